From an optimization exercise on the open Yosys and OpenROAD flow, aimed at small area, a short achievable clock period and few clock cycles per item; shortcuts taken in it are not production practice. At most, simulation tests tie the RTL to the original design; equivalence was not proved. Order is by start time. A run may have started before the one above it ended, and the first run may already hold edits. Not every run is shown, and edits may drop behaviour that the tests do not exercise. For runs 1, 3 to 8 and 11 to 17, only the layout was checked, not whether the RTL still works. Power is estimated from default activity; no workload was simulated.

## flow/design.v

```verilog
package prplw_pkg;
    localparam int COUNT_BITS = 32;
    localparam int CALC_BITS  = (COUNT_BITS > 28) ? COUNT_BITS : 28;
    localparam int ADDR_BITS  = 64;
    localparam int LEN_BITS   = 28;
    localparam int SLOT_BITS  = 24;
    localparam int SHIFT_BITS = 5;
    localparam logic [SHIFT_BITS-1:0] SHIFT_MIN   = 5'd12;
    localparam logic [SHIFT_BITS-1:0] SHIFT_MAX   = 5'd27;
    localparam logic [SHIFT_BITS-1:0] SHIFT_RESET = 5'd12;
    localparam logic [SHIFT_BITS-1:0] ENTRY_SHIFT = 5'd3;
    localparam logic KIND_START = 1'b0;
    localparam logic KIND_ENTRY = 1'b1;
    typedef enum logic [1:0] {
        RES_SEGMENT    = 2'd0,
        RES_FETCH      = 2'd1,
        RES_NULL       = 2'd2,
        RES_UNEXPECTED = 2'd3
    } result_kind_t;
    typedef struct packed {
        result_kind_t           kind;
        logic [ADDR_BITS-1:0]   address;
        logic [LEN_BITS-1:0]    length;
        logic                   last;
    } result_t;
endpackage
import prplw_pkg::*;
module nvme_prp_list_walker_unit (
    input  logic          aclk,
    input  logic          aresetn,
    input  logic          cfg_valid,
    output logic          cfg_ready,
    input  logic [4:0]    cfg_data,      
    input  logic          s_tvalid,
    output logic          s_tready,
    input  logic [223:0]  s_tdata,       
    input  logic          s_tuser,       
    output logic          m_tvalid,
    input  logic          m_tready,
    output logic [95:0]   m_tdata,       
    output logic [1:0]    m_tuser,       
    output logic          m_tlast        
);
    logic [SHIFT_BITS-1:0] page_shift_reg;
    logic                  in_valid_reg, in_valid_next;
    logic                  in_kind_reg;
    logic [ADDR_BITS-1:0]  in_first_reg;
    logic [ADDR_BITS-1:0]  in_second_reg;
    logic [31:0]           in_count_reg;
    logic [ADDR_BITS-1:0]  in_entry_reg;
    logic [COUNT_BITS-1:0] bytes_left_reg, bytes_left_next;
    logic [ADDR_BITS-1:0]  fetch_address_reg, fetch_address_next;
    logic [SLOT_BITS-1:0]  slot_index_reg, slot_index_next;
    logic                  walking_reg, walking_next;
    prplw_pkg::result_t             out0_reg;
    prplw_pkg::result_t             out0_next;
    prplw_pkg::result_t             out1_reg;
    prplw_pkg::result_t             out1_next;
    logic [1:0]            out_cnt_reg, out_cnt_next;
    logic                  s_accept;
    logic                  pop;
    logic                  process;
    logic [SHIFT_BITS-1:0] shift_eff;
    logic [CALC_BITS-1:0]  page;
    logic [SLOT_BITS-1:0]  last_slot;
    logic [COUNT_BITS-1:0] count_trunc;
    logic [CALC_BITS-1:0]  count_ext;
    logic [CALC_BITS-1:0]  start_len;
    logic [CALC_BITS-1:0]  start_rem;
    logic [CALC_BITS-1:0]  left_ext;
    logic [CALC_BITS-1:0]  seg_len;
    logic [CALC_BITS-1:0]  left_after;
    prplw_pkg::result_t             r0;
    prplw_pkg::result_t             r1;
    logic [1:0]            nres;
    assign cfg_ready = 1'b1;
    assign s_accept  = s_tvalid && s_tready;
    assign pop       = m_tvalid && m_tready;
    assign process   = in_valid_reg && ((out_cnt_reg == 2'd0) || ((out_cnt_reg == 2'd1) && pop));
    assign s_tready  = !in_valid_reg || process;
    assign m_tvalid = (out_cnt_reg != 2'd0);
    assign m_tdata  = {4'b0, out0_reg.length, out0_reg.address};
    assign m_tuser  = out0_reg.kind;
    assign m_tlast  = out0_reg.last;
    always_comb begin
        if (page_shift_reg < SHIFT_MIN) begin
            shift_eff = SHIFT_MIN;
        end else if (page_shift_reg > SHIFT_MAX) begin
            shift_eff = SHIFT_MAX;
        end else begin
            shift_eff = page_shift_reg;
        end
        page        = CALC_BITS'(1) << shift_eff;
        last_slot   = (SLOT_BITS'(1) << (shift_eff - ENTRY_SHIFT)) - SLOT_BITS'(1);
        count_trunc = COUNT_BITS'(in_count_reg);
        count_ext   = CALC_BITS'(count_trunc);
        start_len   = (count_ext < page) ? count_ext : page;
        start_rem   = count_ext - start_len;
        left_ext    = CALC_BITS'(bytes_left_reg);
        seg_len     = (left_ext < page) ? left_ext : page;
        left_after  = left_ext - seg_len;
    end
    always_comb begin
        bytes_left_next    = bytes_left_reg;
        fetch_address_next = fetch_address_reg;
        slot_index_next    = slot_index_reg;
        walking_next       = walking_reg;
        r0                 = {RES_SEGMENT, ADDR_BITS'(0), LEN_BITS'(0), 1'b1};
        r1                 = {RES_SEGMENT, ADDR_BITS'(0), LEN_BITS'(0), 1'b1};
        nres               = 2'd0;
        if (in_kind_reg == KIND_START) begin
            walking_next    = 1'b0;
            bytes_left_next = '0;
            slot_index_next = '0;
            if (count_ext != '0) begin
                r0 = {RES_SEGMENT, in_first_reg, LEN_BITS'(start_len), (start_rem == '0)};
                nres = 2'd1;
                if (start_rem != '0) begin
                    nres = 2'd2;
                    if (start_rem <= page) begin
                        r1 = {RES_SEGMENT, in_second_reg, LEN_BITS'(start_rem), 1'b1};
                    end else begin
                        walking_next       = 1'b1;
                        bytes_left_next    = COUNT_BITS'(start_rem);
                        fetch_address_next = in_second_reg;
                        r1 = {RES_FETCH, in_second_reg, LEN_BITS'(0), 1'b1};
                    end
                end
            end
        end else if (!walking_reg) begin
            r0   = {RES_UNEXPECTED, ADDR_BITS'(0), LEN_BITS'(0), 1'b1};
            nres = 2'd1;
        end else if (in_entry_reg == '0) begin
            walking_next    = 1'b0;
            bytes_left_next = '0;
            r0   = {RES_NULL, ADDR_BITS'(0), LEN_BITS'(0), 1'b1};
            nres = 2'd1;
        end else if ((slot_index_reg >= last_slot) && (left_ext > page)) begin
            fetch_address_next = in_entry_reg;
            slot_index_next    = '0;
            r0   = {RES_FETCH, in_entry_reg, LEN_BITS'(0), 1'b1};
            nres = 2'd1;
        end else begin
            bytes_left_next = COUNT_BITS'(left_after);
            if (left_after == '0) begin
                walking_next    = 1'b0;
                slot_index_next = '0;
                r0   = {RES_SEGMENT, in_entry_reg, LEN_BITS'(seg_len), 1'b1};
                nres = 2'd1;
            end else begin
                slot_index_next    = slot_index_reg + SLOT_BITS'(1);
                fetch_address_next = fetch_address_reg + ADDR_BITS'(8);
                r0   = {RES_SEGMENT, in_entry_reg, LEN_BITS'(seg_len), 1'b0};
                r1   = {RES_FETCH, fetch_address_reg + ADDR_BITS'(8), LEN_BITS'(0), 1'b1};
                nres = 2'd2;
            end
        end
    end
    always_comb begin
        in_valid_next = in_valid_reg;
        if (s_accept) begin
            in_valid_next = 1'b1;
        end else if (process) begin
            in_valid_next = 1'b0;
        end
        out0_next    = out0_reg;
        out1_next    = out1_reg;
        out_cnt_next = out_cnt_reg;
        if (process) begin
            out0_next    = r0;
            out1_next    = r1;
            out_cnt_next = nres;
        end else if (pop) begin
            out0_next    = out1_reg;
            out_cnt_next = out_cnt_reg - 2'd1;
        end
    end
    always_ff @(posedge aclk) begin
        if (s_accept) begin
            in_kind_reg   <= s_tuser;
            in_first_reg  <= s_tdata[63:0];
            in_second_reg <= s_tdata[127:64];
            in_count_reg  <= s_tdata[159:128];
            in_entry_reg  <= s_tdata[223:160];
        end
        out0_reg <= out0_next;
        out1_reg <= out1_next;
        if (!aresetn) begin
            page_shift_reg    <= SHIFT_RESET;
            in_valid_reg      <= 1'b0;
            out_cnt_reg       <= 2'd0;
            bytes_left_reg    <= '0;
            fetch_address_reg <= '0;
            slot_index_reg    <= '0;
            walking_reg       <= 1'b0;
        end else begin
            if (cfg_valid && cfg_ready) begin
                page_shift_reg <= cfg_data;
            end
            in_valid_reg <= in_valid_next;
            out_cnt_reg  <= out_cnt_next;
            if (process) begin
                bytes_left_reg    <= bytes_left_next;
                fetch_address_reg <= fetch_address_next;
                slot_index_reg    <= slot_index_next;
                walking_reg       <= walking_next;
            end
        end
    end
endmodule
```

## flow/run.sh

```bash
#!/bin/bash
# synth_recipe.tcl (not shown) runs the flow's synth.tcl, then flattens the netlist and writes it again
# the make line also repeats each setting of config.mk as NAME=value (left out here)
make -C /OpenROAD-flow-scripts/flow DESIGN_CONFIG=/design/flow/config.mk WORK_HOME=/design/flow/orfs CLKGATE_MAP_FILE= SYNTH_SCRIPT=/design/flow/synth_recipe.tcl finish
```

## flow/config.mk

```make
export PLATFORM = sky130hd
export DESIGN_NAME = nvme_prp_list_walker_unit
export DESIGN_NICKNAME = nvme_prp_list_walker_unit
export VERILOG_FILES = /design/flow/design.v
export SDC_FILE = /design/flow/constraint.sdc
export NUM_CORES = 4
export LEC_CHECK = 0
export CAP_MARGIN = 20
export CORE_MARGIN = 2
export CORE_UTILIZATION = 40
export SLEW_MARGIN = 20
```

## flow/constraint.sdc

```tcl
create_clock -name core_clock -period 8.5 [get_ports {aclk}]
set_input_delay 1.7000 -clock core_clock [delete_from_list [all_inputs] [get_ports {aclk}]]
set_output_delay 1.7000 -clock core_clock [all_outputs]
set_load 0.01 [all_outputs]
```

==> results of run 1 <==
logic make-up (layout without fill, tap and decap cells):
group | after synthesis | in the layout | synth area share
flops | 542 | 542 | 0.483
other cells | 2 | 57 | 0.000242
mux | 70 | 70 | 0.0226
simple gates | 1175 | 1175 | 0.175
fa+ha+maj | 190 | 190 | 0.0771
compound gates | 767 | 774 | 0.169
xor+xnor | 129 | 129 | 0.0364
buf+inv | 265 | 617 | 0.0366
worst min path at each step:
stage                     slack [ns]                    end             startpoint  cells past startpoint
final                           0.46  fetch_address_reg[38]  fetch_address_reg[38]                      2
after global routing            0.51  fetch_address_reg[19]  fetch_address_reg[19]                      2
after CTS                       0.47  fetch_address_reg[38]  fetch_address_reg[38]                      2
after detailed placement        0.46  fetch_address_reg[21]  fetch_address_reg[21]                      2
after global placement          0.44  fetch_address_reg[38]  fetch_address_reg[38]                      2
after floorplan                 0.44  fetch_address_reg[21]  fetch_address_reg[21]                      2
worst reg2reg max path: cells and delay by family, from the launching register on:
family	cells	cell delay [ns]
AND/OR/NAND/NOR	18	3.34
adder cells (fa/ha/maj)	4	1.18
AO/OA/AOI/OAI	10	2.42
buffers and inverters	3	0.39
multiplexers	1	0.17
flip-flops	1	0.40
per-stage QoR:
stage	setup TNS, ns	instance area (µm²)	cells	utilization
finish	0	38000	4594	0.493
CTS	0	37800	4581	0.490
detailed placement	-0.0166	35700	4467	0.464
global route	0	38000	4594	0.493
global placement	0	35700	4467	0.464
floorplan	0	31200	3189	-
what timing repair did:
action | CTS | global route
setup buffers | 0 | 0
setup endpoints to repair | 14 | 89
hold endpoints to repair | 0 | 0
pin swaps | 0 | 4
gates cloned | 0 | 7
gates resized for setup | 1 | 22
final cells by class:
cell class                      count  area share
Timing Repair Buffer              414       0.105
Clock buffer                       66      0.0407
Clock inverter                     48      0.0128
Antenna cell                        6    0.000395
Sequential cell                   542       0.395
Inverter                           89     0.00906
Multi-Input combinational cell   2389       0.403
Tap cell                         1040      0.0343
per-layer routing:
layer / up-vias / wire length [µm] / track usage / share of wire
li1: 12400 / - / - / -
met1: 12400 / 43300 / 0.329 / 0.42
met2: 888 / 48000 / 0.402 / 0.47
met3: 200 / 7460 / 0.0515 / 0.073
met4: 16 / 3530 / 0.0924 / 0.034
met5: - / 92 / 0 / 0.00090
layout by cell type, fill, tap and decap left out, types with 23 or more instances in the layout:
cell type,n
o211ai_1,78
xor2_1,47
nand2_1,386
clkbuf_16,61
ha_1,187
clkdlybuf4s50_1,330
nand4_1,56
buf_4,80
nand3_1,55
and3_1,29
edfxtp_1,413
conb_1,51
nand2b_1,69
a221oi_1,90
nor4_1,37
nor2_1,373
a21oi_1,172
xnor2_1,82
and2_1,23
o22ai_1,65
dfxtp_1,129
inv_1,85
nor3_1,49
mux2i_1,69
a21o_1,47
o21a_1,33
o21ai_0,110
report_power, final:
| part | switching, mW | internal [mW] |
|---|---|---|
| logic | 2.31 | 1.42 |
| clock network | 1.16 | 1.51 |
| registers | 0.225 | 3.38 |
| total | 3.70 | 6.31 |
==> run notes, run 1 <==
status timing/DRC/antenna clean; PD cells roughly 260 mW/mm²; Syn. warnings 1; Worst Path Buf+Inv 3; post-synthesis sequential area ratio 0.483; Top FF cell, synth edfxtp_1; r2r endpoint fetch_address_reg[34]; global-route wire length before repair between 150,000 and 200,000 µm; Synth Register Bits 542; Ports approximately 340; fin crit share 0.940; DRT Wirelength a little over 100,000 µm; Synth top area share 0.400; CTS clk-pin slew, worst paths roughly 0.070 ns; Initial Util 0.402; core outline area 0.0771 mm²; CTS max path bufs 3; Critical Path End Type register; Least-Margin Pin Slew approximately 1.0 ns; total power 10.0 mW; max reg flops 95; area delta synth->final 22.4%; Place WS -0.0101 ns; CP required 9.04 ns; maximum VDD drop 0.000187 V; clock skew roughly 0.037 ns; leak pwr about 15 nW; Worst Path Arrival 8.53 ns; reg2reg start page_shift_reg[4]; unrepaired setup endpoints after global routing no; largest net degree at the start of global routing 150; vias per cell 5.65; cells after synthesis between 3,000 and 4,000; Levels on crit path 36; clock root cell clkbuf_16; min Tclk post-route approximately 8.0 ns; Most common cell on crit path nand2_1; row count 102; RePlAce Congestion slightly below 1; worst hold path type reg2reg; CP Launch Type register; max_cap viols 0; top cells by area, synth edfxtp_1, dfxtp_1, ha_1; Hold Violations, Final 0; Slew Limit Fails 0; register area 0.0150 mm²; GRT Util Overall 0.249; Setup crit end fetch_address_reg[34]; Post-synth EDFFs just over 400; DRT antenna net count 0; cell area after synthesis ~0.031 mm²; via count approximately 26,000; Sink Count roughly 540; Critical Path Max Stage Delay 0.56 ns; Worst Setup SP page_shift_reg[4]; IO Port Bufs about 330; Async SR Flop Fraction 0; endpoints failing setup 0; # fillers roughly 7,200; die height between 200 and 300 µm; Worst-Skew Late Latency about 0.67 ns; drt drc 0; number of cells on the worst reg-to-reg path 36; Iteration-0 DRC Markers about 2,300; # nets final 3,922; vias in the first global route 25,000; cell type with the largest total area after synthesis edfxtp_1; H-tree level count 2; crit path max fanout 15; proportion of layout cells with a drive suffix above 1 0.0674; # hold bufs at CTS 0; Setup WS post-layout between 0.5 and 0.6 ns; CTS Buf Count 61; Remaining Overflow, GRT 0; half-perimeter wire length after placement between 70,000 and 80,000 µm; Pre-antenna DRT Iters 7; Netlist cell types 88; TritonCTS clock tree done; f_max 125 MHz; Final Hold Slack between 0.4 and 0.5 ns; Die X 282 µm; Max-Slew Margin vs Limit 0.301; Avg Cell Area, Syn 9.88 µm²; Crit path max-delay family simple AND/OR/NAND/NOR gates; reg2reg setup slack 0.51 ns; initial antenna violation count 16; CP max-delay cell or4_1; Multi-input gate area ~0.015 mm²; top-count cell post-synth edfxtp_1; Post-synth top cells edfxtp_1, nand2_1, nor2_1, ha_1, a21oi_1; Die ar. about 0.08 mm²; WL per Instance 22.3 µm; WS Path Type reg2reg
==> run 2: changes to the inputs <==
==> flow/design.v (replaced) <==
package prplw_pkg;
    localparam int COUNT_BITS = 32;
    localparam int CALC_BITS  = (COUNT_BITS > 28) ? COUNT_BITS : 28;
    localparam int ADDR_BITS  = 64;
    localparam int LEN_BITS   = 28;
    localparam int SLOT_BITS  = 24;
    localparam int SHIFT_BITS = 5;
    localparam logic [SHIFT_BITS-1:0] SHIFT_MIN   = 5'd12;
    localparam logic [SHIFT_BITS-1:0] SHIFT_MAX   = 5'd27;
    localparam logic [SHIFT_BITS-1:0] SHIFT_RESET = 5'd12;
    localparam logic [SHIFT_BITS-1:0] ENTRY_SHIFT = 5'd3;
    localparam logic KIND_START = 1'b0;
    localparam logic KIND_ENTRY = 1'b1;
    typedef enum logic [1:0] {
        RES_SEGMENT    = 2'd0,
        RES_FETCH      = 2'd1,
        RES_NULL       = 2'd2,
        RES_UNEXPECTED = 2'd3
    } result_kind_t;
    typedef struct packed {
        result_kind_t           kind;
        logic [ADDR_BITS-1:0]   address;
        logic [LEN_BITS-1:0]    length;
        logic                   last;
    } result_t;
endpackage
import prplw_pkg::*;
module nvme_prp_list_walker_unit (
    input  logic          aclk,
    input  logic          aresetn,
    input  logic          cfg_valid,
    output logic          cfg_ready,
    input  logic [4:0]    cfg_data,      
    input  logic          s_tvalid,
    output logic          s_tready,
    input  logic [223:0]  s_tdata,       
    input  logic          s_tuser,       
    output logic          m_tvalid,
    input  logic          m_tready,
    output logic [95:0]   m_tdata,       
    output logic [1:0]    m_tuser,       
    output logic          m_tlast        
);
    logic [3:0]  sh_reg;
    logic        walking_reg;
    logic        pending_reg;
    logic [31:0] left_reg;
    logic [63:0] fetch_reg;
    logic [23:0] slot_reg;
    logic [63:0] in_first, in_second, in_entry;
    logic [31:0] in_count;
    logic        is_start;
    logic [31:0] m_lo0;    
    logic [31:0] m_lo1;    
    logic [31:0] m_hi1;    
    logic [31:0] m_hi2;    
    logic [31:0] m_eq0;    
    logic [31:0] m_eq1;    
    logic [23:0] m_slot;   
    logic [27:0] page;
    logic [31:0] x;
    logic        x_gt_p;
    logic        c_gt_2p;
    logic        c_nz;
    logic        e_zero;
    logic        slot_ge_last;
    logic [31:0] x_sub_p;
    logic        emit_len;
    logic        two;
    logic        accept;
    logic        pop;
    assign in_first  = s_tdata[63:0];
    assign in_second = s_tdata[127:64];
    assign in_count  = s_tdata[159:128];
    assign in_entry  = s_tdata[223:160];
    assign is_start  = (s_tuser == KIND_START);
    always_comb begin
        for (int i = 0; i < 32; i++) begin
            m_lo0[i] = (i < 12) || ((i - 12) < 32'(sh_reg));
            m_lo1[i] = (i < 13) || ((i - 13) < 32'(sh_reg));
            m_eq0[i] = (i >= 12) && ((i - 12) == 32'(sh_reg));
            m_eq1[i] = (i >= 13) && ((i - 13) == 32'(sh_reg));
        end
        for (int i = 0; i < 24; i++) begin
            m_slot[i] = (i < 9) || ((i - 9) < 32'(sh_reg));
        end
    end
    assign m_hi1 = ~m_lo1;
    assign m_hi2 = ~(m_lo1 | m_eq1);
    assign page  = m_eq0[27:0];
    assign x        = is_start ? in_count : left_reg;
    assign x_gt_p   = (|(x & m_hi1)) || ((|(x & m_eq0)) && (|(x & m_lo0)));
    assign c_gt_2p  = (|(in_count & m_hi2)) || ((|(in_count & m_eq1)) && (|(in_count & m_lo1)));
    assign c_nz     = |in_count;
    assign e_zero   = ~|in_entry;
    assign x_sub_p  = x - 32'(page);
    assign slot_ge_last = (|(slot_reg & ~m_slot)) || (&(slot_reg | ~m_slot));
    assign emit_len = is_start || (walking_reg && !e_zero && !(slot_ge_last && x_gt_p));
    assign two      = x_gt_p && (is_start || (walking_reg && !e_zero && !slot_ge_last));
    assign cfg_ready = 1'b1;
    assign s_tready  = !pending_reg && m_tready;
    assign accept    = s_tvalid && s_tready;
    assign m_tvalid  = pending_reg || (s_tvalid && m_tready && (!is_start || c_nz));
    assign pop       = m_tvalid && m_tready;
    always_comb begin
        m_tdata[95:92] = 4'b0;
        if (pending_reg) begin
            m_tuser        = walking_reg ? RES_FETCH : RES_SEGMENT;
            m_tdata[63:0]  = fetch_reg;
            m_tdata[91:64] = walking_reg ? 28'd0 : left_reg[27:0];
            m_tlast        = 1'b1;
        end else begin
            if (is_start)         m_tuser = RES_SEGMENT;
            else if (!walking_reg) m_tuser = RES_UNEXPECTED;
            else if (e_zero)      m_tuser = RES_NULL;
            else if (slot_ge_last && x_gt_p) m_tuser = RES_FETCH;
            else                  m_tuser = RES_SEGMENT;
            m_tdata[63:0]  = is_start ? in_first : (walking_reg ? in_entry : 64'd0);
            m_tdata[91:64] = emit_len ? (x_gt_p ? page : x[27:0]) : 28'd0;
            m_tlast        = !two;
        end
    end
    always_ff @(posedge aclk) begin
        if (accept) begin
            if (is_start) begin
                left_reg  <= x_sub_p;
                fetch_reg <= in_second;
                slot_reg  <= '0;
            end else if (walking_reg && !e_zero) begin
                if (slot_ge_last && x_gt_p) begin
                    fetch_reg <= in_entry;
                    slot_reg  <= '0;
                end else if (x_gt_p) begin
                    left_reg  <= x_sub_p;
                    fetch_reg <= fetch_reg + 64'd8;
                    slot_reg  <= slot_reg + 24'd1;
                end
            end
        end
        if (!aresetn) begin
            sh_reg      <= '0;
            walking_reg <= 1'b0;
            pending_reg <= 1'b0;
        end else begin
            if (cfg_valid) begin
                if (cfg_data < SHIFT_MIN)      sh_reg <= 4'd0;
                else if (cfg_data > SHIFT_MAX) sh_reg <= 4'd15;
                else                           sh_reg <= 4'(cfg_data - SHIFT_MIN);
            end
            if (pending_reg) begin
                if (pop) pending_reg <= 1'b0;
            end else if (accept) begin
                pending_reg <= two;
                if (is_start)
                    walking_reg <= c_gt_2p;
                else if (walking_reg && (e_zero || !x_gt_p))
                    walking_reg <= 1'b0;
            end
        end
    end
endmodule
==> run 2 against run 1 <==
- still clean
- worst setup slack improved by 0.40 ns
- sequential power decreased by 79%
- clock skew decreased by 0.025 ns
- count of clock-buffer cells in the layout decreased by 49
- synthesized area decreased by 62%
- first-iteration DRC count decreased by 46%
- critical path type is now in2out
- critical endpoint is now m_tdata[78]
- largest power group is now clock
- highest routed layer is now met4
==> run notes, run 2 <==
status timing/DRC/antenna clean; Critical Path End Type primary output; fin crit share 0.893; proportion of layout cells with a drive suffix above 1 0.0616; leak pwr 5.38 nW; most common cell after layout, fill and taps aside clkdlybuf4s50_1; total negative slack 0 ns; most frequent cells in the layout clkdlybuf4s50_1, nand2_1, nor2_1; post-synthesis sequential area ratio 0.319; Least-Margin Pin Slew approximately 0.95 ns; WS Path Type in2out; Place WS between 1 and 1.5 ns; Top FF cell, synth edfxtp_1; final std cells w/o fill around 2,100; Post-synth EDFFs 120; GRT Util Overall 0.303; Async SR Flop Fraction 0; WL per Instance between 20 and 25 µm; final core utilization 0.552; post-route cell area around 0.016 mm²; Sink Count roughly 130; via count approximately 12,000; RePlAce Congestion around 0.94; setup bufs post-CTS 0; drt drc 0; Post-Place Cells just over 2,000; clock root cell clkbuf_16; CP Launch Type primary input; Setup WS post-layout 0.913 ns; CTS max path bufs 2; unrepaired setup endpoints after global routing no; # fillers ~2,800; Syn. warnings 1; min Tclk post-route ~7.6 ns; vias in the first global route between 10,000 and 15,000; worst hold path type reg2reg; Slew Limit Fails 0; DRT antenna net count 0; half-perimeter wire length after placement between 30,000 and 40,000 µm; PD cells approximately 130 mW/mm²; Worst Path Arrival 5.89 ns; Placed Instance Area approximately 0.015 mm²; Die X around 170 µm; cell area after synthesis about 0.012 mm²; # hold bufs at CTS 0; Ports 337; Worst-Skew Late Latency ~0.44 ns; cells after synthesis ~1,400; core outline area about 0.029 mm²; initial antenna violation count 4; CP required 6.80 ns; DRT Wirelength around 47,000 µm; IO Port Bufs around 330; Avg Cell Area, Syn around 8 µm²; Pre-antenna DRT Iters 5; Post-CTS Resized 0; CTS clk-pin slew, worst paths 0.06 ns; Netlist cell types 75; TritonCTS clock tree done; cell type with the largest total area after synthesis edfxtp_1; Post-synth top cells nand2_1, nor2_1, edfxtp_1, o21ai_0, nand3_1; max reg flops 64; endpoints failing setup 0; global-route wire length before repair 72,300 µm; area delta synth->final 35.5%; crit path max fanout 46; row count 62; die height between 150 and 200 µm; CTS Buf Count 17; maximum VDD drop between 0.0001 and 0.00015 V; H-tree level count 4; Remaining Overflow, GRT 0; Die ar. 0.0306 mm²; max_cap viols 0; top cells by area, synth edfxtp_1, nand2_1, o21ai_0; Synth Register Bits between 100 and 150; Synth top area share 0.308; Hold Violations, Final 0; Initial Util 0.407; Max-Slew Margin vs Limit 0.367; largest net degree at the start of global routing between 70 and 80; clock skew 0.0126 ns; # nets final between 1,500 and 2,000; Iteration-0 DRC Markers around 1,300; top-count cell post-synth nand2_1; f_max between 100 and 150 MHz; vias per cell between 5 and 6
[run 2: cell count changes after synthesis, sizes merged, moves of 57 or more]
cell,previous run,this run
dfxtp,129,6
o211ai,78,1
a21oi,178,57
nand2b,70,12
a221oi,90,12
o22ai,65,6
nand2,390,176
edfxtp,413,120
ha,188,34
a22oi,4,61
clkbuf,133,67
nor2,376,146
[run 2: stage by stage]
step           hold slack [ns]  total power [mW]
4_1_cts                  0.639              2.03
6_report                 0.641              2.02
2_1_floorplan            0.586              1.00
3_5_place_dp             0.625              1.28
5_1_grt                  0.670              2.11
3_3_place_gp             0.624              1.28
[run 2: power by group]
group          total (mW)  switching [mW]  internal, mW  leakage [nW]
registers           0.745          0.0303         0.714          1.16
clock network       0.747           0.351         0.395         0.287
logic               0.531           0.267         0.263          3.93
[run 2: logic make-up (layout without fill, tap and decap cells)]
logic type | count (synthesis) | in the layout | synth area share
and+or+nand+nor | 569 | 569 | 0.233
DFF | 126 | 126 | 0.319
adders and majority gates | 35 | 35 | 0.0381
muxes | 60 | 60 | 0.0557
buffers and inverters | 161 | 441 | 0.0575
other | 2 | 10 | 0.000643
AOI/OAI and AO/OA | 391 | 391 | 0.225
xor gates and xnor gates | 95 | 95 | 0.0712
[run 2: layer usage]
metal / vias up / track usage / routed length (µm)
met4: 0 / 0.0708 / 711
met3: 50 / 0.0494 / 2810
met2: 474 / 0.506 / 22700
met5: - / 0 / 0
li1: 5897 / - / -
met1: 6019 / 0.412 / 21200
[run 2: cell type report]
class	count	area, µm²	share of cell area
multi-input combinational	1155	7340	0.464
tap	384	480	0.0303
timing repair buffer	351	3470	0.219
antenna	5	12.5	0.000790
sequential	126	3730	0.235
clock inverter	15	158	0.00995
clock buffer	17	425	0.0269
inverter	58	220	0.0139
[run 2: critical path, cell delays in order]
cell and delay, ns:
buf_4 0.47, mux2i_1 0.49, inv_1 0.15, ha_1 0.24, nor4_1 0.39, nand4_1 0.14
a221oi_1 0.45, a31oi_1 0.23, nor3_4 0.42, o31ai_1 0.12, buf_4 0.24, o21ai_0 0.23
clkdlybuf4s50_1 0.59
[run 2: worst paths after layout]
check	from	end	slack [ns]	cells past startpoint
setup / recovery	s_tuser	m_tdata[78]	0.91	13
hold / removal	left_reg[3]	left_reg[3]	0.64	1
setup reg to reg	sh_reg[2]	fetch_reg[8]	3.24	11
hold reg to reg	left_reg[3]	left_reg[3]	0.64	1
Testbench counts for the RTL of run 2, summed over its fixed seeds: cycles 23,375, items 12,000.
==> run 3: changes to the inputs <==
--- a/flow/design.v
+++ b/flow/design.v
@@ -52,2 +52,5 @@
     logic        is_start;
+    logic [15:0] sh_hot;   
+    logic [31:0] m_eq0;    
+    logic [31:0] m_eq1;    
     logic [31:0] m_lo0;    
@@ -56,8 +59,12 @@
     logic [31:0] m_hi2;    
-    logic [31:0] m_eq0;    
-    logic [31:0] m_eq1;    
     logic [23:0] m_slot;   
     logic [27:0] page;
-    logic [31:0] x;
-    logic        x_gt_p;
+    logic        l_gt_p;
+    logic        slot_ge_last;
+    logic        ent_data;     
+    logic        ent_two;      
+    logic        ent_fetch;    
+    logic [27:0] ent_len;
+    logic [63:0] fetch_inc;
+    logic        c_gt_p;
     logic        c_gt_2p;
@@ -65,5 +72,5 @@
     logic        e_zero;
-    logic        slot_ge_last;
+    logic [31:0] x;
+    logic [31:0] x_hi;
     logic [31:0] x_sub_p;
-    logic        emit_len;
     logic        two;
@@ -77,24 +84,37 @@
     always_comb begin
+        for (int i = 0; i < 16; i++) sh_hot[i] = (sh_reg == 4'(i));
+        m_eq0 = 32'({sh_hot, 12'd0});
+        m_eq1 = 32'({sh_hot, 13'd0});
+        m_lo0[0] = 1'b1;
+        for (int i = 1; i < 32; i++) m_lo0[i] = m_lo0[i-1] & ~m_eq0[i-1];
+        m_lo0 = m_lo0 & ~m_eq0;
+        for (int i = 0; i < 32; i++) m_lo0[i] = (i < 12) ? 1'b1 : m_lo0[i];
+        m_lo1 = {m_lo0[30:0], 1'b1};
+        m_hi1 = ~(m_lo0 | m_eq0);
+        m_hi2 = ~(m_lo1 | m_eq1);
+        m_slot = m_lo0[26:3];
+    end
+    assign page = m_eq0[27:0];
+    assign l_gt_p       = (|(left_reg & m_hi1)) || ((|(left_reg & m_eq0)) && (|(left_reg & m_lo0)));
+    assign slot_ge_last = (|(slot_reg & ~m_slot)) || (&(slot_reg | ~m_slot));
+    assign ent_fetch    = walking_reg && slot_ge_last && l_gt_p;
+    assign ent_two      = walking_reg && !slot_ge_last && l_gt_p;
+    assign ent_data     = walking_reg && !(slot_ge_last && l_gt_p);
+    assign ent_len      = l_gt_p ? page : left_reg[27:0];
+    assign fetch_inc    = {fetch_reg[63:3] + 61'd1, fetch_reg[2:0]};
+    assign c_gt_p  = (|(in_count & m_hi1)) || ((|(in_count & m_eq0)) && (|(in_count & m_lo0)));
+    assign c_gt_2p = (|(in_count & m_hi2)) || ((|(in_count & m_eq1)) && (|(in_count & m_lo1)));
+    assign c_nz    = |in_count;
+    assign e_zero  = ~|in_entry;
+    assign x    = is_start ? in_count : left_reg;
+    assign x_hi = x & ~m_lo0;
+    always_comb begin
+        logic any;
+        any = 1'b0;
         for (int i = 0; i < 32; i++) begin
-            m_lo0[i] = (i < 12) || ((i - 12) < 32'(sh_reg));
-            m_lo1[i] = (i < 13) || ((i - 13) < 32'(sh_reg));
-            m_eq0[i] = (i >= 12) && ((i - 12) == 32'(sh_reg));
-            m_eq1[i] = (i >= 13) && ((i - 13) == 32'(sh_reg));
-        end
-        for (int i = 0; i < 24; i++) begin
-            m_slot[i] = (i < 9) || ((i - 9) < 32'(sh_reg));
+            x_sub_p[i] = x[i] ^ (!m_lo0[i] && !any);
+            any = any | x_hi[i];
         end
     end
-    assign m_hi1 = ~m_lo1;
-    assign m_hi2 = ~(m_lo1 | m_eq1);
-    assign page  = m_eq0[27:0];
-    assign x        = is_start ? in_count : left_reg;
-    assign x_gt_p   = (|(x & m_hi1)) || ((|(x & m_eq0)) && (|(x & m_lo0)));
-    assign c_gt_2p  = (|(in_count & m_hi2)) || ((|(in_count & m_eq1)) && (|(in_count & m_lo1)));
-    assign c_nz     = |in_count;
-    assign e_zero   = ~|in_entry;
-    assign x_sub_p  = x - 32'(page);
-    assign slot_ge_last = (|(slot_reg & ~m_slot)) || (&(slot_reg | ~m_slot));
-    assign emit_len = is_start || (walking_reg && !e_zero && !(slot_ge_last && x_gt_p));
-    assign two      = x_gt_p && (is_start || (walking_reg && !e_zero && !slot_ge_last));
+    assign two = is_start ? c_gt_p : (ent_two && !e_zero);
     assign cfg_ready = 1'b1;
@@ -111,11 +131,15 @@
             m_tlast        = 1'b1;
+        end else if (is_start) begin
+            m_tuser        = RES_SEGMENT;
+            m_tdata[63:0]  = in_first;
+            m_tdata[91:64] = c_gt_p ? page : in_count[27:0];
+            m_tlast        = !c_gt_p;
         end else begin
-            if (is_start)         m_tuser = RES_SEGMENT;
-            else if (!walking_reg) m_tuser = RES_UNEXPECTED;
-            else if (e_zero)      m_tuser = RES_NULL;
-            else if (slot_ge_last && x_gt_p) m_tuser = RES_FETCH;
-            else                  m_tuser = RES_SEGMENT;
-            m_tdata[63:0]  = is_start ? in_first : (walking_reg ? in_entry : 64'd0);
-            m_tdata[91:64] = emit_len ? (x_gt_p ? page : x[27:0]) : 28'd0;
-            m_tlast        = !two;
+            if (!walking_reg)   m_tuser = RES_UNEXPECTED;
+            else if (e_zero)    m_tuser = RES_NULL;
+            else if (ent_fetch) m_tuser = RES_FETCH;
+            else                m_tuser = RES_SEGMENT;
+            m_tdata[63:0]  = walking_reg ? in_entry : 64'd0;
+            m_tdata[91:64] = (ent_data && !e_zero) ? ent_len : 28'd0;
+            m_tlast        = !(ent_two && !e_zero);
         end
@@ -128,9 +152,9 @@
                 slot_reg  <= '0;
-            end else if (walking_reg && !e_zero) begin
-                if (slot_ge_last && x_gt_p) begin
+            end else if (!e_zero) begin
+                if (ent_fetch) begin
                     fetch_reg <= in_entry;
                     slot_reg  <= '0;
-                end else if (x_gt_p) begin
+                end else if (ent_two) begin
                     left_reg  <= x_sub_p;
-                    fetch_reg <= fetch_reg + 64'd8;
+                    fetch_reg <= fetch_inc;
                     slot_reg  <= slot_reg + 24'd1;
@@ -155,3 +179,3 @@
                     walking_reg <= c_gt_2p;
-                else if (walking_reg && (e_zero || !x_gt_p))
+                else if (e_zero || !(ent_fetch || ent_two))
                     walking_reg <= 1'b0;
==> run 3 against run 2 <==
- power up 3.8%
- via count up 4.0%
- synthesized cell count up 1.3%
- flip-flop and latch count unchanged
- worst hold slack worse by 0.017 ns
- clock skew up 0.0090 ns
- first-iteration DRC count down 7.4%
- critical path depth down 2
- count of clock-buffer cells in the layout unchanged
==> run notes, run 3 <==
vias per cell just over 6; GRT Util Overall 0.312; r2r endpoint slot_reg[10]; TritonCTS clock tree done; Least-Margin Pin Slew about 1.0 ns; crit path max fanout 16; cells after synthesis 1,457; proportion of layout cells with a drive suffix above 1 0.0540; max reg flops between 60 and 70; Iteration-0 DRC Markers approximately 1,200; IO Port Bufs about 330; row count 62; Avg Cell Area, Syn 8.00 µm²; Initial Util 0.406; cell area after synthesis ~0.012 mm²; CP required roughly 6.8 ns; CTS max path bufs 2; cell type with the largest total area after synthesis edfxtp_1; global-route wire length before repair between 70,000 and 80,000 µm; number of cells on the worst reg-to-reg path 9; total power approximately 2.1 mW; Cell Int Power between 1 and 1.5 mW; Post-synth top cells nand2_1, o21ai_0, edfxtp_1, a21oi_1, nor2_1; WS Path Type in2out; Remaining Overflow, GRT 0; most common cell after layout, fill and taps aside clkdlybuf4s50_1; PD cells between 100 and 150 mW/mm²; switching pwr 0.666 mW; f_max 137 MHz; leak pwr between 5 and 6 nW; Sink Count roughly 130; endpoints failing setup 0; reg2reg start sh_reg[3]; Syn. warnings 1; top cells by area, synth edfxtp_1, nand2_1, o21ai_0; setup bufs post-CTS 0; die height 175 µm; unrepaired setup endpoints after global routing no; Die ar. about 0.031 mm²; Seq pwr share 0.360; Worst Setup SP s_tdata[128]; most frequent cells in the layout clkdlybuf4s50_1, nand2_1, o21ai_0; H-tree level count 4; area delta synth->final 34.4%; Async SR Flop Fraction 0; final std cells w/o fill 2,107; clock root cell clkbuf_16; Post-synth EDFFs 120; min Tclk post-route 7.28 ns; Top FF cell, synth edfxtp_1; CTS Buf Count 17; DRT antenna net count 0; Worst Path Arrival between 5 and 6 ns; Comb power frac 0.271; worst hold path type reg2reg; CP Launch Type primary input; # hold bufs at CTS 0; final core utilization 0.545; Switching Share 0.317; total negative slack 0 ns; Synth Register Bits between 100 and 150; max_cap viols 0; Max-Slew Margin vs Limit 0.292; Synth top area share 0.309; # nets final slightly below 2,000; top-count cell post-synth nand2_1; post-synthesis sequential area ratio 0.320; drt drc 0; clock power share 0.369; CTS clk-pin slew, worst paths about 0.070 ns; Ports roughly 340; Netlist cell types just over 80; Worst-Skew Late Latency between 0.4 and 0.5 ns; DRT Wirelength 49,700 µm; vias in the first global route 12,200; half-perimeter wire length after placement around 36,000 µm; Hold Violations, Final 0; status timing/DRC/antenna clean; fin crit share 0.856; Final Hold Slack 0.623 ns; via count around 13,000; Post-CTS Resized 0; Post-Place Cells slightly above 2,000; RePlAce Congestion approximately 0.98; maximum VDD drop between 0.0001 and 0.00015 V; Slew Limit Fails 0; initial antenna violation count 3; WL per Instance between 20 and 25 µm; Die X between 150 and 200 µm; largest net degree at the start of global routing ~120; Pre-antenna DRT Iters 5; Critical Path End Type primary output; core outline area around 0.029 mm²; reg2reg setup slack 3.90 ns; clock skew between 0.02 and 0.025 ns; Setup crit end m_tdata[65]
run 3: cell count changes after synthesis, sizes merged, moves of 30 or more:
cell / previous run / this run
and3: 20 / 83
a21oi: 57 / 117
ha: 34 / 3
o22ai: 6 / 37
nand3: 73 / 43
mux2i: 29 / 60
nor2: 146 / 111
a22oi: 61 / 5
inv: 57 / 15
run 3: cell families after synthesis:
group	count (synthesis)	share of synthesized area
AOI/OAI and AO/OA	437	0.234
xor gates and xnor gates	103	0.0774
adders and majority gates	4	0.00408
buffers and inverters	146	0.0616
DFF	126	0.320
muxes	66	0.0580
other	2	0.000645
and+or+nand+nor	573	0.245
run 3: how the worst min path moves through the flow:
stage | from | to | slack, ns | cells past startpoint
5_1_grt | slot_reg[7] | slot_reg[7] | 0.65 | 2
3_5_place_dp | slot_reg[7] | slot_reg[7] | 0.61 | 2
2_1_floorplan | slot_reg[7] | slot_reg[7] | 0.57 | 2
4_1_cts | slot_reg[7] | slot_reg[7] | 0.63 | 2
3_3_place_gp | slot_reg[5] | slot_reg[5] | 0.59 | 2
6_report | slot_reg[7] | slot_reg[7] | 0.62 | 2
run 3: power by group through the flow:
stage               Sequential (mW)  Combinational, mW  Clock [mW]
global route                  0.759              0.608       0.809
floorplan                     0.754              0.293           0
global placement              0.767              0.558           0
finish                        0.756              0.569       0.774
detailed placement            0.768              0.561           0
CTS                           0.754              0.563       0.782
run 3: routing by layer:
layer / wire length [µm] / global-route usage / vias up
li1: - / - / 5974
met1: 20900 / 0.411 / 6207
met2: 23700 / 0.521 / 660
met3: 3700 / 0.0509 / 100
met4: 1450 / 0.106 / 2
met5: 9 / 0 / -
run 3: area by class of cell:
type | instances | area, µm²
Tap cell | 384 | 480
Antenna cell | 2 | 5.00
Multi-Input combinational cell | 1188 | 7260
Inverter | 17 | 66.3
Timing Repair Buffer | 358 | 3520
Sequential cell | 126 | 3730
Clock inverter | 15 | 173
Fill cell | 2748 | 13000
Clock buffer | 17 | 425
run 3: per-stage QoR:
step,cell area (µm²),setup WS (ns)
floorplan,11700,1.11
global placement,15000,1.31
detailed placement,15000,1.27
CTS,15600,1.27
global route,15700,1.06
finish,15700,1.22
run 3: worst max-delay path, cell delays in order:
cell	delay [ns]
clkdlybuf4s50_1	0.44
nor4_1	0.45
nand3_1	0.26
nor4b_1	0.33
o311ai_0	0.21
a21oi_2	0.41
nand2_1	0.09
buf_4	0.23
nor2_1	0.65
a22o_1	0.24
clkdlybuf4s50_1	0.55
==> run 4: changes to the inputs <==
==> flow/flow/run.sh (new file) <==
#!/bin/bash
export BUFFER_PORTS_ARGS="-buffer_cell sky130_fd_sc_hd__buf_1"
bash standard.sh SETUP_SLACK_MARGIN=3 finish > standard.log 2>&1
==> flow/standard.sh (new file) <==
#!/bin/bash
# synth_recipe.tcl (not shown) runs the flow's synth.tcl, then flattens the netlist and writes it again
# the make line also repeats each setting of config.mk as NAME=value (left out here)
make -C /OpenROAD-flow-scripts/flow DESIGN_CONFIG=/design/flow/config.mk WORK_HOME=/design/flow/orfs CLKGATE_MAP_FILE= SYNTH_SCRIPT=/design/flow/synth_recipe.tcl "${@:-finish}"
removed: flow/run.sh
==> run 4 against run 3 <==
- critical endpoint is now m_tdata[84]
- wire length decreased by 6.1%
- flip-flop and latch count stayed put
- power down 6.5%
- largest cell class unchanged
- clock skew fell by 0.0065 ns
==> run notes, run 4 <==
Avg Cell Area, Syn roughly 8 µm²; vias per cell 6.11; Iteration-0 DRC Markers 1,408; min Tclk post-route between 5 and 6 ns; post-route cell area 0.0143 mm²; top-count cell post-synth nand2_1; Least-Margin Pin Slew around 1.1 ns; CTS max path bufs 2; total negative slack 0 ns; number of cells on the worst reg-to-reg path 10; clock root cell clkbuf_16; hold path start slot_reg[7]; CP required roughly 6.8 ns; clock skew 0.0151 ns; via count around 13,000; WL per Instance 21.9 µm; reg2reg setup slack about 3.8 ns; Worst-Skew Late Latency 0.42 ns; Critical Path End Type primary output; Async SR Flop Fraction 0; Remaining Overflow, GRT 0; Pre-antenna DRT Iters 8; Post-synth top cells nand2_1, o21ai_0, edfxtp_1, a21oi_1, nor2_1; Top FF cell, synth edfxtp_1; Synth Register Bits approximately 130; r2r endpoint slot_reg[16]; Max-Slew Margin vs Limit 0.246; TritonCTS clock tree done; Placed Instance Area approximately 0.013 mm²; Post-Place Cells just over 2,000; area delta synth->final 23.1%; Synth top area share 0.309; Netlist cell types a little over 80; Die X roughly 170 µm; f_max 179 MHz; reg2reg start sh_reg[1]; final std cells w/o fill approximately 2,100; Initial Util 0.406; GRT Util Overall 0.289; post-synthesis sequential area ratio 0.320; largest net degree at the start of global routing about 110; # hold bufs at CTS 0; end of the worst hold path slot_reg[7]; unrepaired setup endpoints after global routing yes; worst hold path type reg2reg; top cells by area, synth edfxtp_1, nand2_1, o21ai_0; Worst Path Arrival a little under 4 ns; proportion of layout cells with a drive suffix above 1 0.119; cells after synthesis between 1,000 and 1,500; max reg flops 64; crit path max fanout 12; Final Hold Slack 0.624 ns; Sink Count ~130; most common cell after layout, fill and taps aside buf_1; endpoints failing setup 0; Die ar. about 0.03 mm²; status timing/DRC/antenna clean; half-perimeter wire length after placement about 33,000 µm; vias in the first global route around 12,000; Slew Limit Fails 0; Syn. warnings 1; global-route wire length before repair a little under 70,000 µm; fin crit share 0.656; CTS Buf Count 17; cell area after synthesis roughly 0.012 mm²; IO Port Bufs around 330; DRT Wirelength approximately 47,000 µm; Ports between 300 and 400; maximum VDD drop around 0.00012 V; row count between 60 and 70; core outline area about 0.029 mm²; CP Launch Type primary input; H-tree level count 4; most frequent cells in the layout buf_1, nand2_1, edfxtp_1; DRT antenna net count 0; WS Path Type in2out; # nets final between 1,500 and 2,000; Post-synth EDFFs between 100 and 150; Hold Violations, Final 0; cell type with the largest total area after synthesis edfxtp_1; leak pwr 5.07 nW; drt drc 0; die height 175 µm; initial antenna violation count 5; PD cells 137 mW/mm²; WHS Path Cells 2; RePlAce Congestion 0.976; CTS clk-pin slew, worst paths ~0.05 ns; max_cap viols 0
[run 4: how the worst max path moves through the flow]
stage | start | end | cells after the start
3_5_place_dp | s_tdata[156] | m_tdata[75] | 10
5_1_grt | s_tdata[178] | m_tdata[84] | 12
3_3_place_gp | s_tdata[177] | m_tdata[83] | 10
4_1_cts | s_tdata[159] | m_tdata[82] | 11
2_1_floorplan | s_tdata[146] | m_tdata[90] | 10
6_report | s_tdata[150] | m_tdata[84] | 11
[run 4: repair_timing]
action                                  4_1_cts  5_1_grt
setup buffers                                20        5
pin swaps                                    18       31
cloned                                        3        1
gates resized for setup                      98       80
endpoints found under the setup margin       68       33
[run 4: per-stage QoR]
| stage | total power [mW] | setup WS [ns] | util |
|---|---|---|---|
| after floorplan | 1.05 | 3.06 | - |
| after global placement | 1.20 | 1.53 | 0.450 |
| after detailed placement | 1.21 | 1.36 | 0.450 |
| after CTS | 1.95 | 2.92 | 0.488 |
| after global routing | 2.04 | 2.88 | 0.500 |
| final | 1.96 | 2.92 | 0.500 |
[run 4: layout make-up]
cell class | instances | area, µm²
repair buffers | 376 | 1830
inverters | 17 | 70.1
fillers | 2876 | 14400
clock inverters | 14 | 144
well taps | 384 | 480
diodes | 5 | 12.5
clock buffers | 18 | 429
flip-flops and latches | 126 | 3740
multi-input cells | 1191 | 7650
[run 4: kinds of logic (layout without fill, tap and decap cells)]
| kind of cell | count (synthesis) | after routing | share of synthesized area |
|---|---|---|---|
| multiplexers | 66 | 66 | 0.0580 |
| flip-flops | 126 | 126 | 0.320 |
| AO/OA/AOI/OAI | 437 | 439 | 0.234 |
| adder cells (fa/ha/maj) | 4 | 4 | 0.00408 |
| AND/OR/NAND/NOR | 573 | 574 | 0.245 |
| other | 2 | 10 | 0.000645 |
| buffers and inverters | 146 | 425 | 0.0616 |
| XOR/XNOR | 103 | 103 | 0.0774 |
[run 4: metal layers]
metal	global-route usage	routed length (µm)
met4	0.105	1520
met2	0.480	22300
met3	0.0472	3710
met5	0	0
met1	0.378	19200
[run 4: critical path, cell delays in order]
cell      delay (ns)
buf_1           0.51
a21oi_1         0.17
a311oi_1        0.32
a31oi_1         0.07
nand3_1         0.14
a21oi_2         0.10
buf_6           0.15
a21oi_1         0.27
a31oi_4         0.07
o221ai_4        0.19
buf_2           0.17
[run 4: power breakdown]
group	internal [mW]	total, mW	switching (mW)
combinational	0.174	0.470	0.296
sequential	0.719	0.764	0.0454
clock	0.431	0.727	0.296
total	1.32	1.96	0.638
==> run 5: changes to the inputs <==
==> flow/flow/run.sh (replaced) <==
#!/bin/bash
export BUFFER_PORTS_ARGS="-buffer_cell sky130_fd_sc_hd__buf_1"
bash standard.sh SETUP_SLACK_MARGIN=3 ABC_CLOCK_PERIOD_IN_PS=3000 finish > standard.log 2>&1
==> run 5 against run 4 <==
- non-clock buffer count stayed put
- maximum frequency stayed put
- design area stayed put
- sequential share of layout area stayed put
- critical path type unchanged
- largest cell class unchanged
==> run notes, run 5 <==
Worst-Skew Late Latency 0.42 ns; cells after synthesis between 1,000 and 1,500; leak pwr roughly 5.1 nW; Avg Cell Area, Syn 8.00 µm²; CP max-delay cell buf_1; Crit path max-delay family compound AO/OA/AOI/OAI gates; status timing/DRC/antenna clean; Netlist cell types 82; Iteration-0 DRC Markers around 1,400; Place WS ~1.4 ns; fin crit share 0.656; end of the worst hold path slot_reg[7]; Critical Path End Type primary output; Syn. warnings 1; min Tclk post-route 5.58 ns; post-synthesis adder-cell area fraction 0.00408; post-synthesis sequential area ratio 0.320; maximum VDD drop 0.000121 V; Max-Slew Margin vs Limit 0.246; cell type with the largest total area after synthesis edfxtp_1; RePlAce Congestion ~0.98; DRT antenna net count 0; Post-synth EDFFs 120; vias per cell between 6 and 7; proportion of layout cells with a drive suffix above 1 0.119; Top FF cell, synth edfxtp_1; CTS clk-pin slew, worst paths 0.05 ns; cell area after synthesis roughly 0.012 mm²; half-perimeter wire length after placement about 33,000 µm; CP Launch Type primary input; XOR/XNOR Fraction of Synth Area 0.0774; Setup WS post-layout about 3 ns; reg2reg setup slack ~3.8 ns; Least-Margin Pin Slew roughly 1.1 ns; DRT Wirelength approximately 47,000 µm; # fillers 2,876; Pre-antenna DRT Iters 8; Critical Path Max Stage Delay a little over 0.5 ns; Die ar. 0.0305 mm²; row count just over 60; Synth Register Bits 126; Hold Violations, Final 0; GRT Util Overall 0.289; core outline area between 0.02 and 0.03 mm²; post-synthesis mux area share 0.0580; most frequent cells in the layout buf_1, nand2_1, edfxtp_1; simple-gate area share of the yosys netlist 0.245; Ports ~340; WHS Path Cells 2; most common cell after layout, fill and taps aside buf_1; Worst Path Arrival slightly below 4 ns; global-route wire length before repair a little under 70,000 µm; PD cells 137 mW/mm²; hold path start slot_reg[7]; Synth top area share 0.309; number of cells on the worst reg-to-reg path 10; endpoints failing setup 0; Die X around 170 µm; # nets final approximately 2,000; post-synthesis compound-gate area fraction 0.234; Most common cell on crit path a21oi_1; worst hold path type reg2reg; largest family of logic cells by synthesized area simple AND/OR/NAND/NOR gates; die height about 170 µm; IO Port Bufs 331; clock root cell clkbuf_16; Worst Path Buf+Inv 3; CP required a little under 7 ns; r2r endpoint slot_reg[16]; max reg flops 64; CTS max path bufs 2; Async SR Flop Fraction 0; top cells by area, synth edfxtp_1, nand2_1, o21ai_0; area delta synth->final 23.1%; largest net degree at the start of global routing between 100 and 150; reg2reg start sh_reg[1]; max_cap viols 0; H-tree level count 4; total negative slack 0 ns; CTS Buf Count 17; f_max about 180 MHz; WS Path Type in2out; WL per Instance around 22 µm; crit path max fanout 12; unrepaired setup endpoints after global routing yes; Slew Limit Fails 0; vias in the first global route 11,900; # hold bufs at CTS 0; drt drc 0; TritonCTS clock tree done; via count 13,000; worst-path cell chain buf_1 -> a21oi_1 -> a311oi_1 -> a31oi_1 -> nand3_1 -> a21oi_2 -> buf_6 -> a21oi_1 -> a31oi_4 -> o221ai_4 -> buf_2; top-count cell post-synth nand2_1; Remaining Overflow, GRT 0; Initial Util 0.406; Sink Count roughly 130; Post-synth top cells nand2_1, o21ai_0, edfxtp_1, a21oi_1, nor2_1; initial antenna violation count 5; clock skew ~0.015 ns
==> run 5: cell counts in the layout (fill, tap and decap cells not counted) <==
Identical to the previous run, type by type.
==> run 5: timing repair <==
action / 4_1_cts / 5_1_grt
gates resized for setup: 98 / 80
setup buffers: 20 / 5
pin swaps: 18 / 31
setup endpoints to repair: 68 / 33
gates cloned: 3 / 1
==> run 5: routing by layer <==
metal  up-vias  GRT usage  share of wire
met2       682      0.480           0.48
met4         0      0.105          0.033
met3       110     0.0472          0.079
met5         -          0              0
met1      6214      0.378           0.41
li1       6010          -              -
==> run 5: final cells by class <==
type	instances	area, µm²	share of cell area
Antenna cell	5	12.5	0.000872
Clock buffer	18	429	0.0299
Clock inverter	14	144	0.0100
Inverter	17	70.1	0.00488
Multi-Input combinational cell	1191	7650	0.533
Sequential cell	126	3740	0.260
Tap cell	384	480	0.0335
Timing Repair Buffer	376	1830	0.127
==> run 5: kinds of logic after synthesis <==
kind of cell,after synthesis
muxes,66
DFF,126
adders and majority gates,4
other,2
and+or+nand+nor,573
xor gates and xnor gates,103
AOI/OAI and AO/OA,437
buffers and inverters,146
==> run 5: how the worst max path moves through the flow <==
stage,depth (start not counted),to,from,slack [ns]
2_1_floorplan,10,m_tdata[90],s_tdata[146],3.06
5_1_grt,12,m_tdata[84],s_tdata[178],2.88
3_5_place_dp,10,m_tdata[75],s_tdata[156],1.36
3_3_place_gp,10,m_tdata[83],s_tdata[177],1.53
4_1_cts,11,m_tdata[82],s_tdata[159],2.92
6_report,11,m_tdata[84],s_tdata[150],2.92
==> run 5: through the flow <==
stage	hold slack [ns]	instances	power (mW)	cell area (µm²)	utilization
floorplan	0.570	1460	1.05	11700	-
detailed placement	0.615	2065	1.21	12900	0.450
finish	0.624	2131	1.96	14300	0.500
CTS	0.623	2120	1.95	14000	0.488
global placement	0.598	2065	1.20	12900	0.450
global route	0.666	2131	2.04	14300	0.500
==> run 5: report_power, final <==
part	switching, mW	internal (mW)	total [mW]	leakage (nW)
registers	0.0454	0.719	0.764	1.16
clock network	0.296	0.431	0.727	0.270
logic	0.296	0.174	0.470	3.63
total	0.638	1.32	1.96	5.07
==> run 5: worst register-to-register path: stages (launching register included) <==
cell     delay [ns]
dfxtp_4        0.53
buf_4          0.38
nand3_1        0.32
o21ai_0        0.19
nand4_1        0.13
or4_1          0.52
or2_2          0.47
nand3_4        0.47
buf_4          0.60
nand2_1        0.62
nor2_1         0.27
==> run 6: changes to the inputs <==
--- a/flow/design.v
+++ b/flow/design.v
@@ -69,2 +69,4 @@
     logic        c_gt_p;
+    logic        c_ge_p;       
+    logic [27:0] c_len;        
     logic        c_gt_2p;
@@ -105,2 +107,4 @@
     assign c_gt_p  = (|(in_count & m_hi1)) || ((|(in_count & m_eq0)) && (|(in_count & m_lo0)));
+    assign c_ge_p  = |(in_count & ~m_lo0);
+    assign c_len   = c_ge_p ? page : (in_count[27:0] & m_lo0[27:0]);
     assign c_gt_2p = (|(in_count & m_hi2)) || ((|(in_count & m_eq1)) && (|(in_count & m_lo1)));
@@ -134,3 +138,3 @@
             m_tdata[63:0]  = in_first;
-            m_tdata[91:64] = c_gt_p ? page : in_count[27:0];
+            m_tdata[91:64] = c_len;
             m_tlast        = !c_gt_p;
==> flow/flow/run.sh (replaced) <==
#!/bin/bash
# The standard layout (standard.sh), with: port buffers of the smallest buffer cell,
# the settings below, and (if flow/abc_speed.script exists) that ABC mapping script in
# place of ORFS's. Each tool's output stays in its ORFS log; make's output in standard.log.
set -e
if [ -f flow/abc_speed.script ]; then
  rm -rf orfs_scripts
  cp -r "$FLOW_HOME/scripts" orfs_scripts
  cp flow/abc_speed.script orfs_scripts/abc_speed.script
fi
export BUFFER_PORTS_ARGS="-buffer_cell sky130_fd_sc_hd__buf_1"
bash standard.sh  SETUP_SLACK_MARGIN=4 finish > standard.log 2>&1
==> run 6 against run 5 <==
- still clean on timing, DRC and antenna
- largest power group is now clock
- worst hold slack improved by 0.0098 ns
- register-to-register slack improved by 0.37 ns
- largest cell class unchanged
- maximum frequency fell by 1.5%
- critical path depth did not move
- clock skew rose by 0.0023 ns
- design area rose by 8.3%
- critical path type unchanged
==> run notes, run 6 <==
Synth top area share 0.300; clock power share 0.387; CP required around 6.8 ns; proportion of layout cells with a drive suffix above 1 0.190; unrepaired setup endpoints after global routing yes; Cell Int Power 1.37 mW; status timing/DRC/antenna clean; # nets final a little over 2,000; WHS Path Cells 2; Post-synth EDFFs 120; half-perimeter wire length after placement approximately 35,000 µm; Comb power frac 0.242; CTS clk-pin slew, worst paths 0.06 ns; post-route cell area 0.0155 mm²; total power a little over 2 mW; core outline area between 0.02 and 0.03 mm²; crit path max fanout 6; cell type with the largest total area after synthesis edfxtp_1; Avg Cell Area, Syn around 7.8 µm²; simple-gate area share of the yosys netlist 0.266; cells after synthesis around 1,500; RePlAce Congestion slightly above 0.9; cell area after synthesis 0.0120 mm²; Initial Util 0.406; maximum VDD drop ~0.00009 V; Slew Limit Fails 0; initial antenna violation count 3; area delta synth->final 29.4%; clock skew 0.0174 ns; H-tree level count 4; vias in the first global route 13,200; WL per Instance about 24 µm; worst hold path type reg2reg; max reg flops 64; Placed Instance Area 0.0138 mm²; post-synthesis compound-gate area fraction 0.244; post-synthesis adder-cell area fraction 0.00313; Post-synth top cells nand2_1, a21oi_1, edfxtp_1, o21ai_0, nor2_1; Die ar. between 0.03 and 0.04 mm²; Worst-Skew Late Latency 0.43 ns; final core utilization 0.525; Die X 177 µm; IO Port Bufs between 300 and 400; min Tclk post-route between 5 and 6 ns; via count between 10,000 and 15,000; max_cap viols 0; DRT antenna net count 0; Syn. warnings 1; number of cells on the worst reg-to-reg path 11; switching pwr around 0.65 mW; vias per cell about 6.4; top-count cell post-synth nand2_1; Async SR Flop Fraction 0; Final Hold Slack ~0.63 ns; drt drc 0; post-synthesis mux area share 0.0354; endpoints failing setup 0; CP Launch Type primary input; global-route wire length before repair 78,100 µm; fin crit share 0.667; row count 63; WS Path Type in2out; f_max between 150 and 200 MHz; Least-Margin Pin Slew around 1.2 ns; largest net degree at the start of global routing 85; Seq pwr share 0.371; Hold Violations, Final 0; Ports between 300 and 400; Remaining Overflow, GRT 0; total negative slack 0 ns; Netlist cell types 82; PD cells roughly 130 mW/mm²; leak pwr 5.29 nW; clock root cell clkbuf_16; Synth Register Bits roughly 130; CTS max path bufs 2; Top FF cell, synth edfxtp_1; TritonCTS clock tree done; Pre-antenna DRT Iters 6; largest family of logic cells by synthesized area simple AND/OR/NAND/NOR gates; Worst Path Arrival between 3 and 4 ns; most common cell after layout, fill and taps aside buf_1; DRT Wirelength 53,000 µm; post-synthesis sequential area ratio 0.310; Critical Path End Type primary output; top cells by area, synth edfxtp_1, nand2_1, a21oi_1; die height roughly 180 µm; GRT Util Overall 0.325; Switching Share 0.323; most frequent cells in the layout buf_1, nand2_1, edfxtp_1; Sink Count between 100 and 150; CTS Buf Count 17; XOR/XNOR Fraction of Synth Area 0.0752; Max-Slew Margin vs Limit 0.206; Iteration-0 DRC Markers 1,595
-- run 6: changes by cell type after synthesis, sizes merged, moves of 13 or more --
cell     before  now
a21oi       117  136
mux2i        60   29
clkbuf       77   93
o21ai       124  110
a31oi        35   11
nor3         20   50
o31ai         4   32
o22ai        37   11
nor2        111   98
nand4        28   74
nand2       183  196
o2bb2ai       4   17
o311ai        1   37
-- run 6: cell families after synthesis --
family,after synthesis
muxes,40
adders and majority gates,3
buffers and inverters,176
xor gates and xnor gates,103
and+or+nand+nor,635
AOI/OAI and AO/OA,448
DFF,126
other,2
-- run 6: critical path: stages --
cell      delay, ns
buf_1          0.11
nor4_2         0.28
nand4_1        0.29
or4_4          0.65
nand2_4        0.11
o41ai_4        0.13
buf_4          0.19
buf_8          0.14
nand2_1        0.06
o211ai_1       0.13
clkbuf_2       0.16
-- run 6: final cells by class --
| type | instances | area [µm²] |
|---|---|---|
| Antenna cell | 2 | 5.00 |
| Clock buffer | 17 | 425 |
| Clock inverter | 15 | 184 |
| Fill cell | 2868 | 14000 |
| Inverter | 27 | 121 |
| Multi-Input combinational cell | 1234 | 8250 |
| Sequential cell | 126 | 3740 |
| Tap cell | 390 | 488 |
| Timing Repair Buffer | 393 | 2300 |
| Timing Repair inverter | 2 | 17.5 |
-- run 6: final timing paths --
path,startpoint,to,slack [ns]
hold reg to reg,slot_reg[7],slot_reg[7],0.63
setup reg to reg,sh_reg[2],slot_reg[2],4.20
setup / recovery,s_tdata[184],m_tdata[84],2.83
hold / removal,slot_reg[7],slot_reg[7],0.63
-- run 6: metrics by stage --
stage	cells	setup WS [ns]
2_1_floorplan	1536	3.46
3_3_place_gp	2132	2.49
3_5_place_dp	2132	2.50
4_1_cts	2200	2.97
5_1_grt	2204	2.77
6_report	2206	2.83
-- run 6: power by group through the flow --
stage / registers (mW) / clock network (mW) / logic [mW]
6_report: 0.749 / 0.780 / 0.489
5_1_grt: 0.752 / 0.811 / 0.522
3_5_place_dp: 0.760 / 0 / 0.417
4_1_cts: 0.747 / 0.786 / 0.470
2_1_floorplan: 0.742 / 0 / 0.281
3_3_place_gp: 0.760 / 0 / 0.415
-- run 6: what timing repair did --
action / in CTS / in global routing
pin swaps: 37 / 12
hold buffers: 0 / 0
endpoints found under the setup margin: 153 / 107
endpoints found under the hold margin: 0 / 0
gates resized for setup: 130 / 63
cloned: 12 / 1
setup buffers: 24 / 3
-- run 6: routing by layer --
layer / global-route usage / vias to the layer above / part of all wire
met5: 0 / - / 0.00051
met4: 0.148 / 4 / 0.042
met3: 0.0606 / 161 / 0.088
li1: - / 6367 / -
met2: 0.531 / 828 / 0.47
met1: 0.414 / 6757 / 0.40
==> run 7: changes to the inputs <==
--- a/flow/flow/run.sh
+++ b/flow/flow/run.sh
@@ -11,2 +11,2 @@
 export BUFFER_PORTS_ARGS="-buffer_cell sky130_fd_sc_hd__buf_1"
-bash standard.sh  SETUP_SLACK_MARGIN=4 finish > standard.log 2>&1
+bash standard.sh SCRIPTS_DIR=$PWD/orfs_scripts SETUP_SLACK_MARGIN=4 finish > standard.log 2>&1
==> flow/flow/abc_speed.script (new file) <==
strash
&get -n
&st
&dch
&nf -R 1000
&put
==> run 7 against run 6 <==
- first-iteration DRC count decreased by 11%
- register-to-register slack got worse by 0.16 ns
- worst hold slack got worse by 0.042 ns
- worst setup slack got worse by 0.084 ns
- non-clock buffer count increased by 65
- still clean on timing, DRC and antenna
- sequential power increased by 2%
- global-route usage increased by 1.2 points
- clock power increased by 1%
- synthesized area decreased by 13%
- utilization increased by 8.0 points
- largest cell class unchanged
- final cell count decreased by 4.9%
==> run notes, run 7 <==
status timing/DRC/antenna clean; Worst Setup SP s_tdata[141]; via count 13,600; DRT Wirelength roughly 50,000 µm; cell area after synthesis 0.0105 mm²; hold path start slot_reg[0]; final std cells w/o fill 2,099; Pre-antenna DRT Iters 6; die height between 150 and 200 µm; Synth top area share 0.344; worst-path cell chain buf_12 -> a222oi_1 -> nand3_2 -> nor4bb_2 -> o211ai_1 -> buf_4 -> nor3_4 -> buf_6 -> o21ai_0 -> nor2_1 -> a21oi_2 -> o21ai_0 -> buf_2; Die ar. roughly 0.027 mm²; total negative slack 0 ns; GRT Util Overall 0.336; maximum VDD drop 0.000125 V; Top FF cell, synth edfxtp_1; CP max-delay cell a222oi_1; half-perimeter wire length after placement 31,500 µm; min Tclk post-route ~5.8 ns; Critical Path Max Stage Delay between 0.3 and 0.4 ns; Synth Register Bits between 100 and 150; PD cells between 100 and 150 mW/mm²; # hold bufs at CTS 0; endpoints failing setup 0; Ports approximately 340; Worst Path Arrival around 4 ns; Avg Cell Area, Syn ~8.3 µm²; most frequent cells in the layout buf_1, nand2_1, edfxtp_1; CTS clk-pin slew, worst paths roughly 0.060 ns; Netlist cell types 48; Post-synth EDFFs 120; clock skew ~0.012 ns; TritonCTS clock tree done; CP Launch Type primary input; proportion of layout cells with a drive suffix above 1 0.258; unrepaired setup endpoints after global routing yes; CTS max path bufs 2; Async SR Flop Fraction 0; CTS Buf Count 17; Max-Slew Margin vs Limit 0.259; # nets final approximately 2,000; DRT antenna net count 0; CP required roughly 7 ns; top cells by area, synth edfxtp_1, o21ai_0, nand2_1; reg2reg start sh_reg[1]; Initial Util 0.404; area delta synth->final 49.8%; cell type with the largest total area after synthesis edfxtp_1; Remaining Overflow, GRT 0; Place WS 2.21 ns; worst hold path type reg2reg; drt drc 0; fin crit share 0.677; Least-Margin Pin Slew between 1 and 1.5 ns; Post-Place Cells around 1,900; vias in the first global route approximately 13,000; clock root cell clkbuf_16; Hold Violations, Final 0; IO Port Bufs between 300 and 400; Post-synth top cells nand2_1, o21ai_0, nor2_1, edfxtp_1, a22oi_1; core outline area between 0.02 and 0.03 mm²; leak pwr between 5 and 6 nW; Setup WS post-layout ~2.7 ns; WL per Instance ~24 µm; cells after synthesis between 1,000 and 1,500; Critical Path End Type primary output; global-route wire length before repair between 70,000 and 80,000 µm; vias per cell roughly 6.5; max_cap viols 0; Sink Count around 130; most common cell after layout, fill and taps aside buf_1; Worst-Skew Late Latency 0.43 ns; WS Path Type in2out; total power 2.10 mW; crit path max fanout 6; Slew Limit Fails 0; largest net degree at the start of global routing around 110; row count about 60; H-tree level count 4; f_max between 150 and 200 MHz; top-count cell post-synth nand2_1; Die X about 170 µm; Iteration-0 DRC Markers between 1,000 and 1,500; Most common cell on crit path o21ai_0; RePlAce Congestion 0.999; max reg flops 64; Syn. warnings 1; post-synthesis sequential area ratio 0.356; initial antenna violation count 3
==> run 7: cell count changes after synthesis, sizes merged, moves of 27 or more <==
cell,change
inv,-27
a22oi,+78
o31ai,-31
and3,-62
a21oi,-84
buf,-51
a32oi,+35
o21ai,+77
nor2,+31
o311ai,-37
nor3,-29
clkbuf,-93
==> run 7: per-layer routing <==
| metal | global-route usage | routed length (µm) |
|---|---|---|
| met4 | 0.192 | 2720 |
| met1 | 0.422 | 19300 |
| met5 | 0 | 0 |
| met3 | 0.0634 | 3890 |
| met2 | 0.546 | 24200 |
==> run 7: layout make-up <==
cell class / instances / area (µm²)
Inverter: 20 / 110
Tap cell: 335 / 419
Timing Repair Buffer: 458 / 2910
Timing Repair inverter: 4 / 78.8
Multi-Input combinational cell: 1120 / 7780
Sequential cell: 126 / 3740
Fill cell: 2335 / 10200
Clock buffer: 18 / 429
Clock inverter: 14 / 189
Antenna cell: 4 / 10.0
==> run 7: repair_timing <==
action	in CTS	in global routing
hold endpoints to repair	0	0
pin swaps	37	36
gates resized for setup	275	192
setup endpoints to repair	260	237
cloned	17	4
setup buffers	52	47
==> run 7: worst paths after layout <==
kind / endpoint / slack, ns / cells past startpoint
max: m_tdata[78] / 2.75 / 13
min: slot_reg[0] / 0.59 / 1
max reg2reg: fetch_reg[12] / 4.04 / 16
min reg2reg: slot_reg[0] / 0.59 / 1
==> run 7: cell families after synthesis <==
family / Yosys count / share of synthesized area
and+or+nand+nor: 523 / 0.233
AOI/OAI and AO/OA: 454 / 0.283
DFF: 126 / 0.356
xor gates and xnor gates: 96 / 0.0803
muxes: 33 / 0.0334
buffers and inverters: 25 / 0.0108
adders and majority gates: 3 / 0.00359
other: 2 / 0.000718
==> run 7: per-stage QoR <==
| step | instance area (µm²) | utilization | hold slack, ns |
|---|---|---|---|
| floorplan | 10700 | - | 0.554 |
| global placement | 12500 | 0.481 | 0.583 |
| detailed placement | 12500 | 0.481 | 0.590 |
| CTS | 14600 | 0.565 | 0.598 |
| global route | 15700 | 0.605 | 0.628 |
| finish | 15700 | 0.605 | 0.592 |
==> run 7: power breakdown <==
group / switching [mW] / leakage (nW) / internal [mW]
Clock: 0.300 / 0.288 / 0.491
Sequential: 0.0448 / 1.16 / 0.719
Combinational: 0.318 / 3.75 / 0.222
==> run 7: critical path: cells and delay by family <==
kind | cells | cell delay, ns
buf+inv | 4 | 0.62
compound gates | 5 | 0.80
simple gates | 4 | 0.89
==> run 8: changes to the inputs <==
--- a/flow/design.v
+++ b/flow/design.v
@@ -43,5 +43,9 @@
 );
+    localparam logic [1:0] LEN_ZERO = 2'd0;
+    localparam logic [1:0] LEN_PAGE = 2'd1;
+    localparam logic [1:0] LEN_LEFT = 2'd2;
     logic [3:0]  sh_reg;
     logic        walking_reg;
-    logic        pending_reg;
+    logic        first_reg;      
+    logic        second_reg;     
     logic [31:0] left_reg;
@@ -49,2 +53,5 @@
     logic [23:0] slot_reg;
+    logic [63:0] res_addr_reg;
+    logic [1:0]  res_kind_reg;
+    logic [1:0]  res_len_reg;
     logic [63:0] in_first, in_second, in_entry;
@@ -63,10 +70,6 @@
     logic        slot_ge_last;
-    logic        ent_data;     
     logic        ent_two;      
     logic        ent_fetch;    
-    logic [27:0] ent_len;
     logic [63:0] fetch_inc;
     logic        c_gt_p;
-    logic        c_ge_p;       
-    logic [27:0] c_len;        
     logic        c_gt_2p;
@@ -80,2 +83,3 @@
     logic        pop;
+    logic [1:0]  len_sel;
     assign in_first  = s_tdata[63:0];
@@ -103,8 +107,4 @@
     assign ent_two      = walking_reg && !slot_ge_last && l_gt_p;
-    assign ent_data     = walking_reg && !(slot_ge_last && l_gt_p);
-    assign ent_len      = l_gt_p ? page : left_reg[27:0];
     assign fetch_inc    = {fetch_reg[63:3] + 61'd1, fetch_reg[2:0]};
     assign c_gt_p  = (|(in_count & m_hi1)) || ((|(in_count & m_eq0)) && (|(in_count & m_lo0)));
-    assign c_ge_p  = |(in_count & ~m_lo0);
-    assign c_len   = c_ge_p ? page : (in_count[27:0] & m_lo0[27:0]);
     assign c_gt_2p = (|(in_count & m_hi2)) || ((|(in_count & m_eq1)) && (|(in_count & m_lo1)));
@@ -124,27 +124,24 @@
     assign cfg_ready = 1'b1;
-    assign s_tready  = !pending_reg && m_tready;
+    assign m_tvalid  = first_reg || second_reg;
+    assign pop       = m_tvalid && m_tready;
+    assign s_tready  = !(first_reg || second_reg) || (m_tready && !(first_reg && second_reg));
     assign accept    = s_tvalid && s_tready;
-    assign m_tvalid  = pending_reg || (s_tvalid && m_tready && (!is_start || c_nz));
-    assign pop       = m_tvalid && m_tready;
     always_comb begin
         m_tdata[95:92] = 4'b0;
-        if (pending_reg) begin
-            m_tuser        = walking_reg ? RES_FETCH : RES_SEGMENT;
-            m_tdata[63:0]  = fetch_reg;
-            m_tdata[91:64] = walking_reg ? 28'd0 : left_reg[27:0];
-            m_tlast        = 1'b1;
-        end else if (is_start) begin
-            m_tuser        = RES_SEGMENT;
-            m_tdata[63:0]  = in_first;
-            m_tdata[91:64] = c_len;
-            m_tlast        = !c_gt_p;
+        if (first_reg) begin
+            m_tuser       = res_kind_reg;
+            m_tdata[63:0] = res_addr_reg;
+            len_sel       = res_len_reg;
+            m_tlast       = !second_reg;
         end else begin
-            if (!walking_reg)   m_tuser = RES_UNEXPECTED;
-            else if (e_zero)    m_tuser = RES_NULL;
-            else if (ent_fetch) m_tuser = RES_FETCH;
-            else                m_tuser = RES_SEGMENT;
-            m_tdata[63:0]  = walking_reg ? in_entry : 64'd0;
-            m_tdata[91:64] = (ent_data && !e_zero) ? ent_len : 28'd0;
-            m_tlast        = !(ent_two && !e_zero);
-        end
+            m_tuser       = walking_reg ? RES_FETCH : RES_SEGMENT;
+            m_tdata[63:0] = fetch_reg;
+            len_sel       = walking_reg ? LEN_ZERO : LEN_LEFT;
+            m_tlast       = 1'b1;
+        end
+        case (len_sel)
+            LEN_PAGE: m_tdata[91:64] = page;
+            LEN_LEFT: m_tdata[91:64] = left_reg[27:0];
+            default:  m_tdata[91:64] = 28'd0;
+        endcase
     end
@@ -153,13 +150,31 @@
             if (is_start) begin
-                left_reg  <= x_sub_p;
-                fetch_reg <= in_second;
-                slot_reg  <= '0;
-            end else if (!e_zero) begin
-                if (ent_fetch) begin
-                    fetch_reg <= in_entry;
-                    slot_reg  <= '0;
-                end else if (ent_two) begin
-                    left_reg  <= x_sub_p;
-                    fetch_reg <= fetch_inc;
-                    slot_reg  <= slot_reg + 24'd1;
+                res_kind_reg <= RES_SEGMENT;
+                res_addr_reg <= in_first;
+                res_len_reg  <= c_gt_p ? LEN_PAGE : LEN_LEFT;
+                left_reg     <= c_gt_p ? x_sub_p : in_count;
+                fetch_reg    <= in_second;
+                slot_reg     <= '0;
+            end else begin
+                res_addr_reg <= walking_reg ? in_entry : 64'd0;
+                if (!walking_reg) begin
+                    res_kind_reg <= RES_UNEXPECTED;
+                    res_len_reg  <= LEN_ZERO;
+                end else if (e_zero) begin
+                    res_kind_reg <= RES_NULL;
+                    res_len_reg  <= LEN_ZERO;
+                end else if (ent_fetch) begin
+                    res_kind_reg <= RES_FETCH;
+                    res_len_reg  <= LEN_ZERO;
+                    fetch_reg    <= in_entry;
+                    slot_reg     <= '0;
+                end else begin
+                    res_kind_reg <= RES_SEGMENT;
+                    if (ent_two) begin
+                        res_len_reg <= LEN_PAGE;
+                        left_reg    <= x_sub_p;
+                        fetch_reg   <= fetch_inc;
+                        slot_reg    <= slot_reg + 24'd1;
+                    end else begin
+                        res_len_reg <= LEN_LEFT;
+                    end
                 end
@@ -170,3 +185,4 @@
             walking_reg <= 1'b0;
-            pending_reg <= 1'b0;
+            first_reg   <= 1'b0;
+            second_reg  <= 1'b0;
         end else begin
@@ -177,6 +193,5 @@
             end
-            if (pending_reg) begin
-                if (pop) pending_reg <= 1'b0;
-            end else if (accept) begin
-                pending_reg <= two;
+            if (accept) begin
+                first_reg  <= !is_start || c_nz;
+                second_reg <= two;
                 if (is_start)
@@ -185,2 +200,5 @@
                     walking_reg <= 1'b0;
+            end else if (pop) begin
+                if (first_reg) first_reg  <= 1'b0;
+                else           second_reg <= 1'b0;
             end
--- a/flow/flow/run.sh
+++ b/flow/flow/run.sh
@@ -11,2 +11,2 @@
 export BUFFER_PORTS_ARGS="-buffer_cell sky130_fd_sc_hd__buf_1"
-bash standard.sh SCRIPTS_DIR=$PWD/orfs_scripts SETUP_SLACK_MARGIN=4 finish > standard.log 2>&1
+bash standard.sh  SETUP_SLACK_MARGIN=4.5 finish > standard.log 2>&1
removed: flow/flow/abc_speed.script
==> run 8 against run 7 <==
- sequential power is 53% higher
- maximum frequency is 44% higher
- clock skew is 0.0043 ns higher
- wire length is 0.97% higher
- via count is 1.8% lower
- combinational power is 4% higher
- non-clock buffer count is 81 lower
- clock power is 2% higher
==> run notes, run 8 <==
status timing/DRC/antenna clean; Top FF cell, synth edfxtp_1; worst hold path type reg2reg; half-perimeter wire length after placement ~34,000 µm; DRT Wirelength 50,600 µm; vias in the first global route about 13,000; fin crit share 0.469; CTS clk-pin slew, worst paths 0.07 ns; Least-Margin Pin Slew between 1 and 1.5 ns; Ports roughly 340; max_cap viols 0; largest net degree at the start of global routing 100; area delta synth->final 18.5%; global-route wire length before repair 75,200 µm; largest family of logic cells by synthesized area compound AO/OA/AOI/OAI gates; reg2reg start sh_reg[3]; CTS Buf Count 17; total power between 2 and 3 mW; f_max about 250 MHz; PD cells 153 mW/mm²; Slew Limit Fails 0; Max-Slew Margin vs Limit 0.309; Synth top area share 0.404; CTS max path bufs 2; Remaining Overflow, GRT 0; top-count cell post-synth edfxtp_1; CP Launch Type primary input; Iteration-0 DRC Markers roughly 1,500; Avg Cell Area, Syn 9.38 µm²; top cells by area, synth edfxtp_1, mux2_2, a22o_1; hold path start sh_reg[0]; die height around 190 µm; endpoints failing setup 0; Syn. warnings 1; Pre-antenna DRT Iters 5; # nets final 2,001; crit path max fanout 9; Final Hold Slack ~0.50 ns; total negative slack 0 ns; simple-gate area share of the yosys netlist 0.173; clock root cell clkbuf_16; cell type with the largest total area after synthesis edfxtp_1; Sink Count approximately 200; Critical Path End Type register; Hold Violations, Final 0; Post-synth EDFFs ~190; Critical Path Max Stage Delay roughly 0.58 ns; cells after synthesis approximately 1,500; maximum VDD drop approximately 0.00015 V; reg2reg setup slack ~4.8 ns; Netlist cell types 74; via count 13,300; min Tclk post-route between 3 and 4 ns; most common cell after layout, fill and taps aside buf_1; DRT antenna net count 0; cell area after synthesis about 0.014 mm²; post-synthesis sequential area ratio 0.414; WL per Instance roughly 23 µm; post-synthesis compound-gate area fraction 0.191; Worst Path Arrival around 4.2 ns; IO Port Bufs ~330; TritonCTS clock tree done; Die ar. 0.0365 mm²; Die X approximately 190 µm; post-synthesis adder-cell area fraction 0.00751; drt drc 0; Post-synth top cells edfxtp_1, nand2_1, nor2_1, o21ai_0, clkbuf_1; # fillers approximately 3,400; XOR/XNOR Fraction of Synth Area 0.0620; Initial Util 0.406; # hold bufs at CTS 0; Worst-Skew Late Latency 0.46 ns; worst-path cell chain clkbuf_16 -> buf_4 -> mux2_4 -> a21oi_4 -> o221ai_4 -> or4_4 -> or4b_4 -> nor3b_2 -> xor2_1 -> nor2_1; Worst Setup SP s_tuser; RePlAce Congestion 0.944; post-synthesis mux area share 0.0990; proportion of layout cells with a drive suffix above 1 0.111; GRT Util Overall 0.268; H-tree level count 4; CP required between 8 and 9 ns; Async SR Flop Fraction 0; CP max-delay cell or4b_4; leak pwr slightly below 6 nW; row count 68; unrepaired setup endpoints after global routing yes; initial antenna violation count 0; Synth Register Bits between 150 and 200; vias per cell around 6; most frequent cells in the layout buf_1, edfxtp_1, nand2_1; WS Path Type in2reg; clock skew 0.0162 ns; core outline area about 0.034 mm²
run 8: cell types whose count changed after synthesis, moves of 21 or more:
cell,delta
a22o_1,+70
nand2_1,-48
clkbuf_1,+81
a32oi_1,-39
edfxtp_1,+68
mux2i_1,+42
o21ai_0,-95
a21oi_1,+21
mux2_2,+65
buf_2,+24
a22oi_1,-62
nand4_1,-24
inv_1,+44
run 8: repair_timing:
item | in CTS | in global routing
resized for setup | 25 | 27
setup buffers | 14 | 8
endpoints found under the setup margin | 180 | 111
hold endpoints to repair | 0 | 0
gates cloned | 4 | 2
pin swaps | 3 | 4
run 8: path summary, 6_finish.rpt:
| check | to | cells after the start |
|---|---|---|
| max | left_reg[31] | 10 |
| min | sh_reg[0] | 2 |
| max reg2reg | fetch_reg[37] | 12 |
| min reg2reg | sh_reg[0] | 2 |
run 8: metrics by stage:
stage	util	cell area, µm²	std cells	setup WS [ns]
global placement	0.449	15500	2168	3.16
global route	0.481	16600	2228	4.43
CTS	0.475	16400	2218	4.47
finish	0.481	16600	2230	4.51
floorplan	-	14100	1495	3.76
detailed placement	0.449	15500	2168	3.12
run 8: worst max-delay path: cells and delay by family:
family	cells	cell delay, ns
AOI/OAI and AO/OA	2	0.32
muxes	1	0.30
xor gates and xnor gates	1	0.16
and+or+nand+nor	4	1.41
buffers and inverters	2	0.29
run 8: kinds of logic (layout without fill, tap and decap cells):
group,Yosys count,count (layout)
simple gates,495,495
flops,195,195
compound gates,387,388
xor+xnor,99,99
mux,128,128
buf+inv,177,454
other cells,2,7
fa+ha+maj,9,9
run 8: per-layer routing:
metal / track usage / vias to the layer above / part of all wire
met4: 0.0978 / 0 / 0.030
met5: 0 / - / 0
li1: - / 6133 / -
met2: 0.441 / 679 / 0.47
met3: 0.0468 / 113 / 0.088
met1: 0.353 / 6405 / 0.42
run 8: area by class of cell:
| cell class | instances | area (µm²) | share of cell area |
|---|---|---|---|
| inverters | 45 | 179 | 0.0108 |
| multi-input cells | 1124 | 7670 | 0.463 |
| clock buffers | 17 | 425 | 0.0257 |
| repair buffers | 377 | 1810 | 0.109 |
| clock inverters | 15 | 130 | 0.00785 |
| well taps | 455 | 569 | 0.0343 |
| flip-flops and latches | 195 | 5790 | 0.349 |
| diodes | 2 | 5.00 | 0.000302 |
run 8: report_power, final:
part	internal [mW]	switching, mW	leakage [nW]
combinational	0.219	0.341	3.65
clock	0.408	0.401	0.275
sequential	1.13	0.0435	1.85
total	1.76	0.785	5.78
==> run 9: changes to the inputs <==
--- a/flow/design.v
+++ b/flow/design.v
@@ -48,4 +48,5 @@
     logic        walking_reg;
-    logic        first_reg;      
-    logic        second_reg;     
+    logic        valid_reg;      
+    logic        more_reg;       
+    logic        sub_reg;        
     logic [31:0] left_reg;
@@ -73,2 +74,4 @@
     logic [63:0] fetch_inc;
+    logic [31:0] left_hi;
+    logic [31:0] left_sub_p;
     logic        c_gt_p;
@@ -77,9 +80,5 @@
     logic        e_zero;
-    logic [31:0] x;
-    logic [31:0] x_hi;
-    logic [31:0] x_sub_p;
-    logic        two;
     logic        accept;
     logic        pop;
-    logic [1:0]  len_sel;
+    logic        next;
     assign in_first  = s_tdata[63:0];
@@ -108,2 +107,11 @@
     assign fetch_inc    = {fetch_reg[63:3] + 61'd1, fetch_reg[2:0]};
+    assign left_hi = left_reg & ~m_lo0;
+    always_comb begin
+        logic any;
+        any = 1'b0;
+        for (int i = 0; i < 32; i++) begin
+            left_sub_p[i] = left_reg[i] ^ (!m_lo0[i] && !any);
+            any = any | left_hi[i];
+        end
+    end
     assign c_gt_p  = (|(in_count & m_hi1)) || ((|(in_count & m_eq0)) && (|(in_count & m_lo0)));
@@ -112,32 +120,14 @@
     assign e_zero  = ~|in_entry;
-    assign x    = is_start ? in_count : left_reg;
-    assign x_hi = x & ~m_lo0;
+    assign cfg_ready = 1'b1;
+    assign m_tvalid  = valid_reg;
+    assign pop       = valid_reg && m_tready;
+    assign next      = pop && more_reg;
+    assign s_tready  = !valid_reg || (m_tready && !more_reg);
+    assign accept    = s_tvalid && s_tready;
+    assign m_tuser        = res_kind_reg;
+    assign m_tlast        = !more_reg;
+    assign m_tdata[95:92] = 4'b0;
+    assign m_tdata[63:0]  = res_addr_reg;
     always_comb begin
-        logic any;
-        any = 1'b0;
-        for (int i = 0; i < 32; i++) begin
-            x_sub_p[i] = x[i] ^ (!m_lo0[i] && !any);
-            any = any | x_hi[i];
-        end
-    end
-    assign two = is_start ? c_gt_p : (ent_two && !e_zero);
-    assign cfg_ready = 1'b1;
-    assign m_tvalid  = first_reg || second_reg;
-    assign pop       = m_tvalid && m_tready;
-    assign s_tready  = !(first_reg || second_reg) || (m_tready && !(first_reg && second_reg));
-    assign accept    = s_tvalid && s_tready;
-    always_comb begin
-        m_tdata[95:92] = 4'b0;
-        if (first_reg) begin
-            m_tuser       = res_kind_reg;
-            m_tdata[63:0] = res_addr_reg;
-            len_sel       = res_len_reg;
-            m_tlast       = !second_reg;
-        end else begin
-            m_tuser       = walking_reg ? RES_FETCH : RES_SEGMENT;
-            m_tdata[63:0] = fetch_reg;
-            len_sel       = walking_reg ? LEN_ZERO : LEN_LEFT;
-            m_tlast       = 1'b1;
-        end
-        case (len_sel)
+        case (res_len_reg)
             LEN_PAGE: m_tdata[91:64] = page;
@@ -148,3 +138,7 @@
     always_ff @(posedge aclk) begin
-        if (accept) begin
+        if (next) begin
+            res_addr_reg <= fetch_reg;
+            res_kind_reg <= walking_reg ? RES_FETCH : RES_SEGMENT;
+            res_len_reg  <= walking_reg ? LEN_ZERO : LEN_LEFT;
+        end else if (accept) begin
             if (is_start) begin
@@ -153,5 +147,2 @@
                 res_len_reg  <= c_gt_p ? LEN_PAGE : LEN_LEFT;
-                left_reg     <= c_gt_p ? x_sub_p : in_count;
-                fetch_reg    <= in_second;
-                slot_reg     <= '0;
             end else begin
@@ -167,14 +158,23 @@
                     res_len_reg  <= LEN_ZERO;
-                    fetch_reg    <= in_entry;
-                    slot_reg     <= '0;
                 end else begin
                     res_kind_reg <= RES_SEGMENT;
-                    if (ent_two) begin
-                        res_len_reg <= LEN_PAGE;
-                        left_reg    <= x_sub_p;
-                        fetch_reg   <= fetch_inc;
-                        slot_reg    <= slot_reg + 24'd1;
-                    end else begin
-                        res_len_reg <= LEN_LEFT;
-                    end
+                    res_len_reg  <= ent_two ? LEN_PAGE : LEN_LEFT;
+                end
+            end
+        end
+        if (sub_reg) begin
+            left_reg <= left_sub_p;
+        end else if (accept) begin
+            if (is_start) begin
+                left_reg  <= in_count;
+                fetch_reg <= in_second;
+                slot_reg  <= '0;
+            end else if (!e_zero) begin
+                if (ent_fetch) begin
+                    fetch_reg <= in_entry;
+                    slot_reg  <= '0;
+                end else if (ent_two) begin
+                    left_reg  <= left_sub_p;
+                    fetch_reg <= fetch_inc;
+                    slot_reg  <= slot_reg + 24'd1;
                 end
@@ -185,4 +185,5 @@
             walking_reg <= 1'b0;
-            first_reg   <= 1'b0;
-            second_reg  <= 1'b0;
+            valid_reg   <= 1'b0;
+            more_reg    <= 1'b0;
+            sub_reg     <= 1'b0;
         end else begin
@@ -193,5 +194,6 @@
             end
+            sub_reg <= accept && is_start && c_gt_p;
             if (accept) begin
-                first_reg  <= !is_start || c_nz;
-                second_reg <= two;
+                valid_reg <= !is_start || c_nz;
+                more_reg  <= is_start ? c_gt_p : (ent_two && !e_zero);
                 if (is_start)
@@ -201,4 +203,4 @@
             end else if (pop) begin
-                if (first_reg) first_reg  <= 1'b0;
-                else           second_reg <= 1'b0;
+                if (more_reg) more_reg  <= 1'b0;
+                else          valid_reg <= 1'b0;
             end
--- a/flow/flow/run.sh
+++ b/flow/flow/run.sh
@@ -11,2 +11,2 @@
 export BUFFER_PORTS_ARGS="-buffer_cell sky130_fd_sc_hd__buf_1"
-bash standard.sh  SETUP_SLACK_MARGIN=4.5 finish > standard.log 2>&1
+bash standard.sh SCRIPTS_DIR=$PWD/orfs_scripts SETUP_SLACK_MARGIN=4.5 finish > standard.log 2>&1
==> flow/flow/abc_speed.script (new file) <==
strash
&get -n
&st
&dch
&nf -R 1000
&put
==> run 9 against run 8 <==
- clock skew up 0.0059 ns
- critical endpoint is now m_tdata[91]
- non-clock buffer count down 16
- flip-flop and latch count up 1
- still clean on timing, DRC and antenna
- clock power up 1%
==> run notes, run 9 <==
status timing/DRC/antenna clean; most frequent cells in the layout buf_1, nor2_1, edfxtp_1; clock root cell clkbuf_16; CP required a little under 7 ns; crit path max fanout 12; CTS max path bufs 2; Initial Util 0.405; GR peak layer met2; H-tree level count 4; Synth Register Bits between 150 and 200; CTS clk-pin slew, worst paths 0.08 ns; Syn. warnings 1; unrepaired setup endpoints after global routing yes; TritonCTS clock tree done; DRT antenna net count 0; cell area after synthesis around 0.012 mm²; via count 12,900; PD cells around 160 mW/mm²; Synth top area share 0.458; Pre-antenna DRT Iters 6; Post-synth top cells nor2_1, edfxtp_1, nand2_1, a22oi_1, o21ai_0; Remaining Overflow, GRT 0; post-synthesis sequential area ratio 0.471; Worst Path Arrival roughly 2.3 ns; CP Launch Type register; total negative slack 0 ns; clock skew between 0.02 and 0.025 ns; f_max roughly 250 MHz; area delta synth->final 24.3%; die height around 180 µm; Iteration-0 DRC Markers around 1,300; Ports between 300 and 400; half-perimeter wire length after placement ~34,000 µm; Critical Path End Type primary output; drt drc 0; endpoints failing setup 0; Netlist cell types 45; Sink Count roughly 200; WL per Instance 22.4 µm; RePlAce Congestion 0.962; row count 64; largest net degree at the start of global routing 92; Place WS ~3.5 ns; Max-Slew Margin vs Limit 0.305; min Tclk post-route ~4 ns; Hold Violations, Final 0; Avg Cell Area, Syn between 9 and 10 µm²; Worst-Skew Late Latency ~0.45 ns; IO Port Bufs between 300 and 400; cell type with the largest total area after synthesis edfxtp_1; worst hold path type reg2reg; top cells by area, synth edfxtp_1, nor2_1, a22oi_1; met3 GRT Util 0.0504; GRT met2 Usage 0.450; vias per cell around 6; max_cap viols 0; Top FF cell, synth edfxtp_1; maximum VDD drop 0.000139 V; # fillers 3,026; Async SR Flop Fraction 0; WS Path Type reg2out; leak pwr 4.89 nW; met1 Track Usage GR 0.388; initial antenna violation count 3; final core utilization 0.503; fin crit share 0.471; proportion of layout cells with a drive suffix above 1 0.0775; vias in the first global route about 12,000; Slew Limit Fails 0; total power 2.52 mW; global-route wire length before repair ~72,000 µm; Setup WS post-layout ~4.5 ns; cells after synthesis 1,324; Die ar. between 0.03 and 0.04 mm²; DRT Wirelength approximately 47,000 µm; Least-Margin Pin Slew ~1.0 ns; # nets final just under 2,000; CTS Buf Count 17; top-count cell post-synth nor2_1; Post-synth EDFFs approximately 190; core outline area 0.0304 mm²; most common cell after layout, fill and taps aside buf_1; Die X 179 µm; GRT Util Overall 0.281
run 9: per-layer routing:
layer	vias up	share of wire
li1	5925	-
met1	6229	0.42
met2	702	0.47
met3	81	0.090
met4	0	0.025
met5	-	0
run 9: layout make-up:
class,instances,area (µm²),share of cell area
Tap cell,396,495,0.0324
Antenna cell,3,7.51,0.000490
Sequential cell,196,5820,0.380
Clock buffer,17,425,0.0278
Multi-Input combinational cell,1112,6800,0.444
Clock inverter,15,165,0.0108
Timing Repair Buffer,361,1510,0.0987
Inverter,15,86.3,0.00564
run 9: cells by family (layout without fill, tap and decap cells):
group / count (synthesis) / in the layout / share of synthesized area
and+or+nand+nor: 576 / 576 / 0.215
AOI/OAI and AO/OA: 431 / 432 / 0.233
DFF: 196 / 196 / 0.471
xor gates and xnor gates: 91 / 91 / 0.0647
buffers and inverters: 20 / 408 / 0.00762
adders and majority gates: 7 / 7 / 0.00711
other: 2 / 8 / 0.000610
muxes: 1 / 1 / 0.000914
run 9: worst max-delay path, stage by stage (launching register included):
cell	delay (ns)
dfxtp_4	0.40
buf_4	0.15
nand2_1	0.38
nor2_2	0.54
a22oi_1	0.12
nor2_1	0.12
buf_1	0.16
run 9: final timing paths:
check | from | end | slack (ns) | depth (start not counted)
min | fetch_reg[0] | res_addr_reg[0] | 0.59 | 2
min reg2reg | fetch_reg[0] | res_addr_reg[0] | 0.59 | 2
max reg2reg | sh_reg[0] | left_reg[31] | 4.62 | 23
max | sh_reg[3] | m_tdata[91] | 4.49 | 6
run 9: through the flow:
step                      instances  instance area (µm²)  hold slack (ns)
after floorplan                1327                12500            0.547
after global placement         2059                14200            0.573
after detailed placement       2059                14200            0.574
after CTS                      2098                15100            0.589
after global routing           2115                15300            0.651
final                          2115                15300            0.587
run 9: repair_timing:
| action | CTS | global route |
|---|---|---|
| hold buffers | 0 | 0 |
| pin swaps | 2 | 6 |
| endpoints found under the hold margin | 0 | 0 |
| gates cloned | 1 | 0 |
| gates resized for setup | 49 | 37 |
| setup buffers | 6 | 14 |
| endpoints found under the setup margin | 196 | 209 |
run 9: power by group:
group          internal (mW)  switching (mW)
Sequential              1.15          0.0750
Combinational          0.166           0.305
Clock                  0.396           0.425
Testbench counts for the RTL of run 9, summed over its fixed seeds: cycles 23,383, items 12,000.
==> run 10: changes to the inputs <==
--- a/flow/flow/run.sh
+++ b/flow/flow/run.sh
@@ -11,2 +11,2 @@
 export BUFFER_PORTS_ARGS="-buffer_cell sky130_fd_sc_hd__buf_1"
-bash standard.sh SCRIPTS_DIR=$PWD/orfs_scripts SETUP_SLACK_MARGIN=4.5 finish > standard.log 2>&1
+bash standard.sh  SETUP_SLACK_MARGIN=4.5 finish > standard.log 2>&1
removed: flow/flow/abc_speed.script
==> run 10 against run 9 <==
- maximum frequency up 1.5%
- clock power down 1%
- clock skew down 0.0090 ns
- still clean
- register-to-register slack better by 0.04 ns
- global-route usage down 1.6 points
- sequential share of layout area down 0.90 points
- power up 0.17%
- worst setup slack better by 0.058 ns
- design area up 2.2%
- wire length up 0.90%
- combinational power up 4.5%
==> run notes, run 10 <==
CTS Buf Count 17; largest family of logic cells by synthesized area simple AND/OR/NAND/NOR gates; initial antenna violation count 3; vias per cell around 5.9; Pre-antenna DRT Iters 5; final core utilization 0.470; maximum VDD drop ~0.00014 V; XOR/XNOR Fraction of Synth Area 0.0639; clock root cell clkbuf_16; Post-synth EDFFs ~190; endpoints failing setup 0; post-synthesis compound-gate area fraction 0.181; clock skew 0.0131 ns; # hold bufs at CTS 0; top cells by area, synth edfxtp_1, nor2_1, mux2i_1; # nets final a little under 2,000; Netlist cell types roughly 80; H-tree level count 4; worst hold path type reg2reg; CP Launch Type primary input; crit path max fanout 4; Synth top area share 0.420; Initial Util 0.404; Syn. warnings 1; Critical Path End Type primary output; most frequent cells in the layout buf_1, nor2_1, edfxtp_1; cell area after synthesis 0.0134 mm²; most common cell after layout, fill and taps aside buf_1; top-count cell post-synth nor2_1; CTS clk-pin slew, worst paths ~0.07 ns; CTS max path bufs 2; # fillers ~3,300; Remaining Overflow, GRT 0; status timing/DRC/antenna clean; Hold Violations, Final 0; vias in the first global route approximately 12,000; Ports between 300 and 400; DRT antenna net count 0; Place WS around 3.4 ns; GRT Util Overall 0.265; Slew Limit Fails 0; drt drc 0; RePlAce Congestion 0.903; Die X 187 µm; Setup WS post-layout around 4.6 ns; simple-gate area share of the yosys netlist 0.212; Max-Slew Margin vs Limit 0.305; Async SR Flop Fraction 0; WL per Instance roughly 22 µm; fin crit share 0.464; Final Hold Slack 0.566 ns; proportion of layout cells with a drive suffix above 1 0.0592; post-synthesis adder-cell area fraction 0.00727; post-synthesis sequential area ratio 0.432; Top FF cell, synth edfxtp_1; total power roughly 2.5 mW; f_max roughly 250 MHz; Least-Margin Pin Slew between 1 and 1.5 ns; half-perimeter wire length after placement around 34,000 µm; total negative slack 0 ns; post-synthesis mux area share 0.0551; Post-synth top cells nor2_1, edfxtp_1, nand2_1, o21ai_0, clkbuf_1; Worst Path Arrival 2.25 ns; via count between 10,000 and 15,000; IO Port Bufs roughly 330; Synth Register Bits roughly 200; DRT Wirelength about 48,000 µm; Sink Count 196; global-route wire length before repair between 70,000 and 80,000 µm; max_cap viols 0; PD cells roughly 160 mW/mm²; row count 67; CP required slightly below 7 ns; min Tclk post-route ~3.9 ns; unrepaired setup endpoints after global routing yes; cell type with the largest total area after synthesis edfxtp_1; Worst-Skew Late Latency about 0.46 ns; TritonCTS clock tree done; die height 187 µm; core outline area ~0.033 mm²; WS Path Type in2out; largest net degree at the start of global routing 96; area delta synth->final 16.5%; Die ar. ~0.035 mm²; cells after synthesis 1,491; leak pwr just over 5 nW; Iteration-0 DRC Markers 1,196; Avg Cell Area, Syn about 9 µm²
-- run 10: changes by cell type in the layout (fill, tap and decap cells not counted), sizes merged, moves of 27 or more --
cell,delta
a21oi,-34
a22oi,-93
nand2,+27
o2bb2ai,-63
mux2i,+66
inv,+28
nand4,-34
a221oi,+49
-- run 10: layout make-up --
cell class	count	area [µm²]	share of cell area
antenna	6	15.0	0.000960
clock buffer	17	425	0.0272
clock inverter	15	148	0.00944
inverter	31	123	0.00784
multi-input combinational	1146	7130	0.456
sequential	196	5810	0.371
tap	448	561	0.0358
timing repair buffer	351	1430	0.0917
timing repair inverter	1	5.00	0.000320
-- run 10: worst paths after layout --
path | start | cells past startpoint | slack, ns | to
setup / recovery | m_tready | 4 | 4.55 | s_tready
hold / removal | fetch_reg[2] | 2 | 0.57 | res_addr_reg[2]
setup reg to reg | sh_reg[0] | 11 | 4.66 | fetch_reg[63]
hold reg to reg | fetch_reg[2] | 2 | 0.57 | res_addr_reg[2]
-- run 10: worst max-delay path: stages --
cell     delay [ns]
buf_1          0.12
inv_2          0.08
o21ai_4        0.18
buf_4          0.15
-- run 10: repair_timing --
item | in CTS | in global routing
cloned | 1 | 0
setup buffers | 1 | 0
gates resized for setup | 19 | 12
endpoints found under the setup margin | 177 | 17
-- run 10: cells by family (layout without fill, tap and decap cells) --
family | count (synthesis) | count (layout)
xor gates and xnor gates | 98 | 98
muxes | 72 | 72
buffers and inverters | 152 | 415
adders and majority gates | 8 | 8
and+or+nand+nor | 596 | 596
AOI/OAI and AO/OA | 367 | 367
DFF | 196 | 196
other | 2 | 11
-- run 10: per-stage QoR --
step,area (µm²),cells
detailed placement,14900,2171
CTS,15600,2205
global route,15600,2207
floorplan,13500,1494
global placement,14900,2171
finish,15600,2211
-- run 10: per-layer routing --
| layer | track usage | share of wire |
|---|---|---|
| met5 | 0 | 0.00033 |
| met4 | 0.107 | 0.030 |
| met3 | 0.0456 | 0.087 |
| met2 | 0.429 | 0.47 |
| met1 | 0.352 | 0.41 |
-- run 10: report_power, final --
part | total [mW] | leakage, nW | internal [mW] | switching, mW
registers | 1.22 | 1.88 | 1.16 | 0.0653
clock network | 0.812 | 0.270 | 0.411 | 0.401
logic | 0.492 | 2.99 | 0.177 | 0.315
==> run 11: changes to the inputs <==
--- a/flow/design.v
+++ b/flow/design.v
@@ -106,3 +106,17 @@
     assign ent_two      = walking_reg && !slot_ge_last && l_gt_p;
-    assign fetch_inc    = {fetch_reg[63:3] + 61'd1, fetch_reg[2:0]};
+    logic [23:0] slot_inc;
+    always_comb begin
+        logic c;
+        c = 1'b1;
+        fetch_inc[2:0] = fetch_reg[2:0];
+        for (int i = 3; i < 64; i++) begin
+            fetch_inc[i] = fetch_reg[i] ^ c;
+            c = c & fetch_reg[i];
+        end
+        c = 1'b1;
+        for (int i = 0; i < 24; i++) begin
+            slot_inc[i] = slot_reg[i] ^ c;
+            c = c & slot_reg[i];
+        end
+    end
     assign left_hi = left_reg & ~m_lo0;
--- a/flow/flow/run.sh
+++ b/flow/flow/run.sh
@@ -11,2 +11,2 @@
 export BUFFER_PORTS_ARGS="-buffer_cell sky130_fd_sc_hd__buf_1"
-bash standard.sh  SETUP_SLACK_MARGIN=4.5 finish > standard.log 2>&1
+bash standard.sh SCRIPTS_DIR=$PWD/orfs_scripts SETUP_SLACK_MARGIN=4.5 finish > standard.log 2>&1
==> flow/flow/abc_speed.script (new file) <==
strash
&get -n
&st
&dch
&nf -R 1000
&put
==> run 11 against run 10 <==
- the layout now fails its checks (negative setup slack)
- sequential power hardly changed
- global-route usage is 0.35 points higher
- worst setup slack worse by 6.2 ns
- die area is 11% lower
- register-to-register slack worse by 6.3 ns
- wire length is 6.9% lower
- non-clock buffer count is 52 higher
- via count is 7.0% lower
- largest cell class unchanged
==> run notes, run 11 <==
Synth Register Bits 196; vias per cell just under 6; Place WS -1.73 ns; Async SR Flop Fraction 0; maximum VDD drop around 0.00011 V; Critical Path Max Stage Delay 0.40 ns; Syn. warnings 1; most common cell after layout, fill and taps aside buf_1; top cells by area, synth edfxtp_1, nor2_1, ha_1; proportion of layout cells with a drive suffix above 1 0.172; row count 63; Slew Limit Fails 0; Netlist cell types 48; most frequent cells in the layout buf_1, nor2_1, edfxtp_1; total power between 2 and 2.5 mW; Least-Margin Pin Slew 1.07 ns; Avg Cell Area, Syn slightly below 10 µm²; # nets final approximately 1,900; Remaining Overflow, GRT 0; TritonCTS clock tree done; Critical Path End Type register; CTS max path bufs 2; # hold bufs at CTS 0; area delta synth->final 36.8%; Top FF cell, synth edfxtp_1; unrepaired setup endpoints after global routing yes; met2 wire len roughly 22,000 µm; Final Hold Slack around 0.59 ns; GRT Util Overall 0.268; global-route wire length before repair roughly 65,000 µm; Post-synth top cells nor2_1, edfxtp_1, a22oi_1, o21ai_0, a21oi_1; Hold Violations, Final 0; number of cells on the worst reg-to-reg path 62; PD cells between 150 and 200 mW/mm²; Post-synth EDFFs between 150 and 200; Die ar. just over 0.03 mm²; max_cap viols 0; Pre-antenna DRT Iters 6; metal1 wirelength between 15,000 and 20,000 µm; endpoints failing setup 12; H-tree level count 4; Synth top area share 0.475; CTS clk-pin slew, worst paths 0.07 ns; WS Path Type reg2reg; worst hold path type reg2reg; Placed Instance Area 0.0146 mm²; reg2reg start fetch_reg[4]; top-count cell post-synth nor2_1; Worst-Skew Late Latency 0.44 ns; CP Launch Type register; min Tclk post-route around 10 ns; hold path start fetch_reg[2]; leak pwr ~5.4 nW; die height 176 µm; WL per Instance between 20 and 25 µm; Iteration-0 DRC Markers 1,137; DRT Wirelength 44,600 µm; fin crit share 1.20; drt drc 0; f_max between 90 and 100 MHz; post-route cell area 0.0163 mm²; initial antenna violation count 2; Worst Path Arrival a little over 10 ns; vias in the first global route roughly 11,000; Most common cell on crit path ha_4; SO Viols negative setup slack; cell type with the largest total area after synthesis edfxtp_1; RePlAce Congestion approximately 0.97; post-synthesis sequential area ratio 0.489; Worst Setup SP fetch_reg[4]; crit path max fanout 2; half-perimeter wire length after placement between 30,000 and 40,000 µm; Setup WS post-layout -1.68 ns; largest net degree at the start of global routing 86; clock root cell clkbuf_16; CP required roughly 8.7 ns; Sink Count approximately 200; via count around 12,000; Die X 176 µm; Max-Slew Margin vs Limit 0.284; IO Port Bufs 331; DR top layer met4; cell area after synthesis about 0.012 mm²; final core utilization 0.552; CP max-delay cell edfxtp_1; core outline area 0.0295 mm²; clock skew 0.0114 ns; WHS Path Cells 2; metal3 WL 3310 µm; Initial Util 0.403; cells after synthesis roughly 1,200; DRT antenna net count 0; Ports between 300 and 400; status complete, but fails checks; CTS Buf Count 17
run 11: cell count changes after synthesis, sizes merged, moves of 49 or more:
| cell | delta |
|---|---|
| ha | +58 |
| clkbuf | -80 |
| a221oi | -49 |
| a22oi | +80 |
| o2bb2ai | +62 |
| nand2 | -64 |
| mux2i | -66 |
run 11: worst paths after layout:
kind / to / slack (ns)
worst max-delay path: fetch_reg[63] / -1.68
worst min-delay path: res_addr_reg[2] / 0.59
worst max register to register: fetch_reg[63] / -1.68
worst min register to register: res_addr_reg[2] / 0.59
run 11: through the flow:
| step | std cells | TNS, ns |
|---|---|---|
| global placement | 1932 | -9.91 |
| global route | 2026 | -12.71 |
| finish | 2028 | -10.49 |
| CTS | 1964 | -10.98 |
| floorplan | 1205 | -8.05 |
| detailed placement | 1932 | -11.32 |
run 11: what timing repair did:
| item | CTS | global route |
|---|---|---|
| setup endpoints to repair | 296 | 309 |
| hold endpoints to repair | 0 | 0 |
| cloned | 1 | 9 |
| setup buffers | 0 | 52 |
| pin swaps | 60 | 36 |
| gates resized for setup | 74 | 91 |
run 11: area by class of cell:
cell class,count,area (µm²)
Antenna cell,2,5.00
Clock buffer,21,440
Clock inverter,10,100
Fill cell,2748,13200
Inverter,17,86.3
Multi-Input combinational cell,989,7370
Sequential cell,196,5820
Tap cell,390,488
Timing Repair Buffer,403,1950
run 11: critical path: cells and delay by family (launching register included):
family	cells	cell delay [ns]
adder cells (fa/ha/maj)	59	9.12
flip-flops	1	0.40
AO/OA/AOI/OAI	2	0.20
XOR/XNOR	1	0.13
run 11: cell families (layout without fill, tap and decap cells):
family | count (synthesis) | in the layout | synth area share
AOI/OAI and AO/OA | 434 | 434 | 0.245
and+or+nand+nor | 456 | 458 | 0.169
DFF | 196 | 196 | 0.489
adders and majority gates | 65 | 65 | 0.0684
other | 2 | 7 | 0.000632
xor gates and xnor gates | 27 | 27 | 0.0199
buffers and inverters | 22 | 451 | 0.00853
run 11: layer usage:
layer | vias to the layer above | GRT usage
met2 | 551 | 0.452
met1 | 5881 | 0.355
met3 | 89 | 0.0416
met5 | - | 0
met4 | 0 | 0.0833
li1 | 5580 | -
run 11: where the power goes:
| part | leakage (nW) | switching, mW | internal (mW) | total, mW |
|---|---|---|---|---|
| combinational | 3.21 | 0.307 | 0.190 | 0.497 |
| clock | 0.258 | 0.378 | 0.407 | 0.785 |
| sequential | 1.89 | 0.0577 | 1.15 | 1.21 |
| total | 5.36 | 0.743 | 1.75 | 2.49 |
==> run 12: changes to the inputs <==
--- a/flow/flow/run.sh
+++ b/flow/flow/run.sh
@@ -11,2 +11,2 @@
 export BUFFER_PORTS_ARGS="-buffer_cell sky130_fd_sc_hd__buf_1"
-bash standard.sh SCRIPTS_DIR=$PWD/orfs_scripts SETUP_SLACK_MARGIN=4.5 finish > standard.log 2>&1
+bash standard.sh  SETUP_SLACK_MARGIN=4.5 finish > standard.log 2>&1
removed: flow/flow/abc_speed.script
==> run 12 against run 11 <==
- still fails the layout checks on negative setup slack
- critical path depth did not move
- via count grew 7.4%
- synthesized area rose by 12%
- count of clock-buffer cells in the layout shrank 1
- non-clock buffer count decreased by 43
- final cell count up 6.2%
- first-iteration DRC count decreased by 3.5%
- design area is 0.11% higher
- clock power rose by 0.6%
- global-route usage is 0.11 points lower
- maximum frequency increased by 0.35%
- wire length grew 7.7%
- largest power group unchanged
==> run notes, run 12 <==
status complete, but fails checks; SO Viols negative setup slack; crit path max fanout 2; TritonCTS clock tree done; post-synthesis sequential area ratio 0.436; Die X 186 µm; Critical Path End Type register; Avg Cell Area, Syn ~9.2 µm²; post-route cell area approximately 0.016 mm²; Most common cell on crit path ha_4; Critical Path Max Stage Delay ~0.4 ns; CTS clk-pin slew, worst paths roughly 0.080 ns; WL per Instance 22.3 µm; row count 66; DRT antenna net count 0; IO Port Bufs between 300 and 400; most common cell after layout, fill and taps aside buf_1; total negative slack -9.99 ns; clock root cell clkbuf_16; XOR/XNOR Fraction of Synth Area 0.0263; largest net degree at the start of global routing between 70 and 80; Worst Path Arrival ~10 ns; cells after synthesis roughly 1,500; WS Path Type reg2reg; Synth Register Bits 196; unrepaired setup endpoints after global routing yes; Worst-Skew Late Latency around 0.45 ns; Max-Slew Margin vs Limit 0.309; core outline area 0.0327 mm²; simple-gate area share of the yosys netlist 0.200; Ports 337; most frequent cells in the layout buf_1, nor2_1, edfxtp_1; cell type with the largest total area after synthesis edfxtp_1; top-count cell post-synth nor2_1; DRT Wirelength between 40,000 and 50,000 µm; drt drc 0; Synth top area share 0.424; half-perimeter wire length after placement 33,200 µm; Place WS -1.69 ns; Netlist cell types 79; Iteration-0 DRC Markers 1,097; post-synthesis mux area share 0.0133; PD cells roughly 150 mW/mm²; Initial Util 0.407; initial antenna violation count 6; maximum VDD drop between 0.0001 and 0.00015 V; Post-synth EDFFs approximately 190; Setup WS post-layout -1.64 ns; # nets final 1,994; Worst Path Buf+Inv 0; # hold bufs at CTS 0; CP max-delay cell edfxtp_1; Async SR Flop Fraction 0; RePlAce Congestion just over 0.9; worst hold path type reg2reg; global-route wire length before repair about 73,000 µm; Remaining Overflow, GRT 0; largest family of logic cells by synthesized area compound AO/OA/AOI/OAI gates; Die ar. ~0.035 mm²; CP required slightly below 9 ns; Syn. warnings 1; f_max around 100 MHz; Crit path max-delay family adder cells; Least-Margin Pin Slew about 1.0 ns; post-synthesis adder-cell area fraction 0.0618; fin crit share 1.19; Hold Violations, Final 0; vias in the first global route ~12,000; vias per cell 6.04; # fillers roughly 3,200; final std cells w/o fill about 2,200; GRT Util Overall 0.267; Placed Instance Area 0.0154 mm²; Pre-antenna DRT Iters 6; CTS Buf Count 17; Top FF cell, synth edfxtp_1; area delta synth->final 22.2%; post-synthesis compound-gate area fraction 0.205; min Tclk post-route ~10 ns; Post-synth top cells nor2_1, edfxtp_1, clkbuf_1, o21ai_0, nand3_1; Slew Limit Fails 0; max_cap viols 0; proportion of layout cells with a drive suffix above 1 0.119; H-tree level count 4; via count 13,000; Post-Place Cells about 2,100; CP Launch Type register; die height ~190 µm; CTS max path bufs 2; top cells by area, synth edfxtp_1, nor2_1, ha_1; clock skew between 0.01 and 0.015 ns; leak pwr approximately 5.3 nW; endpoints failing setup 11; Sink Count 196; cell area after synthesis roughly 0.013 mm²
==> run 12: cell count changes in the layout (fill, tap and decap cells not counted), sizes merged, moves of 10 or more <==
cell     before  now
a21oi        95   50
a221oi       17   68
a22oi       100   18
a31oi         5   70
buf         394  359
clkinv       18    3
inv           5   18
nand2        87   64
nand3        20   83
nor2        242  278
nor3          8   19
o22ai         5   15
o2bb2ai      63    5
xor2          8   22
==> run 12: path summary, 6_finish.rpt <==
kind | startpoint | endpoint | slack, ns | depth (start not counted)
min reg2reg | more_reg | more_reg | 0.58 | 2
max | fetch_reg[3] | fetch_reg[63] | -1.64 | 62
max reg2reg | fetch_reg[3] | fetch_reg[63] | -1.64 | 62
min | more_reg | more_reg | 0.58 | 2
==> run 12: layout make-up <==
type | instances | area (µm²) | area share
Clock buffer | 20 | 437 | 0.0268
Multi-Input combinational cell | 1101 | 7770 | 0.478
Timing Repair Buffer | 360 | 1520 | 0.0933
Antenna cell | 4 | 10.0 | 0.000615
Sequential cell | 196 | 5810 | 0.357
Clock inverter | 12 | 108 | 0.00661
Inverter | 18 | 71.3 | 0.00438
Tap cell | 442 | 553 | 0.0340
==> run 12: kinds of logic (layout without fill, tap and decap cells) <==
logic type	Yosys count	after routing
other	2	9
multiplexers	12	12
AND/OR/NAND/NOR	573	573
XOR/XNOR	40	40
AO/OA/AOI/OAI	405	405
flip-flops	196	196
adder cells (fa/ha/maj)	66	66
buffers and inverters	156	410
==> run 12: tightest hold or removal path: cells and delay by family, from the launching register on <==
family	cells	cell delay, ns
DFF	1	0.38
AOI/OAI and AO/OA	1	0.06
and+or+nand+nor	1	0.10
==> run 12: per-stage QoR <==
step           hold slack [ns]  power (mW)   util
6_report                 0.582        2.49  0.498
5_1_grt                  0.602        2.59  0.498
4_1_cts                  0.578        2.48  0.493
3_5_place_dp             0.555        1.69  0.471
3_3_place_gp             0.542        1.68  0.471
2_1_floorplan            0.480        1.51      -
==> run 12: power breakdown <==
part	total (mW)	internal [mW]	switching, mW	leakage [nW]
logic	0.486	0.178	0.309	3.14
registers	1.21	1.15	0.0597	1.87
clock network	0.790	0.404	0.387	0.240
total	2.49	1.73	0.755	5.25
==> run 12: routing by layer <==
metal | part of all wire | track usage
met1 | 0.42 | 0.364
met2 | 0.47 | 0.434
met3 | 0.080 | 0.0476
met4 | 0.023 | 0.0803
met5 | 0.00027 | 0
==> run 12: what timing repair did <==
action,4_1_cts,5_1_grt
setup buffers,7,0
endpoints found under the setup margin,232,150
cloned,0,0
gates resized for setup,38,35
pin swaps,39,28
hold endpoints to repair,0,0
==> run 13: changes to the inputs <==
--- a/flow/flow/run.sh
+++ b/flow/flow/run.sh
@@ -11,2 +11,2 @@
 export BUFFER_PORTS_ARGS="-buffer_cell sky130_fd_sc_hd__buf_1"
-bash standard.sh  SETUP_SLACK_MARGIN=4.5 finish > standard.log 2>&1
+bash standard.sh  SETUP_SLACK_MARGIN=4.0 finish > standard.log 2>&1
==> run 13 against run 12 <==
- still fails the layout checks on negative setup slack
- register-to-register slack got worse by 0.06 ns
- die area did not move
- largest power group unchanged
- worst setup slack got worse by 0.055 ns
- non-clock buffer count fell by 5
- largest cell class unchanged
- power rose by 2.9%
- global-route usage fell by 0.11 points
==> run notes, run 13 <==
status complete, but fails checks; SO Viols negative setup slack; Slew Limit Fails 0; CTS max path bufs 2; Worst-Skew Late Latency roughly 0.44 ns; crit path max fanout 2; maximum VDD drop approximately 0.00014 V; Worst Path Arrival between 10 and 15 ns; f_max approximately 98 MHz; DRT antenna net count 0; proportion of layout cells with a drive suffix above 1 0.109; Async SR Flop Fraction 0; # nets final approximately 2,000; Multi-input gate area a little under 0.008 mm²; min Tclk post-route 10.20 ns; most frequent cells in the layout buf_1, nor2_1, edfxtp_1; largest net degree at the start of global routing 76; H-tree level count 4; Post-synth top cells nor2_1, edfxtp_1, clkbuf_1, o21ai_0, nand3_1; worst hold path type reg2reg; clock skew between 0.01 and 0.015 ns; CP max-delay cell edfxtp_1; endpoints failing setup 12; post-route cell area about 0.016 mm²; Final Hold Slack ~0.56 ns; fin crit share 1.20; Critical Path End Type register; cell area after synthesis 0.0133 mm²; Critical Path Max Stage Delay 0.40 ns; Setup WS post-layout -1.70 ns; # fillers around 3,100; half-perimeter wire length after placement about 34,000 µm; Switching Share 0.291; Seq pwr share 0.473; Least-Margin Pin Slew roughly 1.0 ns; Synth top area share 0.424; core outline area between 0.03 and 0.04 mm²; die height 186 µm; WL per Instance approximately 22 µm; vias in the first global route 12,200; WS Path Type reg2reg; Sink Count just under 200; top-count cell post-synth nor2_1; Avg Cell Area, Syn 9.19 µm²; Iteration-0 DRC Markers 1,227; clock root cell clkbuf_16; Netlist cell types just under 80; clock power share 0.341; Ports between 300 and 400; cells after synthesis 1,450; global-route wire length before repair 72,100 µm; Synth Register Bits between 150 and 200; post-synthesis sequential area ratio 0.436; Max-Slew Margin vs Limit 0.306; RePlAce Congestion between 0.9 and 1; met1 Track Usage GR 0.359; final std cells w/o fill about 2,100; Cell Int Power 1.81 mW; TritonCTS clock tree done; Top FF cell, synth edfxtp_1; GR peak layer met2; CP required a little under 9 ns; # hold bufs at CTS 0; Hold Violations, Final 0; CTS clk-pin slew, worst paths 0.07 ns; CTS Buf Count 17; IO Port Bufs between 300 and 400; Most common cell on crit path ha_4; area delta synth->final 21.5%; GRT Util Overall 0.266; CP Launch Type register; Comb power frac 0.186; Die ar. 0.0348 mm²; register area approximately 0.0058 mm²; via count 13,000; leak pwr 5.23 nW; row count 66; Post-synth EDFFs 188; top cells by area, synth edfxtp_1, nor2_1, ha_1; met3 GRT Util 0.0500; Syn. warnings 1; Placed Instance Area 0.0154 mm²; cell type with the largest total area after synthesis edfxtp_1; Pre-antenna DRT Iters 6; drt drc 0; Die X roughly 190 µm; GRT met2 Usage 0.431; Post-Place Cells between 2,000 and 2,500; DRT Wirelength roughly 48,000 µm; PD cells roughly 160 mW/mm²; Remaining Overflow, GRT 0; switching pwr 0.745 mW; unrepaired setup endpoints after global routing yes; Initial Util 0.407; max_cap viols 0; initial antenna violation count 7; most common cell after layout, fill and taps aside buf_1; vias per cell 6.05
-- run 13: changes by cell type in the layout (fill, tap and decap cells not counted), sizes merged --
| cell | change |
|---|---|
| buf | -5 |
| diode | +1 |
| bufinv | +3 |
| clkinvlp | -4 |
| clkbuf | -1 |
| inv | +1 |
-- run 13: final cells by class --
type | instances | share of cell area
diodes | 5 | 0.000773
clock buffers | 19 | 0.0268
inverters | 18 | 0.00418
multi-input cells | 1101 | 0.476
clock inverters | 12 | 0.0111
repair buffers | 355 | 0.0884
flip-flops and latches | 196 | 0.359
well taps | 442 | 0.0342
-- run 13: kinds of logic after synthesis --
group                      share of synthesized area
AOI/OAI and AO/OA                              0.205
xor gates and xnor gates                      0.0263
adders and majority gates                     0.0618
buffers and inverters                         0.0567
DFF                                            0.436
muxes                                         0.0133
other                                       0.000564
and+or+nand+nor                                0.200
-- run 13: worst paths after layout --
| check | end | from | slack (ns) | cells past startpoint |
|---|---|---|---|---|
| worst max-delay path | fetch_reg[63] | fetch_reg[3] | -1.70 | 62 |
| worst min-delay path | more_reg | more_reg | 0.56 | 2 |
| worst max register to register | fetch_reg[63] | fetch_reg[3] | -1.70 | 62 |
| worst min register to register | more_reg | more_reg | 0.56 | 2 |
-- run 13: per-stage QoR --
| stage | TNS [ns] | power (mW) | setup WS (ns) | util |
|---|---|---|---|---|
| 3_5_place_dp | -10.52 | 1.69 | -1.70 | 0.471 |
| 2_1_floorplan | -7.52 | 1.51 | -1.39 | - |
| 6_report | -10.47 | 2.56 | -1.70 | 0.495 |
| 3_3_place_gp | -9.39 | 1.69 | -1.60 | 0.471 |
| 5_1_grt | -12.56 | 2.66 | -1.91 | 0.495 |
| 4_1_cts | -10.53 | 2.56 | -1.68 | 0.492 |
-- run 13: routing by layer --
layer | vias to the layer above | wire length (µm)
met4 | 4 | 1170
li1 | 5955 | -
met3 | 77 | 4010
met2 | 635 | 23100
met5 | - | 27
met1 | 6317 | 19600
-- run 13: worst max-delay path, delay by kind of cell, from the launching register on --
family	cells	cell delay, ns
adder cells (fa/ha/maj)	59	9.11
flip-flops	1	0.40
AO/OA/AOI/OAI	2	0.19
XOR/XNOR	1	0.13
-- run 13: power groups by stage --
stage                     Combinational (mW)  Sequential [mW]  Clock, mW
after detailed placement               0.461             1.23          0
after CTS                              0.469             1.21      0.881
after floorplan                        0.286             1.22          0
after global placement                 0.456             1.23          0
final                                  0.477             1.21      0.872
after global routing                   0.524             1.22      0.914
-- run 13: what timing repair did --
item / CTS / global route
setup buffers: 1 / 1
pin swaps: 36 / 27
endpoints found under the setup margin: 38 / 42
gates resized for setup: 20 / 20
==> run 14: changes to the inputs <==
--- a/flow/design.v
+++ b/flow/design.v
@@ -107,25 +107,23 @@
     logic [23:0] slot_inc;
-    always_comb begin
-        logic c;
-        c = 1'b1;
-        fetch_inc[2:0] = fetch_reg[2:0];
-        for (int i = 3; i < 64; i++) begin
-            fetch_inc[i] = fetch_reg[i] ^ c;
-            c = c & fetch_reg[i];
-        end
-        c = 1'b1;
-        for (int i = 0; i < 24; i++) begin
-            slot_inc[i] = slot_reg[i] ^ c;
-            c = c & slot_reg[i];
-        end
-    end
-    assign left_hi = left_reg & ~m_lo0;
-    always_comb begin
-        logic any;
-        any = 1'b0;
-        for (int i = 0; i < 32; i++) begin
-            left_sub_p[i] = left_reg[i] ^ (!m_lo0[i] && !any);
-            any = any | left_hi[i];
-        end
-    end
+    function automatic logic [63:0] prefix_and(input logic [63:0] a);
+        logic [63:0] p;
+        p = a;
+        for (int i = 1; i <= 6; i++)
+            for (int j = (1 << i) - 1; j < 64; j = j + (1 << i))
+                p[j] = p[j] & p[j - (1 << (i - 1))];
+        for (int i = 6; i > 0; i = i - 1)
+            for (int j = (1 << i) + (1 << (i - 1)) - 1; j < 64; j = j + (1 << i))
+                p[j] = p[j] & p[j - (1 << (i - 1))];
+        prefix_and = p;
+    endfunction
+    logic [63:0] fetch_all;
+    logic [63:0] slot_all;
+    assign fetch_all = prefix_and({3'b000, fetch_reg[63:3]});
+    assign slot_all  = prefix_and({40'd0, slot_reg});
+    assign fetch_inc = {fetch_reg[63:3] ^ {fetch_all[59:0], 1'b1}, fetch_reg[2:0]};
+    assign slot_inc  = slot_reg ^ {slot_all[22:0], 1'b1};
+    logic [63:0] left_none;    
+    assign left_hi   = left_reg & ~m_lo0;
+    assign left_none = prefix_and({32'hFFFF_FFFF, ~left_hi});
+    assign left_sub_p = left_reg ^ (~m_lo0 & {left_none[30:0], 1'b1});
     assign c_gt_p  = (|(in_count & m_hi1)) || ((|(in_count & m_eq0)) && (|(in_count & m_lo0)));
--- a/flow/flow/run.sh
+++ b/flow/flow/run.sh
@@ -11,2 +11,2 @@
 export BUFFER_PORTS_ARGS="-buffer_cell sky130_fd_sc_hd__buf_1"
-bash standard.sh  SETUP_SLACK_MARGIN=4.0 finish > standard.log 2>&1
+bash standard.sh  SETUP_SLACK_MARGIN=4.5 finish > standard.log 2>&1
==> run 14 against run 13 <==
- now clean on timing, DRC and antenna
- maximum frequency rose to 2.6 times the previous value
- die area fell by 0.20%
- final cell count rose by 0.79%
- critical path depth decreased by 58
- synthesized cell count grew 0.34%
- highest routed layer is now met4
- critical path type is now in2out
- clock power shrank 3.9%
- count of clock-buffer cells in the layout fell by 2
- flip-flop and latch count unchanged
- utilization down 2.0 points
- combinational power decreased by 2%
- synthesized area decreased by 0.21%
==> run notes, run 14 <==
status timing/DRC/antenna clean; f_max about 250 MHz; WS Path Type in2out; Syn. warnings 1; Synth Register Bits slightly below 200; Critical Path End Type primary output; worst-path cell chain buf_2 -> inv_1 -> o21ai_2 -> buf_4; maximum VDD drop between 0.0001 and 0.00015 V; Die X about 190 µm; final core utilization 0.475; die height 186 µm; r2r endpoint fetch_reg[43]; Crit path max-delay family buffers and inverters; endpoints failing setup 0; max_cap viols 0; post-synthesis sequential area ratio 0.437; Cell Int Power about 1.7 mW; Ports around 340; largest net degree at the start of global routing 109; top-count cell post-synth nor2_1; Initial Util 0.407; number of cells on the worst reg-to-reg path 11; global-route wire length before repair between 60,000 and 70,000 µm; CP required about 7 ns; via count approximately 13,000; Synth top area share 0.425; Worst Path Buf+Inv 3; Worst-Skew Late Latency 0.47 ns; initial antenna violation count 1; clock skew roughly 0.02 ns; Post-Place Cells about 2,100; reg2reg setup slack approximately 4.8 ns; Async SR Flop Fraction 0; row count between 60 and 70; cell type with the largest total area after synthesis edfxtp_1; Avg Cell Area, Syn 9.14 µm²; final std cells w/o fill approximately 2,200; cells after synthesis between 1,000 and 1,500; IO Port Bufs around 330; Netlist cell types 78; WHS Path Cells 2; CP Launch Type primary input; vias per cell 5.78; DRT Wirelength between 40,000 and 50,000 µm; half-perimeter wire length after placement around 33,000 µm; Post-synth EDFFs around 190; Comb power frac 0.186; Worst Path Arrival 2.28 ns; leak pwr ~5.4 nW; RePlAce Congestion roughly 0.93; reg2reg start sh_reg[2]; vias in the first global route between 10,000 and 15,000; area delta synth->final 16.5%; # nets final slightly below 2,000; GRT Util Overall 0.258; unrepaired setup endpoints after global routing no; Top FF cell, synth edfxtp_1; clock root cell clkbuf_16; Switching Share 0.309; clock power share 0.334; core outline area approximately 0.033 mm²; Seq pwr share 0.480; H-tree level count 4; CTS max path bufs 2; hold path start fetch_reg[1]; Critical Path Max Stage Delay about 0.17 ns; drt drc 0; CP max-delay cell o21ai_2; Least-Margin Pin Slew 1.14 ns; Pre-antenna DRT Iters 5; fin crit share 0.468; total negative slack 0 ns; Final Hold Slack approximately 0.58 ns; proportion of layout cells with a drive suffix above 1 0.0610; total power between 2 and 3 mW; min Tclk post-route between 3 and 4 ns; CTS clk-pin slew, worst paths 0.07 ns; DRT antenna net count 0; Post-synth top cells nor2_1, edfxtp_1, nand2_1, a21oi_1, clkbuf_1; Hold Violations, Final 0; Max-Slew Margin vs Limit 0.243; end of the worst hold path res_addr_reg[1]; Sink Count 196; Remaining Overflow, GRT 0; TritonCTS clock tree done; Iteration-0 DRC Markers about 1,200; worst hold path type reg2reg; cell area after synthesis roughly 0.013 mm²; top cells by area, synth edfxtp_1, nor2_1, mux2i_1; PD cells ~160 mW/mm²; switching pwr about 0.78 mW; Die ar. roughly 0.035 mm²; CTS Buf Count 17; most frequent cells in the layout buf_1, nor2_1, edfxtp_1; Slew Limit Fails 0; most common cell after layout, fill and taps aside buf_1; crit path max fanout 4; WL per Instance 21.3 µm
-- run 14: changes by cell type in the layout (fill, tap and decap cells not counted), sizes merged, moves of 12 or more --
cell   previous run  this run
mux2i             2        67
a31oi            70        13
nand3            83        34
nand2            64       109
a21oi            50        92
ha               65        35
xor2             22        52
inv              19        37
and2             20        36
nor2            278       265
o21ai           100        88
-- run 14: stage by stage --
step / worst slack (ns) / area [µm²]
6_report: 4.52 / 15500
2_1_floorplan: 3.70 / 13400
3_5_place_dp: 3.78 / 14700
4_1_cts: 4.49 / 15400
5_1_grt: 4.50 / 15500
3_3_place_gp: 3.84 / 14700
-- run 14: power groups by stage --
stage / Clock (mW) / Combinational (mW) / Sequential, mW
floorplan: 0 / 0.283 / 1.22
global placement: 0 / 0.453 / 1.22
detailed placement: 0 / 0.454 / 1.23
CTS: 0.856 / 0.461 / 1.20
global route: 0.890 / 0.512 / 1.21
finish: 0.838 / 0.467 / 1.20
-- run 14: repair_timing --
item,CTS,global route
gates cloned,1,1
pin swaps,1,3
setup buffers,3,2
setup endpoints to repair,119,150
hold endpoints to repair,0,0
hold buffers,0,0
gates resized for setup,16,18
-- run 14: kinds of logic (layout without fill, tap and decap cells) --
logic type,Yosys count,in the layout,share of synthesized area
adder cells (fa/ha/maj),35,35,0.0329
AO/OA/AOI/OAI,356,356,0.178
other,2,6,0.000565
AND/OR/NAND/NOR,575,575,0.200
flip-flops,196,196,0.437
XOR/XNOR,68,68,0.0448
multiplexers,71,71,0.0538
buffers and inverters,152,416,0.0537
-- run 14: cell type report --
| type | count | area [µm²] |
|---|---|---|
| clock inverters | 15 | 165 |
| repair inverters | 2 | 10.0 |
| multi-input cells | 1110 | 6950 |
| flip-flops and latches | 196 | 5810 |
| clock buffers | 17 | 425 |
| inverters | 32 | 133 |
| diodes | 1 | 2.50 |
| well taps | 442 | 553 |
| fillers | 3198 | 17100 |
| repair buffers | 350 | 1430 |
-- run 14: layer usage --
layer,track usage,part of all wire
met1,0.336,0.42
met3,0.0430,0.076
met4,0.0986,0.033
met5,0,0
met2,0.430,0.47
-- run 14: worst max path at each step --
stage	from	endpoint	slack, ns	cells past startpoint
finish	m_tready	s_tready	4.52	4
global route	m_tready	s_tready	4.50	4
CTS	sh_reg[0]	m_tdata[81]	4.49	6
detailed placement	s_tdata[202]	fetch_reg[41]	3.78	10
global placement	s_tdata[202]	fetch_reg[39]	3.84	10
floorplan	s_tdata[174]	fetch_reg[10]	3.70	7
-- run 14: tightest hold or removal path: stages, from the launching register on --
cell and delay, ns:
edfxtp_1 0.32, nor2_1 0.04, a21oi_1 0.10
==> run 15: changes to the inputs <==
--- a/flow/flow/run.sh
+++ b/flow/flow/run.sh
@@ -11,2 +11,2 @@
 export BUFFER_PORTS_ARGS="-buffer_cell sky130_fd_sc_hd__buf_1"
-bash standard.sh  SETUP_SLACK_MARGIN=4.5 finish > standard.log 2>&1
+bash standard.sh  SETUP_SLACK_MARGIN=4.5 CTS_BUF_LIST=sky130_fd_sc_hd__clkbuf_8 finish > standard.log 2>&1
==> run 15 against run 14 <==
- maximum frequency is essentially flat
- clock power shrank 24%
- critical path type unchanged
- non-clock buffer count is the same
- sequential share of layout area grew 0.46 points
- die area is the same
- clock skew grew 0.0037 ns
- critical path depth is the same
- flip-flop and latch count is the same
- combinational power is essentially flat
- highest routed layer unchanged
- largest power group unchanged
- count of clock-buffer cells in the layout is the same
- worst setup slack is essentially flat
- design area shrank 1.2%
==> run notes, run 15 <==
most common cell after layout, fill and taps aside buf_1; Least-Margin Pin Slew roughly 1.1 ns; post-synthesis sequential area ratio 0.437; area delta synth->final 15.1%; Post-synth EDFFs roughly 190; # hold bufs at CTS 0; CTS Buf Count 17; endpoints failing setup 0; CP Launch Type primary input; DRT antenna net count 0; initial antenna violation count 1; min Tclk post-route ~4 ns; DR top layer met4; vias in the first global route 11,900; CTS clk-pin slew, worst paths 0.10 ns; Crit path max-delay family buffers and inverters; via count about 13,000; GRT Util Overall 0.258; PD cells about 150 mW/mm²; CTS max path bufs 2; crit path max fanout 4; # fillers about 3,200; worst hold path type reg2reg; f_max about 250 MHz; # nets final 1,979; Slew Limit Fails 0; status timing/DRC/antenna clean; Post-synth top cells nor2_1, edfxtp_1, nand2_1, a21oi_1, clkbuf_1; Die X 186 µm; top cells by area, synth edfxtp_1, nor2_1, mux2i_1; CP required between 6 and 7 ns; Syn. warnings 1; met2 wire len between 20,000 and 25,000 µm; H-tree level count 4; Critical Path End Type primary output; global-route wire length before repair roughly 68,000 µm; die height 186 µm; cells after synthesis approximately 1,500; Netlist cell types 78; CP max-delay cell o21ai_2; half-perimeter wire length after placement around 33,000 µm; Ports between 300 and 400; RePlAce Congestion roughly 0.93; fin crit share 0.468; clock skew 0.0235 ns; Pre-antenna DRT Iters 5; top-count cell post-synth nor2_1; max_cap viols 0; WL per Instance roughly 21 µm; vias per cell a little under 6; row count 66; Iteration-0 DRC Markers roughly 1,200; DRT Wirelength around 46,000 µm; total power roughly 2.3 mW; largest net degree at the start of global routing 109; Async SR Flop Fraction 0; Worst Path Arrival ~2.3 ns; metal3 WL approximately 3700 µm; Synth top area share 0.425; TritonCTS clock tree done; IO Port Bufs about 330; proportion of layout cells with a drive suffix above 1 0.0610; cell type with the largest total area after synthesis edfxtp_1; Remaining Overflow, GRT 0; unrepaired setup endpoints after global routing no; Die ar. between 0.03 and 0.04 mm²; drt drc 0; clock root cell clkbuf_8; total negative slack 0 ns; WS Path Type in2out; Hold Violations, Final 0; Sink Count just under 200; core outline area about 0.033 mm²; maximum VDD drop between 0.00009 and 0.0001 V; metal1 wirelength roughly 19,000 µm; Initial Util 0.407; Critical Path Max Stage Delay around 0.17 ns; Synth Register Bits between 150 and 200; leak pwr ~5.3 nW; Top FF cell, synth edfxtp_1; cell area after synthesis roughly 0.013 mm²; most frequent cells in the layout buf_1, nor2_1, edfxtp_1; Max-Slew Margin vs Limit 0.257; Avg Cell Area, Syn ~9.1 µm²; worst-path cell chain buf_2 -> inv_1 -> o21ai_2 -> buf_4; Worst-Skew Late Latency between 0.5 and 0.6 ns; Worst Path Buf+Inv 3
## run 15: through the flow
stage	cell area, µm²	hold WS (ns)	worst slack (ns)	util	std cells
floorplan	13400	0.500	3.70	-	1458
global placement	14700	0.558	3.84	0.451	2125
detailed placement	14700	0.566	3.78	0.451	2125
CTS	15200	0.590	4.50	0.467	2162
global route	15300	0.610	4.50	0.469	2165
finish	15300	0.587	4.52	0.469	2165
## run 15: worst reg2reg max path, delay by kind of cell, from the launching register on
kind,cells,cell delay [ns]
simple gates,6,1.26
compound gates,3,0.76
buf+inv,2,0.54
mux,1,0.35
flops,1,0.34
fa+ha+maj,1,0.21
## run 15: kinds of logic after synthesis
kind of cell / after synthesis / synth area share
AO/OA/AOI/OAI: 356 / 0.178
multiplexers: 71 / 0.0538
buffers and inverters: 152 / 0.0537
other: 2 / 0.000565
flip-flops: 196 / 0.437
XOR/XNOR: 68 / 0.0448
AND/OR/NAND/NOR: 575 / 0.200
adder cells (fa/ha/maj): 35 / 0.0329
## run 15: area by class of cell
type / instances / area, µm² / share of cell area
Clock inverter: 15 / 165 / 0.0108
Timing Repair inverter: 2 / 10.0 / 0.000654
Antenna cell: 1 / 2.50 / 0.000164
Inverter: 32 / 135 / 0.00883
Clock buffer: 17 / 234 / 0.0153
Timing Repair Buffer: 350 / 1430 / 0.0937
Tap cell: 442 / 553 / 0.0362
Sequential cell: 196 / 5810 / 0.380
Multi-Input combinational cell: 1110 / 6950 / 0.455
## run 15: per-layer routing
layer  track usage  vias to the layer above
li1              -                     5864
met1         0.337                     5994
met2         0.427                      651
met3        0.0452                       85
met4        0.0998                        0
met5             0                        -
## run 15: report_power, final
group / switching [mW] / internal [mW] / total [mW] / leakage [nW]
registers: 0.0561 / 1.15 / 1.20 / 1.87
clock network: 0.390 / 0.247 / 0.637 / 0.204
logic: 0.302 / 0.165 / 0.467 / 3.23
## run 15: final timing paths
path | startpoint | end | slack (ns) | cells after the start
hold / removal | fetch_reg[1] | res_addr_reg[1] | 0.59 | 2
hold reg to reg | fetch_reg[1] | res_addr_reg[1] | 0.59 | 2
setup reg to reg | sh_reg[3] | fetch_reg[43] | 4.77 | 13
setup / recovery | m_tready | s_tready | 4.52 | 4
## run 15: what timing repair did
action	CTS	global route
setup buffers	3	2
setup endpoints to repair	119	146
pin swaps	1	3
gates cloned	2	0
resized for setup	19	16
==> run 16: changes to the inputs <==
==> flow/design.v (replaced) <==
package prplw_pkg;
    localparam int COUNT_BITS = 32;
    localparam int CALC_BITS  = (COUNT_BITS > 28) ? COUNT_BITS : 28;
    localparam int ADDR_BITS  = 64;
    localparam int LEN_BITS   = 28;
    localparam int SLOT_BITS  = 24;
    localparam int SHIFT_BITS = 5;
    localparam logic [SHIFT_BITS-1:0] SHIFT_MIN   = 5'd12;
    localparam logic [SHIFT_BITS-1:0] SHIFT_MAX   = 5'd27;
    localparam logic [SHIFT_BITS-1:0] SHIFT_RESET = 5'd12;
    localparam logic [SHIFT_BITS-1:0] ENTRY_SHIFT = 5'd3;
    localparam logic KIND_START = 1'b0;
    localparam logic KIND_ENTRY = 1'b1;
    typedef enum logic [1:0] {
        RES_SEGMENT    = 2'd0,
        RES_FETCH      = 2'd1,
        RES_NULL       = 2'd2,
        RES_UNEXPECTED = 2'd3
    } result_kind_t;
    typedef struct packed {
        result_kind_t           kind;
        logic [ADDR_BITS-1:0]   address;
        logic [LEN_BITS-1:0]    length;
        logic                   last;
    } result_t;
endpackage
import prplw_pkg::*;
module nvme_prp_list_walker_unit (
    input  logic          aclk,
    input  logic          aresetn,
    input  logic          cfg_valid,
    output logic          cfg_ready,
    input  logic [4:0]    cfg_data,      
    input  logic          s_tvalid,
    output logic          s_tready,
    input  logic [223:0]  s_tdata,       
    input  logic          s_tuser,       
    output logic          m_tvalid,
    input  logic          m_tready,
    output logic [95:0]   m_tdata,       
    output logic [1:0]    m_tuser,       
    output logic          m_tlast        
);
    localparam logic [1:0] LEN_ZERO  = 2'd0;
    localparam logic [1:0] LEN_PAGE  = 2'd1;
    localparam logic [1:0] LEN_LEFT  = 2'd2;
    localparam logic [1:0] LEN_COUNT = 2'd3;
    logic [3:0]  sh_reg;
    logic        walking_reg;
    logic        pending_reg;    
    logic [31:0] left_reg;
    logic [63:0] fetch_reg;
    logic [24:0] slot_reg;       
    logic        dec_ok_reg;
    logic        dec_start_reg;
    logic        dec_yield_reg;   
    logic        dec_two_reg;     
    logic        dec_walk_reg;    
    logic        dec_fetch_reg;   
    logic [1:0]  dec_kind_reg;
    logic [1:0]  dec_len_reg;
    logic [63:0] in_first, in_second, in_entry;
    logic [31:0] in_count;
    logic        is_start;
    logic [15:0] sh_hot;   
    logic [31:0] m_eq0;    
    logic [31:0] m_eq1;    
    logic [31:0] m_lo0;    
    logic [31:0] m_lo1;    
    logic [31:0] m_hi1;    
    logic [31:0] m_hi2;    
    logic [24:0] m_slot;   
    logic [27:0] page;
    logic        l_gt_p;
    logic        slot_ge_last;
    logic        ent_two;      
    logic        ent_fetch;    
    logic        c_gt_p;
    logic        c_gt_2p;
    logic        c_nz;
    logic        e_zero;
    logic [63:0] fetch_inc;
    logic [24:0] slot_inc;
    logic [31:0] x;
    logic [31:0] x_hi;
    logic [31:0] x_sub_p;
    logic        accept;
    logic        pop;
    assign in_first  = s_tdata[63:0];
    assign in_second = s_tdata[127:64];
    assign in_count  = s_tdata[159:128];
    assign in_entry  = s_tdata[223:160];
    assign is_start  = (s_tuser == KIND_START);
    always_comb begin
        for (int i = 0; i < 16; i++) sh_hot[i] = (sh_reg == 4'(i));
        m_eq0 = 32'({sh_hot, 12'd0});
        m_eq1 = 32'({sh_hot, 13'd0});
        m_lo0[0] = 1'b1;
        for (int i = 1; i < 32; i++) m_lo0[i] = m_lo0[i-1] & ~m_eq0[i-1];
        m_lo0 = m_lo0 & ~m_eq0;
        for (int i = 0; i < 32; i++) m_lo0[i] = (i < 12) ? 1'b1 : m_lo0[i];
        m_lo1 = {m_lo0[30:0], 1'b1};
        m_hi1 = ~(m_lo0 | m_eq0);
        m_hi2 = ~(m_lo1 | m_eq1);
        m_slot = m_lo0[27:3];
    end
    assign page = m_eq0[27:0];
    function automatic logic [63:0] prefix_and(input logic [63:0] a);
        logic [63:0] p;
        p = a;
        for (int i = 1; i <= 6; i++)
            for (int j = (1 << i) - 1; j < 64; j = j + (1 << i))
                p[j] = p[j] & p[j - (1 << (i - 1))];
        for (int i = 6; i > 0; i = i - 1)
            for (int j = (1 << i) + (1 << (i - 1)) - 1; j < 64; j = j + (1 << i))
                p[j] = p[j] & p[j - (1 << (i - 1))];
        prefix_and = p;
    endfunction
    logic [63:0] fetch_all;
    logic [63:0] slot_all;
    assign fetch_all = prefix_and({3'b000, fetch_reg[63:3]});
    assign slot_all  = prefix_and({39'd0, slot_reg});
    assign fetch_inc = {fetch_reg[63:3] ^ {fetch_all[59:0], 1'b1}, fetch_reg[2:0]};
    assign slot_inc  = slot_reg ^ {slot_all[23:0], 1'b1};
    logic [63:0] x_none;       
    assign x      = dec_start_reg ? in_count : left_reg;
    assign x_hi   = x & ~m_lo0;
    assign x_none = prefix_and({32'hFFFF_FFFF, ~x_hi});
    assign x_sub_p = x ^ (~m_lo0 & {x_none[30:0], 1'b1});
    assign l_gt_p       = (|(left_reg & m_hi1)) || ((|(left_reg & m_eq0)) && (|(left_reg & m_lo0)));
    assign slot_ge_last = |(slot_reg & ~m_slot);
    assign ent_fetch    = walking_reg && slot_ge_last && l_gt_p;
    assign ent_two      = walking_reg && !slot_ge_last && l_gt_p;
    assign c_gt_p  = (|(in_count & m_hi1)) || ((|(in_count & m_eq0)) && (|(in_count & m_lo0)));
    assign c_gt_2p = (|(in_count & m_hi2)) || ((|(in_count & m_eq1)) && (|(in_count & m_lo1)));
    assign c_nz    = |in_count;
    assign e_zero  = ~|in_entry;
    assign cfg_ready = 1'b1;
    assign m_tvalid  = pending_reg || (dec_ok_reg && dec_yield_reg && m_tready);
    assign pop       = m_tvalid && m_tready;
    assign s_tready  = !pending_reg && dec_ok_reg && (m_tready || !dec_yield_reg);
    assign accept    = s_tvalid && s_tready;
    always_comb begin
        logic [1:0] len_sel;
        m_tdata[95:92] = 4'b0;
        if (pending_reg) begin
            m_tuser       = walking_reg ? RES_FETCH : RES_SEGMENT;
            m_tdata[63:0] = fetch_reg;
            len_sel       = walking_reg ? LEN_ZERO : LEN_LEFT;
            m_tlast       = 1'b1;
        end else begin
            m_tuser       = dec_kind_reg;
            m_tdata[63:0] = dec_start_reg ? in_first :
                            ((dec_kind_reg == RES_UNEXPECTED) ? 64'd0 : in_entry);
            len_sel       = dec_len_reg;
            m_tlast       = !dec_two_reg;
        end
        case (len_sel)
            LEN_PAGE:  m_tdata[91:64] = page;
            LEN_LEFT:  m_tdata[91:64] = left_reg[27:0];
            LEN_COUNT: m_tdata[91:64] = in_count[27:0];
            default:   m_tdata[91:64] = 28'd0;
        endcase
    end
    always_ff @(posedge aclk) begin
        dec_start_reg <= is_start;
        if (is_start) begin
            dec_yield_reg <= c_nz;
            dec_two_reg   <= c_gt_p;
            dec_walk_reg  <= c_gt_2p;
            dec_fetch_reg <= 1'b0;
            dec_kind_reg  <= RES_SEGMENT;
            dec_len_reg   <= c_gt_p ? LEN_PAGE : LEN_COUNT;
        end else begin
            dec_yield_reg <= 1'b1;
            dec_two_reg   <= ent_two && !e_zero;
            dec_walk_reg  <= walking_reg && !e_zero && (ent_fetch || ent_two);
            dec_fetch_reg <= ent_fetch && !e_zero;
            if (!walking_reg) begin
                dec_kind_reg <= RES_UNEXPECTED;
                dec_len_reg  <= LEN_ZERO;
            end else if (e_zero) begin
                dec_kind_reg <= RES_NULL;
                dec_len_reg  <= LEN_ZERO;
            end else if (ent_fetch) begin
                dec_kind_reg <= RES_FETCH;
                dec_len_reg  <= LEN_ZERO;
            end else begin
                dec_kind_reg <= RES_SEGMENT;
                dec_len_reg  <= ent_two ? LEN_PAGE : LEN_LEFT;
            end
        end
    end
    always_ff @(posedge aclk) begin
        if (accept) begin
            if (dec_start_reg) begin
                left_reg  <= x_sub_p;
                fetch_reg <= in_second;
                slot_reg  <= 25'd1;
            end else if (dec_fetch_reg) begin
                fetch_reg <= in_entry;
                slot_reg  <= 25'd1;
            end else if (dec_two_reg) begin
                left_reg  <= x_sub_p;
                fetch_reg <= fetch_inc;
                slot_reg  <= slot_inc;
            end
        end
        if (!aresetn) begin
            sh_reg      <= '0;
            walking_reg <= 1'b0;
            pending_reg <= 1'b0;
            dec_ok_reg  <= 1'b0;
        end else begin
            if (cfg_valid) begin
                if (cfg_data < SHIFT_MIN)      sh_reg <= 4'd0;
                else if (cfg_data > SHIFT_MAX) sh_reg <= 4'd15;
                else                           sh_reg <= 4'(cfg_data - SHIFT_MIN);
            end
            dec_ok_reg <= s_tvalid && !accept;
            if (accept) begin
                pending_reg <= dec_two_reg;
                walking_reg <= dec_walk_reg;
            end else if (pop) begin
                pending_reg <= 1'b0;
            end
        end
    end
endmodule
--- a/flow/flow/run.sh
+++ b/flow/flow/run.sh
@@ -11,2 +11,2 @@
 export BUFFER_PORTS_ARGS="-buffer_cell sky130_fd_sc_hd__buf_1"
-bash standard.sh  SETUP_SLACK_MARGIN=4.5 CTS_BUF_LIST=sky130_fd_sc_hd__clkbuf_8 finish > standard.log 2>&1
+bash standard.sh  SETUP_SLACK_MARGIN=4.5 finish > standard.log 2>&1
==> run 16 against run 15 <==
- clock power rose by 13%
- power fell by 19%
- highest routed layer unchanged
- flip-flop and latch count fell by 59
- clock skew fell by 0.013 ns
- worst hold slack got worse by 0.12 ns
==> run notes, run 16 <==
status timing/DRC/antenna clean; worst hold path type reg2reg; H-tree level count 4; RePlAce Congestion 0.929; CTS clk-pin slew, worst paths 0.06 ns; Worst-Skew Late Latency approximately 0.42 ns; unrepaired setup endpoints after global routing yes; leak pwr about 5 nW; Remaining Overflow, GRT 0; largest net degree at the start of global routing 157; # nets final 1,910; area delta synth->final 23.5%; row count slightly above 60; top-count cell post-synth nand2_1; reg2reg start fetch_reg[4]; Least-Margin Pin Slew 1.05 ns; CP required between 6 and 7 ns; Worst Path Arrival around 2.4 ns; fin crit share 0.482; endpoints failing setup 0; Hold Violations, Final 0; Iteration-0 DRC Markers 1,170; half-perimeter wire length after placement approximately 30,000 µm; # fillers between 2,000 and 3,000; core outline area ~0.028 mm²; Synth Register Bits around 140; proportion of layout cells with a drive suffix above 1 0.154; Sink Count around 140; Synth top area share 0.322; global-route wire length before repair 64,500 µm; Syn. warnings 1; reg2reg setup slack ~5.2 ns; total negative slack 0 ns; die height roughly 170 µm; via count around 12,000; initial antenna violation count 4; Critical Path End Type primary output; Setup crit end m_tdata[87]; drt drc 0; WL per Instance between 20 and 25 µm; Top FF cell, synth edfxtp_1; max reg flops 64; cell area after synthesis 0.0113 mm²; most frequent cells in the layout nand2_1, buf_1, edfxtp_1; Initial Util 0.406; CTS Buf Count 17; min Tclk post-route around 4.1 ns; number of cells on the worst reg-to-reg path 12; Post-synth EDFFs 121; Setup WS post-layout 4.41 ns; clock skew between 0.01 and 0.015 ns; max_cap viols 0; Async SR Flop Fraction 0; CP Launch Type primary input; Die ar. ~0.03 mm²; PD cells between 100 and 150 mW/mm²; GRT Util Overall 0.287; top cells by area, synth edfxtp_1, o21ai_0, nand2_1; cell type with the largest total area after synthesis edfxtp_1; Place WS between 4 and 5 ns; final core utilization 0.501; most common cell after layout, fill and taps aside nand2_1; Ports roughly 340; f_max roughly 240 MHz; CTS max path bufs 2; Worst Setup SP s_tdata[151]; TritonCTS clock tree done; clock root cell clkbuf_16; Slew Limit Fails 0; Pre-antenna DRT Iters 5; post-synthesis sequential area ratio 0.351; DRT Wirelength around 44,000 µm; IO Port Bufs between 300 and 400; Avg Cell Area, Syn 8.25 µm²; Max-Slew Margin vs Limit 0.301; WS Path Type in2out; maximum VDD drop around 0.00012 V; vias in the first global route 11,100; cells after synthesis between 1,000 and 1,500; Post-synth top cells nand2_1, o21ai_0, edfxtp_1, nor2_1, clkbuf_1; Netlist cell types 75; crit path max fanout 2; Die X ~170 µm; DRT antenna net count 0; vias per cell ~5.9; r2r endpoint fetch_reg[62]
==> run 16: kinds of logic after synthesis <==
logic type	Yosys count	synth area share
AOI/OAI and AO/OA	440	0.245
xor gates and xnor gates	64	0.0498
adders and majority gates	44	0.0486
buffers and inverters	143	0.0539
DFF	137	0.351
muxes	61	0.0585
other	2	0.000667
and+or+nand+nor	475	0.193
==> run 16: what timing repair did <==
action / in CTS / in global routing
pin swaps: 12 / 13
setup endpoints to repair: 86 / 87
hold buffers: 0 / 0
setup buffers: 11 / 3
gates cloned: 1 / 0
resized for setup: 197 / 116
==> run 16: through the flow <==
| stage | hold slack (ns) | cells | power, mW | cell area, µm² |
|---|---|---|---|---|
| 2_1_floorplan | 0.438 | 1369 | 0.979 | 11300 |
| 3_3_place_gp | 0.451 | 1976 | 1.11 | 12600 |
| 3_5_place_dp | 0.461 | 1976 | 1.12 | 12600 |
| 4_1_cts | 0.466 | 2019 | 1.87 | 13700 |
| 5_1_grt | 0.478 | 2026 | 1.95 | 13900 |
| 6_report | 0.465 | 2026 | 1.88 | 13900 |
==> run 16: area by class of cell <==
class                   instances  area (µm²)  share of cell area
multi-input cells            1090        6870               0.494
flip-flops and latches        137        3970               0.285
repair buffers                358        1930               0.139
well taps                     378         473              0.0340
clock buffers                  17         425              0.0306
clock inverters                14         133             0.00953
inverters                      28         105             0.00755
diodes                          4        10.0            0.000719
==> run 16: power by group <==
part	switching (mW)	total, mW	internal (mW)
Sequential	0.0177	0.766	0.748
Combinational	0.235	0.390	0.154
Clock	0.294	0.720	0.426
Total	0.547	1.88	1.33
==> run 16: critical path, stage by stage <==
cell and delay [ns]:
buf_6 0.10, buf_6 0.12, nand2_2 0.06, o311ai_2 0.09, o21ai_1 0.10, nor2_1 0.05, buf_2 0.17
==> run 16: worst min path at each step <==
| stage | from | endpoint | slack, ns | cells past startpoint |
|---|---|---|---|---|
| floorplan | dec_walk_reg | walking_reg | 0.44 | 2 |
| global placement | dec_walk_reg | walking_reg | 0.45 | 2 |
| detailed placement | dec_walk_reg | walking_reg | 0.46 | 2 |
| CTS | dec_walk_reg | walking_reg | 0.47 | 2 |
| global route | dec_walk_reg | walking_reg | 0.48 | 2 |
| finish | dec_walk_reg | walking_reg | 0.47 | 2 |
==> run 16: layer usage <==
metal / part of all wire / up-vias / GRT usage
li1: - / 5602 / -
met2: 0.46 / 619 / 0.456
met3: 0.080 / 126 / 0.0486
met1: 0.41 / 5667 / 0.376
met4: 0.046 / 0 / 0.146
met5: 0 / - / 0
==> run 17: changes to the inputs <==
--- a/flow/flow/run.sh
+++ b/flow/flow/run.sh
@@ -11,2 +11,2 @@
 export BUFFER_PORTS_ARGS="-buffer_cell sky130_fd_sc_hd__buf_1"
-bash standard.sh  SETUP_SLACK_MARGIN=4.5 finish > standard.log 2>&1
+bash standard.sh  SETUP_SLACK_MARGIN=4.0 finish > standard.log 2>&1
==> run 17 against run 16 <==
- worst setup slack worse by 0.46 ns
- synthesized area unchanged
- still clean
- final cell count fell by 0.59%
- register-to-register slack worse by 0.05 ns
==> run notes, run 17 <==
Async SR Flop Fraction 0; half-perimeter wire length after placement 30,600 µm; RePlAce Congestion around 0.94; max reg flops 64; top-count cell post-synth nand2_1; f_max between 200 and 250 MHz; initial antenna violation count 3; Worst Path Arrival 2.86 ns; total negative slack 0 ns; post-synthesis sequential area ratio 0.351; global-route wire length before repair approximately 62,000 µm; largest net degree at the start of global routing 90; Post-synth EDFFs ~120; die height between 150 and 200 µm; row count between 60 and 70; CTS max path bufs 2; Netlist cell types 75; DRT Wirelength between 40,000 and 50,000 µm; Die ar. 0.0295 mm²; vias in the first global route roughly 11,000; Top FF cell, synth edfxtp_1; CP Launch Type register; clock root cell clkbuf_16; vias per cell just under 6; cell area after synthesis ~0.011 mm²; min Tclk post-route roughly 4.6 ns; worst-path cell chain a21oi_4 -> buf_4 -> a22oi_1 -> o21ai_0 -> buf_1; Pre-antenna DRT Iters 7; DRT antenna net count 0; cell type with the largest total area after synthesis edfxtp_1; PD cells between 100 and 150 mW/mm²; GRT Util Overall 0.275; leak pwr 4.39 nW; status timing/DRC/antenna clean; CP required 6.80 ns; CTS Buf Count 17; crit path max fanout 39; Post-synth top cells nand2_1, o21ai_0, edfxtp_1, nor2_1, clkbuf_1; via count roughly 12,000; fin crit share 0.536; Synth top area share 0.322; # nets final around 1,900; Worst-Skew Late Latency around 0.43 ns; Synth Register Bits approximately 140; Initial Util 0.406; endpoints failing setup 0; Critical Path End Type primary output; Ports 337; CP max-delay cell a21oi_4; Slew Limit Fails 0; Syn. warnings 1; Iteration-0 DRC Markers approximately 1,100; most common cell after layout, fill and taps aside buf_1; maximum VDD drop approximately 0.00010 V; final std cells w/o fill a little over 2,000; H-tree level count 4; max_cap viols 0; Critical Path Max Stage Delay 0.65 ns; worst hold path type reg2reg; proportion of layout cells with a drive suffix above 1 0.0533; Sink Count ~140; IO Port Bufs 331; core outline area 0.0278 mm²; Avg Cell Area, Syn slightly above 8 µm²; Remaining Overflow, GRT 0; WS Path Type reg2out; unrepaired setup endpoints after global routing yes; WL per Instance between 20 and 25 µm; clock skew 0.0159 ns; area delta synth->final 17.6%; top cells by area, synth edfxtp_1, o21ai_0, nand2_1; final core utilization 0.477; cells after synthesis about 1,400; Least-Margin Pin Slew about 1.1 ns; CTS clk-pin slew, worst paths roughly 0.060 ns; most frequent cells in the layout buf_1, nand2_1, o21ai_0; TritonCTS clock tree done; Hold Violations, Final 0; Max-Slew Margin vs Limit 0.269; Die X 172 µm; Post-Place Cells approximately 2,000; drt drc 0
-- run 17: what timing repair did --
item / CTS / global route
setup buffers: 0 / 0
resized for setup: 5 / 12
hold buffers: 0 / 0
setup endpoints to repair: 24 / 26
-- run 17: final timing paths --
path,from,slack (ns),depth (start not counted),end
min reg2reg,dec_walk_reg,0.48,2,walking_reg
max,dec_start_reg,3.94,5,m_tdata[11]
min,dec_walk_reg,0.48,2,walking_reg
max reg2reg,fetch_reg[4],5.16,12,fetch_reg[62]
-- run 17: metrics by stage --
step                      power [mW]  hold WS, ns  worst slack (ns)  cell area [µm²]
after CTS                       1.83        0.476              3.97            13200
final                           1.83        0.478              3.94            13300
after floorplan                0.977        0.438              4.33            11300
after detailed placement        1.12        0.467              3.98            12700
after global routing            1.90        0.507              3.82            13300
after global placement          1.11        0.466              3.98            12700
-- run 17: cell families after synthesis --
| group | count (synthesis) | share of synthesized area |
|---|---|---|
| other | 2 | 0.000667 |
| adder cells (fa/ha/maj) | 44 | 0.0486 |
| AND/OR/NAND/NOR | 475 | 0.193 |
| AO/OA/AOI/OAI | 440 | 0.245 |
| XOR/XNOR | 64 | 0.0498 |
| buffers and inverters | 143 | 0.0539 |
| multiplexers | 61 | 0.0585 |
| flip-flops | 137 | 0.351 |
-- run 17: layer usage --
metal	track usage	up-vias	wire length, µm
li1	-	5576	-
met1	0.356	5642	17500
met2	0.461	543	19900
met3	0.0502	74	3190
met4	0.0943	0	1150
met5	0	-	0
-- run 17: critical path: cells and delay by family, from the launching register on --
family	cells	cell delay, ns
AOI/OAI and AO/OA	3	1.20
DFF	1	0.50
buffers and inverters	2	0.72
-- run 17: power by group --
group / total, mW / switching [mW] / internal [mW]
Clock: 0.718 / 0.291 / 0.427
Combinational: 0.345 / 0.224 / 0.121
Sequential: 0.765 / 0.0174 / 0.748
Total: 1.83 / 0.532 / 1.30
-- run 17: area by class of cell --
type | count | area [µm²]
Sequential cell | 137 | 3970
Fill cell | 2800 | 14500
Tap cell | 378 | 473
Timing Repair Buffer | 348 | 1400
Inverter | 28 | 105
Clock buffer | 18 | 429
Multi-Input combinational cell | 1089 | 6750
Antenna cell | 3 | 7.51
Clock inverter | 13 | 129
==> run 18: changes to the inputs <==
--- a/flow/design.v
+++ b/flow/design.v
@@ -142,24 +142,37 @@
     assign accept    = s_tvalid && s_tready;
+    logic        sel_first;    
+    logic        sel_entry;    
+    logic        sel_count;    
+    logic [63:0] addr_reg_part;
+    logic [27:0] len_reg_part;
+    assign sel_first = !pending_reg && dec_start_reg;
+    assign sel_entry = !pending_reg && !dec_start_reg && (dec_kind_reg != RES_UNEXPECTED);
+    assign sel_count = !pending_reg && (dec_len_reg == LEN_COUNT);
+    assign addr_reg_part = pending_reg ? fetch_reg : 64'd0;
     always_comb begin
         logic [1:0] len_sel;
-        m_tdata[95:92] = 4'b0;
-        if (pending_reg) begin
-            m_tuser       = walking_reg ? RES_FETCH : RES_SEGMENT;
-            m_tdata[63:0] = fetch_reg;
-            len_sel       = walking_reg ? LEN_ZERO : LEN_LEFT;
-            m_tlast       = 1'b1;
-        end else begin
-            m_tuser       = dec_kind_reg;
-            m_tdata[63:0] = dec_start_reg ? in_first :
-                            ((dec_kind_reg == RES_UNEXPECTED) ? 64'd0 : in_entry);
-            len_sel       = dec_len_reg;
-            m_tlast       = !dec_two_reg;
-        end
+        len_sel = pending_reg ? (walking_reg ? LEN_ZERO : LEN_LEFT) : dec_len_reg;
         case (len_sel)
-            LEN_PAGE:  m_tdata[91:64] = page;
-            LEN_LEFT:  m_tdata[91:64] = left_reg[27:0];
-            LEN_COUNT: m_tdata[91:64] = in_count[27:0];
-            default:   m_tdata[91:64] = 28'd0;
+            LEN_PAGE: len_reg_part = page;
+            LEN_LEFT: len_reg_part = left_reg[27:0];
+            default:  len_reg_part = 28'd0;
         endcase
     end
+    prplw_ao #(.W(64)) u_addr_out (
+        .a  (in_first),
+        .sa (sel_first),
+        .b  (in_entry),
+        .sb (sel_entry),
+        .c  (addr_reg_part),
+        .y  (m_tdata[63:0])
+    );
+    prplw_ao1 #(.W(28)) u_len_out (
+        .a  (in_count[27:0]),
+        .sa (sel_count),
+        .c  (len_reg_part),
+        .y  (m_tdata[91:64])
+    );
+    assign m_tdata[95:92] = 4'b0;
+    assign m_tuser = pending_reg ? (walking_reg ? RES_FETCH : RES_SEGMENT) : dec_kind_reg;
+    assign m_tlast = pending_reg || !dec_two_reg;
     always_ff @(posedge aclk) begin
@@ -229 +242,23 @@
 endmodule
+module prplw_ao #(
+    parameter int W = 1
+) (
+    input  logic [W-1:0] a,
+    input  logic         sa,
+    input  logic [W-1:0] b,
+    input  logic         sb,
+    input  logic [W-1:0] c,
+    output logic [W-1:0] y
+);
+    assign y = (a & {W{sa}}) | (b & {W{sb}}) | c;
+endmodule
+module prplw_ao1 #(
+    parameter int W = 1
+) (
+    input  logic [W-1:0] a,
+    input  logic         sa,
+    input  logic [W-1:0] c,
+    output logic [W-1:0] y
+);
+    assign y = (a & {W{sa}}) | c;
+endmodule
--- a/flow/flow/run.sh
+++ b/flow/flow/run.sh
@@ -11,2 +11,2 @@
 export BUFFER_PORTS_ARGS="-buffer_cell sky130_fd_sc_hd__buf_1"
-bash standard.sh  SETUP_SLACK_MARGIN=4.0 finish > standard.log 2>&1
+bash standard.sh  SETUP_SLACK_MARGIN=4.8 SYNTH_HIERARCHICAL=1 SYNTH_MINIMUM_KEEP_SIZE=0 finish > standard.log 2>&1
==> run 18 against run 17 <==
- still clean
- critical path depth fell by 2
- worst setup slack improved by 0.49 ns
- design area rose by 20%
- largest power group unchanged
- highest routed layer is now met5
- utilization up 9.5 points
- via count grew 4.9%
==> run notes, run 18 <==
post-synthesis mux area share 0.0591; Initial Util 0.406; Syn. warnings 7; DRT antenna net count 0; XOR/XNOR Fraction of Synth Area 0.0483; Post-Place Cells between 1,500 and 2,000; GRT Util Overall 0.302; final core utilization 0.572; Worst Path Arrival between 2 and 2.5 ns; # fillers between 2,000 and 2,500; Ports about 340; crit path max fanout 1; Place WS ~3.8 ns; RePlAce Congestion 0.925; die height between 150 and 200 µm; largest net degree at the start of global routing 94; # hold bufs at CTS 0; # nets final a little under 2,000; drt drc 0; reg2reg setup slack 4.98 ns; DRT Wirelength ~47,000 µm; Max-Slew Margin vs Limit 0.391; area delta synth->final 41.0%; clock skew about 0.010 ns; Iteration-0 DRC Markers about 1,300; IO Port Bufs around 330; simple-gate area share of the yosys netlist 0.205; core outline area 0.0277 mm²; post-synthesis compound-gate area fraction 0.225; Critical Path End Type primary output; cell type with the largest total area after synthesis edfxtp_1; post-synthesis sequential area ratio 0.352; WS Path Type in2out; CTS clk-pin slew, worst paths ~0.060 ns; Synth top area share 0.323; via count between 10,000 and 15,000; post-synthesis adder-cell area fraction 0.0512; Hold Violations, Final 0; initial antenna violation count 5; max_cap viols 0; Remaining Overflow, GRT 0; cells after synthesis approximately 1,300; TritonCTS clock tree done; CTS Buf Count 17; Async SR Flop Fraction 0; CP required just under 7 ns; f_max between 200 and 250 MHz; Sink Count 137; fin crit share 0.479; top cells by area, synth edfxtp_1, a221o_1, and2_1; row count between 60 and 70; most frequent cells in the layout buf_1, edfxtp_1, buf_4; Post-synth top cells edfxtp_1, nor2_1, nand2_1, and2_1, o21ai_0; register area around 0.0040 mm²; H-tree level count 4; Synth Register Bits 137; half-perimeter wire length after placement between 30,000 and 40,000 µm; total negative slack 0 ns; PD cells between 100 and 150 mW/mm²; Post-synth EDFFs roughly 120; Pre-antenna DRT Iters 6; Least-Margin Pin Slew between 0.9 and 1 ns; Avg Cell Area, Syn slightly below 9 µm²; global-route wire length before repair 67,300 µm; Die X approximately 170 µm; maximum VDD drop roughly 0.00013 V; vias per cell roughly 6.1; Top FF cell, synth edfxtp_1; final std cells w/o fill 2,043; unrepaired setup endpoints after global routing yes; status timing/DRC/antenna clean; min Tclk post-route 4.07 ns; Netlist cell types 73; WL per Instance roughly 23 µm; worst hold path type reg2reg; largest family of logic cells by synthesized area compound AO/OA/AOI/OAI gates; max reg flops between 60 and 70; clock root cell clkbuf_16; Worst-Skew Late Latency around 0.43 ns; CP Launch Type primary input; Die ar. between 0.02 and 0.03 mm²; most common cell after layout, fill and taps aside buf_1; vias in the first global route about 12,000; top-count cell post-synth edfxtp_1; Slew Limit Fails 0; Multi-input gate area between 0.006 and 0.007 mm²; Setup WS post-layout ~4.4 ns; leak pwr 6.32 nW; proportion of layout cells with a drive suffix above 1 0.257; endpoints failing setup 0; CTS max path bufs 2; cell area after synthesis between 0.01 and 0.015 mm²
[run 18: changes by cell type after synthesis, moves of 16 or more]
cell      previous run  this run
nand2_1            207       111
o21ai_0            176        83
and2_1              20       100
a221o_1              1        66
a22oi_1             74        13
a21o_1               5        24
buf_6                1        17
clkbuf_1            80        64
[run 18: worst paths after layout]
kind,start,end,depth (start not counted)
setup / recovery,s_tdata[1],m_tdata[1],3
hold / removal,dec_walk_reg,walking_reg,2
setup reg to reg,sh_reg[1],left_reg[31],11
hold reg to reg,dec_walk_reg,walking_reg,2
[run 18: cell families (layout without fill, tap and decap cells)]
| group | after synthesis | in the layout |
|---|---|---|
| multiplexers | 63 | 63 |
| XOR/XNOR | 62 | 62 |
| adder cells (fa/ha/maj) | 46 | 46 |
| AND/OR/NAND/NOR | 464 | 464 |
| other | 2 | 10 |
| flip-flops | 137 | 137 |
| AO/OA/AOI/OAI | 358 | 358 |
| buffers and inverters | 129 | 525 |
[run 18: power breakdown]
| part | internal (mW) | switching [mW] | total, mW |
|---|---|---|---|
| combinational | 0.224 | 0.235 | 0.459 |
| clock | 0.432 | 0.309 | 0.741 |
| sequential | 0.747 | 0.0132 | 0.761 |
| total | 1.40 | 0.556 | 1.96 |
[run 18: per-layer routing]
| metal | global-route usage | wire (µm) | share of wire |
|---|---|---|---|
| met5 | 0 | 11 | 0.00024 |
| met4 | 0.175 | 2650 | 0.057 |
| met3 | 0.0513 | 3890 | 0.084 |
| met2 | 0.492 | 22100 | 0.47 |
| met1 | 0.376 | 17900 | 0.39 |
[run 18: final cells by class]
cell class              count  area share
repair buffers            468       0.238
diodes                      5    0.000789
well taps                 378      0.0298
clock buffers              18      0.0271
inverters                  25     0.00695
flip-flops and latches    137       0.250
multi-input cells         998       0.438
clock inverters            14     0.00939
[run 18: repair_timing]
action / in CTS / in global routing
hold endpoints to repair: 0 / 0
resized for setup: 481 / 67
setup buffers: 90 / 31
gates cloned: 2 / 1
pin swaps: 93 / 43
setup endpoints to repair: 166 / 106
[run 18: metrics by stage]
step | area (µm²) | hold WS, ns | power [mW]
floorplan | 11300 | 0.438 | 0.972
detailed placement | 12600 | 0.468 | 1.10
global placement | 12600 | 0.459 | 1.10
global route | 15800 | 0.527 | 2.02
CTS | 15400 | 0.477 | 1.93
finish | 15800 | 0.462 | 1.96
[run 18: worst max-delay path, stage by stage]
cell and delay, ns:
buf_1 0.08, a221o_1 0.41, buf_2 0.18
Testbench counts for the RTL of run 18, summed over its fixed seeds: cycles 24,007, items 12,000.
==> run 19: changes to the inputs <==
--- a/flow/flow/run.sh
+++ b/flow/flow/run.sh
@@ -11,2 +11,2 @@
 export BUFFER_PORTS_ARGS="-buffer_cell sky130_fd_sc_hd__buf_1"
-bash standard.sh  SETUP_SLACK_MARGIN=4.8 SYNTH_HIERARCHICAL=1 SYNTH_MINIMUM_KEEP_SIZE=0 finish > standard.log 2>&1
+bash standard.sh  SETUP_SLACK_MARGIN=4.5 SYNTH_HIERARCHICAL=1 SYNTH_MINIMUM_KEEP_SIZE=0 finish > standard.log 2>&1
==> run 19 against run 18 <==
- count of clock-buffer cells in the layout unchanged
- non-clock buffer count decreased by 108
- flip-flop and latch count unchanged
- critical path depth unchanged
- combinational power decreased by 23%
- worst setup slack improved by 0.056 ns
- power decreased by 1.9%
- clock power increased by 8.9%
- wire length decreased by 7.7%
- die area unchanged
- maximum frequency increased by 1.4%
- final cell count decreased by 4.9%
- critical path type unchanged
- critical endpoint is now m_tdata[32]
- largest cell class unchanged
==> run notes, run 19 <==
Ports 337; CP max-delay cell a221o_1; # nets final around 1,800; post-synthesis sequential area ratio 0.352; via count about 11,000; reg2reg start dec_start_reg; global-route wire length before repair ~61,000 µm; Hold Violations, Final 0; area delta synth->final 22.3%; Top FF cell, synth edfxtp_1; Die ar. 0.0295 mm²; CP required 6.80 ns; Syn. warnings 7; CTS Buf Count 17; Sink Count around 140; TritonCTS clock tree done; final std cells w/o fill 1,942; crit path max fanout 3; Slew Limit Fails 0; CTS clk-pin slew, worst paths roughly 0.06 ns; Initial Util 0.406; status timing/DRC/antenna clean; initial antenna violation count 13; f_max ~250 MHz; Post-synth top cells edfxtp_1, nor2_1, nand2_1, and2_1, o21ai_0; vias in the first global route around 11,000; met3 GRT Util 0.0458; proportion of layout cells with a drive suffix above 1 0.110; Worst-Skew Late Latency 0.42 ns; WL per Instance about 22 µm; drt drc 0; fin crit share 0.472; leak pwr around 5.1 nW; row count approximately 60; hold path start dec_walk_reg; max reg flops 64; PD cells 140 mW/mm²; most frequent cells in the layout buf_1, edfxtp_1, nor2_1; # fillers roughly 2,800; die height ~170 µm; Remaining Overflow, GRT 0; met1 Track Usage GR 0.351; most common cell after layout, fill and taps aside buf_1; worst-path cell chain buf_6 -> a221o_1 -> buf_2; max_cap viols 0; DRT antenna net count 0; final core utilization 0.496; Worst Setup SP s_tdata[192]; DRT Wirelength between 40,000 and 50,000 µm; RePlAce Congestion around 0.89; top cells by area, synth edfxtp_1, a221o_1, and2_1; largest net degree at the start of global routing 93; top-count cell post-synth edfxtp_1; endpoints failing setup 0; Avg Cell Area, Syn 8.91 µm²; Iteration-0 DRC Markers roughly 1,200; Placed Instance Area ~0.013 mm²; CP Launch Type primary input; total negative slack 0 ns; register area 0.00397 mm²; Least-Margin Pin Slew ~1.2 ns; Pre-antenna DRT Iters 5; cell type with the largest total area after synthesis edfxtp_1; maximum VDD drop 0.000111 V; Netlist cell types 73; H-tree level count 4; GRT met2 Usage 0.450; post-route cell area approximately 0.014 mm²; cell area after synthesis around 0.011 mm²; unrepaired setup endpoints after global routing yes; GRT Util Overall 0.278; vias per cell 5.90; Post-synth EDFFs 121; Worst Path Buf+Inv 2; Multi-input gate area between 0.006 and 0.007 mm²; cells after synthesis ~1,300; min Tclk post-route 4.01 ns; Max-Slew Margin vs Limit 0.208; Post-Place Cells approximately 1,900; Die X 172 µm; WS Path Type in2out; core outline area about 0.028 mm²; Synth Register Bits ~140; Critical Path Max Stage Delay ~0.36 ns; Worst Path Arrival between 2 and 2.5 ns; worst hold path type reg2reg; clock root cell clkbuf_16; GR peak layer met2; clock skew between 0.01 and 0.015 ns; Crit path max-delay family compound AO/OA/AOI/OAI gates; IO Port Bufs approximately 330; Final Hold Slack approximately 0.48 ns; CTS max path bufs 2; Synth top area share 0.323; Async SR Flop Fraction 0; Critical Path End Type primary output; half-perimeter wire length after placement 30,900 µm
[run 19: cell counts after synthesis]
Identical to the previous run, type by type.
[run 19: area by class of cell]
type                       instances  area share
timing repair buffer             360       0.130
antenna                           12     0.00218
clock inverter                    14      0.0143
tap                              378      0.0344
multi-input combinational        998       0.493
sequential                       137       0.288
clock buffer                      18      0.0312
inverter                          25     0.00683
[run 19: path summary, 6_finish.rpt]
path | endpoint | slack [ns] | cells past startpoint
max reg2reg | left_reg[31] | 4.71 | 9
min reg2reg | walking_reg | 0.48 | 2
max | m_tdata[32] | 4.49 | 3
min | walking_reg | 0.48 | 2
[run 19: layer usage]
layer / wire (µm) / vias up
met2: 20400 / 548
met5: 11 / -
met4: 1750 / 2
met3: 2930 / 99
met1: 17800 / 5493
li1: - / 5310
[run 19: cells by family (layout without fill, tap and decap cells)]
kind of cell             count (synthesis)  count (layout)  share of synthesized area
AND/OR/NAND/NOR                        464             464                      0.205
AO/OA/AOI/OAI                          358             358                      0.225
flip-flops                             137             137                      0.352
buffers and inverters                  129             417                     0.0592
multiplexers                            63              63                     0.0591
XOR/XNOR                                62              62                     0.0483
adder cells (fa/ha/maj)                 46              46                     0.0512
other                                    2              17                   0.000668
[run 19: repair_timing]
item | in CTS | in global routing
hold buffers | 0 | 0
setup buffers | 9 | 5
endpoints found under the setup margin | 97 | 85
gates cloned | 1 | 1
resized for setup | 68 | 80
pin swaps | 11 | 18
[run 19: stage by stage]
| step | setup slack (ns) | power (mW) |
|---|---|---|
| global route | 4.47 | 1.99 |
| detailed placement | 3.76 | 1.10 |
| CTS | 4.48 | 1.92 |
| floorplan | 4.21 | 0.971 |
| finish | 4.49 | 1.92 |
| global placement | 3.85 | 1.10 |
[run 19: power by group]
| group | switching, mW | total [mW] | internal, mW |
|---|---|---|---|
| combinational | 0.215 | 0.354 | 0.140 |
| clock | 0.313 | 0.807 | 0.494 |
| sequential | 0.0136 | 0.761 | 0.747 |
[run 19: worst register-to-register path, cell delays in order (launching register included)]
cell      delay (ns)
dfxtp_4         0.51
buf_4           0.60
mux2_4          0.41
ha_4            0.16
a21o_1          0.16
a221o_1         0.30
or4b_4          0.55
or3b_4          0.43
or4_4           0.41
o211ai_1        0.10
==> run 20: changes to the inputs <==
--- a/flow/flow/run.sh
+++ b/flow/flow/run.sh
@@ -11,2 +11,2 @@
 export BUFFER_PORTS_ARGS="-buffer_cell sky130_fd_sc_hd__buf_1"
-bash standard.sh  SETUP_SLACK_MARGIN=4.5 SYNTH_HIERARCHICAL=1 SYNTH_MINIMUM_KEEP_SIZE=0 finish > standard.log 2>&1
+bash standard.sh  SETUP_SLACK_MARGIN=4.5 SYNTH_HIERARCHICAL=1 SYNTH_MINIMUM_KEEP_SIZE=0 CTS_CLUSTER_SIZE=30 CTS_CLUSTER_DIAMETER=150 finish > standard.log 2>&1
==> run 20 against run 19 <==
- still clean on timing, DRC and antenna
- sequential share of layout area unchanged
- global-route usage did not move
- synthesized area stayed put
- maximum frequency stayed put
- critical path type unchanged
- critical endpoint unchanged
- highest routed layer unchanged
==> run notes, run 20 <==
Final Hold Slack 0.476 ns; Initial Util 0.406; f_max between 200 and 250 MHz; GRT Util Overall 0.278; cell area after synthesis roughly 0.011 mm²; CTS max path bufs 2; TritonCTS clock tree done; Iteration-0 DRC Markers about 1,200; final std cells w/o fill between 1,500 and 2,000; status timing/DRC/antenna clean; largest net degree at the start of global routing between 90 and 100; Worst Path Arrival between 2 and 2.5 ns; Synth top area share 0.323; Syn. warnings 7; Netlist cell types 73; DRT Wirelength ~43,000 µm; Die X about 170 µm; worst hold path type reg2reg; cell type with the largest total area after synthesis edfxtp_1; maximum VDD drop between 0.0001 and 0.00015 V; clock skew roughly 0.012 ns; leak pwr 5.06 nW; PD cells ~140 mW/mm²; vias in the first global route between 10,000 and 15,000; Post-Place Cells 1,881; Hold Violations, Final 0; # fillers between 2,000 and 3,000; crit path max fanout 3; Worst Setup SP s_tdata[192]; endpoints failing setup 0; top cells by area, synth edfxtp_1, a221o_1, and2_1; DRT antenna net count 0; Synth Register Bits 137; Ports approximately 340; drt drc 0; CTS Buf Count 17; Post-synth EDFFs 121; Crit path max-delay family compound AO/OA/AOI/OAI gates; most frequent cells in the layout buf_1, edfxtp_1, nor2_1; number of cells on the worst reg-to-reg path 9; proportion of layout cells with a drive suffix above 1 0.110; worst-path cell chain buf_6 -> a221o_1 -> buf_2; clock power share 0.420; WS Path Type in2out; total negative slack 0 ns; Worst Path Buf+Inv 2; Least-Margin Pin Slew ~1.2 ns; via count approximately 11,000; Critical Path End Type primary output; initial antenna violation count 13; post-synthesis sequential area ratio 0.352; row count 61; Seq pwr share 0.396; reg2reg setup slack 4.71 ns; Remaining Overflow, GRT 0; Switching Share 0.282; Sink Count ~140; area delta synth->final 22.3%; top-count cell post-synth edfxtp_1; half-perimeter wire length after placement slightly above 30,000 µm; global-route wire length before repair just over 60,000 µm; IO Port Bufs approximately 330; die height 172 µm; Comb power frac 0.184; CP max-delay cell a221o_1; Cell Int Power between 1 and 1.5 mW; switching pwr 0.541 mW; Top FF cell, synth edfxtp_1; Pre-antenna DRT Iters 5; CTS clk-pin slew, worst paths 0.06 ns; CP required a little under 7 ns; Setup WS post-layout 4.49 ns; final core utilization 0.496; r2r endpoint left_reg[31]; WL per Instance 22.1 µm; Critical Path Max Stage Delay 0.36 ns; Die ar. approximately 0.03 mm²; fin crit share 0.472; core outline area 0.0277 mm²; post-route cell area 0.0137 mm²; max_cap viols 0; Async SR Flop Fraction 0; Max-Slew Margin vs Limit 0.208; total power just under 2 mW; max reg flops 64; RePlAce Congestion between 0.8 and 0.9; most common cell after layout, fill and taps aside buf_1; Worst-Skew Late Latency around 0.42 ns; Setup crit end m_tdata[32]; clock root cell clkbuf_16; vias per cell about 6; # nets final between 1,500 and 2,000; reg2reg start dec_start_reg; # hold bufs at CTS 0; Post-synth top cells edfxtp_1, nor2_1, nand2_1, and2_1, o21ai_0; H-tree level count 4; min Tclk post-route 4.01 ns; Avg Cell Area, Syn roughly 8.9 µm²; Levels on crit path 3; CP Launch Type primary input; Placed Instance Area 0.0126 mm²; Place WS ~3.8 ns; cells after synthesis 1,261; unrepaired setup endpoints after global routing yes; Slew Limit Fails 0
==> run 20: cell counts in the layout (fill, tap and decap cells not counted) <==
Identical to the previous run, type by type.
==> run 20: what timing repair did <==
| action | 4_1_cts | 5_1_grt |
|---|---|---|
| setup buffers | 9 | 5 |
| pin swaps | 11 | 18 |
| gates cloned | 1 | 1 |
| resized for setup | 68 | 80 |
| endpoints found under the setup margin | 97 | 85 |
==> run 20: per-layer routing <==
metal	up-vias	track usage	wire length (µm)
li1	5310	-	-
met1	5493	0.351	17800
met2	548	0.450	20400
met3	99	0.0458	2930
met4	2	0.159	1750
met5	-	0	11
==> run 20: final cells by class <==
| class | count | area [µm²] | area share |
|---|---|---|---|
| clock inverters | 14 | 196 | 0.0143 |
| repair buffers | 360 | 1780 | 0.130 |
| clock buffers | 18 | 429 | 0.0312 |
| flip-flops and latches | 137 | 3970 | 0.288 |
| well taps | 378 | 473 | 0.0344 |
| diodes | 12 | 30.0 | 0.00218 |
| multi-input cells | 998 | 6780 | 0.493 |
| inverters | 25 | 93.8 | 0.00683 |
==> run 20: worst min-delay path by stage <==
| stage | slack, ns | from | cells past startpoint | endpoint |
|---|---|---|---|---|
| 6_report | 0.48 | dec_walk_reg | 2 | walking_reg |
| 3_5_place_dp | 0.47 | dec_walk_reg | 2 | walking_reg |
| 3_3_place_gp | 0.46 | dec_walk_reg | 2 | walking_reg |
| 4_1_cts | 0.47 | dec_walk_reg | 2 | walking_reg |
| 5_1_grt | 0.49 | dec_walk_reg | 2 | walking_reg |
| 2_1_floorplan | 0.44 | dec_walk_reg | 2 | walking_reg |
==> run 20: cell families (layout without fill, tap and decap cells) <==
group / after synthesis / in the layout / synth area share
other: 2 / 17 / 0.000668
AND/OR/NAND/NOR: 464 / 464 / 0.205
buffers and inverters: 129 / 417 / 0.0592
multiplexers: 63 / 63 / 0.0591
AO/OA/AOI/OAI: 358 / 358 / 0.225
XOR/XNOR: 62 / 62 / 0.0483
adder cells (fa/ha/maj): 46 / 46 / 0.0512
flip-flops: 137 / 137 / 0.352
==> run 20: worst register-to-register path, cell delays in order (launching register included) <==
cell and delay, ns:
dfxtp_4 0.51, buf_4 0.60, mux2_4 0.41, ha_4 0.16, a21o_1 0.16, a221o_1 0.30, or4b_4 0.55, or3b_4 0.43
or4_4 0.41, o211ai_1 0.10
==> run 20: power groups by stage <==
stage / combinational, mW / sequential (mW) / clock [mW]
CTS: 0.338 / 0.762 / 0.816
global route: 0.383 / 0.762 / 0.846
finish: 0.354 / 0.761 / 0.807
floorplan: 0.202 / 0.769 / 0
detailed placement: 0.319 / 0.781 / 0
global placement: 0.317 / 0.780 / 0
==> run 21: changes to the inputs <==
--- a/flow/design.v
+++ b/flow/design.v
@@ -97,6 +97,4 @@
         m_eq1 = 32'({sh_hot, 13'd0});
-        m_lo0[0] = 1'b1;
-        for (int i = 1; i < 32; i++) m_lo0[i] = m_lo0[i-1] & ~m_eq0[i-1];
-        m_lo0 = m_lo0 & ~m_eq0;
-        for (int i = 0; i < 32; i++) m_lo0[i] = (i < 12) ? 1'b1 : m_lo0[i];
+        for (int i = 0; i < 32; i++)
+            m_lo0[i] = (i < 12) || ((i < 28) && (4'(i - 12) < sh_reg));
         m_lo1 = {m_lo0[30:0], 1'b1};
--- a/flow/flow/run.sh
+++ b/flow/flow/run.sh
@@ -11,2 +11,2 @@
 export BUFFER_PORTS_ARGS="-buffer_cell sky130_fd_sc_hd__buf_1"
-bash standard.sh  SETUP_SLACK_MARGIN=4.5 SYNTH_HIERARCHICAL=1 SYNTH_MINIMUM_KEEP_SIZE=0 CTS_CLUSTER_SIZE=30 CTS_CLUSTER_DIAMETER=150 finish > standard.log 2>&1
+bash standard.sh  SETUP_SLACK_MARGIN=4.65 SYNTH_HIERARCHICAL=1 SYNTH_MINIMUM_KEEP_SIZE=0 finish > standard.log 2>&1
==> run 21 against run 20 <==
- wire length rose by 3.1%
- first-iteration DRC count is 12% higher
- register-to-register slack improved by 0.24 ns
- via count is 4.1% higher
- synthesized area is 1.6% higher
- design area up 11%
- sequential share of layout area fell by 2.9 points
- utilization rose by 5.1 points
- flip-flop and latch count stayed put
- non-clock buffer count increased by 57
- worst hold slack got worse by 0.0055 ns
- count of clock-buffer cells in the layout unchanged
==> run notes, run 21 <==
status timing/DRC/antenna clean; largest family of logic cells by synthesized area compound AO/OA/AOI/OAI gates; IO Port Bufs 331; unrepaired setup endpoints after global routing yes; Critical Path End Type primary output; # fillers between 2,000 and 3,000; final std cells w/o fill between 2,000 and 2,500; max_cap viols 0; initial antenna violation count 2; via count around 12,000; Least-Margin Pin Slew around 1.1 ns; post-synthesis adder-cell area fraction 0.0534; GRT Util Overall 0.282; row count slightly above 60; PD cells ~130 mW/mm²; total negative slack 0 ns; Top FF cell, synth edfxtp_1; Hold Violations, Final 0; CTS max path bufs 2; # nets final 1,897; Post-synth EDFFs 121; final core utilization 0.547; post-synthesis mux area share 0.0588; end of the worst hold path walking_reg; RePlAce Congestion approximately 0.94; CTS Buf Count 17; post-route cell area ~0.015 mm²; Slew Limit Fails 0; worst hold path type reg2reg; area delta synth->final 33.8%; cell area after synthesis between 0.01 and 0.015 mm²; Max-Slew Margin vs Limit 0.278; drt drc 0; Ports roughly 340; proportion of layout cells with a drive suffix above 1 0.228; TritonCTS clock tree done; Avg Cell Area, Syn 8.94 µm²; CTS clk-pin slew, worst paths ~0.060 ns; H-tree level count 4; Sink Count about 140; WL per Instance 22.1 µm; cell type with the largest total area after synthesis edfxtp_1; fin crit share 0.477; Pre-antenna DRT Iters 8; largest net degree at the start of global routing 70; reg2reg start fetch_reg[3]; most frequent cells in the layout buf_1, edfxtp_1, nand2_1; cells after synthesis 1,278; XOR/XNOR Fraction of Synth Area 0.0437; number of cells on the worst reg-to-reg path 12; WS Path Type in2out; min Tclk post-route 4.05 ns; Remaining Overflow, GRT 0; Initial Util 0.409; Iteration-0 DRC Markers approximately 1,300; post-synthesis sequential area ratio 0.346; f_max around 250 MHz; core outline area between 0.02 and 0.03 mm²; top-count cell post-synth edfxtp_1; global-route wire length before repair 66,200 µm; Worst Path Arrival between 2 and 2.5 ns; Die ar. 0.0299 mm²; CP required 6.80 ns; half-perimeter wire length after placement about 31,000 µm; Post-synth top cells edfxtp_1, nor2_1, nand2_1, and2_1, o21ai_0; endpoints failing setup 0; vias in the first global route approximately 11,000; Place WS between 3 and 4 ns; Syn. warnings 7; leak pwr around 6.0 nW; DRT Wirelength approximately 44,000 µm; crit path max fanout 2; Die X 173 µm; Synth top area share 0.318; Async SR Flop Fraction 0; top cells by area, synth edfxtp_1, a221o_1, ha_1; vias per cell slightly below 6; max reg flops between 60 and 70; reg2reg setup slack between 4 and 5 ns; Post-Place Cells about 1,900; CP Launch Type primary input; clock skew 0.00864 ns; simple-gate area share of the yosys netlist 0.207; WHS Path Cells 2; maximum VDD drop approximately 0.00012 V; r2r endpoint fetch_reg[54]; post-synthesis compound-gate area fraction 0.230; DRT antenna net count 0; Synth Register Bits 137; clock root cell clkbuf_16; Netlist cell types 80; Setup WS post-layout about 4.4 ns; hold path start dec_walk_reg; Worst-Skew Late Latency about 0.42 ns; die height between 150 and 200 µm; # hold bufs at CTS 0; Placed Instance Area around 0.013 mm²; most common cell after layout, fill and taps aside buf_1
run 21: changes by cell type after synthesis, sizes merged, moves of 6 or more:
cell	before	now
o21ai	84	97
a221oi	9	1
a31oi	15	7
nand3	22	15
nor2	116	109
nor4	29	36
and2	101	95
o22ai	6	12
run 21: logic make-up after synthesis:
kind of cell | Yosys count
flops | 137
other cells | 2
xor+xnor | 57
compound gates | 373
mux | 64
fa+ha+maj | 49
buf+inv | 132
simple gates | 464
run 21: layout make-up:
type	instances	area, µm²	share of cell area
clock buffer	18	429	0.0281
tap	378	473	0.0309
clock inverter	14	149	0.00974
sequential	137	3970	0.259
timing repair buffer	417	3110	0.204
inverter	28	124	0.00810
multi-input combinational	1013	7030	0.460
antenna	1	2.50	0.000164
run 21: power breakdown:
group / switching [mW] / internal, mW / total, mW
clock: 0.308 / 0.433 / 0.741
sequential: 0.0135 / 0.748 / 0.761
combinational: 0.232 / 0.207 / 0.439
total: 0.553 / 1.39 / 1.94
run 21: timing repair:
action                                  in CTS  in global routing
setup buffers                               54                 19
pin swaps                                   62                 41
cloned                                       1                  0
endpoints found under the setup margin     159                150
gates resized for setup                    398                 92
run 21: worst max-delay path: stages:
cell     delay, ns
buf_8         0.09
a221o_1       0.39
buf_2         0.17
run 21: per-layer routing:
metal / vias to the layer above / track usage / part of all wire
met5: - / 0 / 0.00027
met4: 2 / 0.115 / 0.044
met3: 125 / 0.0605 / 0.089
met2: 682 / 0.446 / 0.46
met1: 5614 / 0.373 / 0.41
li1: 5498 / - / -
run 21: worst max-delay path by stage:
stage          cells after the start     startpoint           end  slack (ns)
2_1_floorplan                     10   s_tdata[142]  left_reg[31]        4.58
3_3_place_gp                       5  dec_start_reg   m_tdata[61]        4.05
3_5_place_dp                       5  dec_start_reg   m_tdata[61]        3.97
4_1_cts                            3    s_tdata[15]   m_tdata[15]        4.46
5_1_grt                            3   s_tdata[175]   m_tdata[15]        4.44
6_report                           3   s_tdata[175]   m_tdata[15]        4.45
run 21: per-stage QoR:
stage	power, mW	hold WS, ns
2_1_floorplan	0.981	0.438
4_1_cts	1.92	0.465
5_1_grt	2.01	0.476
6_report	1.94	0.471
3_3_place_gp	1.11	0.466
3_5_place_dp	1.11	0.465
Testbench counts for the RTL of run 21, summed over its fixed seeds: cycles 24,007, items 12,000.
==> run 22: changes to the inputs <==
--- a/flow/flow/run.sh
+++ b/flow/flow/run.sh
@@ -11,2 +11,2 @@
 export BUFFER_PORTS_ARGS="-buffer_cell sky130_fd_sc_hd__buf_1"
-bash standard.sh  SETUP_SLACK_MARGIN=4.65 SYNTH_HIERARCHICAL=1 SYNTH_MINIMUM_KEEP_SIZE=0 finish > standard.log 2>&1
+bash standard.sh  SETUP_SLACK_MARGIN=4.3 SYNTH_HIERARCHICAL=1 SYNTH_MINIMUM_KEEP_SIZE=0 finish > standard.log 2>&1
==> run 22 against run 21 <==
- flip-flop and latch count is the same
- register-to-register slack gained 0.22 ns
- worst setup slack lost 0.17 ns
- power shrank 7.0%
- die area is the same
- critical path depth is the same
- still clean on timing, DRC and antenna
- clock power shrank 5.1%
- first-iteration DRC count shrank 8.0%
- global-route usage shrank 1.7 points
==> run notes, run 22 <==
status timing/DRC/antenna clean; drt drc 0; # fillers roughly 2,800; top cells by area, synth edfxtp_1, a221o_1, ha_1; # hold bufs at CTS 0; Synth Register Bits about 140; Remaining Overflow, GRT 0; f_max 237 MHz; total negative slack 0 ns; cell type with the largest total area after synthesis edfxtp_1; CTS clk-pin slew, worst paths approximately 0.06 ns; Initial Util 0.409; Pre-antenna DRT Iters 6; GRT Util Overall 0.264; CTS Buf Count 17; reg2reg start sh_reg[1]; clock skew 0.0162 ns; WHS Path Cells 2; CP max-delay cell buf_1; die height 173 µm; Die X between 150 and 200 µm; post-route cell area between 0.01 and 0.015 mm²; Crit path max-delay family buffers and inverters; Die ar. between 0.02 and 0.03 mm²; Worst-Skew Late Latency around 0.43 ns; Post-synth top cells edfxtp_1, nor2_1, nand2_1, and2_1, o21ai_0; endpoints failing setup 0; total power roughly 1.8 mW; Syn. warnings 7; end of the worst hold path walking_reg; number of cells on the worst reg-to-reg path 9; Netlist cell types 80; DRT antenna net count 0; WS Path Type in2out; fin crit share 0.497; Critical Path Max Stage Delay roughly 0.42 ns; Iteration-0 DRC Markers between 1,000 and 1,500; cells after synthesis 1,278; initial antenna violation count 5; global-route wire length before repair around 62,000 µm; Post-synth EDFFs 121; cell area after synthesis 0.0114 mm²; Sink Count about 140; via count between 10,000 and 15,000; vias in the first global route around 11,000; CTS max path bufs 2; Max-Slew Margin vs Limit 0.418; PD cells around 130 mW/mm²; area delta synth->final 17.3%; worst-path cell chain buf_1 -> a221o_1 -> buf_1; Worst Path Buf+Inv 2; Most common cell on crit path buf_1; Critical Path End Type primary output; vias per cell roughly 6; WL per Instance 21.1 µm; Place WS ~4 ns; leak pwr 4.77 nW; row count 61; RePlAce Congestion between 0.9 and 1; reg2reg setup slack slightly above 5 ns; Top FF cell, synth edfxtp_1; Ports 337; max_cap viols 0; unrepaired setup endpoints after global routing no; IO Port Bufs approximately 330; # nets final approximately 1,800; DRT Wirelength roughly 40,000 µm; Avg Cell Area, Syn 8.94 µm²; clock root cell clkbuf_16; maximum VDD drop around 0.00012 V; Setup WS post-layout between 4 and 5 ns; Slew Limit Fails 0; Hold Violations, Final 0; largest net degree at the start of global routing between 70 and 80; CP Launch Type primary input; Placed Instance Area 0.0128 mm²; worst hold path type reg2reg; TritonCTS clock tree done; most common cell after layout, fill and taps aside buf_1; Synth top area share 0.318; crit path max fanout 3; max reg flops 64; min Tclk post-route between 4 and 5 ns; hold path start dec_walk_reg; CP required 6.80 ns; proportion of layout cells with a drive suffix above 1 0.0623; Async SR Flop Fraction 0; half-perimeter wire length after placement a little over 30,000 µm; Least-Margin Pin Slew 0.870 ns; top-count cell post-synth edfxtp_1; r2r endpoint left_reg[31]; H-tree level count 4; Worst Path Arrival 2.52 ns; core outline area approximately 0.028 mm²; post-synthesis sequential area ratio 0.346; most frequent cells in the layout buf_1, edfxtp_1, nand2_1
==> run 22: cell count changes in the layout (fill, tap and decap cells not counted), moves of 4 or more <==
cell	before	now
buf_1	141	323
buf_12	11	2
buf_2	78	4
buf_4	76	10
buf_6	60	5
buf_8	44	1
nor2_1	101	105
==> run 22: cell families after synthesis <==
family	after synthesis	synth area share
multiplexers	64	0.0588
buffers and inverters	132	0.0602
AND/OR/NAND/NOR	464	0.207
other	2	0.000657
AO/OA/AOI/OAI	373	0.230
flip-flops	137	0.346
adder cells (fa/ha/maj)	49	0.0534
XOR/XNOR	57	0.0437
==> run 22: what timing repair did <==
action | in CTS | in global routing
setup endpoints to repair | 79 | 75
endpoints found under the hold margin | 0 | 0
gates resized for setup | 7 | 12
pin swaps | 0 | 1
setup buffers | 2 | 0
==> run 22: worst max path at each step <==
stage                             start            end  slack, ns  cells after the start
final                      s_tdata[163]     m_tdata[3]       4.28                      3
after global routing       s_tdata[149]    m_tdata[85]       4.31                      3
after CTS                 dec_start_reg    m_tdata[31]       4.31                      5
after detailed placement   s_tdata[142]   left_reg[31]       4.10                      9
after global placement         m_tready  fetch_reg[48]       4.02                      6
after floorplan            s_tdata[142]   left_reg[31]       4.33                     10
==> run 22: metal layers <==
layer	track usage	part of all wire	vias to the layer above
met5	0	0.00032	-
met4	0.107	0.031	2
met3	0.0576	0.081	79
met2	0.433	0.48	565
met1	0.338	0.41	5517
li1	-	-	5350
==> run 22: where the power goes <==
group / leakage [nW] / internal (mW) / total (mW) / switching (mW)
sequential: 1.24 / 0.748 / 0.762 / 0.0141
clock: 0.264 / 0.403 / 0.703 / 0.300
combinational: 3.27 / 0.127 / 0.340 / 0.213
total: 4.77 / 1.28 / 1.81 / 0.527
==> run 22: area by class of cell <==
| type | instances | area, µm² | share of cell area |
|---|---|---|---|
| flip-flops and latches | 137 | 3960 | 0.296 |
| inverters | 28 | 105 | 0.00784 |
| repair buffers | 349 | 1440 | 0.107 |
| diodes | 4 | 10.0 | 0.000747 |
| clock inverters | 14 | 123 | 0.00915 |
| well taps | 378 | 473 | 0.0353 |
| clock buffers | 18 | 429 | 0.0320 |
| multi-input cells | 1012 | 6860 | 0.512 |
==> run 22: metrics by stage <==
| step | utilization | hold WS [ns] | instances |
|---|---|---|---|
| after floorplan | - | 0.438 | 1281 |
| after global placement | 0.456 | 0.479 | 1901 |
| after detailed placement | 0.456 | 0.474 | 1902 |
| after CTS | 0.478 | 0.485 | 1936 |
| after global routing | 0.480 | 0.496 | 1940 |
| final | 0.480 | 0.477 | 1940 |
==> run 22: worst reg2reg max path: stages (launching register included) <==
cell and delay, ns:
dfxtp_1 0.33, buf_6 0.37, and2_1 0.53, o221ai_2 0.18, a211o_1 0.36, or4_4 0.62
nor4_4 0.29, and3_1 0.19, ha_1 0.16, xnor2_1 0.07
==> run 23: changes to the inputs <==
--- a/flow/flow/run.sh
+++ b/flow/flow/run.sh
@@ -11,2 +11,2 @@
 export BUFFER_PORTS_ARGS="-buffer_cell sky130_fd_sc_hd__buf_1"
-bash standard.sh  SETUP_SLACK_MARGIN=4.3 SYNTH_HIERARCHICAL=1 SYNTH_MINIMUM_KEEP_SIZE=0 finish > standard.log 2>&1
+bash standard.sh  SETUP_SLACK_MARGIN=4.4 SYNTH_HIERARCHICAL=1 SYNTH_MINIMUM_KEEP_SIZE=0 finish > standard.log 2>&1
==> run 23 against run 22 <==
- still clean
- utilization increased by 0.32 points
- via count increased by 0.36%
- non-clock buffer count increased by 3
- critical path depth unchanged
- combinational power increased by 1%
- flip-flop and latch count unchanged
- clock skew increased by 0.0097 ns
- wire length increased by 1.8%
- count of clock-buffer cells in the layout decreased by 1
- clock power increased by 5.7%
- largest cell class unchanged
- largest power group unchanged
==> run notes, run 23 <==
# hold bufs at CTS 0; Async SR Flop Fraction 0; Post-synth EDFFs about 120; CP max-delay cell buf_1; Least-Margin Pin Slew ~0.86 ns; worst-path cell chain buf_1 -> a21o_1 -> buf_1; Crit path max-delay family buffers and inverters; Most common cell on crit path buf_1; IO Port Bufs 331; Top FF cell, synth edfxtp_1; Avg Cell Area, Syn 8.94 µm²; most frequent cells in the layout buf_1, edfxtp_1, nand2_1; WL per Instance 21.5 µm; drt drc 0; top cells by area, synth edfxtp_1, a221o_1, ha_1; Remaining Overflow, GRT 0; Syn. warnings 7; TritonCTS clock tree done; cell area after synthesis about 0.011 mm²; final std cells w/o fill ~1,900; proportion of layout cells with a drive suffix above 1 0.0750; Place WS 4.12 ns; GRT Util Overall 0.270; f_max roughly 240 MHz; CTS clk-pin slew, worst paths 0.06 ns; Pre-antenna DRT Iters 5; Worst Path Arrival 2.39 ns; post-route cell area between 0.01 and 0.015 mm²; fin crit share 0.481; cells after synthesis around 1,300; Sink Count 137; # fillers roughly 2,800; core outline area approximately 0.028 mm²; Critical Path Max Stage Delay roughly 0.35 ns; Post-Place Cells 1,901; Die X ~170 µm; min Tclk post-route 4.09 ns; total negative slack 0 ns; maximum VDD drop between 0.0001 and 0.00015 V; status timing/DRC/antenna clean; Hold Violations, Final 0; # nets final 1,831; Max-Slew Margin vs Limit 0.415; Post-synth top cells edfxtp_1, nor2_1, nand2_1, and2_1, o21ai_0; DRT Wirelength between 40,000 and 50,000 µm; global-route wire length before repair between 60,000 and 70,000 µm; worst hold path type reg2reg; leak pwr ~4.8 nW; Synth top area share 0.318; largest net degree at the start of global routing 87; Die ar. between 0.02 and 0.03 mm²; crit path max fanout 8; Iteration-0 DRC Markers approximately 1,100; Ports about 340; unrepaired setup endpoints after global routing yes; via count 11,600; PD cells ~140 mW/mm²; max_cap viols 0; Placed Instance Area 0.0127 mm²; area delta synth->final 18.1%; CP required about 6.8 ns; Slew Limit Fails 0; most common cell after layout, fill and taps aside buf_1; half-perimeter wire length after placement roughly 30,000 µm; post-synthesis sequential area ratio 0.346; RePlAce Congestion 0.930; Worst-Skew Late Latency between 0.4 and 0.5 ns; WS Path Type in2out; DRT antenna net count 0; Setup WS post-layout around 4.4 ns; CTS Buf Count 17; H-tree level count 4; Synth Register Bits around 140; cell type with the largest total area after synthesis edfxtp_1; die height between 150 and 200 µm; Netlist cell types 80; clock skew roughly 0.026 ns; Critical Path End Type primary output; CTS max path bufs 2; top-count cell post-synth edfxtp_1; vias per cell 5.95; CP Launch Type primary input; endpoints failing setup 0; row count 61; vias in the first global route between 10,000 and 15,000; Initial Util 0.409; initial antenna violation count 4; clock root cell clkbuf_16; max reg flops between 60 and 70; Worst Path Buf+Inv 2
==> run 23: cell counts after synthesis <==
Identical to the previous run, type by type.
==> run 23: area by class of cell <==
type	count	area (µm²)	share of cell area
Inverter	28	109	0.00807
Sequential cell	137	3970	0.294
Clock inverter	15	155	0.0115
Antenna cell	4	10.0	0.000742
Timing Repair Buffer	352	1480	0.110
Multi-Input combinational cell	1012	6880	0.510
Clock buffer	17	425	0.0315
Tap cell	378	473	0.0350
==> run 23: stage by stage <==
| stage | power (mW) | hold WS, ns | util |
|---|---|---|---|
| final | 1.85 | 0.472 | 0.483 |
| after global routing | 1.92 | 0.524 | 0.483 |
| after CTS | 1.85 | 0.479 | 0.480 |
| after detailed placement | 1.11 | 0.470 | 0.456 |
| after global placement | 1.10 | 0.467 | 0.456 |
| after floorplan | 0.978 | 0.438 | - |
==> run 23: path summary, 6_finish.rpt <==
kind / start / end / slack [ns] / cells past startpoint
max: s_tdata[147] / m_tdata[83] / 4.41 / 3
min reg2reg: dec_walk_reg / walking_reg / 0.47 / 2
max reg2reg: dec_start_reg / left_reg[31] / 4.81 / 9
min: dec_walk_reg / walking_reg / 0.47 / 2
==> run 23: report_power, final <==
group | internal (mW) | leakage (nW) | total (mW) | switching (mW)
Combinational | 0.129 | 3.32 | 0.345 | 0.215
Sequential | 0.747 | 1.24 | 0.761 | 0.0140
Clock | 0.415 | 0.281 | 0.743 | 0.328
Total | 1.29 | 4.83 | 1.85 | 0.557
==> run 23: repair_timing <==
item / CTS / global route
gates resized for setup: 22 / 13
pin swaps: 1 / 0
endpoints found under the setup margin: 95 / 78
setup buffers: 4 / 2
==> run 23: logic make-up after synthesis <==
kind of cell               share of synthesized area
adders and majority gates                     0.0534
AOI/OAI and AO/OA                              0.230
DFF                                            0.346
muxes                                         0.0588
and+or+nand+nor                                0.207
buffers and inverters                         0.0602
xor gates and xnor gates                      0.0437
other                                       0.000657
==> run 23: worst min-delay path, stage by stage, from the launching register on <==
cell      delay [ns]
dfxtp_1         0.30
nand3_1         0.05
a21boi_0        0.07
==> run 23: per-layer routing <==
layer	track usage	share of wire	vias up
met4	0.112	0.037	0
met1	0.359	0.42	5512
met5	0	0	-
met2	0.440	0.47	590
met3	0.0369	0.070	86
li1	-	-	5366
==> run 24: changes to the inputs <==
--- a/flow/flow/run.sh
+++ b/flow/flow/run.sh
@@ -11,2 +11,2 @@
 export BUFFER_PORTS_ARGS="-buffer_cell sky130_fd_sc_hd__buf_1"
-bash standard.sh  SETUP_SLACK_MARGIN=4.4 SYNTH_HIERARCHICAL=1 SYNTH_MINIMUM_KEEP_SIZE=0 finish > standard.log 2>&1
+bash standard.sh  SETUP_SLACK_MARGIN=4.5 SYNTH_HIERARCHICAL=1 SYNTH_MINIMUM_KEEP_SIZE=0 finish > standard.log 2>&1
==> run 24 against run 23 <==
- wire length up 2.4%
- still clean
- clock skew down 0.016 ns
- largest cell class unchanged
- synthesized area unchanged
- power up 1.9%
- worst setup slack better by 0.067 ns
- maximum frequency up 1.7%
- final cell count up 0.62%
- count of clock-buffer cells in the layout unchanged
- critical path depth unchanged
- die area unchanged
- highest routed layer unchanged
- sequential share of layout area down 0.72 points
==> run notes, run 24 <==
vias per cell 5.92; H-tree level count 4; cell area after synthesis 0.0114 mm²; Initial Util 0.409; initial antenna violation count 2; Worst-Skew Late Latency between 0.4 and 0.5 ns; CTS clk-pin slew, worst paths about 0.060 ns; met3 GRT Util 0.0471; # nets final between 1,500 and 2,000; final core utilization 0.495; clock root cell clkbuf_16; Post-synth EDFFs 121; Max-Slew Margin vs Limit 0.326; worst hold path type reg2reg; clock power share 0.402; Seq pwr share 0.404; top cells by area, synth edfxtp_1, a221o_1, ha_1; GRT met2 Usage 0.460; vias in the first global route 11,000; half-perimeter wire length after placement approximately 31,000 µm; Pre-antenna DRT Iters 7; via count approximately 12,000; clock skew 0.00957 ns; CP required 6.80 ns; GRT Util Overall 0.277; cells after synthesis 1,278; Ports approximately 340; IO Port Bufs about 330; area delta synth->final 21.1%; largest net degree at the start of global routing around 80; TritonCTS clock tree done; met1 Track Usage GR 0.366; global-route wire length before repair ~65,000 µm; WS Path Type in2out; GR peak layer met2; endpoints failing setup 0; total negative slack 0 ns; Sink Count 137; Worst Path Arrival 2.33 ns; drt drc 0; max reg flops 64; Syn. warnings 7; f_max 248 MHz; max_cap viols 0; most frequent cells in the layout buf_1, edfxtp_1, nand2_1; Least-Margin Pin Slew approximately 1 ns; Post-synth top cells edfxtp_1, nor2_1, nand2_1, and2_1, o21ai_0; row count 61; Cell Int Power roughly 1.3 mW; total power 1.88 mW; Async SR Flop Fraction 0; most common cell after layout, fill and taps aside buf_1; CTS Buf Count 17; DRT Wirelength roughly 43,000 µm; DRT antenna net count 0; die height about 170 µm; PD cells approximately 140 mW/mm²; cell type with the largest total area after synthesis edfxtp_1; Die ar. around 0.03 mm²; Top FF cell, synth edfxtp_1; Synth Register Bits about 140; CP Launch Type primary input; proportion of layout cells with a drive suffix above 1 0.112; top-count cell post-synth edfxtp_1; switching pwr between 0.5 and 0.6 mW; Comb power frac 0.194; Critical Path End Type primary output; status timing/DRC/antenna clean; leak pwr 5.06 nW; WL per Instance roughly 22 µm; Hold Violations, Final 0; unrepaired setup endpoints after global routing yes; RePlAce Congestion 0.929; Post-Place Cells 1,901; Remaining Overflow, GRT 0; Die X about 170 µm; Switching Share 0.294; post-synthesis sequential area ratio 0.346; Synth top area share 0.318; maximum VDD drop 0.000142 V; Slew Limit Fails 0; core outline area 0.0279 mm²; crit path max fanout 2; Avg Cell Area, Syn just under 9 µm²; min Tclk post-route between 4 and 5 ns; # hold bufs at CTS 0; final std cells w/o fill around 2,000; Netlist cell types 80; fin crit share 0.474; CTS max path bufs 2; Iteration-0 DRC Markers roughly 1,300
==> run 24: cell counts after synthesis <==
No cell type changed its count.
==> run 24: kinds of logic after synthesis <==
logic type / Yosys count / share of synthesized area
multiplexers: 64 / 0.0588
flip-flops: 137 / 0.346
buffers and inverters: 132 / 0.0602
AO/OA/AOI/OAI: 373 / 0.230
AND/OR/NAND/NOR: 464 / 0.207
XOR/XNOR: 57 / 0.0437
adder cells (fa/ha/maj): 49 / 0.0534
other: 2 / 0.000657
==> run 24: per-stage QoR <==
stage	hold slack [ns]	setup WS [ns]	area [µm²]
after global placement	0.502	4.16	12800
after global routing	0.525	4.43	13800
final	0.513	4.47	13800
after CTS	0.503	4.45	13600
after detailed placement	0.495	4.07	12800
after floorplan	0.438	4.50	11500
==> run 24: power by group through the flow <==
| stage | logic (mW) | registers, mW | clock network, mW |
|---|---|---|---|
| final | 0.365 | 0.761 | 0.758 |
| after global routing | 0.394 | 0.761 | 0.792 |
| after CTS | 0.348 | 0.761 | 0.766 |
| after detailed placement | 0.331 | 0.779 | 0 |
| after global placement | 0.328 | 0.779 | 0 |
| after floorplan | 0.210 | 0.769 | 0 |
==> run 24: critical path, cell delays in order <==
cell	delay (ns)
buf_8	0.10
a221o_1	0.37
buf_2	0.16
==> run 24: routing by layer <==
metal  up-vias  wire [µm]
met1      5554      18300
met5         -          0
met2       545      20200
met4         0       1230
met3        87       3050
li1       5395          -
==> run 24: path summary, 6_finish.rpt <==
| path | start | end | slack, ns | cells past startpoint |
|---|---|---|---|---|
| worst max-delay path | s_tdata[161] | m_tdata[1] | 4.47 | 3 |
| worst min-delay path | dec_walk_reg | walking_reg | 0.51 | 2 |
| worst max register to register | fetch_reg[3] | fetch_reg[54] | 4.89 | 12 |
| worst min register to register | dec_walk_reg | walking_reg | 0.51 | 2 |
==> run 24: area by class of cell <==
class                           count  area, µm²
Clock buffer                       17        425
Tap cell                          378        473
Antenna cell                        2       5.00
Clock inverter                     15        165
Sequential cell                   137       3970
Multi-Input combinational cell   1013       6950
Inverter                           28        108
Timing Repair Buffer              365       1740
Fill cell                        2766      14100
==> run 24: timing repair <==
action,CTS,global route
endpoints found under the setup margin,93,68
cloned,1,0
hold endpoints to repair,0,0
pin swaps,9,11
setup buffers,9,10
gates resized for setup,61,67

-- port drivers added, routing unchanged --
No port has a modelled driver above. Below, the same layouts with a new extraction and two added sets of constraints. Step 1 sets driving cells, clkbuf_16 on the clock port and buf_2 on the other inputs (assumed; they add their load-dependent delay and slew). Step 2 times the ports against the registers' clock, not the clock port: input delays grow and output delays shrink by t, the midpoint of the rising clock arrivals with the driver on. Three values: no drivers, after step 1, after step 2; two values: the first two.
run	shift t [ns]	setup slack, ns	worst setup path at the end	slew at the worst register clock pin (ns)
run 1	0.717	0.508 / 0.508 / 0.508	register to register	0.07 / 0.07
run 2	0.482	0.913 / 0.888 / 0.888	input to output	0.07 / 0.07
run 3	0.472	1.225 / 1.204 / 1.204	input to output	0.07 / 0.07
run 4	0.468	2.921 / 2.877 / 2.877	input to output	0.07 / 0.07
run 5	0.468	2.921 / 2.877 / 2.877	input to output	0.07 / 0.07
run 6	0.476	2.834 / 2.793 / 2.793	input to output	0.07 / 0.07
run 7	0.470	2.749 / 2.693 / 2.693	input to output	0.06 / 0.06
run 8	0.500	4.514 / 4.405 / 3.905	input to register	0.08 / 0.08
run 9	0.488	4.494 / 4.447 / 4.196	input to register	0.09 / 0.09
run 10	0.506	4.552 / 4.505 / 4.178	input to register	0.08 / 0.08
run 11	0.485	-1.678 / -1.678 / -1.678	register to register	0.08 / 0.08
run 12	0.495	-1.643 / -1.643 / -1.643	register to register	0.08 / 0.08
run 13	0.488	-1.698 / -1.698 / -1.698	register to register	0.07 / 0.07
run 14	0.511	4.522 / 4.497 / 4.176	input to register	0.09 / 0.09
run 15	0.555	4.522 / 4.497 / 4.073	input to register	0.12 / 0.12
run 16	0.466	4.406 / 4.369 / 4.369	input to output	0.07 / 0.07
run 17	0.473	3.944 / 3.892 / 4.048	input to output	0.06 / 0.06
run 18	0.475	4.429 / 4.398 / 4.070	input to register	0.07 / 0.07
run 19	0.460	4.486 / 4.442 / 4.098	input to register	0.07 / 0.07
run 20	0.460	4.486 / 4.442 / 4.098	input to register	0.07 / 0.07
run 21	0.465	4.446 / 4.404 / 4.216	input to register	0.07 / 0.07
run 22	0.469	4.278 / 4.249 / 4.055	input to register	0.07 / 0.07
run 23	0.471	4.408 / 4.387 / 4.146	input to register	0.08 / 0.08
run 24	0.477	4.475 / 4.434 / 4.166	input to register	0.07 / 0.07
The setup slack of run 8, which loses most, moves by -0.109 ns with the drivers and by -0.609 ns with both steps.
